What follows belongs to an exercise in optimizing a design on an open flow for small area and a short achievable clock period; a production flow would make more cautious choices. Where RTL was checked, it was by simulation tests only, not by an equivalence proof against the original. Runs are listed by start time; runs that overlapped did not see each other's results, and the first one shown may already differ from the original design. The series may have gaps, and a smaller design here may also do less where the tests do not look. Function not checked in runs 2 and 6: the RTL went through the layout flow alone. Power and IR drop assume default switching activity.

==> flow/config.mk <==
export PLATFORM = sky130hd
export DESIGN_NAME = data_mem_responder
export DESIGN_NICKNAME = data_mem_responder
export VERILOG_FILES = /design/flow/design.v
export SDC_FILE = /design/flow/constraint.sdc
export NUM_CORES = 4
export LEC_CHECK = 0
export CAP_MARGIN = 20
export CORE_MARGIN = 2
export CORE_UTILIZATION = 30
export PLACE_DENSITY = 0.4
export SLEW_MARGIN = 20
==> flow/constraint.sdc <==
create_clock -name core_clock -period 5.0 [get_ports {Clock}]
set_input_delay 1.0000 -clock core_clock [delete_from_list [all_inputs] [get_ports {Clock}]]
set_output_delay 1.0000 -clock core_clock [all_outputs]
set_load 0.01 [all_outputs]
==> flow/design.v <==
module data_mem_responder #(
    parameter int DATA_WIDTH  = 16,
    parameter int ADDR_WIDTH  = 8,
    parameter int WAIT_CYCLES = 2
) (
    input  logic                  Clock,
    input  logic                  ResetN,
    input  logic                  MemRead,
    input  logic                  MemWrite,
    input  logic [15:0]           Address,
    input  logic [DATA_WIDTH-1:0] WriteData,
    output logic [DATA_WIDTH-1:0] ReadData,
    output logic                  Ready,
    output logic                  Error,
    output logic [1:0]            fsm_state
);
    typedef enum logic [1:0] {
        S_IDLE = 2'd0,
        S_WAIT = 2'd1,
        S_RESP = 2'd2
    } state_t;
    state_t                  state, next_state;
    logic [3:0]              cnt;
    logic [ADDR_WIDTH-1:0]   lat_idx;
    logic [DATA_WIDTH-1:0]   lat_wdata;
    logic                    lat_write;
    logic                    lat_err;
    logic [DATA_WIDTH-1:0]   mem [2**ADDR_WIDTH];
    logic                    req;
    logic                    req_err;
    logic [ADDR_WIDTH-1:0]   req_idx;
    logic                    resp_err;
    logic                    resp_write;
    logic [ADDR_WIDTH-1:0]   resp_idx;
    assign req       = MemRead | MemWrite;
    assign req_idx   = Address[ADDR_WIDTH:1];
    assign req_err   = (MemRead & MemWrite) | Address[0] | (|Address[15:ADDR_WIDTH+1]);
    assign fsm_state = state;
    always_comb begin
        resp_err   = lat_err;
        resp_write = lat_write;
        resp_idx   = lat_idx;
        if (state == S_IDLE) begin
            resp_err   = req_err;
            resp_write = MemWrite;
            resp_idx   = req_idx;
        end
    end
    always_comb begin
        next_state = state;
        Ready      = 1'b0;
        Error      = 1'b0;
        case (state)
            S_IDLE: begin
                if (req) next_state = (WAIT_CYCLES == 0) ? S_RESP : S_WAIT;
            end
            S_WAIT: begin
                if (cnt <= 4'd1) next_state = S_RESP;
            end
            S_RESP: begin
                Ready      = 1'b1;
                Error      = lat_err;
                next_state = S_IDLE;
            end
            default: next_state = S_IDLE;
        endcase
    end
    always_ff @(posedge Clock or negedge ResetN) begin
        if (!ResetN) begin
            state     <= S_IDLE;
            cnt       <= 4'd0;
            lat_idx   <= '0;
            lat_wdata <= '0;
            lat_write <= 1'b0;
            lat_err   <= 1'b0;
            ReadData  <= '0;
        end else begin
            state <= next_state;
            if (state == S_IDLE && req) begin
                cnt       <= 4'(WAIT_CYCLES);
                lat_idx   <= req_idx;
                lat_wdata <= WriteData;
                lat_write <= MemWrite;
                lat_err   <= req_err;
            end else if (state == S_WAIT) begin
                cnt <= cnt - 4'd1;
            end
            if (next_state == S_RESP && state != S_RESP) begin
                ReadData <= (resp_err || resp_write) ? '0 : mem[resp_idx];
            end
        end
    end
    always_ff @(posedge Clock) begin
        if (state == S_RESP && lat_write && !lat_err) begin
            mem[lat_idx] <= lat_wdata;
        end
    end
endmodule
==> flow/run.sh <==
#!/bin/bash
# synth_recipe.tcl (not shown) runs the flow's synth.tcl, then flattens the netlist and writes it again
# the make line also repeats each setting of config.mk as NAME=value (left out here)
make -C /OpenROAD-flow-scripts/flow DESIGN_CONFIG=/design/flow/config.mk WORK_HOME=/design/flow/orfs CLKGATE_MAP_FILE= SYNTH_SCRIPT=/design/flow/synth_recipe.tcl finish
==> results of run 1 <==
[layout by cell type, fill, tap and decap left out, drive strengths merged, types with 201 or more instances in the layout]
master  netlist  layout
buf         378    1204
nand2      1796    1796
nand3       465     465
a31oi       317     317
clkinv        0     201
nor2        316     316
clkbuf      268     562
mux4        357     357
mux2i       374     374
edfxtp     4096    4096
a32oi       236     236
[metal layers]
layer,vias to the layer above,part of all wire
li1,40730,-
met1,51640,0.45
met2,3411,0.47
met3,658,0.059
met4,6,0.024
met5,-,0.000057
[power by group]
group          switching [mW]  total (mW)  internal [mW]
clock                    14.2        33.7           19.5
combinational            35.3        53.4           18.1
sequential               1.50        44.8           43.3
[critical path, cell delays in order, from the launching register on]
cell	delay [ns]
dfrtp_2	0.57
buf_4	0.30
or3b_4	0.46
nand2_8	0.23
buf_4	0.23
buf_12	0.38
mux4_2	0.34
nand2b_1	0.13
a31oi_1	0.11
buf_4	0.16
a2111oi_2	0.45
buf_4	0.24
nand4_1	0.54
o211ai_1	0.31
[cell type report]
class | count | area [µm²] | share of cell area
inverter | 5 | 18.77 | 0.00009624
antenna | 13 | 32.53 | 0.0001668
tap | 7181 | 8985 | 0.04607
sequential | 4144 | 124300 | 0.6372
clock buffer | 562 | 11940 | 0.06124
clock inverter | 279 | 2874 | 0.01474
multi-input combinational | 4977 | 35080 | 0.1799
timing repair buffer | 1258 | 11820 | 0.06062
[cell usage after synthesis (77+ instances only)]
cell type  instances  area share
edfxtp_1        4096        0.76
nand2_1         1795       0.042
nand3_1          465       0.014
mux2i_1          374       0.023
mux4_2           338       0.047
a31oi_1          317       0.012
nor2_1           316      0.0073
clkbuf_1         268      0.0062
a32oi_1          236       0.013
a211oi_1         187      0.0087
and3_1           184      0.0071
buf_2            168      0.0052
o21ai_0          120      0.0037
nand4_1           81      0.0031
a221oi_1          78      0.0042
mux2_2            78      0.0054
buf_4             77      0.0036
[cells by family after synthesis]
| family | synth area share |
|---|---|
| DFF | 0.7663 |
| and+or+nand+nor | 0.07875 |
| AOI/OAI and AO/OA | 0.05375 |
| muxes | 0.07863 |
| buffers and inverters | 0.02236 |
| adders and majority gates | 0.0001544 |
| xor gates and xnor gates | 0.00005405 |
[worst max path at each step]
| stage | start | endpoint | slack [ns] |
|---|---|---|---|
| floorplan | lat_wdata[0] | mem[0][0] | 1.01 |
| global placement | Address[1] | ReadData[8] | -1.13 |
| detailed placement | Address[1] | ReadData[4] | -0.89 |
| CTS | state[0] | ReadData[2] | -0.13 |
| global route | state[0] | ReadData[2] | 0.13 |
| finish | state[0] | ReadData[4] | 0.18 |
[through the flow]
step / hold slack, ns / instances
floorplan: 0.5018 / 9772
global placement: 0.5219 / 17560
detailed placement: 0.5389 / 17560
CTS: 0.04878 / 18400
global route: 0.1127 / 18410
finish: 0.1062 / 18420
[timing repair]
item                                    in CTS  in global routing
resized for setup                            3                  2
endpoints found under the setup margin       3                  2
setup buffers                                3                  0
pin swaps                                    0                  1
[registers in the layout, indices dropped and copies added, names as in the netlist]
register / count
ReadData: 16
lat_err: 1
state: 2
lat_idx: 8
lat_write: 1
mem: 4096
lat_wdata: 16
cnt: 4
==> flow_summary.json, run 1 <==
{
  "ys_warn_count": 1,
  "grtUsageMet3": 0.02893,
  "async_flop_share": 0.01158,
  "antenna_left": 0,
  "tightest_slew_ns": 1.383,
  "rows": 269,
  "postLayoutCellArea_mm2": 0.1950,
  "cts_buffers": 454,
  "crit_fanout": 106,
  "fill_cells": 50510,
  "fin_crit_sh": 0.9633,
  "p_leak_nw": 63.84,
  "synth_edf_count": 4096,
  "fin_nets": 10880,
  "fp.coreArea_mm2": 0.5375,
  "outcome": "complete, no violations",
  "drc": 0,
  "synth_seq_area_share": 0.7663,
  "rr_worst_depth": 13,
  "setup_ws_ns": 0.1833,
  "fmax_ghz": 0.2076,
  "drt-pass1-iter-count": 6,
  "synth_cell_types": 79,
  "viasPerCell": 5.237,
  "antenna_found_initial": 49,
  "clock-sinks": 4144,
  "setup_tns_ns": 0,
  "chipWidth_um": 739.0,
  "max_slew_margin": 0.07810,
  "cts_tree": "done",
  "finalSetupViolCount": 0,
  "ys_seq_elements": 4144,
  "start_util": 0.3015,
  "ys_dominant_reg_cell": "edfxtp_1",
  "hold_path.class": "input port to async pin",
  "rsz0062_at_grt": "no",
  "grt-ovfl-total": 0,
  "synth_area_mm2": 0.1621,
  "syn_inst": 9772,
  "endpoint_kind": "flop",
  "grt_pass1_vias": 95370,
  "area_growth_pct": 20.32,
  "r2r-end": "ReadData[4]",
  "totalWireLength_um": 592200,
  "cap_violations": 0,
  "grt_util_met2": 0.3440,
  "die_h_um": 739.0,
  "clk_pin_slew_ns": 0.06,
  "cts_root_buf": "clkbuf_16",
  "min_period_ns": 4.817,
  "worstSetupPathType": "flop to flop",
  "port_buffers": 55,
  "grt_busiest_layer": "met2",
  "avgSynthCellArea_um2": 16.59,
  "gp_congestion": 0.8249,
  "dp_hpwl_um": 374100,
  "synthesis.nets": 9810,
  "utilization": 0.3628,
  "htreeDepth": 5,
  "vias": 96450,
  "grt.met1_usage": 0.3004,
  "layout-drive-gt1-share": 0.2277,
  "vdd_drop_max_v": 0.0004837,
  "clk_path_buf_depth": 4,
  "grt_pass1_wl_um": 812500,
  "grt_max_degree": 155,
  "start_kind": "flop",
  "clock_skew_ns": 0.08790,
  "drt_iter0_markers": 10630,
  "die_area_mm2": 0.5462,
  "reg2reg_slack_ns": 0.18,
  "routedWlPerCell_um": 32.15,
  "critPathRequiredTime_ns": 5.95,
  "timing.rr.start": "state[0]",
  "arrival_ns": 5.77,
  "p_per_area_mw_per_mm2": 676.4,
  "hold_viol": 0,
  "pre_cts_ws_ns": -0.8862,
  "hold_buffers": 0,
  "io_pins": 56,
  "power_mw": 131.9,
  "clock_latency_ns": 1.06,
  "track_usage": 0.2111,
  "drv_slew": 0,
  "placed_cell_area_mm2": 0.1801
}
==> run 2, diff against run 1 <==
==> flow/design.v (replaced) <==
module data_mem_responder (
    input  logic        Clock,
    input  logic        ResetN,
    input  logic        MemRead,
    input  logic        MemWrite,
    input  logic [15:0] Address,
    input  logic [15:0] WriteData,
    output logic [15:0] ReadData,
    output logic        Ready,
    output logic        Error,
    output logic [1:0]  fsm_state
);
    localparam int NGRP = 4;             
    localparam int GW   = 256 / NGRP;    
    logic st0, st1, w2, err_q, wr_q;
    logic [15:0] roww;                   
    logic acc;
    logic [15:0] row, col;               
    logic [15:0] wdata;
    logic        rd_ok, wr_ok, err_l;
    assign acc = !st0 && !st1 && (MemRead || MemWrite);
    always_ff @(posedge Clock or negedge ResetN) begin
        if (!ResetN) begin
            st0   <= 1'b0;
            st1   <= 1'b0;
            w2    <= 1'b0;
            err_q <= 1'b0;
            wr_q  <= 1'b0;
            roww  <= '0;
        end else begin
            st0   <= acc || (st0 && !w2);
            w2    <= st0 && !w2;
            st1   <= st0 && w2;
            err_q <= st0 && w2 && err_l;
            wr_q  <= st0 && w2 && wr_ok;
            roww  <= row & {16{st0 && w2 && wr_ok}};
        end
    end
    assign fsm_state = {st1, st0};
    assign Ready     = st1;
    assign Error     = err_q;
    logic req_err;
    assign req_err = (MemRead & MemWrite) | Address[0] | (|Address[15:9]);
    always_ff @(posedge Clock) begin
        if (acc) begin
            row   <= 16'(1) << Address[8:5];
            col   <= 16'(1) << Address[4:1];
            wdata <= WriteData;
            err_l <= req_err;
            rd_ok <= MemRead & !req_err;
            wr_ok <= MemWrite & !req_err;
        end
    end
    logic [15:0] wd_g;
    assign wd_g = wdata & {16{wr_q}};
    logic [15:0] mem [256];
    logic [255:0] sel, nwe;
    for (genvar w = 0; w < 256; w++) begin : g_word
        assign sel[w] = row[w / 16] & col[w % 16];
        assign nwe[w] = !(roww[w / 16] & col[w % 16]);
        always_ff @(posedge Clock) begin
            mem[w] <= (mem[w] & {16{nwe[w]}}) | (wd_g & {16{sel[w]}});
        end
    end
    logic [15:0] part [NGRP];
    for (genvar g = 0; g < NGRP; g++) begin : g_grp
        logic [15:0] acc_or;
        always_comb begin
            acc_or = '0;
            for (int k = 0; k < GW; k++)
                acc_or = acc_or | (mem[g * GW + k] & {16{sel[g * GW + k]}});
        end
        always_ff @(posedge Clock) part[g] <= acc_or;
    end
    logic [15:0] rd_or;
    always_comb begin
        rd_or = '0;
        for (int g = 0; g < NGRP; g++) rd_or = rd_or | part[g];
    end
    always_ff @(posedge Clock) ReadData <= rd_or & {16{rd_ok}};
endmodule
--- a/flow/config.mk
+++ b/flow/config.mk
@@ -9,4 +9,4 @@
 export CORE_MARGIN = 2
-export CORE_UTILIZATION = 30
-export PLACE_DENSITY = 0.4
+export CORE_UTILIZATION = 55
+export PLACE_DENSITY = 0.65
 export SLEW_MARGIN = 20
==> run 2 against run 1 <==
Against the previous run: die area fell by 48%; sequential cell count increased by 104; sequential power up 37%; non-clock buffer count fell by 954; highest routed layer unchanged; synthesized cell count is 78% higher; global-route usage up 15 points; still clean; wire length fell by 11%.
==> flow_summary.json, run 2 <==
{
  "avgSynthCellArea_um2": 8.748,
  "async_flop_share": 0.004944,
  "pwr-share-clk": 0.244,
  "die_area_mm2": 0.2815,
  "synth_top_area_cell": "dfxtp_1",
  "clock_skew_ns": 0.04266,
  "whs_ns": 0.2363,
  "routedWlPerCell_um": 25.49,
  "fp.coreArea_mm2": 0.2763,
  "instances_no_fill": 20600,
  "crit_fanout": 21,
  "regMostFlops": "mem",
  "worstSetupPathType": "flop to flop",
  "vias": 130300,
  "clock_latency_ns": 0.98,
  "critPathRequiredTime_ns": 5.82,
  "setup_tns_ns": 0,
  "syn_inst": 17430,
  "io_pins": 56,
  "cts_tree": "done",
  "port_buffers": 55,
  "cts_resized": 0,
  "route.top_layer_used": "met5",
  "synth_seq_area_share": 0.5617,
  "p_per_area_mw_per_mm2": 800.4,
  "arrival_ns": 4.43,
  "yosysMostFrequentCell": "nand2_1",
  "min_period_ns": 3.612,
  "ys_seq_elements": 4248,
  "drt-pass1-iter-count": 9,
  "track_usage": 0.3616,
  "cap_violations": 0,
  "vdd_drop_max_v": 0.0004297,
  "synth_cell_types": 34,
  "area_growth_pct": 10.38,
  "outcome": "complete, no violations",
  "wl_met1_um": 218700,
  "finalSetupViolCount": 0,
  "cts_buffers": 421,
  "cts_root_buf": "clkbuf_16",
  "chipWidth_um": 530.6,
  "synthesis.nets": 17470,
  "postCtsSetupBuffers": 0,
  "synth_top_area_frac": 0.5482,
  "rr_worst_depth": 8,
  "final_common_cell": "nand2_1",
  "reg2reg_slack_ns": 1.39,
  "reg_top3": "mem (4096), part (64)",
  "crit_chain": "buf_12 -> buf_4 -> a22o_1 -> a221oi_1 -> nand3_1 -> a222oi_1 -> buf_4 -> nand4_1",
  "synthTopCellsByArea": "dfxtp_1 (55%), o21ai_0 (13%), nand2_1 (12%), a22oi_1 (4.0%), a22o_1 (3.5%)",
  "fin_crit_sh": 0.7224,
  "viasPerCell": 6.326,
  "start_util": 0.5520,
  "rsz0062_at_grt": "no",
  "synth_edf_count": 51,
  "dr_wl_met2_um": 228800,
  "grt_max_degree": 154,
  "drt_iter0_markers": 15540,
  "synth_area_mm2": 0.1525,
  "route.met3.wl_um": 46430,
  "totalWireLength_um": 525000,
  "dp_hpwl_um": 316300,
  "ys_dominant_reg_cell": "dfxtp_1",
  "clk_pin_slew_ns": 0.06,
  "fmax_ghz": 0.2768,
  "grt_pass1_wl_um": 784200,
  "cp_num_buf_inv": 3,
  "timing.critical_path.slowest_stage_cell": "a222oi_1",
  "drv_slew": 0,
  "gp_congestion": 0.8889,
  "htreeDepth": 5,
  "grt_pass1_vias": 120500,
  "hold_buffers": 0,
  "timing.rr.start": "col[11]",
  "grt-ovfl-total": 0,
  "rows": 193,
  "utilization": 0.6093,
  "pwr-share-comb": 0.301,
  "final_cell_mix": "nand2_1 (4675), dfxtp_1 (4176), o21ai_0 (4111)",
  "max_stage_delay_ns": 0.90,
  "tightest_slew_ns": 1.283,
  "p_int_mw": 85.11,
  "largest_reg_flops": 4096,
  "post-place-cells": 19820,
  "endpoint_kind": "flop",
  "cp_top_family": "compound AO/OA/AOI/OAI gates",
  "fin_nets": 16580,
  "p_leak_nw": 64.64,
  "clock-sinks": 4248,
  "die_h_um": 530.6,
  "cp_common_cell": "buf_4",
  "hold_path.class": "input port to async pin",
  "switching_power_mw": 49.61,
  "ys_warn_count": 3,
  "drc": 0,
  "antenna_found_initial": 17,
  "power_mw": 134.7,
  "antenna_left": 0,
  "hold_viol": 0,
  "start_kind": "flop",
  "max_slew_margin": 0.1450,
  "layout-drive-gt1-share": 0.05769,
  "r2r-end": "part[1][8]",
  "fill_cells": 24580,
  "netSwitchingFraction": 0.3682,
  "yosys-top-cells-count": "nand2_1 (4691), dfxtp_1 (4176), o21ai_0 (4113)",
  "p_seq_frac": 0.456,
  "clk_path_buf_depth": 4
}
==> run 2: cell types whose count changed after synthesis, sizes merged, moves of 317 or more <==
cell	change
a31oi	-317
a22oi	+799
clkbuf	+1045
mux4	-357
nand2	+2895
mux2i	-374
dfxtp	+4176
a22o	+602
edfxtp	-4045
o21ai	+3979
==> run 2: final cells by class <==
cell class	instances	area [µm²]	area share
well taps	3705	4636	0.02754
multi-input cells	11560	60460	0.3591
repair buffers	304	3216	0.01910
inverters	3	11.26	0.00006690
clock buffers	632	12680	0.07534
flip-flops and latches	4248	85660	0.5089
clock inverters	131	1649	0.009797
diodes	9	22.52	0.0001338
==> run 2: worst register-to-register path: stages, from the launching register on <==
cell	delay, ns
edfxtp_1	0.88
buf_12	0.44
buf_4	0.24
a22o_1	0.21
a221oi_1	0.30
nand3_1	0.22
a222oi_1	0.90
buf_4	0.23
nand4_1	0.06
==> run 2: stage by stage <==
step           worst slack, ns  area (µm²)
2_1_floorplan            1.333      152500
3_3_place_gp             1.485      154000
3_5_place_dp             1.475      154000
4_1_cts                  1.473      168300
5_1_grt                  1.427      168300
6_report                 1.388      168300
==> run 2: power groups by stage <==
stage	registers [mW]	clock network (mW)	logic (mW)
3_5_place_dp	61.7	0	39.7
2_1_floorplan	58.6	0	25.9
4_1_cts	61.1	33.0	39.8
3_3_place_gp	61.4	0	38.7
6_report	61.4	32.8	40.5
5_1_grt	63.2	34.4	44.4
==> run 2: kinds of logic after synthesis <==
| group | Yosys count | synth area share |
|---|---|---|
| AND/OR/NAND/NOR | 5235 | 0.1359 |
| buffers and inverters | 1622 | 0.04280 |
| flip-flops | 4248 | 0.5617 |
| AO/OA/AOI/OAI | 6329 | 0.2596 |
==> run 2: how the worst max path moves through the flow <==
stage          startpoint         end  slack, ns  cells after the start
4_1_cts           col[11]  part[1][0]       1.47                      8
2_1_floorplan     MemRead      col[0]       1.33                      2
3_3_place_gp      col[11]  part[3][6]       1.49                      7
5_1_grt            col[4]  part[1][8]       1.43                      8
3_5_place_dp      col[11]  part[1][0]       1.48                      8
6_report          col[11]  part[1][8]       1.39                      8
==> run 2: per-layer routing <==
layer | track usage | vias up
li1 | - | 59980
met1 | 0.4998 | 63350
met2 | 0.5449 | 5869
met3 | 0.05367 | 1077
met4 | 0.1955 | 12
met5 | 0 | -
==> run 3, diff against run 2 <==
--- a/flow/design.v
+++ b/flow/design.v
@@ -66,9 +66,9 @@
     for (genvar g = 0; g < NGRP; g++) begin : g_grp
-        logic [15:0] acc_or;
-        always_comb begin
-            acc_or = '0;
-            for (int k = 0; k < GW; k++)
-                acc_or = acc_or | (mem[g * GW + k] & {16{sel[g * GW + k]}});
+        for (genvar b = 0; b < 16; b++) begin : g_bit
+            logic [GW-1:0] terms;
+            for (genvar k = 0; k < GW; k++) begin : g_term
+                assign terms[k] = mem[g * GW + k][b] & sel[g * GW + k];
+            end
+            always_ff @(posedge Clock) part[g][b] <= |terms;
         end
-        always_ff @(posedge Clock) part[g] <= acc_or;
     end
--- a/flow/config.mk
+++ b/flow/config.mk
@@ -9,4 +9,6 @@
 export CORE_MARGIN = 2
-export CORE_UTILIZATION = 55
-export PLACE_DENSITY = 0.65
+export CORE_UTILIZATION = 60
+export CTS_BUF_LIST = sky130_fd_sc_hd__clkbuf_8
+export CTS_CLUSTER_SIZE = 20
+export PLACE_DENSITY = 0.7
 export SLEW_MARGIN = 20
==> run 3 against run 2 <==
Against the previous run: power down 3.2%; critical path type is now flop to output port; worst hold slack better by 0.11 ns; fmax up 0.27%; die area down 7.6%; sequential cell count unchanged; clock-buffer cell count up 220; sequential share of layout area up 0.22 points; clock skew up 0.0092 ns; core utilization up 5.0 points; largest power group unchanged; first-iteration DRC count up 15%; combinational power down 3%; synthesized area up 0.72%.
==> flow_summary.json, run 3 <==
{
  "outcome": "complete, no violations",
  "clk_path_buf_depth": 4,
  "min_period_ns": 3.603,
  "rsz0062_at_grt": "no",
  "synthTopCellsByArea": "dfxtp_1 (54%), o21ai_0 (14%), nand2_1 (12%), a22oi_1 (6.6%), a22o_1 (3.5%)",
  "area_growth_pct": 9.117,
  "synthesis.nets": 17880,
  "synth_seq_area_share": 0.5576,
  "p_seq_frac": 0.472,
  "synth_edf_count": 51,
  "crit_chain": "clkdlybuf4s50_1",
  "syn_inst": 17840,
  "die_h_um": 510.0,
  "hold_buffers": 1,
  "layout-drive-gt1-share": 0.06522,
  "fin_nets": 17120,
  "ys_dominant_reg_cell": "dfxtp_1",
  "start_kind": "flop",
  "p_per_area_mw_per_mm2": 778.1,
  "reg2reg_slack_ns": 1.44,
  "pwr-share-comb": 0.302,
  "synth_area_mm2": 0.1536,
  "synth_cell_types": 32,
  "power_mw": 130.4,
  "drv_slew": 0,
  "hold_path.class": "input port to flop",
  "setup_tns_ns": 0,
  "regArea_mm2": 0.08566,
  "reg_top3": "mem (4096), part (64)",
  "avgSynthCellArea_um2": 8.609,
  "clock_latency_ns": 1.22,
  "cts_tree": "done",
  "clock_skew_ns": 0.05190,
  "drt_iter0_markers": 17860,
  "synth_top_area_cell": "dfxtp_1",
  "cts_root_buf": "clkbuf_8",
  "chipWidth_um": 510.0,
  "die_area_mm2": 0.2601,
  "ys_warn_count": 3,
  "clk_pin_slew_ns": 0.06,
  "drc": 0,
  "start_util": 0.6038,
  "dp_hpwl_um": 313400,
  "post-place-cells": 19780,
  "cp_top_family": "buffers and inverters",
  "grt_pass1_wl_um": 778100,
  "async_flop_share": 0.004944,
  "viasPerCell": 6.426,
  "fp.coreArea_mm2": 0.2544,
  "worstSetupPathType": "flop to output port",
  "rows": 185,
  "ys_seq_elements": 4248,
  "hold_viol": 0,
  "instances_no_fill": 20980,
  "tightest_slew_ns": 1.264,
  "synth_top_area_frac": 0.5442,
  "cts_resized": 0,
  "critPathRequiredTime_ns": 4.00,
  "fmax_ghz": 0.2776,
  "regMostFlops": "mem",
  "max_slew_margin": 0.1574,
  "crit_fanout": 6,
  "gp_congestion": 0.9486,
  "antenna_left": 0,
  "vias": 134800,
  "fin_crit_sh": 0.7205,
  "clock-sinks": 4248,
  "yosys-top-cells-count": "nand2_1 (4868), dfxtp_1 (4176), o21ai_0 (4176)",
  "p_leak_nw": 66.41,
  "track_usage": 0.3866,
  "port_buffers": 55,
  "finalSetupViolCount": 0,
  "vdd_drop_max_v": 0.0007353,
  "antenna_found_initial": 31,
  "cap_violations": 0,
  "pwr-share-clk": 0.226,
  "yosysMostFrequentCell": "nand2_1",
  "switching_power_mw": 49.79,
  "max_stage_delay_ns": 0.82,
  "final_cell_mix": "nand2_1 (4852), dfxtp_1 (4176), o21ai_0 (4176)",
  "arrival_ns": 2.60,
  "routedWlPerCell_um": 24.93,
  "grt_pass1_vias": 122700,
  "io_pins": 56,
  "cts_buffers": 665,
  "final_common_cell": "nand2_1",
  "htreeDepth": 6,
  "drt-pass1-iter-count": 9,
  "totalWireLength_um": 523200,
  "cp_num_buf_inv": 1,
  "grt_max_degree": 143,
  "postCtsSetupBuffers": 0,
  "netSwitchingFraction": 0.3817,
  "endpoint_kind": "output port",
  "largest_reg_flops": 4096,
  "multi_input_area_mm2": 0.06159,
  "grt-ovfl-total": 0,
  "timing.critical_path.slowest_stage_cell": "clkdlybuf4s50_1",
  "p_int_mw": 80.63,
  "fill_cells": 21970
}
## run 3: worst paths after layout
path                                      to  cells after the start          start
worst max-delay path            fsm_state[0]                      1            st0
worst min-delay path               wdata[15]                      1  WriteData[15]
worst max register to register   part[1][11]                      6         col[9]
worst min register to register     mem[2][9]                      2      mem[2][9]
max in group asynchronous              err_q                      3         ResetN
min in group asynchronous            roww[2]                      3         ResetN
## run 3: worst reg2reg max path, cell delays in order (launching register included)
cell and delay (ns):
edfxtp_1 0.76, buf_12 0.38, buf_12 0.27, a22oi_1 0.58, nand4_1 0.27, a221oi_1 0.99, nand4_1 0.15
## run 3: layout make-up
class / instances / area share
multi-input cells: 11940 / 0.3675
well taps: 3366 / 0.02513
repair buffers: 229 / 0.01589
clock inverters: 332 / 0.01026
flip-flops and latches: 4248 / 0.5110
inverters: 2 / 0.00004479
diodes: 15 / 0.0002239
clock buffers: 852 / 0.06996
## run 3: power groups by stage
stage	sequential (mW)	clock (mW)	combinational [mW]
6_report	61.5	29.5	39.4
3_5_place_dp	61.7	0	38.3
2_1_floorplan	58.6	0	25.8
4_1_cts	61.1	29.6	38.3
5_1_grt	63.2	31.2	43.2
3_3_place_gp	61.4	0	37.2
## run 3: through the flow
step	cell area [µm²]	utilization	hold slack (ns)	worst slack, ns
floorplan	153600	-	0.4190	1.333
global placement	154100	0.6057	0.4328	1.551
detailed placement	154100	0.6058	0.4415	1.577
CTS	167600	0.6587	0.2869	1.274
global route	167600	0.6588	0.3095	1.298
finish	167600	0.6589	0.3475	1.398
## run 3: per-layer routing
| metal | wire [µm] | global-route usage | vias up | share of wire |
|---|---|---|---|---|
| met5 | 117 | 0 | - | 0.00022 |
| met4 | 27550 | 0.1867 | 18 | 0.053 |
| li1 | - | - | 61350 | - |
| met2 | 226000 | 0.5761 | 7256 | 0.43 |
| met3 | 56070 | 0.08026 | 1354 | 0.11 |
| met1 | 213400 | 0.5350 | 64860 | 0.41 |
## run 3: cell families (layout without fill, tap and decap cells)
kind of cell / Yosys count / in the layout / share of synthesized area
AO/OA/AOI/OAI: 6514 / 6514 / 0.2606
other: 0 / 15 / 0
AND/OR/NAND/NOR: 5426 / 5426 / 0.1394
flip-flops: 4248 / 4248 / 0.5576
buffers and inverters: 1655 / 1415 / 0.04228
==> run 4, diff against run 3 <==
==> flow/flow/run.sh (new file) <==
#!/bin/bash
# Standard ORFS layout, except that clock tree synthesis builds larger sink clusters from
# clkbuf_16 and inserts no dummy loads. Each tool's full output goes to its own log here;
# ORFS also keeps its per-step logs under orfs/logs/.
set -euo pipefail
export CTS_ARGS="-sink_clustering_enable -repair_clock_nets -dont_use_dummy_load -buf_list sky130_fd_sc_hd__clkbuf_16 -sink_clustering_size 25 -sink_clustering_max_diameter 60"
bash standard.sh finish > make_finish.log 2>&1
==> flow/standard.sh (new file) <==
#!/bin/bash
# synth_recipe.tcl (not shown) runs the flow's synth.tcl, then flattens the netlist and writes it again
# the make line also repeats each setting of config.mk as NAME=value (left out here)
make -C /OpenROAD-flow-scripts/flow DESIGN_CONFIG=/design/flow/config.mk WORK_HOME=/design/flow/orfs CLKGATE_MAP_FILE= SYNTH_SCRIPT=/design/flow/synth_recipe.tcl "${@:-finish}"
--- a/flow/config.mk
+++ b/flow/config.mk
@@ -10,5 +10,7 @@
 export CORE_UTILIZATION = 60
-export CTS_BUF_LIST = sky130_fd_sc_hd__clkbuf_8
-export CTS_CLUSTER_SIZE = 20
+export CTS_BUF_LIST = sky130_fd_sc_hd__clkbuf_16
+export CTS_CLUSTER_DIAMETER = 60
+export CTS_CLUSTER_SIZE = 25
 export PLACE_DENSITY = 0.7
+export SETUP_SLACK_MARGIN = 2.6
 export SLEW_MARGIN = 20
removed: flow/run.sh
==> run 4 against run 3 <==
Against the previous run: critical endpoint is now part[2][5]; still clean on timing, DRC and antenna; synthesized cell count unchanged; critical path depth increased by 4; worst hold slack got worse by 0.23 ns; die area unchanged; sequential cell count unchanged; first-iteration DRC count increased by 4.2%; non-clock buffer count increased by 107; via count decreased by 1.2%; global-route usage increased by 0.71 points; core utilization decreased by 1.8 points.
==> flow_summary.json, run 4 <==
{
  "drt_iter0_markers": 18600,
  "clk_path_buf_depth": 4,
  "antenna_found_initial": 26,
  "rsz0062_at_grt": "yes",
  "synth_edf_count": 51,
  "chipWidth_um": 510.0,
  "arrival_ns": 3.34,
  "drt-pass1-iter-count": 8,
  "hold_path.class": "input port to async pin",
  "htreeDepth": 4,
  "synth_top_area_cell": "dfxtp_1",
  "io_pins": 56,
  "synthTopCellsByArea": "dfxtp_1 (54%), o21ai_0 (14%), nand2_1 (12%), a22oi_1 (6.6%), a22o_1 (3.5%)",
  "cap_violations": 0,
  "ys_warn_count": 3,
  "hold_buffers": 0,
  "rr_worst_depth": 5,
  "setup_tns_ns": 0,
  "viasPerCell": 6.613,
  "critPathRequiredTime_ns": 5.76,
  "setup.worst_path.end": "part[2][5]",
  "timing.rr.start": "col[4]",
  "async_flop_share": 0.004944,
  "finalSetupViolCount": 0,
  "area_growth_pct": 6.126,
  "vias": 133200,
  "clock_skew_ns": 0.08401,
  "outcome": "complete, no violations",
  "rows": 185,
  "cts_tree": "done",
  "grt_pass1_vias": 119200,
  "p_leak_nw": 62.62,
  "cts_root_buf": "clkbuf_16",
  "worstSetupPathType": "flop to flop",
  "post-place-cells": 19790,
  "synthesis.nets": 17880,
  "instances_no_fill": 20150,
  "reg_top3": "mem (4096), part (64)",
  "fp.coreArea_mm2": 0.2544,
  "r2r-end": "part[2][5]",
  "clock_latency_ns": 0.97,
  "track_usage": 0.3937,
  "final_common_cell": "nand2_1",
  "endpoint_kind": "flop",
  "ys_seq_elements": 4248,
  "antenna_left": 0,
  "yosysMostFrequentCell": "nand2_1",
  "fin_nets": 16800,
  "clk_pin_slew_ns": 0.10,
  "grt-ovfl-total": 0,
  "avgSynthCellArea_um2": 8.609,
  "yosys-top-cells-count": "nand2_1 (4868), dfxtp_1 (4176), o21ai_0 (4176)",
  "gp_congestion": 0.9548,
  "largest_reg_flops": 4096,
  "fin_crit_sh": 0.5154,
  "totalWireLength_um": 544200,
  "die_area_mm2": 0.2601,
  "fmax_ghz": 0.3881,
  "grt_max_degree": 169,
  "p_per_area_mw_per_mm2": 760.0,
  "die_h_um": 510.0,
  "grt_pass1_wl_um": 786700,
  "synth_top_area_frac": 0.5442,
  "reg2reg_slack_ns": 2.42,
  "synth_seq_area_share": 0.5576,
  "synth_area_mm2": 0.1536,
  "drv_slew": 0,
  "crit_start": "col[4]",
  "layout-drive-gt1-share": 0.04868,
  "syn_inst": 17840,
  "port_buffers": 55,
  "max_slew_margin": 0.1260,
  "min_period_ns": 2.577,
  "cts_buffers": 237,
  "max_stage_delay_ns": 0.49,
  "hold_viol": 0,
  "start_util": 0.6038,
  "vdd_drop_max_v": 0.0004553,
  "final_cell_mix": "nand2_1 (4826), dfxtp_1 (4174), o21ai_0 (4127)",
  "routedWlPerCell_um": 27.01,
  "ys_dominant_reg_cell": "dfxtp_1",
  "drc": 0,
  "cp_common_cell": "nand4_1",
  "setup_ws_ns": 2.423,
  "crit_chain": "buf_12 -> a22oi_1 -> nand4_1 -> a221oi_4 -> nand4_1",
  "regMostFlops": "mem",
  "tightest_slew_ns": 1.311,
  "utilization": 0.6408,
  "pre_cts_ws_ns": 1.805,
  "clock-sinks": 4248,
  "timing.critical_path.slowest_stage_cell": "edfxtp_1",
  "start_kind": "flop",
  "synth_cell_types": 32,
  "crit_fanout": 144,
  "dp_hpwl_um": 324400
}
==> run 4: cells by family (layout without fill, tap and decap cells) <==
family / count (synthesis) / after routing / synth area share
AOI/OAI and AO/OA: 6514 / 6514 / 0.2606
buffers and inverters: 1655 / 575 / 0.04228
other: 0 / 20 / 0
DFF: 4248 / 4248 / 0.5576
and+or+nand+nor: 5426 / 5426 / 0.1394
==> run 4: final cells by class <==
class / instances / area, µm²
diodes: 20 / 50.05
clock buffers: 237 / 5931
fillers: 22150 / 91370
inverters: 2 / 22.52
multi-input cells: 11940 / 63110
flip-flops and latches: 4248 / 85670
well taps: 3366 / 4212
repair buffers: 336 / 4030
==> run 4: critical path: cells and delay by family, from the launching register on <==
family / cells / cell delay (ns)
flops: 1 / 0.49
buf+inv: 1 / 0.24
compound gates: 2 / 0.88
simple gates: 2 / 0.50
==> run 4: report_power, final <==
| part | internal [mW] | switching [mW] | leakage (nW) |
|---|---|---|---|
| registers | 51.6 | 10.1 | 35.4 |
| clock network | 8.38 | 11.0 | 2.92 |
| logic | 14.6 | 28.2 | 24.3 |
==> run 4: worst min-delay path by stage <==
stage	slack, ns	from	cells past startpoint	end
after floorplan	0.42	part[3][0]	1	ReadData[0]
after global placement	0.43	mem[193][11]	2	mem[193][11]
after detailed placement	0.44	mem[236][10]	2	mem[236][10]
after CTS	0.07	ResetN	2	roww[3]
after global routing	0.09	ResetN	2	roww[3]
final	0.11	ResetN	2	roww[1]
==> run 4: layer usage <==
| metal | wire length, µm | global-route usage |
|---|---|---|
| met4 | 32110 | 0.1845 |
| met3 | 61040 | 0.07758 |
| met5 | 84 | 0 |
| met1 | 216800 | 0.5455 |
| met2 | 234100 | 0.5915 |
==> run 4: metrics by stage <==
stage	power [mW]	hold slack [ns]	cell area, µm²
4_1_cts	120.7	0.07181	161400
3_3_place_gp	99.30	0.4322	154100
5_1_grt	130.4	0.09425	163000
3_5_place_dp	100.6	0.4413	154100
6_report	123.9	0.1139	163000
2_1_floorplan	84.32	0.4190	153600
==> run 4: timing repair <==
action,in CTS,in global routing
setup endpoints to repair,806,679
resized for setup,307,217
setup buffers,38,40
pin swaps,26,78
cloned,3,23
hold endpoints to repair,0,0
==> run 5, diff against run 4 <==
==> flow/run.sh (new file) <==
#!/bin/bash
# synth_recipe.tcl (not shown) runs the flow's synth.tcl, then flattens the netlist and writes it again
# the make line also repeats each setting of config.mk as NAME=value (left out here)
make -C /OpenROAD-flow-scripts/flow DESIGN_CONFIG=/design/flow/config.mk WORK_HOME=/design/flow/orfs CLKGATE_MAP_FILE= SYNTH_SCRIPT=/design/flow/synth_recipe.tcl finish
removed: flow/flow/run.sh
removed: flow/standard.sh
==> run 5 against run 4 <==
Against the previous run: combinational power barely moved; non-clock buffer count fell by 9; worst hold slack improved by 0.024 ns; synthesized area did not move.
==> flow_summary.json, run 5 <==
{
  "post-place-cells": 19790,
  "synth_top_area_frac": 0.5442,
  "io_pins": 56,
  "drc": 0,
  "pre_cts_ws_ns": 1.805,
  "timing.critical_path.slowest_stage_cell": "dfrtp_2",
  "finalSetupViolCount": 0,
  "async_flop_share": 0.004944,
  "arrival_ns": 1.59,
  "chipWidth_um": 510.0,
  "synth_edf_count": 51,
  "gp_congestion": 0.9548,
  "crit_fanout": 1,
  "vias": 134000,
  "synthesis.nets": 17880,
  "antenna_left": 0,
  "synthMuxAreaShare": 0,
  "setup.worst_path.end": "Error",
  "tightest_slew_ns": 1.319,
  "die_h_um": 510.0,
  "yosysMostFrequentCell": "nand2_1",
  "drt-pass1-iter-count": 10,
  "drt_iter0_markers": 19240,
  "rsz0062_at_grt": "yes",
  "die_area_mm2": 0.2601,
  "grt_pass1_wl_um": 787300,
  "fmax_ghz": 0.3868,
  "reg_top3": "mem (4096), part (64)",
  "r2r-end": "part[2][9]",
  "postLayoutCellArea_mm2": 0.1649,
  "cts_root_buf": "clkbuf_16",
  "clock_latency_ns": 0.98,
  "synth_seq_area_share": 0.5576,
  "rows": 185,
  "fp.coreArea_mm2": 0.2544,
  "reg2reg_slack_ns": 2.48,
  "max_stage_delay_ns": 0.48,
  "fin_crit_sh": 0.5171,
  "grt_max_degree": 169,
  "synth_fa_ha_area_frac": 0,
  "worstSetupPathType": "flop to output port",
  "synthSimpleGateAreaFrac": 0.1394,
  "setup_tns_ns": 0,
  "antenna_found_initial": 38,
  "port_buffers": 55,
  "p_leak_nw": 63.49,
  "cap_violations": 0,
  "vdd_drop_max_v": 0.0004706,
  "synth_comb_area_leader": "compound AO/OA/AOI/OAI gates",
  "cp_num_buf_inv": 1,
  "dp_hpwl_um": 324400,
  "instances_no_fill": 20330,
  "crit_start": "err_q",
  "syn_inst": 17840,
  "rr_worst_depth": 6,
  "htreeDepth": 4,
  "totalWireLength_um": 543800,
  "clk_pin_slew_ns": 0.10,
  "regMostFlops": "mem",
  "setup_ws_ns": 2.415,
  "synth_xor_area_frac": 0,
  "synth_compound_area_frac": 0.2606,
  "grt_pass1_vias": 119600,
  "cp_num_cells": 1,
  "hold_viol": 0,
  "utilization": 0.6481,
  "ys_dominant_reg_cell": "dfxtp_1",
  "final_cell_mix": "nand2_1 (4817), dfxtp_1 (4172), o21ai_0 (4123)",
  "timing.rr.start": "col[5]",
  "min_period_ns": 2.585,
  "start_util": 0.6038,
  "critPathRequiredTime_ns": 4.00,
  "ys_warn_count": 3,
  "crit_chain": "buf_6",
  "outcome": "complete, no violations",
  "cts_tree": "done",
  "grt-ovfl-total": 0,
  "yosys-top-cells-count": "nand2_1 (4868), dfxtp_1 (4176), o21ai_0 (4176)",
  "ys_seq_elements": 4248,
  "start_kind": "flop",
  "routedWlPerCell_um": 26.75,
  "largest_reg_flops": 4096,
  "track_usage": 0.3938,
  "final_common_cell": "nand2_1",
  "clock_skew_ns": 0.06275,
  "cts_buffers": 237,
  "synthTopCellsByArea": "dfxtp_1 (54%), o21ai_0 (14%), nand2_1 (12%), a22oi_1 (6.6%), a22o_1 (3.5%)",
  "layout-drive-gt1-share": 0.05680,
  "clock-sinks": 4248,
  "placed_cell_area_mm2": 0.1541,
  "p_per_area_mw_per_mm2": 768.9,
  "synth_top_area_cell": "dfxtp_1",
  "max_slew_margin": 0.1206,
  "synth_cell_types": 32,
  "drv_slew": 0,
  "area_growth_pct": 7.333,
  "avgSynthCellArea_um2": 8.609,
  "clk_path_buf_depth": 4,
  "viasPerCell": 6.593,
  "synth_area_mm2": 0.1536,
  "fin_nets": 16790,
  "endpoint_kind": "output port",
  "cp_top_family": "flip-flops",
  "hold_path.class": "input port to async pin"
}
run 5: worst register-to-register path: cells and delay by family (launching register included):
kind / cells / cell delay, ns
AOI/OAI and AO/OA: 2 / 1.07
and+or+nand+nor: 2 / 0.52
DFF: 1 / 0.45
buffers and inverters: 2 / 0.34
run 5: cells by family after synthesis:
logic type | after synthesis
AOI/OAI and AO/OA | 6514
buffers and inverters | 1655
DFF | 4248
and+or+nand+nor | 5426
run 5: worst min path at each step:
stage	start	to	cells after the start	slack [ns]
6_report	ResetN	roww[3]	2	0.14
5_1_grt	ResetN	roww[3]	2	0.11
4_1_cts	ResetN	roww[3]	2	0.07
3_5_place_dp	mem[236][10]	mem[236][10]	2	0.44
3_3_place_gp	mem[193][11]	mem[193][11]	2	0.43
2_1_floorplan	part[3][0]	ReadData[0]	1	0.42
run 5: through the flow:
stage	hold slack, ns	power, mW
global placement	0.4322	99.30
CTS	0.07106	123.7
finish	0.1384	126.8
detailed placement	0.4413	100.6
global route	0.1079	133.2
floorplan	0.4190	84.32
run 5: repair_timing:
action	CTS	global route
pin swaps	34	60
setup endpoints to repair	872	898
hold buffers	0	0
setup buffers	37	36
resized for setup	308	237
gates cloned	2	21
run 5: area by class of cell:
| cell class | count | area [µm²] |
|---|---|---|
| diodes | 23 | 57.56 |
| clock buffers | 239 | 5981 |
| clock inverters | 182 | 1893 |
| fillers | 21910 | 89510 |
| inverters | 2 | 22.52 |
| multi-input cells | 11940 | 63100 |
| flip-flops and latches | 4248 | 85670 |
| well taps | 3366 | 4212 |
| repair buffers | 327 | 3934 |
run 5: routing by layer:
layer / track usage / part of all wire / vias to the layer above
met5: 0 / 0.00022 / -
met4: 0.1951 / 0.058 / 16
met3: 0.07775 / 0.11 / 1392
met2: 0.5882 / 0.43 / 7534
met1: 0.5446 / 0.40 / 64570
li1: - / - / 60510
run 5: power breakdown:
group / leakage [nW] / switching [mW] / internal (mW)
clock network: 3.87 / 12.4 / 9.94
registers: 35.4 / 10.1 / 51.6
logic: 24.2 / 28.2 / 14.6
==> run 6, diff against run 5 <==
--- a/flow/design.v
+++ b/flow/design.v
@@ -14,4 +14,5 @@
     localparam int GW   = 256 / NGRP;    
-    logic st0, st1, w2, err_q, wr_q;
+    logic st0, st1, w2, err_q;
     logic [15:0] roww;                   
+    logic [15:0] wd_g;                   
     logic acc;
@@ -27,4 +28,4 @@
             err_q <= 1'b0;
-            wr_q  <= 1'b0;
             roww  <= '0;
+            wd_g  <= '0;
         end else begin
@@ -34,4 +35,4 @@
             err_q <= st0 && w2 && err_l;
-            wr_q  <= st0 && w2 && wr_ok;
             roww  <= row & {16{st0 && w2 && wr_ok}};
+            wd_g  <= wdata & {16{st0 && w2 && wr_ok}};
         end
@@ -53,4 +54,2 @@
     end
-    logic [15:0] wd_g;
-    assign wd_g = wdata & {16{wr_q}};
     logic [15:0] mem [256];
==> flow/flow/run.sh (new file) <==
#!/bin/bash
# Standard ORFS layout, except that clock tree synthesis builds larger sink clusters from
# clkbuf_16 and inserts no dummy loads. Each tool's full output goes to its own log here;
# ORFS also keeps its per-step logs under orfs/logs/.
set -euo pipefail
export CTS_ARGS="-sink_clustering_enable -repair_clock_nets -dont_use_dummy_load -buf_list sky130_fd_sc_hd__clkbuf_16 -sink_clustering_size 28 -sink_clustering_max_diameter 80"
bash standard.sh finish > make_finish.log 2>&1
==> flow/standard.sh (new file) <==
#!/bin/bash
# synth_recipe.tcl (not shown) runs the flow's synth.tcl, then flattens the netlist and writes it again
# the make line also repeats each setting of config.mk as NAME=value (left out here)
make -C /OpenROAD-flow-scripts/flow DESIGN_CONFIG=/design/flow/config.mk WORK_HOME=/design/flow/orfs CLKGATE_MAP_FILE= SYNTH_SCRIPT=/design/flow/synth_recipe.tcl "${@:-finish}"
--- a/flow/config.mk
+++ b/flow/config.mk
@@ -10,7 +10,4 @@
 export CORE_UTILIZATION = 60
-export CTS_BUF_LIST = sky130_fd_sc_hd__clkbuf_16
-export CTS_CLUSTER_DIAMETER = 60
-export CTS_CLUSTER_SIZE = 25
 export PLACE_DENSITY = 0.7
-export SETUP_SLACK_MARGIN = 2.6
+export SETUP_SLACK_MARGIN = 2.55
 export SLEW_MARGIN = 20
removed: flow/run.sh
==> run 6 against run 5 <==
Against the previous run: still clean on timing, DRC and antenna; sequential cell count up 15; die area rose by 1.4%; critical path depth grew 6; combinational power grew 12%; clock power decreased by 24%; first-iteration DRC count down 2.8%; wire length fell by 1.3%; worst setup slack worse by 0.23 ns; power is 0.30% higher; register-to-register slack lost 0.29 ns; cell area decreased by 0.89%; critical endpoint is now part[1][15].
==> flow_summary.json, run 6 <==
{
  "switching_power_mw": 47.46,
  "port_buffers": 55,
  "fill_cells": 19880,
  "pwr-share-clk": 0.133,
  "ys_warn_count": 3,
  "rsz0062_at_grt": "yes",
  "drv_slew": 0,
  "utilization": 0.6309,
  "min_period_ns": 2.813,
  "dp_hpwl_um": 308900,
  "cp_common_cell": "buf_12",
  "start_util": 0.6016,
  "io_pins": 56,
  "p_seq_frac": 0.491,
  "syn_inst": 13930,
  "antenna_found_initial": 30,
  "rows": 187,
  "grt_pass1_wl_um": 780800,
  "synth_area_mm2": 0.1558,
  "track_usage": 0.3821,
  "synth_compound_area_frac": 0.3557,
  "drt_iter0_markers": 18690,
  "drt-pass1-iter-count": 10,
  "hold_buffers": 0,
  "viasPerCell": 7.711,
  "async_flop_share": 0.008445,
  "gp_congestion": 0.9095,
  "regMostFlops": "mem",
  "hold_viol": 0,
  "p_leak_nw": 66.58,
  "synth_xor_area_frac": 0,
  "grt_pass1_vias": 114900,
  "fin_crit_sh": 0.5626,
  "clk_pin_slew_ns": 0.10,
  "final_common_cell": "a22o_1",
  "ys_seq_elements": 4263,
  "critPathRequiredTime_ns": 5.60,
  "cts_buffers": 179,
  "pre_cts_ws_ns": 1.232,
  "reg2reg_slack_ns": 2.19,
  "clock-sinks": 4263,
  "start_kind": "flop",
  "cts_tree": "done",
  "hold_path.class": "input port to async pin",
  "chipWidth_um": 513.6,
  "clock_skew_ns": 0.06228,
  "synthSimpleGateAreaFrac": 0.04074,
  "area_growth_pct": 4.873,
  "largest_reg_flops": 4096,
  "cts_root_buf": "clkbuf_16",
  "reg_top3": "mem (4096), part (64)",
  "drc": 0,
  "outcome": "complete, no violations",
  "layout-drive-gt1-share": 0.06806,
  "grt-ovfl-total": 0,
  "arrival_ns": 3.41,
  "fp.coreArea_mm2": 0.2590,
  "vias": 124000,
  "grt_max_degree": 141,
  "synthTopCellsByArea": "dfxtp_1 (54%), a22o_1 (26%), a22oi_1 (6.6%), clkbuf_1 (3.2%), a222oi_1 (1.3%)",
  "die_area_mm2": 0.2638,
  "worstSetupPathType": "flop to flop",
  "cap_violations": 0,
  "p_per_area_mw_per_mm2": 778.1,
  "routedWlPerCell_um": 33.36,
  "synth_comb_area_leader": "compound AO/OA/AOI/OAI gates",
  "endpoint_kind": "flop",
  "die_h_um": 513.6,
  "synthesis.nets": 13960,
  "synth_seq_area_share": 0.5521,
  "htreeDepth": 4,
  "synth_top_area_frac": 0.5365,
  "synth_fa_ha_area_frac": 0,
  "whs_ns": 0.2519,
  "max_slew_margin": 0.1740,
  "tightest_slew_ns": 1.239,
  "setup_ws_ns": 2.187,
  "pwr-share-comb": 0.376,
  "yosysMostFrequentCell": "a22o_1",
  "clock_latency_ns": 0.88,
  "netSwitchingFraction": 0.3733,
  "p_int_mw": 79.68,
  "clk_path_buf_depth": 3,
  "antenna_left": 0,
  "totalWireLength_um": 536500,
  "final_cell_mix": "a22o_1 (4704), dfxtp_1 (4170), a22oi_1 (1313)",
  "ys_dominant_reg_cell": "dfxtp_1",
  "synth_cell_types": 33,
  "timing.critical_path.slowest_stage_cell": "edfxtp_1",
  "finalSetupViolCount": 0,
  "crit_chain": "buf_4 -> buf_12 -> buf_12 -> a22oi_2 -> nand3_2 -> a221oi_4 -> nand4_1",
  "setup_tns_ns": 0,
  "synthMuxAreaShare": 0,
  "synth_top_area_cell": "dfxtp_1",
  "max_stage_delay_ns": 0.57,
  "vdd_drop_max_v": 0.0004590,
  "crit_fanout": 56,
  "avgSynthCellArea_um2": 11.19,
  "fin_nets": 12700,
  "synth_edf_count": 51,
  "fmax_ghz": 0.3555,
  "yosys-top-cells-count": "a22o_1 (4704), dfxtp_1 (4176), a22oi_1 (1360)"
}
==> run 6: changes by cell type after synthesis, sizes merged <==
cell and delta:
and2 +211, o21ai -4096, nand2 -4368, buf +316, a22o +4096, clkbuf -89
dfrtp +15
==> run 6: worst max-delay path: cells and delay by family, from the launching register on <==
kind,cells,cell delay (ns)
AO/OA/AOI/OAI,2,0.73
buffers and inverters,3,0.54
flip-flops,1,0.57
AND/OR/NAND/NOR,2,0.60
==> run 6: layout make-up <==
type / instances / area [µm²] / share of cell area
Sequential cell: 4263 / 86110 / 0.5269
Multi-Input combinational cell: 7789 / 63360 / 0.3877
Timing Repair Buffer: 432 / 5141 / 0.03146
Clock buffer: 179 / 4479 / 0.02741
Tap cell: 3402 / 4257 / 0.02605
Antenna cell: 18 / 45.04 / 0.0002756
Inverter: 2 / 22.52 / 0.0001378
==> run 6: power groups by stage <==
stage | clock (mW) | combinational, mW | sequential [mW]
after global placement | 0 | 41.6 | 61.9
after CTS | 16.9 | 45.1 | 61.7
after floorplan | 0 | 30.7 | 58.9
final | 16.9 | 47.8 | 62.4
after global routing | 18.1 | 50.0 | 64.0
after detailed placement | 0 | 42.7 | 62.4
==> run 6: final timing paths <==
| check | cells after the start | from | end |
|---|---|---|---|
| max | 7 | col[0] | part[1][15] |
| min | 1 | ResetN | wd_g[9] |
| max reg2reg | 7 | col[0] | part[1][15] |
| min reg2reg | 1 | wdata[5] | wd_g[5] |
| max in group asynchronous | 1 | ResetN | wd_g[15] |
| min in group core_clock | 1 | wdata[5] | wd_g[5] |
==> run 6: what timing repair did <==
action | 4_1_cts | 5_1_grt
gates resized for setup | 324 | 241
pin swaps | 57 | 80
setup buffers | 78 | 35
endpoints found under the setup margin | 1973 | 435
gates cloned | 14 | 20
==> run 6: cells by family after synthesis <==
kind of cell | after synthesis
simple gates | 1269
buf+inv | 1882
flops | 4263
compound gates | 6514
==> run 6: layer usage <==
| layer | routed length, µm | part of all wire | global-route usage | up-vias |
|---|---|---|---|---|
| met2 | 229900 | 0.43 | 0.5613 | 8245 |
| met1 | 215600 | 0.40 | 0.5388 | 62490 |
| met3 | 62570 | 0.12 | 0.07914 | 1286 |
| met4 | 28360 | 0.053 | 0.1771 | 10 |
| met5 | 60 | 0.00011 | 0 | - |
| li1 | - | - | - | 52010 |
==> run 6: through the flow <==
stage | cells | power, mW | area [µm²]
after detailed placement | 15740 | 105.1 | 155200
after global placement | 15740 | 103.5 | 155100
final | 16090 | 127.1 | 163400
after global routing | 16070 | 132.0 | 163400
after floorplan | 13930 | 89.59 | 155800
after CTS | 16010 | 123.8 | 161700
==> run 7, diff against run 6 <==
--- a/flow/design.v
+++ b/flow/design.v
@@ -12,5 +12,5 @@
 );
-    localparam int NGRP = 4;             
+    localparam int NGRP = 8;             
     localparam int GW   = 256 / NGRP;    
-    logic st0, st1, w2, err_q;
+    logic w1, w2, o0, o1, oe;
     logic [15:0] roww;                   
@@ -21,9 +21,10 @@
     logic        rd_ok, wr_ok, err_l;
-    assign acc = !st0 && !st1 && (MemRead || MemWrite);
+    assign acc = !(w1 || w2 || o1) && (MemRead || MemWrite);
     always_ff @(posedge Clock or negedge ResetN) begin
         if (!ResetN) begin
-            st0   <= 1'b0;
-            st1   <= 1'b0;
+            w1    <= 1'b0;
             w2    <= 1'b0;
-            err_q <= 1'b0;
+            o0    <= 1'b0;
+            o1    <= 1'b0;
+            oe    <= 1'b0;
             roww  <= '0;
@@ -31,13 +32,14 @@
         end else begin
-            st0   <= acc || (st0 && !w2);
-            w2    <= st0 && !w2;
-            st1   <= st0 && w2;
-            err_q <= st0 && w2 && err_l;
-            roww  <= row & {16{st0 && w2 && wr_ok}};
-            wd_g  <= wdata & {16{st0 && w2 && wr_ok}};
+            w1    <= acc;
+            w2    <= w1;
+            o0    <= acc || w1;
+            o1    <= w2;
+            oe    <= w2 && err_l;
+            roww  <= row & {16{w2 && wr_ok}};
+            wd_g  <= wdata & {16{w2 && wr_ok}};
         end
     end
-    assign fsm_state = {st1, st0};
-    assign Ready     = st1;
-    assign Error     = err_q;
+    assign fsm_state = {o1, o0};
+    assign Ready     = o1;
+    assign Error     = oe;
     logic req_err;
--- a/flow/config.mk
+++ b/flow/config.mk
@@ -9,4 +9,4 @@
 export CORE_MARGIN = 2
-export CORE_UTILIZATION = 60
-export PLACE_DENSITY = 0.7
+export CORE_UTILIZATION = 65
+export PLACE_DENSITY = 0.75
 export SETUP_SLACK_MARGIN = 2.55
==> run 7 against run 6 <==
Against the previous run: critical path type unchanged; still clean on timing, DRC and antenna; synthesized area grew 0.76%; clock skew rose by 0.0058 ns; critical path depth is 2 lower; sequential cell count grew 65; power fell by 7.9%.
==> flow_summary.json, run 7 <==
{
  "synth_top_area_cell": "dfxtp_1",
  "cts_root_buf": "clkbuf_16",
  "reg2reg_slack_ns": 2.27,
  "syn_inst": 14100,
  "cts_tree": "done",
  "synth_top_area_frac": 0.5407,
  "hold_viol": 0,
  "clock_latency_ns": 0.88,
  "timing.rr.start": "col[9]",
  "totalWireLength_um": 499800,
  "cp_top_family": "compound AO/OA/AOI/OAI gates",
  "grt_max_degree": 175,
  "setup_tns_ns": 0,
  "vias": 122700,
  "max_stage_delay_ns": 0.55,
  "rr_worst_depth": 5,
  "die_area_mm2": 0.2455,
  "setup_ws_ns": 2.267,
  "post-place-cells": 15670,
  "clk_pin_slew_ns": 0.10,
  "cap_violations": 0,
  "drc": 0,
  "area_growth_pct": 2.292,
  "clock-sinks": 4328,
  "chipWidth_um": 495.5,
  "pre_cts_ws_ns": 1.836,
  "endpoint_kind": "flop",
  "crit_chain": "buf_12 -> a22oi_1 -> nand2_1 -> o31ai_2 -> nand4_1",
  "critPathRequiredTime_ns": 5.73,
  "final_cell_mix": "a22o_1 (4464), dfxtp_1 (4232), a22oi_1 (1608)",
  "synth_seq_area_share": 0.5563,
  "final_common_cell": "a22o_1",
  "outcome": "complete, no violations",
  "yosysMostFrequentCell": "a22o_1",
  "rsz0062_at_grt": "yes",
  "drt-pass1-iter-count": 10,
  "grt_pass1_vias": 115000,
  "placed_cell_area_mm2": 0.1556,
  "cts_buffers": 176,
  "ys_seq_elements": 4328,
  "power_mw": 117.1,
  "cp_num_buf_inv": 1,
  "hold_path.class": "input port to async pin",
  "fin_nets": 12730,
  "drt_iter0_markers": 20060,
  "start_kind": "flop",
  "instances_no_fill": 15890,
  "ys_dominant_reg_cell": "dfxtp_1",
  "synth_edf_count": 51,
  "utilization": 0.6683,
  "fmax_ghz": 0.3659,
  "async_flop_share": 0.008549,
  "port_buffers": 55,
  "tightest_slew_ns": 1.182,
  "regMostFlops": "mem",
  "clock_skew_ns": 0.06807,
  "htreeDepth": 4,
  "clk_path_buf_depth": 3,
  "hold_buffers": 0,
  "drv_slew": 0,
  "crit_start": "col[9]",
  "ys_warn_count": 3,
  "min_period_ns": 2.733,
  "avgSynthCellArea_um2": 11.14,
  "synth_area_mm2": 0.1570,
  "vdd_drop_max_v": 0.0004717,
  "arrival_ns": 3.47,
  "timing.critical_path.slowest_stage_cell": "edfxtp_1",
  "yosys-top-cells-count": "a22o_1 (4464), dfxtp_1 (4240), a22oi_1 (1610)",
  "antenna_found_initial": 23,
  "rows": 180,
  "max_slew_margin": 0.2050,
  "grt_pass1_wl_um": 745400,
  "gp_congestion": 0.9377,
  "fp.coreArea_mm2": 0.2403,
  "antenna_left": 0,
  "track_usage": 0.3894,
  "fin_crit_sh": 0.5466,
  "postLayoutCellArea_mm2": 0.1606,
  "routedWlPerCell_um": 31.46,
  "grt-ovfl-total": 0,
  "reg_top3": "mem (4096), part (128)",
  "worstSetupPathType": "flop to flop",
  "die_h_um": 495.5,
  "layout-drive-gt1-share": 0.04413,
  "dp_hpwl_um": 293300,
  "io_pins": 56,
  "synthesis.nets": 14130,
  "crit_fanout": 124,
  "start_util": 0.6533,
  "p_per_area_mw_per_mm2": 729.3,
  "whs_ns": 0.2921,
  "r2r-end": "part[5][13]",
  "finalSetupViolCount": 0,
  "largest_reg_flops": 4096,
  "p_leak_nw": 67.15,
  "viasPerCell": 7.720,
  "synth_cell_types": 28,
  "synthTopCellsByArea": "dfxtp_1 (54%), a22o_1 (25%), a22oi_1 (7.7%), clkbuf_1 (2.8%), buf_2 (1.8%)"
}
## run 7: cell types whose count changed after synthesis, sizes merged, moves of 96 or more
cell,before,now
buf,556,665
o31ai,0,128
nand4,208,112
nand2,500,628
nand3,160,288
a22oi,1360,1648
a22o,4704,4464
clkbuf,1324,1176
a221oi,144,0
## run 7: worst max-delay path by stage
stage | endpoint | depth (start not counted) | slack [ns]
after floorplan | col[0] | 2 | 2.64
after global placement | col[4] | 4 | 1.89
after detailed placement | part[6][14] | 4 | 1.84
after CTS | col[1] | 5 | 2.38
after global routing | Ready | 2 | 2.44
final | part[5][13] | 5 | 2.27
## run 7: routing by layer
metal,up-vias,track usage,share of wire
li1,51920,-,-
met1,61250,0.5496,0.40
met2,8239,0.5655,0.43
met3,1241,0.08322,0.12
met4,10,0.1914,0.055
met5,-,0,0.00017
## run 7: kinds of logic (layout without fill, tap and decap cells)
group	Yosys count	count (layout)	synth area share
AO/OA/AOI/OAI	6530	6530	0.3493
flip-flops	4328	4328	0.5563
other	0	13	0
buffers and inverters	1843	434	0.05145
AND/OR/NAND/NOR	1396	1397	0.04296
## run 7: timing repair
| action | CTS | global route |
|---|---|---|
| pin swaps | 0 | 4 |
| endpoints found under the hold margin | 0 | 0 |
| setup buffers | 18 | 8 |
| endpoints found under the setup margin | 1424 | 487 |
| resized for setup | 129 | 93 |
| gates cloned | 0 | 1 |
## run 7: cell type report
class	instances	area, µm²
Inverter	2	7.507
Fill cell	17840	79710
Multi-Input combinational cell	7927	61880
Antenna cell	13	32.53
Timing Repair Buffer	256	2872
Sequential cell	4328	87410
Clock buffer	176	4404
Tap cell	3185	3985
## run 7: power breakdown
| group | internal, mW | leakage, nW | switching (mW) | total (mW) |
|---|---|---|---|---|
| logic | 17.5 | 28.6 | 23.8 | 41.2 |
| clock network | 6.34 | 2.17 | 10.4 | 16.8 |
| registers | 49.3 | 36.3 | 9.85 | 59.1 |
==> run 8, diff against run 7 <==
==> flow/run.sh (new file) <==
#!/bin/bash
# synth_recipe.tcl (not shown) runs the flow's synth.tcl, then flattens the netlist and writes it again
# the make line also repeats each setting of config.mk as NAME=value (left out here)
make -C /OpenROAD-flow-scripts/flow DESIGN_CONFIG=/design/flow/config.mk WORK_HOME=/design/flow/orfs CLKGATE_MAP_FILE= SYNTH_SCRIPT=/design/flow/synth_recipe.tcl finish
--- a/flow/config.mk
+++ b/flow/config.mk
@@ -10,2 +10,5 @@
 export CORE_UTILIZATION = 65
+export CTS_BUF_LIST = sky130_fd_sc_hd__clkbuf_16
+export CTS_CLUSTER_DIAMETER = 80
+export CTS_CLUSTER_SIZE = 28
 export PLACE_DENSITY = 0.75
removed: flow/flow/run.sh
removed: flow/standard.sh
==> run 8 against run 7 <==
Against the previous run: sequential power barely moved; fmax fell by 1.7%; worst setup slack got worse by 0.048 ns; clock power rose by 5%; non-clock buffer count fell by 1; final cell count rose by 0.45%; cell area rose by 0.35%; die area did not move; clock skew fell by 0.031 ns; critical path type unchanged; register-to-register slack got worse by 0.05 ns; worst hold slack got worse by 0.052 ns; critical path depth did not move.
==> flow_summary.json, run 8 <==
{
  "reg2reg_slack_ns": 2.22,
  "clk_pin_slew_ns": 0.11,
  "hold_viol": 0,
  "clk_path_buf_depth": 3,
  "antenna_found_initial": 26,
  "setup_tns_ns": 0,
  "largest_reg_flops": 4096,
  "multi_input_area_mm2": 0.06187,
  "vdd_drop_max_v": 0.0004690,
  "start_util": 0.6533,
  "rsz0062_at_grt": "yes",
  "htreeDepth": 4,
  "fp.coreArea_mm2": 0.2403,
  "routedWlPerCell_um": 31.36,
  "viasPerCell": 7.711,
  "drt-pass1-iter-count": 8,
  "regArea_mm2": 0.08741,
  "gp_congestion": 0.9377,
  "fill_cells": 17800,
  "synth_top_area_cell": "dfxtp_1",
  "final_cell_mix": "a22o_1 (4464), dfxtp_1 (4231), a22oi_1 (1607)",
  "p_per_area_mw_per_mm2": 731.7,
  "outcome": "complete, no violations",
  "cap_violations": 0,
  "grt_max_degree": 175,
  "rows": 180,
  "clock-sinks": 4328,
  "grt_pass1_vias": 115100,
  "reg_top3": "mem (4096), part (128)",
  "synth_edf_count": 51,
  "crit_fanout": 124,
  "async_flop_share": 0.008549,
  "area_growth_pct": 2.647,
  "vias": 123100,
  "critPathRequiredTime_ns": 5.76,
  "drv_slew": 0,
  "p_leak_nw": 67.53,
  "final_common_cell": "a22o_1",
  "track_usage": 0.3896,
  "endpoint_kind": "flop",
  "synthTopCellsByArea": "dfxtp_1 (54%), a22o_1 (25%), a22oi_1 (7.7%), clkbuf_1 (2.8%), buf_2 (1.8%)",
  "dp_hpwl_um": 293300,
  "yosysMostFrequentCell": "a22o_1",
  "totalWireLength_um": 500400,
  "ys_warn_count": 3,
  "min_period_ns": 2.781,
  "ys_dominant_reg_cell": "dfxtp_1",
  "power_mw": 117.9,
  "io_pins": 56,
  "fmax_ghz": 0.3595,
  "cts_tree": "done",
  "max_slew_margin": 0.1767,
  "ys_seq_elements": 4328,
  "drt_iter0_markers": 19910,
  "die_h_um": 495.5,
  "regMostFlops": "mem",
  "clock_skew_ns": 0.03681,
  "grt-ovfl-total": 0,
  "finalSetupViolCount": 0,
  "synth_area_mm2": 0.1570,
  "clock_latency_ns": 0.91,
  "worstSetupPathType": "flop to flop",
  "start_kind": "flop",
  "synth_cell_types": 28,
  "syn_inst": 14100,
  "layout-drive-gt1-share": 0.04515,
  "yosys-top-cells-count": "a22o_1 (4464), dfxtp_1 (4240), a22oi_1 (1610)",
  "hold_buffers": 0,
  "synthesis.nets": 14130,
  "die_area_mm2": 0.2455,
  "tightest_slew_ns": 1.224,
  "port_buffers": 55,
  "cts_root_buf": "clkbuf_16",
  "timing.rr.start": "col[9]",
  "pre_cts_ws_ns": 1.836,
  "cts_buffers": 176,
  "synth_seq_area_share": 0.5563,
  "whs_ns": 0.2405,
  "arrival_ns": 3.54,
  "rr_worst_depth": 5,
  "chipWidth_um": 495.5,
  "r2r-end": "part[5][14]",
  "synth_top_area_frac": 0.5407,
  "utilization": 0.6706,
  "hold_path.class": "input port to async pin",
  "crit_start": "col[9]",
  "grt_pass1_wl_um": 746300,
  "setup_ws_ns": 2.219,
  "antenna_left": 0,
  "avgSynthCellArea_um2": 11.14,
  "fin_nets": 12730,
  "drc": 0,
  "fin_crit_sh": 0.5563
}
-- run 8: cell types whose count changed in the layout (fill, tap and decap cells not counted), sizes merged --
cell | previous run | this run
buf | 219 | 220
bufinv | 0 | 3
clkbuf | 179 | 183
clkinv | 0 | 14
clkinvlp | 0 | 4
diode | 13 | 16
inv | 2 | 45
-- run 8: cell type report --
type                    instances  area share
well taps                    3185     0.02473
clock buffers                 182     0.02826
repair buffers                255     0.01781
diodes                         16   0.0002485
flip-flops and latches       4328      0.5424
multi-input cells            7927      0.3839
inverters                       2  0.00004658
clock inverters                64    0.002570
-- run 8: report_power, final --
part / internal (mW) / switching (mW) / total, mW
registers: 49.3 / 9.85 / 59.1
clock network: 6.81 / 10.7 / 17.6
logic: 17.5 / 23.8 / 41.2
total: 73.6 / 44.4 / 118
-- run 8: per-layer routing --
metal | global-route usage | wire (µm)
met5 | 0 | 92
met2 | 0.5644 | 214500
met3 | 0.08269 | 58440
met4 | 0.1937 | 27150
met1 | 0.5508 | 200300
-- run 8: what timing repair did --
item                                    4_1_cts  5_1_grt
resized for setup                           127       84
gates cloned                                  0        1
pin swaps                                     0        5
setup buffers                                18        8
endpoints found under the setup margin     1413      414
-- run 8: cell families after synthesis --
logic type,Yosys count,share of synthesized area
flops,4328,0.5563
simple gates,1396,0.04296
buf+inv,1843,0.05145
compound gates,6530,0.3493
-- run 8: worst max-delay path by stage --
| stage | endpoint | slack (ns) | depth (start not counted) |
|---|---|---|---|
| after floorplan | col[0] | 2.64 | 2 |
| after global placement | col[4] | 1.89 | 4 |
| after detailed placement | part[6][14] | 1.84 | 4 |
| after CTS | col[1] | 2.38 | 5 |
| after global routing | Ready | 2.42 | 2 |
| final | part[5][14] | 2.22 | 5 |
-- run 8: per-stage QoR --
| step | cell area [µm²] | cells |
|---|---|---|
| detailed placement | 155600 | 15670 |
| global placement | 155500 | 15660 |
| finish | 161200 | 15960 |
| floorplan | 157000 | 14100 |
| CTS | 160800 | 15930 |
| global route | 161100 | 15950 |
-- run 8: worst max-delay path, cell delays in order, from the launching register on --
cell and delay, ns:
edfxtp_1 0.55, buf_12 0.25, a22oi_1 0.60, nand2_1 0.13, o31ai_1 0.50, nand4_1 0.15
==> run 9, diff against run 8 <==
--- a/flow/design.v
+++ b/flow/design.v
@@ -56,11 +56,15 @@
     end
-    logic [15:0] mem [256];
     logic [255:0] sel, nwe;
-    for (genvar w = 0; w < 256; w++) begin : g_word
+    logic [15:0]  rn [128];              
+    for (genvar w = 0; w < 256; w++) begin : g_sel
         assign sel[w] = row[w / 16] & col[w % 16];
         assign nwe[w] = !(roww[w / 16] & col[w % 16]);
-        always_ff @(posedge Clock) begin
-            mem[w] <= (mem[w] & {16{nwe[w]}}) | (wd_g & {16{sel[w]}});
-        end
     end
+    for (genvar p = 0; p < 128; p++) begin : g_pair
+        dmr_word_pair u_pair (
+            .Clock(Clock), .sel(sel[2 * p +: 2]), .nwe(nwe[2 * p +: 2]), .wd(wd_g),
+            .rn(rn[p])
+        );
+    end
+    localparam int GP = GW / 2;          
     logic [15:0] part [NGRP];
@@ -68,7 +72,7 @@
         for (genvar b = 0; b < 16; b++) begin : g_bit
-            logic [GW-1:0] terms;
-            for (genvar k = 0; k < GW; k++) begin : g_term
-                assign terms[k] = mem[g * GW + k][b] & sel[g * GW + k];
+            logic [GP-1:0] terms;
+            for (genvar k = 0; k < GP; k++) begin : g_term
+                assign terms[k] = rn[g * GP + k][b];
             end
-            always_ff @(posedge Clock) part[g][b] <= |terms;
+            always_ff @(posedge Clock) part[g][b] <= !(&terms);
         end
@@ -82 +86,15 @@
 endmodule
+module dmr_word_pair (
+    input  logic        Clock,
+    input  logic [1:0]  sel,
+    input  logic [1:0]  nwe,
+    input  logic [15:0] wd,
+    output logic [15:0] rn
+);
+    logic [15:0] q0, q1;
+    always_ff @(posedge Clock) begin
+        q0 <= (q0 & {16{nwe[0]}}) | (wd & {16{sel[0]}});
+        q1 <= (q1 & {16{nwe[1]}}) | (wd & {16{sel[1]}});
+    end
+    assign rn = ~((q0 & {16{sel[0]}}) | (q1 & {16{sel[1]}}));
+endmodule
--- a/flow/config.mk
+++ b/flow/config.mk
@@ -16 +16,3 @@
 export SLEW_MARGIN = 20
+export SYNTH_HIERARCHICAL = 1
+export SYNTH_MINIMUM_KEEP_SIZE = 0
==> run 9 against run 8 <==
Against the previous run: first-iteration DRC count is 18% lower; synthesized area grew 0.68%; worst setup slack improved by 0.23 ns; sequential cell count unchanged; final cell count down 2.4%; power is 3.4% higher; still clean on timing, DRC and antenna; largest power group unchanged; clock-buffer cell count up 7; register-to-register slack better by 0.23 ns; global-route usage fell by 1.4 points; cell area is essentially flat; critical path depth is 1 higher; clock power up 4%; highest routed layer unchanged.
==> flow_summary.json, run 9 <==
{
  "hold_viol": 0,
  "crit_chain": "buf_12 -> and2_1 -> buf_4 -> a22oi_1 -> nand4_1 -> or4_4",
  "crit_fanout": 28,
  "chipWidth_um": 497.1,
  "clock-sinks": 4328,
  "start_util": 0.6517,
  "cts_buffers": 181,
  "yosys-top-cells-count": "dfxtp_1 (4240), a22o_1 (3328), a22oi_1 (2048)",
  "die_h_um": 497.1,
  "clk_pin_slew_ns": 0.12,
  "yosysMostFrequentCell": "dfxtp_1",
  "grt_max_degree": 143,
  "p_leak_nw": 62.77,
  "totalWireLength_um": 490000,
  "synthesis.nets": 13180,
  "cts_root_buf": "clkbuf_16",
  "setup_ws_ns": 2.450,
  "hold_buffers": 0,
  "max_stage_delay_ns": 0.60,
  "timing.critical_path.slowest_stage_cell": "or4_4",
  "avgSynthCellArea_um2": 12.03,
  "hold_path.class": "input port to async pin",
  "vias": 117400,
  "synth_cell_types": 27,
  "synth_top_area_frac": 0.5370,
  "start_kind": "flop",
  "layout-drive-gt1-share": 0.1309,
  "p_per_area_mw_per_mm2": 756.5,
  "gp_congestion": 0.9109,
  "reg2reg_slack_ns": 2.45,
  "ys_seq_elements": 4328,
  "instances_no_fill": 15580,
  "synth_edf_count": 51,
  "worstSetupPathType": "flop to flop",
  "dp_hpwl_um": 298800,
  "async_flop_share": 0.008549,
  "arrival_ns": 3.32,
  "grt_pass1_wl_um": 722500,
  "io_pins": 56,
  "synthTopCellsByArea": "dfxtp_1 (54%), a22o_1 (18%), a22oi_1 (9.7%), a22o_2 (4.9%), buf_4 (2.4%)",
  "fin_crit_sh": 0.5099,
  "drv_slew": 0,
  "placed_cell_area_mm2": 0.1538,
  "max_slew_margin": 0.1164,
  "crit_start": "col[15]",
  "antenna_found_initial": 44,
  "final_cell_mix": "dfxtp_1 (4238), a22o_1 (3328), a22oi_1 (1925)",
  "fp.coreArea_mm2": 0.2425,
  "postLayoutCellArea_mm2": 0.1611,
  "track_usage": 0.3755,
  "clk_path_buf_depth": 3,
  "port_buffers": 55,
  "syn_inst": 13140,
  "fin_nets": 12310,
  "tightest_slew_ns": 1.314,
  "drc": 0,
  "clock_latency_ns": 0.92,
  "die_area_mm2": 0.2471,
  "whs_ns": 0.08170,
  "synth_top_area_cell": "dfxtp_1",
  "cap_violations": 0,
  "setup_tns_ns": 0,
  "synth_seq_area_share": 0.5526,
  "viasPerCell": 7.534,
  "routedWlPerCell_um": 31.45,
  "synth_area_mm2": 0.1581,
  "timing.rr.start": "col[15]",
  "htreeDepth": 4,
  "reg_top3": "g_pair.u_pair.q0 (2048), g_pair.u_pair.q1 (2048), part (128)",
  "rows": 181,
  "r2r-end": "part[5][15]",
  "rr_worst_depth": 6,
  "pre_cts_ws_ns": 1.783,
  "ys_dominant_reg_cell": "dfxtp_1",
  "critPathRequiredTime_ns": 5.78,
  "grt_pass1_vias": 108200,
  "cts_tree": "done",
  "area_growth_pct": 1.935,
  "drt-pass1-iter-count": 8,
  "final_common_cell": "dfxtp_1",
  "rsz0062_at_grt": "yes",
  "fill_cells": 17960,
  "ys_warn_count": 11,
  "drt_iter0_markers": 16410,
  "antenna_left": 0,
  "grt-ovfl-total": 0,
  "cp_num_buf_inv": 2,
  "finalSetupViolCount": 0,
  "clock_skew_ns": 0.06708,
  "vdd_drop_max_v": 0.0004110,
  "endpoint_kind": "flop",
  "outcome": "complete, no violations",
  "fmax_ghz": 0.3922,
  "post-place-cells": 15230,
  "cp_top_family": "simple AND/OR/NAND/NOR gates",
  "min_period_ns": 2.550
}
==> run 9: per-layer routing <==
layer / up-vias / GRT usage / share of wire
met4: 38 / 0.1851 / 0.057
met1: 59150 / 0.5197 / 0.40
met3: 1109 / 0.07773 / 0.10
met2: 6600 / 0.5595 / 0.44
li1: 50470 / - / -
met5: - / 0 / 0.00051
==> run 9: how the worst max path moves through the flow <==
stage	end	slack (ns)	cells past startpoint
2_1_floorplan	col[0]	1.90	2
3_3_place_gp	row[3]	1.61	3
3_5_place_dp	part[2][12]	1.78	5
4_1_cts	Ready	2.49	1
5_1_grt	part[4][13]	2.45	6
6_report	part[5][15]	2.45	6
==> run 9: cell type report <==
cell class	instances	area, µm²	area share
diodes	22	55.05	0.0003417
clock buffers	189	4730	0.02935
clock inverters	77	713.2	0.004426
inverters	2	7.507	0.00004659
multi-input cells	7430	60790	0.3773
flip-flops and latches	4328	87400	0.5425
well taps	3202	4006	0.02487
repair buffers	329	3416	0.02120
==> run 9: logic make-up (layout without fill, tap and decap cells) <==
family          count (synthesis)  in the layout  synth area share
buf+inv                      1387            597           0.06946
compound gates               6162           6162            0.3312
flops                        4328           4328            0.5526
other cells                     0             22                 0
simple gates                 1267           1268           0.04681
==> run 9: timing repair <==
item                                    4_1_cts  5_1_grt
endpoints found under the setup margin      739      108
gates cloned                                  3        3
pin swaps                                    36       66
setup buffers                                45       10
resized for setup                           350      180
==> run 9: metrics by stage <==
stage	util	power [mW]
CTS	0.6608	120.1
detailed placement	0.6341	101.3
floorplan	-	88.78
global placement	0.6338	99.35
finish	0.6643	121.9
global route	0.6642	127.0
==> run 9: power by group <==
| group | internal (mW) | total, mW | switching (mW) | leakage (nW) |
|---|---|---|---|---|
| Clock | 7.46 | 18.3 | 10.9 | 2.75 |
| Combinational | 19.2 | 40.3 | 21.1 | 23.7 |
| Sequential | 52.2 | 63.2 | 11.1 | 36.4 |
| Total | 78.8 | 122 | 43.1 | 62.8 |
==> run 9: Yosys stat by module, one instance, submodules excluded <==
module              cell area, µm²  cells
dmr_word_pair                 1131     90
data_mem_responder           13280   1624
==> run 10, diff against run 9 <==
--- a/flow/design.v
+++ b/flow/design.v
@@ -15,3 +15,3 @@
     logic w1, w2, o0, o1, oe;
-    logic [15:0] roww;                   
+    logic        wq;                     
     logic [15:0] wd_g;                   
@@ -29,3 +29,3 @@
             oe    <= 1'b0;
-            roww  <= '0;
+            wq    <= 1'b0;
             wd_g  <= '0;
@@ -37,3 +37,3 @@
             oe    <= w2 && err_l;
-            roww  <= row & {16{w2 && wr_ok}};
+            wq    <= w2 && wr_ok;
             wd_g  <= wdata & {16{w2 && wr_ok}};
@@ -60,3 +60,3 @@
         assign sel[w] = row[w / 16] & col[w % 16];
-        assign nwe[w] = !(roww[w / 16] & col[w % 16]);
+        assign nwe[w] = !(sel[w] & wq);
     end
--- a/flow/config.mk
+++ b/flow/config.mk
@@ -9,8 +9,8 @@
 export CORE_MARGIN = 2
-export CORE_UTILIZATION = 65
+export CORE_UTILIZATION = 60
 export CTS_BUF_LIST = sky130_fd_sc_hd__clkbuf_16
-export CTS_CLUSTER_DIAMETER = 80
-export CTS_CLUSTER_SIZE = 28
-export PLACE_DENSITY = 0.75
-export SETUP_SLACK_MARGIN = 2.55
+export CTS_CLUSTER_DIAMETER = 60
+export CTS_CLUSTER_SIZE = 25
+export PLACE_DENSITY = 0.7
+export SETUP_SLACK_MARGIN = 2.6
 export SLEW_MARGIN = 20
==> run 10 against run 9 <==
Against the previous run: still clean; worst hold slack got worse by 0.0038 ns; global-route usage fell by 1.1 points; register-to-register slack got worse by 0.12 ns; clock-buffer cell count rose by 54; fmax fell by 4.5%; power rose by 7.6%; sequential share of layout area fell by 3.4 points; first-iteration DRC count rose by 7.0%; wire length rose by 6.3%; critical path type unchanged; largest cell class unchanged.
==> flow_summary.json, run 10 <==
{
  "outcome": "complete, no violations",
  "fmax_ghz": 0.3748,
  "clock_latency_ns": 0.96,
  "grt_max_degree": 140,
  "drt-pass1-iter-count": 8,
  "fin_crit_sh": 0.5337,
  "synth_top_area_frac": 0.5381,
  "endpoint_kind": "flop",
  "async_flop_share": 0.005101,
  "grt_pass1_wl_um": 746000,
  "cts_buffers": 237,
  "yosysMostFrequentCell": "dfxtp_1",
  "p_leak_nw": 66.98,
  "p_per_area_mw_per_mm2": 766.8,
  "rows": 188,
  "clk_path_buf_depth": 4,
  "hold_path.class": "input port to async pin",
  "synthesis.nets": 13160,
  "crit_chain": "buf_4 -> buf_6 -> buf_12 -> buf_12 -> buf_8 -> and2_4 -> buf_4 -> buf_12 -> a22oi_2 -> nand4_1 -> or4_1",
  "fp.coreArea_mm2": 0.2620,
  "hold_viol": 0,
  "cts_root_buf": "clkbuf_16",
  "synthTopCellsByArea": "dfxtp_1 (54%), a22o_1 (18%), a22oi_1 (9.7%), a22o_2 (4.9%), buf_4 (2.5%)",
  "chipWidth_um": 516.7,
  "die_area_mm2": 0.2670,
  "antenna_left": 0,
  "antenna_found_initial": 45,
  "cp_num_buf_inv": 7,
  "cp_common_cell": "buf_12",
  "max_slew_margin": 0.1706,
  "arrival_ns": 3.51,
  "drc": 0,
  "utilization": 0.6527,
  "post-place-cells": 15690,
  "start_util": 0.6020,
  "dp_hpwl_um": 307800,
  "placed_cell_area_mm2": 0.1550,
  "port_buffers": 55,
  "crit_fanout": 8,
  "fill_cells": 19640,
  "fin_nets": 12810,
  "max_stage_delay_ns": 0.60,
  "tightest_slew_ns": 1.233,
  "yosys-top-cells-count": "dfxtp_1 (4240), a22o_1 (3328), a22oi_1 (2048)",
  "viasPerCell": 7.367,
  "setup_tns_ns": 0,
  "postLayoutCellArea_mm2": 0.1710,
  "synth_area_mm2": 0.1577,
  "totalWireLength_um": 521100,
  "die_h_um": 516.7,
  "synth_top_area_cell": "dfxtp_1",
  "instances_no_fill": 16500,
  "routedWlPerCell_um": 31.59,
  "layout-drive-gt1-share": 0.1976,
  "drv_slew": 0,
  "finalSetupViolCount": 0,
  "grt_pass1_vias": 110700,
  "clk_pin_slew_ns": 0.10,
  "final_common_cell": "dfxtp_1",
  "avgSynthCellArea_um2": 12.02,
  "final_cell_mix": "dfxtp_1 (4228), a22o_1 (3328), a22oi_1 (1737)",
  "clock-sinks": 4313,
  "cts_tree": "done",
  "rsz0062_at_grt": "yes",
  "start_kind": "flop",
  "cap_violations": 0,
  "ys_dominant_reg_cell": "dfxtp_1",
  "min_period_ns": 2.668,
  "ys_seq_elements": 4313,
  "vdd_drop_max_v": 0.0004936,
  "grt-ovfl-total": 0,
  "area_growth_pct": 8.431,
  "synth_cell_types": 27,
  "timing.critical_path.slowest_stage_cell": "or4_1",
  "vias": 121500,
  "ys_warn_count": 11,
  "io_pins": 56,
  "synth_seq_area_share": 0.5513,
  "htreeDepth": 4,
  "track_usage": 0.3647,
  "reg_top3": "g_pair.u_pair.q0 (2048), g_pair.u_pair.q1 (2048), part (128)",
  "critPathRequiredTime_ns": 5.84,
  "cp_top_family": "simple AND/OR/NAND/NOR gates",
  "clock_skew_ns": 0.06307,
  "gp_congestion": 0.9157,
  "synth_edf_count": 51,
  "worstSetupPathType": "flop to flop",
  "drt_iter0_markers": 17560,
  "syn_inst": 13130
}
==> run 10: per-layer routing <==
layer | vias up | global-route usage | share of wire
li1 | 51700 | - | -
met1 | 61200 | 0.5097 | 0.40
met2 | 7367 | 0.5349 | 0.43
met3 | 1208 | 0.08346 | 0.11
met4 | 36 | 0.1686 | 0.055
met5 | - | 0 | 0.00049
==> run 10: logic make-up after synthesis <==
| family | Yosys count | synth area share |
|---|---|---|
| AOI/OAI and AO/OA | 6162 | 0.3318 |
| DFF | 4313 | 0.5513 |
| buffers and inverters | 1385 | 0.06993 |
| and+or+nand+nor | 1268 | 0.04694 |
==> run 10: report_power, final <==
part           total (mW)  leakage (nW)  switching (mW)  internal (mW)
combinational        45.6          27.0            23.5           22.1
sequential           63.3          36.2            11.2           52.1
clock                22.3          3.82            12.2           10.0
total                 131          67.0            47.0           84.2
==> run 10: worst paths after layout <==
| kind | from | endpoint | slack, ns | depth (start not counted) |
|---|---|---|---|---|
| max | col[1] | part[0][11] | 2.33 | 11 |
| min | ResetN | wq | 0.08 | 1 |
| max reg2reg | col[1] | part[0][11] | 2.33 | 11 |
| min reg2reg | w1 | w2 | 0.47 | 0 |
| max in group asynchronous | ResetN | wd_g[4] | 4.41 | 1 |
| min in group core_clock | w1 | w2 | 0.47 | 0 |
==> run 10: area by class of cell <==
class                           instances  area, µm²  share of cell area
Clock inverter                        168       1760             0.01029
Clock buffer                          243       6081             0.03555
Inverter                                2      7.507          0.00004389
Antenna cell                           30      75.07           0.0004389
Tap cell                             3515       4398             0.02571
Timing Repair Buffer                  770       9390             0.05490
Multi-Input combinational cell       7454      62290              0.3642
Sequential cell                      4313      87040              0.5089
==> run 10: per-stage QoR <==
stage               setup WS (ns)  hold slack, ns  total power, mW
global placement            1.363          0.4410            100.2
floorplan                   1.904          0.3704            88.68
CTS                         2.327         0.05591            127.5
finish                      2.332         0.07794            131.2
detailed placement          1.676          0.4492            102.2
global route                2.331         0.08072            136.0
==> run 10: modules after synthesis (local to each module, per instance) <==
module,area [µm²],flops+latches,cells inside
data_mem_responder,12970,217,1608
dmr_word_pair,1131,32,90
==> run 10: what timing repair did <==
item | in CTS | in global routing
setup buffers | 164 | 122
cloned | 30 | 51
endpoints found under the hold margin | 0 | 0
pin swaps | 234 | 206
hold buffers | 0 | 0
setup endpoints to repair | 3177 | 513
gates resized for setup | 882 | 345
==> run 10: worst register-to-register path: stages, from the launching register on <==
cell and delay (ns):
edfxtp_1 0.41, buf_4 0.15, buf_6 0.11, buf_12 0.12, buf_12 0.14, buf_8 0.14, and2_4 0.17, buf_4 0.15
buf_12 0.14, a22oi_2 0.13, nand4_1 0.31, or4_1 0.60
==> run 11, diff against run 10 <==
--- a/flow/design.v
+++ b/flow/design.v
@@ -15,4 +15,3 @@
     logic w1, w2, o0, o1, oe;
-    logic        wq;                     
-    logic [15:0] wd_g;                   
+    logic [15:0] roww;                   
     logic acc;
@@ -29,4 +28,3 @@
             oe    <= 1'b0;
-            wq    <= 1'b0;
-            wd_g  <= '0;
+            roww  <= '0;
         end else begin
@@ -37,4 +35,3 @@
             oe    <= w2 && err_l;
-            wq    <= w2 && wr_ok;
-            wd_g  <= wdata & {16{w2 && wr_ok}};
+            roww  <= row & {16{w2 && wr_ok}};
         end
@@ -56,7 +53,8 @@
     end
-    logic [255:0] sel, nwe;
+    logic [255:0] sel, we, nwe;
     logic [15:0]  rn [128];              
     for (genvar w = 0; w < 256; w++) begin : g_sel
-        assign sel[w] = row[w / 16] & col[w % 16];
-        assign nwe[w] = !(sel[w] & wq);
+        assign sel[w] = row[w / 16] & col[w % 16];      
+        assign we[w]  = roww[w / 16] & col[w % 16];     
+        assign nwe[w] = !(roww[w / 16] & col[w % 16]);
     end
@@ -64,3 +62,4 @@
         dmr_word_pair u_pair (
-            .Clock(Clock), .sel(sel[2 * p +: 2]), .nwe(nwe[2 * p +: 2]), .wd(wd_g),
+            .Clock(Clock), .sel(sel[2 * p +: 2]), .we(we[2 * p +: 2]), .nwe(nwe[2 * p +: 2]),
+            .wd(wdata),
             .rn(rn[p])
@@ -89,2 +88,3 @@
     input  logic [1:0]  sel,
+    input  logic [1:0]  we,
     input  logic [1:0]  nwe,
@@ -95,4 +95,4 @@
     always_ff @(posedge Clock) begin
-        q0 <= (q0 & {16{nwe[0]}}) | (wd & {16{sel[0]}});
-        q1 <= (q1 & {16{nwe[1]}}) | (wd & {16{sel[1]}});
+        q0 <= (q0 & {16{nwe[0]}}) | (wd & {16{we[0]}});
+        q1 <= (q1 & {16{nwe[1]}}) | (wd & {16{we[1]}});
     end
--- a/flow/config.mk
+++ b/flow/config.mk
@@ -9,8 +9,8 @@
 export CORE_MARGIN = 2
-export CORE_UTILIZATION = 60
+export CORE_UTILIZATION = 65
 export CTS_BUF_LIST = sky130_fd_sc_hd__clkbuf_16
-export CTS_CLUSTER_DIAMETER = 60
-export CTS_CLUSTER_SIZE = 25
-export PLACE_DENSITY = 0.7
-export SETUP_SLACK_MARGIN = 2.6
+export CTS_CLUSTER_DIAMETER = 80
+export CTS_CLUSTER_SIZE = 28
+export PLACE_DENSITY = 0.75
+export SETUP_SLACK_MARGIN = 2.55
 export SLEW_MARGIN = 20
==> run 11 against run 10 <==
Against the previous run: global-route usage up 2.4 points; final cell count down 3.8%; worst setup slack better by 0.064 ns; clock-buffer cell count shrank 58; synthesized cell count up 3.7%; clock skew decreased by 0.029 ns; first-iteration DRC count is 4.4% higher; core utilization decreased by 0.68 points; register-to-register slack improved by 0.06 ns; critical path type unchanged.
==> flow_summary.json, run 11 <==
{
  "synthesis.nets": 13660,
  "reg2reg_slack_ns": 2.40,
  "vias": 119900,
  "layout-drive-gt1-share": 0.07173,
  "ys_warn_count": 11,
  "area_growth_pct": -1.064,
  "hold_viol": 0,
  "placed_cell_area_mm2": 0.1527,
  "routedWlPerCell_um": 32.55,
  "crit_fanout": 19,
  "pwr-share-clk": 0.158,
  "final_common_cell": "dfxtp_1",
  "chipWidth_um": 503.3,
  "grt-ovfl-total": 0,
  "tightest_slew_ns": 1.456,
  "rr_worst_depth": 6,
  "p_per_area_mw_per_mm2": 718.1,
  "synth_fa_ha_area_frac": 0,
  "synth_top_area_frac": 0.5238,
  "synth_comb_area_leader": "compound AO/OA/AOI/OAI gates",
  "grt_pass1_wl_um": 752400,
  "die_area_mm2": 0.2533,
  "clock_latency_ns": 0.89,
  "fin_nets": 12440,
  "r2r-end": "part[1][6]",
  "fmax_ghz": 0.3840,
  "ys_dominant_reg_cell": "dfxtp_1",
  "final_cell_mix": "dfxtp_1 (4224), a22o_1 (4096), a22oi_1 (1909)",
  "timing.rr.start": "col[10]",
  "port_buffers": 55,
  "drc": 0,
  "synth_area_mm2": 0.1621,
  "dp_hpwl_um": 321200,
  "outcome": "complete, no violations",
  "cts_root_buf": "clkbuf_16",
  "cts_buffers": 181,
  "cp_num_buf_inv": 2,
  "die_h_um": 503.3,
  "cp_common_cell": "buf_12",
  "fill_cells": 19140,
  "cp_top_family": "simple AND/OR/NAND/NOR gates",
  "gp_congestion": 0.9714,
  "setup.worst_path.end": "part[1][6]",
  "pwr-share-comb": 0.330,
  "critPathRequiredTime_ns": 5.76,
  "fin_crit_sh": 0.5209,
  "avgSynthCellArea_um2": 11.90,
  "fp.coreArea_mm2": 0.2482,
  "p_leak_nw": 61.80,
  "synthTopCellsByArea": "dfxtp_1 (52%), a22o_1 (22%), a22oi_1 (9.5%), buf_6 (5.3%), buf_8 (2.4%)",
  "worstSetupPathType": "flop to flop",
  "start_util": 0.6529,
  "totalWireLength_um": 516500,
  "hold_buffers": 0,
  "synth_compound_area_frac": 0.3171,
  "async_flop_share": 0.004870,
  "reg_top3": "g_pair.u_pair.q0 (2048), g_pair.u_pair.q1 (2048), part (128)",
  "hold_path.class": "input port to async pin",
  "min_period_ns": 2.604,
  "grt_max_degree": 145,
  "whs_ns": 0.2199,
  "synth_edf_count": 51,
  "synthMuxAreaShare": 0,
  "p_int_mw": 73.25,
  "finalSetupViolCount": 0,
  "cap_violations": 0,
  "io_pins": 56,
  "setup_tns_ns": 0,
  "clock-sinks": 4312,
  "antenna_left": 0,
  "yosys-top-cells-count": "dfxtp_1 (4240), a22o_1 (4096), a22oi_1 (2048)",
  "crit_chain": "buf_12 -> buf_12 -> and2_4 -> a22oi_1 -> nand4_1 -> or4_1",
  "vdd_drop_max_v": 0.0004350,
  "pre_cts_ws_ns": 1.780,
  "htreeDepth": 4,
  "endpoint_kind": "flop",
  "syn_inst": 13620,
  "synth_seq_area_share": 0.5365,
  "p_seq_frac": 0.512,
  "grt_pass1_vias": 111100,
  "clk_pin_slew_ns": 0.11,
  "cts_tree": "done",
  "synth_xor_area_frac": 0,
  "antenna_found_initial": 44,
  "netSwitchingFraction": 0.3638,
  "rows": 183,
  "arrival_ns": 3.36,
  "synth_cell_types": 27,
  "synthSimpleGateAreaFrac": 0.04504,
  "viasPerCell": 7.558,
  "crit_start": "col[10]",
  "ys_seq_elements": 4312,
  "timing.critical_path.slowest_stage_cell": "or4_1",
  "synth_top_area_cell": "dfxtp_1",
  "drt-pass1-iter-count": 6,
  "cp_num_cells": 6,
  "setup_ws_ns": 2.396,
  "yosysMostFrequentCell": "dfxtp_1",
  "rsz0062_at_grt": "yes",
  "max_stage_delay_ns": 0.67,
  "switching_power_mw": 41.89,
  "drt_iter0_markers": 18330,
  "track_usage": 0.3886,
  "clk_path_buf_depth": 3,
  "start_kind": "flop",
  "max_slew_margin": 0.02949,
  "drv_slew": 0,
  "postLayoutCellArea_mm2": 0.1603,
  "clock_skew_ns": 0.03407
}
==> run 11: cell types whose count changed after synthesis, sizes merged <==
cell	before	now
inv	2	258
buf	1309	1564
and2	274	257
clkbuf	74	73
dfrtp	22	21
==> run 11: how the worst min path moves through the flow <==
stage,startpoint,to,slack (ns),depth (start not counted)
floorplan,w1,w2,0.43,0
CTS,ResetN,roww[12],0.18,2
global placement,w1,w2,0.44,0
detailed placement,w1,w2,0.46,0
global route,ResetN,o0,0.21,2
finish,ResetN,w1,0.22,2
==> run 11: power groups by stage <==
stage / logic [mW] / registers [mW] / clock network [mW]
final: 38.0 / 58.9 / 18.2
after CTS: 36.5 / 58.4 / 18.3
after global placement: 34.5 / 58.7 / 0
after floorplan: 24.8 / 57.3 / 0
after detailed placement: 35.6 / 59.2 / 0
after global routing: 39.6 / 60.2 / 19.5
==> run 11: final cells by class <==
class                   count  area, µm²  share of cell area
diodes                     32      80.08           0.0004995
clock buffers             185       4629             0.02887
clock inverters            96      777.0            0.004846
inverters                 258       1085            0.006766
multi-input cells        7414      59880              0.3735
flip-flops and latches   4312      87020              0.5428
well taps                3330       4167             0.02599
repair buffers            240       2688             0.01676
==> run 11: logic make-up after synthesis <==
logic type,Yosys count
buffers and inverters,1895
AND/OR/NAND/NOR,1251
AO/OA/AOI/OAI,6162
flip-flops,4312
==> run 11: layer usage <==
metal / part of all wire / GRT usage / wire length (µm)
met2: 0.43 / 0.5723 / 223900
met1: 0.40 / 0.5428 / 208700
met3: 0.11 / 0.08551 / 56010
met5: 0.00037 / 0 / 190
met4: 0.054 / 0.1827 / 27720
==> run 11: stage by stage <==
| step | util | std cells | power, mW |
|---|---|---|---|
| 6_report | 0.6460 | 15870 | 115.1 |
| 5_1_grt | 0.6457 | 15840 | 119.3 |
| 4_1_cts | 0.6417 | 15810 | 113.2 |
| 3_5_place_dp | 0.6151 | 15480 | 94.74 |
| 3_3_place_gp | 0.6150 | 15480 | 93.15 |
| 2_1_floorplan | - | 13620 | 82.10 |
==> run 11: per-module statistics from Yosys (local to each module, per instance) <==
module	flip-flops and latches	copies in the design	cells inside
data_mem_responder	216	1	1844
dmr_word_pair	32	128	92
==> run 11: timing repair <==
action                      CTS  global route
pin swaps                    35            36
setup buffers                50            23
cloned                        0             3
setup endpoints to repair  2316          1400
gates resized for setup     384           264
==> run 11: worst reg2reg max path, stage by stage, from the launching register on <==
cell,delay (ns)
edfxtp_1,0.46
buf_12,0.18
buf_12,0.19
and2_4,0.30
a22oi_1,0.24
nand4_1,0.45
or4_1,0.67
==> run 12, diff against run 11 <==
--- a/flow/config.mk
+++ b/flow/config.mk
@@ -14,3 +14,3 @@
 export PLACE_DENSITY = 0.75
-export SETUP_SLACK_MARGIN = 2.55
+export SETUP_SLACK_MARGIN = 2.7
 export SLEW_MARGIN = 20
==> run 12 against run 11 <==
Against the previous run: still clean on timing, DRC and antenna; worst setup slack better by 0.0036 ns; worst hold slack better by 0.0083 ns; combinational power up 7.4%; clock skew down 0.0024 ns; clock power about the same; critical endpoint is now part[3][1].
==> flow_summary.json, run 12 <==
{
  "routedWlPerCell_um": 33.18,
  "pwr-share-clk": 0.154,
  "rsz0062_at_grt": "yes",
  "switching_power_mw": 43.50,
  "clk_pin_slew_ns": 0.11,
  "final_cell_mix": "dfxtp_1 (4224), a22o_1 (4096), a22oi_1 (1603)",
  "crit_start": "col[2]",
  "async_flop_share": 0.004870,
  "start_kind": "flop",
  "antenna_found_initial": 47,
  "vdd_drop_max_v": 0.0004365,
  "cts_root_buf": "clkbuf_16",
  "ys_warn_count": 11,
  "hold_buffers": 0,
  "drt_iter0_markers": 18340,
  "gp_congestion": 0.9714,
  "yosysMostFrequentCell": "dfxtp_1",
  "p_leak_nw": 63.53,
  "synth_edf_count": 51,
  "chipWidth_um": 503.3,
  "reg2reg_slack_ns": 2.40,
  "arrival_ns": 3.36,
  "vias": 122100,
  "cp_top_family": "simple AND/OR/NAND/NOR gates",
  "start_util": 0.6529,
  "cts_tree": "done",
  "ys_dominant_reg_cell": "dfxtp_1",
  "grt_pass1_vias": 112300,
  "timing.critical_path.slowest_stage_cell": "or4_1",
  "crit_fanout": 8,
  "min_period_ns": 2.601,
  "layout-drive-gt1-share": 0.1231,
  "area_growth_pct": 1.784,
  "outcome": "complete, no violations",
  "port_buffers": 55,
  "clk_path_buf_depth": 3,
  "die_h_um": 503.3,
  "max_stage_delay_ns": 0.55,
  "synth_top_area_frac": 0.5238,
  "drv_slew": 0,
  "grt_max_degree": 145,
  "endpoint_kind": "flop",
  "tightest_slew_ns": 1.433,
  "viasPerCell": 7.580,
  "pwr-share-comb": 0.345,
  "max_slew_margin": 0.04463,
  "ys_seq_elements": 4312,
  "yosys-top-cells-count": "dfxtp_1 (4240), a22o_1 (4096), a22oi_1 (2048)",
  "syn_inst": 13620,
  "reg_top3": "g_pair.u_pair.q0 (2048), g_pair.u_pair.q1 (2048), part (128)",
  "totalWireLength_um": 534500,
  "avgSynthCellArea_um2": 11.90,
  "cap_violations": 0,
  "cp_num_buf_inv": 3,
  "grt_pass1_wl_um": 763800,
  "timing.rr.start": "col[2]",
  "setup_tns_ns": 0,
  "synthTopCellsByArea": "dfxtp_1 (52%), a22o_1 (22%), a22oi_1 (9.5%), buf_6 (5.3%), buf_8 (2.4%)",
  "finalSetupViolCount": 0,
  "grt-ovfl-total": 0,
  "critPathRequiredTime_ns": 5.76,
  "crit_chain": "buf_12 -> clkbuf_16 -> and2_4 -> buf_4 -> a22oi_2 -> nand4_1 -> or4_1",
  "utilization": 0.6645,
  "clock-sinks": 4312,
  "clock_latency_ns": 0.89,
  "fin_nets": 12690,
  "whs_ns": 0.2281,
  "synthesis.nets": 13660,
  "hold_viol": 0,
  "synth_seq_area_share": 0.5365,
  "fp.coreArea_mm2": 0.2482,
  "p_seq_frac": 0.501,
  "fin_crit_sh": 0.5201,
  "clock_skew_ns": 0.03164,
  "io_pins": 56,
  "drc": 0,
  "fmax_ghz": 0.3845,
  "antenna_left": 0,
  "drt-pass1-iter-count": 10,
  "htreeDepth": 4,
  "cts_buffers": 181,
  "rows": 183,
  "synth_top_area_cell": "dfxtp_1",
  "netSwitchingFraction": 0.3676,
  "synth_cell_types": 27,
  "p_per_area_mw_per_mm2": 717.4,
  "hold_path.class": "input port to async pin",
  "die_area_mm2": 0.2533,
  "worstSetupPathType": "flop to flop",
  "p_int_mw": 74.83,
  "track_usage": 0.3955,
  "synth_area_mm2": 0.1621,
  "final_common_cell": "dfxtp_1",
  "dp_hpwl_um": 321200
}
==> run 12: cell counts after synthesis <==
Identical to the previous run, type by type.
==> run 12: path summary, 6_finish.rpt <==
check / end / depth (start not counted)
max reg2reg: part[3][1] / 7
min reg2reg: w2 / 0
min in group core_clock: w2 / 0
max in group asynchronous: roww[0] / 2
min: roww[10] / 2
max: part[3][1] / 7
==> run 12: stage by stage <==
stage / worst slack (ns) / cell area, µm² / instances / power (mW)
after detailed placement: 1.780 / 152700 / 15480 / 94.74
after global placement: 1.781 / 152600 / 15480 / 93.15
final: 2.399 / 164900 / 16110 / 118.3
after global routing: 2.421 / 164900 / 16080 / 122.3
after CTS: 2.408 / 161500 / 15910 / 114.6
after floorplan: 0.3145 / 162100 / 13620 / 82.10
==> run 12: cells by family (layout without fill, tap and decap cells) <==
logic type             Yosys count  count (layout)  synth area share
AND/OR/NAND/NOR               1251            1287           0.04504
AO/OA/AOI/OAI                 6162            6162            0.3171
flip-flops                    4312            4312            0.5365
buffers and inverters         1895             988            0.1014
other                            0              31                 0
==> run 12: Yosys stat by module, one instance, submodules excluded <==
module	flops+latches	times used	area, µm²	cells inside
dmr_word_pair	32	128	1159	92
data_mem_responder	216	1	13750	1844
==> run 12: layer usage <==
layer  part of all wire  wire length (µm)  vias up  track usage
li1                   -                 -    51330            -
met1               0.39            211100    61680       0.5451
met2               0.43            230700     7783       0.5825
met3               0.11             61240     1282      0.09589
met4              0.058             31080       36       0.1902
met5            0.00067               356        -            0
==> run 12: repair_timing <==
action	4_1_cts	5_1_grt
endpoints found under the setup margin	3770	968
pin swaps	164	288
endpoints found under the hold margin	0	0
resized for setup	832	501
cloned	20	29
setup buffers	129	142
==> run 12: power groups by stage <==
stage / Sequential, mW / Clock (mW) / Combinational, mW
after global routing: 60.6 / 19.5 / 42.2
after detailed placement: 59.2 / 0 / 35.6
after floorplan: 57.3 / 0 / 24.8
final: 59.3 / 18.2 / 40.8
after CTS: 58.5 / 18.3 / 37.8
after global placement: 58.7 / 0 / 34.5
==> run 12: area by class of cell <==
class | count | area [µm²]
Antenna cell | 31 | 77.57
Clock buffer | 185 | 4629
Clock inverter | 96 | 777.0
Fill cell | 18660 | 83260
Inverter | 258 | 1104
Multi-Input combinational cell | 7449 | 62090
Sequential cell | 4312 | 87020
Tap cell | 3330 | 4167
Timing Repair Buffer | 449 | 5084
==> run 13, diff against run 12 <==
--- a/flow/config.mk
+++ b/flow/config.mk
@@ -9,3 +9,3 @@
 export CORE_MARGIN = 2
-export CORE_UTILIZATION = 65
+export CORE_UTILIZATION = 70
 export CTS_BUF_LIST = sky130_fd_sc_hd__clkbuf_16
@@ -13,4 +13,4 @@
 export CTS_CLUSTER_SIZE = 28
-export PLACE_DENSITY = 0.75
-export SETUP_SLACK_MARGIN = 2.7
+export PLACE_DENSITY = 0.8
+export SETUP_SLACK_MARGIN = 2.55
 export SLEW_MARGIN = 20
==> run 13 against run 12 <==
Against the previous run: cell area decreased by 3.7%; highest routed layer unchanged; combinational power decreased by 8.8%; worst hold slack got worse by 0.014 ns; register-to-register slack about the same; power decreased by 3.7%; die area decreased by 7.1%; via count decreased by 1.1%; critical endpoint is now part[3][7]; wire length decreased by 4.9%; worst setup slack got worse by 0.012 ns.
==> flow_summary.json, run 13 <==
{
  "layout-drive-gt1-share": 0.06399,
  "track_usage": 0.4114,
  "drt_iter0_markers": 18590,
  "crit_fanout": 31,
  "synthesis.nets": 13660,
  "drc": 0,
  "synth_fa_ha_area_frac": 0,
  "p_leak_nw": 60.98,
  "async_flop_share": 0.004870,
  "chipWidth_um": 485.1,
  "cap_violations": 0,
  "antenna_found_initial": 63,
  "vdd_drop_max_v": 0.0009612,
  "yosysMostFrequentCell": "dfxtp_1",
  "area_growth_pct": -2.015,
  "antenna_left": 0,
  "port_buffers": 55,
  "synth_comb_area_leader": "compound AO/OA/AOI/OAI gates",
  "postLayoutCellArea_mm2": 0.1588,
  "die_h_um": 485.1,
  "clock_skew_ns": 0.03904,
  "gp_congestion": 0.9918,
  "syn_inst": 13620,
  "grt_pass1_vias": 112000,
  "rows": 176,
  "cts_root_buf": "clkbuf_16",
  "fin_nets": 12400,
  "clock_latency_ns": 0.88,
  "synth_xor_area_frac": 0,
  "max_slew_margin": 0.2108,
  "critPathRequiredTime_ns": 5.76,
  "synthTopCellsByArea": "dfxtp_1 (52%), a22o_1 (22%), a22oi_1 (9.5%), buf_6 (5.3%), buf_8 (2.4%)",
  "drv_slew": 0,
  "synth_top_area_frac": 0.5238,
  "reg2reg_slack_ns": 2.39,
  "start_kind": "flop",
  "finalSetupViolCount": 0,
  "synth_cell_types": 27,
  "htreeDepth": 4,
  "endpoint_kind": "flop",
  "clk_path_buf_depth": 3,
  "cts_tree": "done",
  "outcome": "complete, no violations",
  "totalWireLength_um": 508500,
  "min_period_ns": 2.613,
  "rsz0062_at_grt": "yes",
  "worstSetupPathType": "flop to flop",
  "reg_top3": "g_pair.u_pair.q0 (2048), g_pair.u_pair.q1 (2048), part (128)",
  "fin_crit_sh": 0.5226,
  "ys_seq_elements": 4312,
  "clk_pin_slew_ns": 0.11,
  "dp_hpwl_um": 317200,
  "synth_top_area_cell": "dfxtp_1",
  "avgSynthCellArea_um2": 11.90,
  "hold_buffers": 0,
  "hold_viol": 0,
  "viasPerCell": 7.796,
  "setup_tns_ns": 0,
  "synthSimpleGateAreaFrac": 0.04504,
  "grt_pass1_wl_um": 745900,
  "io_pins": 56,
  "synth_compound_area_frac": 0.3171,
  "synthMuxAreaShare": 0,
  "ys_dominant_reg_cell": "dfxtp_1",
  "yosys-top-cells-count": "dfxtp_1 (4240), a22o_1 (4096), a22oi_1 (2048)",
  "final_cell_mix": "dfxtp_1 (4233), a22o_1 (4096), a22oi_1 (1980)",
  "routedWlPerCell_um": 32.83,
  "hold_path.class": "input port to async pin",
  "die_area_mm2": 0.2354,
  "tightest_slew_ns": 1.175,
  "ys_warn_count": 11,
  "grt-ovfl-total": 0,
  "p_per_area_mw_per_mm2": 717.8,
  "final_common_cell": "dfxtp_1",
  "grt_max_degree": 149,
  "start_util": 0.7042,
  "drt-pass1-iter-count": 6,
  "arrival_ns": 3.38,
  "placed_cell_area_mm2": 0.1521,
  "fmax_ghz": 0.3827,
  "cts_buffers": 175,
  "vias": 120700,
  "synth_edf_count": 51,
  "synth_seq_area_share": 0.5365,
  "clock-sinks": 4312,
  "synth_area_mm2": 0.1621,
  "fp.coreArea_mm2": 0.2301
}
-- run 13: changes by cell type in the layout (fill, tap and decap cells not counted), moves of 29 or more --
cell	change
a22oi_1	+377
a22oi_2	-377
and2_1	+64
and2_2	+29
and2_4	-129
buf_12	-39
buf_4	-128
buf_6	-62
clkinvlp_4	+31
-- run 13: cell type report --
| class | count | area, µm² |
|---|---|---|
| multi-input cells | 7413 | 59540 |
| fillers | 16760 | 71330 |
| clock inverters | 64 | 397.9 |
| repair buffers | 206 | 2141 |
| well taps | 3026 | 3786 |
| clock buffers | 186 | 4654 |
| inverters | 258 | 1235 |
| flip-flops and latches | 4312 | 86970 |
| diodes | 23 | 57.56 |
-- run 13: report_power, final --
part / leakage (nW) / switching [mW] / internal [mW]
registers: 36.2 / 9.85 / 49.4
clock network: 2.63 / 10.6 / 6.93
logic: 22.2 / 20.9 / 16.3
-- run 13: path summary, 6_finish.rpt --
check,from,to,cells past startpoint
max,col[6],part[3][7],5
min,ResetN,w2,2
max reg2reg,col[6],part[3][7],5
min reg2reg,w1,w2,0
max in group asynchronous,ResetN,roww[5],2
min in group core_clock,w1,w2,0
-- run 13: critical path, cell delays in order (launching register included) --
cell      delay, ns
edfxtp_1       0.47
buf_12         0.24
and2_2         0.45
a22oi_1        0.28
nand4_1        0.30
or4_1          0.60
-- run 13: cell families (layout without fill, tap and decap cells) --
kind of cell,after synthesis,in the layout
compound gates,6162,6162
flops,4312,4312
other cells,0,23
buf+inv,1895,714
simple gates,1251,1251
-- run 13: timing repair --
action / CTS / global route
pin swaps: 21 / 36
hold endpoints to repair: 0 / 0
setup buffers: 33 / 8
resized for setup: 356 / 244
endpoints found under the setup margin: 1628 / 1395
-- run 13: layer usage --
| layer | wire, µm | vias up | track usage |
|---|---|---|---|
| li1 | - | 50700 | - |
| met1 | 198500 | 60160 | 0.5704 |
| met2 | 213400 | 8440 | 0.5833 |
| met3 | 64400 | 1410 | 0.1093 |
| met4 | 32000 | 34 | 0.2260 |
| met5 | 281 | - | 0 |
-- run 13: modules after synthesis (local to each module, per instance) --
module | flops+latches | times used
data_mem_responder | 216 | 1
dmr_word_pair | 32 | 128
-- run 13: through the flow --
step | setup slack, ns | total power, mW | util | std cells | hold slack (ns)
after floorplan | 0.3145 | 82.10 | - | 13620 | 0.4281
after global placement | 1.654 | 92.71 | 0.6610 | 15170 | 0.4497
after detailed placement | 1.927 | 94.43 | 0.6612 | 15170 | 0.4583
after CTS | 2.390 | 111.9 | 0.6866 | 15460 | 0.1903
after global routing | 2.415 | 117.9 | 0.6898 | 15470 | 0.2013
final | 2.387 | 114.0 | 0.6900 | 15490 | 0.2140
==> run 14, diff against run 13 <==
--- a/flow/design.v
+++ b/flow/design.v
@@ -16,2 +16,3 @@
     logic [15:0] roww;                   
+    logic [15:0] wd_g;                   
     logic acc;
@@ -29,2 +30,3 @@
             roww  <= '0;
+            wd_g  <= '0;
         end else begin
@@ -36,2 +38,3 @@
             roww  <= row & {16{w2 && wr_ok}};
+            wd_g  <= wdata & {16{w2 && wr_ok}};
         end
@@ -53,7 +56,6 @@
     end
-    logic [255:0] sel, we, nwe;
+    logic [255:0] sel, nwe;
     logic [15:0]  rn [128];              
     for (genvar w = 0; w < 256; w++) begin : g_sel
-        assign sel[w] = row[w / 16] & col[w % 16];      
-        assign we[w]  = roww[w / 16] & col[w % 16];     
+        assign sel[w] = row[w / 16] & col[w % 16];
         assign nwe[w] = !(roww[w / 16] & col[w % 16]);
@@ -62,4 +64,3 @@
         dmr_word_pair u_pair (
-            .Clock(Clock), .sel(sel[2 * p +: 2]), .we(we[2 * p +: 2]), .nwe(nwe[2 * p +: 2]),
-            .wd(wdata),
+            .Clock(Clock), .sel(sel[2 * p +: 2]), .nwe(nwe[2 * p +: 2]), .wd(wd_g),
             .rn(rn[p])
@@ -68,3 +69,3 @@
     localparam int GP = GW / 2;          
-    logic [15:0] part [NGRP];
+    logic [15:0] part_n [NGRP];
     for (genvar g = 0; g < NGRP; g++) begin : g_grp
@@ -75,3 +76,3 @@
             end
-            always_ff @(posedge Clock) part[g][b] <= !(&terms);
+            always_ff @(posedge Clock) part_n[g][b] <= &terms;
         end
@@ -81,3 +82,3 @@
         rd_or = '0;
-        for (int g = 0; g < NGRP; g++) rd_or = rd_or | part[g];
+        for (int g = 0; g < NGRP; g++) rd_or = rd_or | ~part_n[g];
     end
@@ -88,3 +89,2 @@
     input  logic [1:0]  sel,
-    input  logic [1:0]  we,
     input  logic [1:0]  nwe,
@@ -95,4 +95,4 @@
     always_ff @(posedge Clock) begin
-        q0 <= (q0 & {16{nwe[0]}}) | (wd & {16{we[0]}});
-        q1 <= (q1 & {16{nwe[1]}}) | (wd & {16{we[1]}});
+        q0 <= (q0 & {16{nwe[0]}}) | (wd & {16{sel[0]}});
+        q1 <= (q1 & {16{nwe[1]}}) | (wd & {16{sel[1]}});
     end
--- a/flow/config.mk
+++ b/flow/config.mk
@@ -9,3 +9,3 @@
 export CORE_MARGIN = 2
-export CORE_UTILIZATION = 70
+export CORE_UTILIZATION = 65
 export CTS_BUF_LIST = sky130_fd_sc_hd__clkbuf_16
@@ -13,3 +13,3 @@
 export CTS_CLUSTER_SIZE = 28
-export PLACE_DENSITY = 0.8
+export PLACE_DENSITY = 0.75
 export SETUP_SLACK_MARGIN = 2.55
==> run 14 against run 13 <==
Against the previous run: still clean on timing, DRC and antenna; register-to-register slack better by 0.06 ns; cell area up 0.70%; wire length down 4.9%; critical endpoint is now g_pair[107].u_pair.q1[3].
==> flow_summary.json, run 14 <==
{
  "start_util": 0.6553,
  "grt_pass1_vias": 109400,
  "ys_warn_count": 11,
  "totalWireLength_um": 483400,
  "synth_fa_ha_area_frac": 0,
  "hold_path.class": "input port to async pin",
  "clock_latency_ns": 0.88,
  "fp.coreArea_mm2": 0.2410,
  "yosys-top-cells-count": "dfxtp_1 (4240), a22o_1 (3328), a22oi_1 (2048)",
  "port_buffers": 55,
  "fmax_ghz": 0.3923,
  "cts_buffers": 177,
  "cts_root_buf": "clkbuf_16",
  "hold_viol": 0,
  "drt-pass1-iter-count": 7,
  "avgSynthCellArea_um2": 12.01,
  "yosysMostFrequentCell": "dfxtp_1",
  "synthesis.nets": 13180,
  "die_h_um": 496.9,
  "vias": 117700,
  "rows": 180,
  "reg_top3": "g_pair.u_pair.q0 (2048), g_pair.u_pair.q1 (2048), part_n (128)",
  "setup_tns_ns": 0,
  "synth_top_area_cell": "dfxtp_1",
  "synthSimpleGateAreaFrac": 0.04584,
  "synth_compound_area_frac": 0.3315,
  "tightest_slew_ns": 1.161,
  "p_per_area_mw_per_mm2": 758.2,
  "viasPerCell": 7.576,
  "placed_cell_area_mm2": 0.1536,
  "cts_tree": "done",
  "clock-sinks": 4328,
  "die_area_mm2": 0.2469,
  "syn_inst": 13150,
  "grt_max_degree": 137,
  "async_flop_share": 0.008549,
  "dp_hpwl_um": 295100,
  "drv_slew": 0,
  "postLayoutCellArea_mm2": 0.1599,
  "htreeDepth": 4,
  "crit_fanout": 16,
  "critPathRequiredTime_ns": 5.78,
  "worstSetupPathType": "flop to flop",
  "synth_comb_area_leader": "compound AO/OA/AOI/OAI gates",
  "synth_seq_area_share": 0.5531,
  "clk_pin_slew_ns": 0.10,
  "synth_cell_types": 26,
  "layout-drive-gt1-share": 0.1232,
  "ys_dominant_reg_cell": "dfxtp_1",
  "final_common_cell": "dfxtp_1",
  "fin_crit_sh": 0.5098,
  "final_cell_mix": "dfxtp_1 (4235), a22o_1 (3328), a22oi_1 (2019)",
  "min_period_ns": 2.549,
  "antenna_left": 0,
  "ys_seq_elements": 4328,
  "synth_area_mm2": 0.1579,
  "outcome": "complete, no violations",
  "hold_buffers": 0,
  "p_leak_nw": 62.32,
  "start_kind": "flop",
  "area_growth_pct": 1.256,
  "max_slew_margin": 0.2263,
  "chipWidth_um": 496.9,
  "grt-ovfl-total": 0,
  "cap_violations": 0,
  "track_usage": 0.3726,
  "setup_ws_ns": 2.451,
  "gp_congestion": 0.9513,
  "pre_cts_ws_ns": 1.701,
  "finalSetupViolCount": 0,
  "fin_nets": 12300,
  "synth_edf_count": 51,
  "synthTopCellsByArea": "dfxtp_1 (54%), a22o_1 (18%), a22oi_1 (9.7%), a22o_2 (4.9%), buf_4 (2.4%)",
  "arrival_ns": 3.33,
  "clock_skew_ns": 0.04845,
  "rsz0062_at_grt": "yes",
  "synthMuxAreaShare": 0,
  "drt_iter0_markers": 17470,
  "antenna_found_initial": 29,
  "synth_top_area_frac": 0.5375,
  "synth_xor_area_frac": 0,
  "utilization": 0.6635,
  "power_mw": 121.2,
  "routedWlPerCell_um": 31.12,
  "clk_path_buf_depth": 3,
  "io_pins": 56,
  "drc": 0,
  "grt_pass1_wl_um": 719100,
  "vdd_drop_max_v": 0.0006242,
  "endpoint_kind": "flop"
}
[run 14: final timing paths]
check	start	endpoint	slack [ns]	cells past startpoint
max in group asynchronous	ResetN	wd_g[3]	3.92	2
min	ResetN	roww[6]	0.13	1
min reg2reg	w1	w2	0.48	0
min in group core_clock	w1	w2	0.48	0
max reg2reg	roww[13]	g_pair[107].u_pair.q1[3]	2.45	2
max	roww[13]	g_pair[107].u_pair.q1[3]	2.45	2
[run 14: per-module statistics from Yosys, one instance, submodules excluded]
module / times used / cells inside
data_mem_responder: 1 / 1625
dmr_word_pair: 128 / 90
[run 14: metrics by stage]
| step | hold WS (ns) | cells |
|---|---|---|
| floorplan | 0.4281 | 13150 |
| global placement | 0.4336 | 15200 |
| detailed placement | 0.4488 | 15200 |
| CTS | 0.08068 | 15500 |
| global route | 0.1073 | 15520 |
| finish | 0.1289 | 15530 |
[run 14: cell families after synthesis]
group,count (synthesis)
buf+inv,1388
compound gates,6162
flops,4328
simple gates,1267
[run 14: worst max-delay path, cell delays in order, from the launching register on]
cell     delay (ns)
dfrtp_1        1.04
nand2_1        0.85
a22o_2         0.52
[run 14: per-layer routing]
layer | GRT usage | vias up | wire length, µm
met4 | 0.1566 | 22 | 22130
li1 | - | 50450 | -
met1 | 0.5349 | 59160 | 199300
met3 | 0.09320 | 960 | 58340
met5 | 0 | - | 165
met2 | 0.5327 | 7064 | 203400
[run 14: cell type report]
type	count	area (µm²)
sequential	4328	87410
timing repair buffer	325	3198
tap	3185	3985
inverter	2	7.507
antenna	11	27.53
multi-input combinational	7431	60110
clock buffer	190	4755
clock inverter	58	402.9
fill	17890	81090
[run 14: repair_timing]
action | 4_1_cts | 5_1_grt
gates cloned | 0 | 2
setup endpoints to repair | 1147 | 93
pin swaps | 5 | 24
setup buffers | 52 | 13
gates resized for setup | 246 | 90
[run 14: power by group]
part           switching [mW]  internal (mW)  total (mW)
clock                    10.7           7.07        17.8
sequential               10.8           52.2        63.0
combinational            21.6           18.9        40.5
total                    43.1           78.1         121
==> run 15, diff against run 14 <==
--- a/flow/design.v
+++ b/flow/design.v
@@ -16,3 +16,2 @@
     logic [15:0] roww;                   
-    logic [15:0] wd_g;                   
     logic acc;
@@ -30,3 +29,2 @@
             roww  <= '0;
-            wd_g  <= '0;
         end else begin
@@ -38,3 +36,2 @@
             roww  <= row & {16{w2 && wr_ok}};
-            wd_g  <= wdata & {16{w2 && wr_ok}};
         end
@@ -56,6 +53,7 @@
     end
-    logic [255:0] sel, nwe;
+    logic [255:0] sel, we, nwe;
     logic [15:0]  rn [128];              
     for (genvar w = 0; w < 256; w++) begin : g_sel
-        assign sel[w] = row[w / 16] & col[w % 16];
+        assign sel[w] = row[w / 16] & col[w % 16];      
+        assign we[w]  = roww[w / 16] & col[w % 16];     
         assign nwe[w] = !(roww[w / 16] & col[w % 16]);
@@ -64,3 +62,4 @@
         dmr_word_pair u_pair (
-            .Clock(Clock), .sel(sel[2 * p +: 2]), .nwe(nwe[2 * p +: 2]), .wd(wd_g),
+            .Clock(Clock), .sel(sel[2 * p +: 2]), .we(we[2 * p +: 2]), .nwe(nwe[2 * p +: 2]),
+            .wd(wdata),
             .rn(rn[p])
@@ -89,2 +88,3 @@
     input  logic [1:0]  sel,
+    input  logic [1:0]  we,
     input  logic [1:0]  nwe,
@@ -95,4 +95,4 @@
     always_ff @(posedge Clock) begin
-        q0 <= (q0 & {16{nwe[0]}}) | (wd & {16{sel[0]}});
-        q1 <= (q1 & {16{nwe[1]}}) | (wd & {16{sel[1]}});
+        q0 <= (q0 & {16{nwe[0]}}) | (wd & {16{we[0]}});
+        q1 <= (q1 & {16{nwe[1]}}) | (wd & {16{we[1]}});
     end
==> run 15 against run 14 <==
Against the previous run: worst hold slack improved by 0.088 ns; sequential power decreased by 7.1%; first-iteration DRC count increased by 5.2%; register-to-register slack improved by 0.03 ns; global-route usage rose by 0.74 points; non-clock buffer count down 91; largest cell class unchanged.
==> flow_summary.json, run 15 <==
{
  "outcome": "complete, no violations",
  "chipWidth_um": 503.1,
  "htreeDepth": 4,
  "clk_pin_slew_ns": 0.11,
  "placed_cell_area_mm2": 0.1524,
  "worstSetupPathType": "flop to output port",
  "dp_hpwl_um": 317600,
  "syn_inst": 13620,
  "yosysMostFrequentCell": "dfxtp_1",
  "grt_pass1_vias": 110500,
  "grt_max_degree": 145,
  "cts_tree": "done",
  "viasPerCell": 7.541,
  "postLayoutCellArea_mm2": 0.1589,
  "arrival_ns": 1.57,
  "crit_fanout": 2,
  "synthesis.nets": 13660,
  "avgSynthCellArea_um2": 11.89,
  "route.top_layer_used": "met5",
  "totalWireLength_um": 504100,
  "reg_top3": "g_pair.u_pair.q0 (2048), g_pair.u_pair.q1 (2048), part_n (128)",
  "cts_root_buf": "clkbuf_16",
  "synth_cell_types": 26,
  "drv_slew": 0,
  "start_util": 0.6523,
  "clock_skew_ns": 0.03811,
  "vdd_drop_max_v": 0.0006307,
  "final_cell_mix": "dfxtp_1 (4230), a22o_1 (4096), a22oi_1 (2020)",
  "fin_crit_sh": 0.5134,
  "synthTopCellsByArea": "dfxtp_1 (52%), a22o_1 (22%), a22oi_1 (9.5%), buf_6 (5.3%), buf_8 (2.4%)",
  "clk_path_buf_depth": 3,
  "async_flop_share": 0.004870,
  "drc": 0,
  "rsz0062_at_grt": "yes",
  "clock-sinks": 4312,
  "die_h_um": 503.1,
  "drt-pass1-iter-count": 8,
  "synth_top_area_frac": 0.5243,
  "critPathRequiredTime_ns": 4.00,
  "grt-ovfl-total": 0,
  "hold_path.class": "input port to async pin",
  "synth_seq_area_share": 0.5370,
  "ys_dominant_reg_cell": "dfxtp_1",
  "yosys-top-cells-count": "dfxtp_1 (4240), a22o_1 (4096), a22oi_1 (2048)",
  "max_slew_margin": 0.04292,
  "die_area_mm2": 0.2531,
  "io_pins": 56,
  "drt_iter0_markers": 18380,
  "cap_violations": 0,
  "routedWlPerCell_um": 31.89,
  "setup_tns_ns": 0,
  "area_growth_pct": -1.822,
  "min_period_ns": 2.567,
  "fmax_ghz": 0.3895,
  "track_usage": 0.3800,
  "rows": 183,
  "finalSetupViolCount": 0,
  "hold_viol": 0,
  "rr_worst_depth": 6,
  "ys_warn_count": 11,
  "synth_top_area_cell": "dfxtp_1",
  "layout-drive-gt1-share": 0.05045,
  "tightest_slew_ns": 1.436,
  "hold_buffers": 0,
  "final_common_cell": "dfxtp_1",
  "wl_met1_um": 201800,
  "fp.coreArea_mm2": 0.2482,
  "synth_area_mm2": 0.1619,
  "p_per_area_mw_per_mm2": 717.9,
  "antenna_found_initial": 34,
  "p_leak_nw": 61.15,
  "ys_seq_elements": 4312,
  "route.met3.wl_um": 55620,
  "dr_wl_met2_um": 218400,
  "fill_cells": 19180,
  "cts_buffers": 179,
  "gp_congestion": 0.9766,
  "synth_edf_count": 51,
  "clock_latency_ns": 0.90,
  "fin_nets": 12430,
  "start_kind": "flop",
  "grt_pass1_wl_um": 739800,
  "port_buffers": 55,
  "power_mw": 114.1,
  "endpoint_kind": "output port",
  "antenna_left": 0,
  "vias": 119200
}
run 15: cell types whose count changed after synthesis, moves of 16 or more:
cell / before / now
a22o_1: 3328 / 4096
a22o_2: 768 / 0
buf_4: 514 / 2
buf_6: 256 / 768
inv_1: 2 / 258
buf_2: 384 / 528
buf_8: 128 / 256
clkbuf_1: 104 / 74
and3_1: 32 / 16
dfrtp_1: 37 / 21
run 15: cell type report:
| class | count | area, µm² | share of cell area |
|---|---|---|---|
| antenna | 13 | 32.53 | 0.0002047 |
| clock buffer | 186 | 4654 | 0.02928 |
| clock inverter | 65 | 654.4 | 0.004117 |
| inverter | 258 | 1126 | 0.007085 |
| multi-input combinational | 7413 | 58970 | 0.3710 |
| sequential | 4312 | 86970 | 0.5472 |
| tap | 3330 | 4167 | 0.02621 |
| timing repair buffer | 234 | 2372 | 0.01493 |
run 15: power breakdown:
group | leakage (nW) | internal, mW | switching, mW
registers | 36.2 | 49.4 | 9.17
clock network | 2.69 | 7.32 | 10.8
logic | 22.3 | 16.2 | 21.3
run 15: final timing paths:
check                        from            to  slack [ns]
min in group core_clock     err_l            oe        0.47
hold / removal             ResetN      roww[10]        0.22
setup / recovery               o1  fsm_state[1]        2.43
setup reg to reg           col[8]  part_n[0][3]        2.48
hold reg to reg             err_l            oe        0.47
max in group asynchronous  ResetN       roww[6]        4.31
run 15: logic make-up (layout without fill, tap and decap cells):
group,count (synthesis),after routing,share of synthesized area
other cells,0,13,0
compound gates,6162,6162,0.3174
buf+inv,1896,743,0.1015
flops,4312,4312,0.5370
simple gates,1251,1251,0.04409
run 15: modules after synthesis (local to each module, per instance):
| module | cells | cell area [µm²] | copies in the design | flip-flops and latches |
|---|---|---|---|---|
| data_mem_responder | 1845 | 13590 | 1 | 216 |
| dmr_word_pair | 92 | 1159 | 128 | 32 |
run 15: what timing repair did:
| action | 4_1_cts | 5_1_grt |
|---|---|---|
| endpoints found under the setup margin | 2519 | 1135 |
| pin swaps | 5 | 12 |
| setup buffers | 51 | 6 |
| gates resized for setup | 148 | 145 |
| hold endpoints to repair | 0 | 0 |
run 15: critical path, cell delays in order (launching register included):
cell and delay (ns):
dfrtp_2 0.45, buf_6 0.13, buf_6 0.11
run 15: per-layer routing:
| metal | up-vias | GRT usage |
|---|---|---|
| met2 | 7607 | 0.5596 |
| met3 | 1208 | 0.08327 |
| li1 | 50700 | - |
| met5 | - | 0 |
| met1 | 59700 | 0.5277 |
| met4 | 20 | 0.1884 |
run 15: through the flow:
step | std cells | hold WS (ns) | worst slack (ns) | utilization
after floorplan | 13620 | 0.4281 | 0.3145 | -
after global placement | 15490 | 0.4421 | 1.867 | 0.6139
after detailed placement | 15490 | 0.4501 | 1.788 | 0.6140
after CTS | 15790 | 0.1933 | 2.347 | 0.6382
after global routing | 15800 | 0.1864 | 2.382 | 0.6403
final | 15810 | 0.2172 | 2.433 | 0.6404
==> run 16, diff against run 15 <==
--- a/flow/config.mk
+++ b/flow/config.mk
@@ -11,3 +11,3 @@
 export CTS_BUF_LIST = sky130_fd_sc_hd__clkbuf_16
-export CTS_CLUSTER_DIAMETER = 80
+export CTS_CLUSTER_DIAMETER = 70
 export CTS_CLUSTER_SIZE = 28
==> run 16 against run 15 <==
Against the previous run: sequential share of layout area fell by 0.23 points; combinational power about the same; critical path type unchanged; critical path depth stayed put; clock power grew 6%; still clean on timing, DRC and antenna; synthesized cell count stayed put; register-to-register slack worse by 0.04 ns; final cell count up 0.32%; largest power group unchanged; global-route usage up 0.050 points; non-clock buffer count decreased by 5; worst setup slack worse by 0.025 ns; wire length up 0.11%.
==> flow_summary.json, run 16 <==
{
  "fill_cells": 19090,
  "setup_tns_ns": 0,
  "post-place-cells": 15490,
  "cap_violations": 0,
  "yosys-top-cells-count": "dfxtp_1 (4240), a22o_1 (4096), a22oi_1 (2048)",
  "clk_pin_slew_ns": 0.11,
  "htreeDepth": 4,
  "ys_warn_count": 11,
  "antenna_left": 0,
  "ys_seq_elements": 4312,
  "clock_latency_ns": 0.93,
  "io_pins": 56,
  "vdd_drop_max_v": 0.0006311,
  "clock-sinks": 4312,
  "synth_seq_area_share": 0.5370,
  "fin_nets": 12440,
  "endpoint_kind": "output port",
  "worstSetupPathType": "flop to output port",
  "synthTopCellsByArea": "dfxtp_1 (52%), a22o_1 (22%), a22oi_1 (9.5%), buf_6 (5.3%), buf_8 (2.4%)",
  "cts_tree": "done",
  "drt-pass1-iter-count": 9,
  "placed_cell_area_mm2": 0.1524,
  "vias": 119800,
  "avgSynthCellArea_um2": 11.89,
  "grt_pass1_vias": 110600,
  "synth_top_area_cell": "dfxtp_1",
  "grt-ovfl-total": 0,
  "fp.coreArea_mm2": 0.2482,
  "drv_slew": 0,
  "dp_hpwl_um": 317600,
  "clk_path_buf_depth": 3,
  "routedWlPerCell_um": 31.82,
  "cts_root_buf": "clkbuf_16",
  "cts_buffers": 190,
  "final_cell_mix": "dfxtp_1 (4230), a22o_1 (4096), a22oi_1 (2021)",
  "critPathRequiredTime_ns": 4.00,
  "gp_congestion": 0.9766,
  "start_util": 0.6523,
  "final_common_cell": "dfxtp_1",
  "instances_no_fill": 15860,
  "postLayoutCellArea_mm2": 0.1596,
  "die_area_mm2": 0.2531,
  "tightest_slew_ns": 1.439,
  "syn_inst": 13620,
  "rsz0062_at_grt": "yes",
  "crit_fanout": 2,
  "synth_area_mm2": 0.1619,
  "drc": 0,
  "fin_crit_sh": 0.5185,
  "port_buffers": 55,
  "area_growth_pct": -1.410,
  "finalSetupViolCount": 0,
  "synth_top_area_frac": 0.5243,
  "synth_edf_count": 51,
  "hold_viol": 0,
  "viasPerCell": 7.554,
  "grt_pass1_wl_um": 740900,
  "fmax_ghz": 0.3857,
  "totalWireLength_um": 504700,
  "start_kind": "flop",
  "synth_cell_types": 26,
  "reg_top3": "g_pair.u_pair.q0 (2048), g_pair.u_pair.q1 (2048), part_n (128)",
  "p_leak_nw": 61.42,
  "chipWidth_um": 503.1,
  "setup_ws_ns": 2.407,
  "rows": 183,
  "min_period_ns": 2.593,
  "yosysMostFrequentCell": "dfxtp_1",
  "layout-drive-gt1-share": 0.05431,
  "outcome": "complete, no violations",
  "arrival_ns": 1.59,
  "async_flop_share": 0.004870,
  "pre_cts_ws_ns": 1.788,
  "grt_max_degree": 145,
  "drt_iter0_markers": 18530,
  "p_per_area_mw_per_mm2": 721.9,
  "clock_skew_ns": 0.04671,
  "hold_buffers": 0,
  "die_h_um": 503.1,
  "hold_path.class": "input port to async pin",
  "synthesis.nets": 13660,
  "antenna_found_initial": 28,
  "max_slew_margin": 0.04038,
  "track_usage": 0.3805,
  "ys_dominant_reg_cell": "dfxtp_1"
}
-- run 16: power breakdown --
part / switching [mW] / internal [mW]
combinational: 21.3 / 16.1
clock: 11.3 / 7.94
sequential: 9.20 / 49.4
-- run 16: worst max-delay path, cell delays in order, from the launching register on --
cell,delay (ns)
dfrtp_2,0.44
buf_6,0.12
buf_6,0.11
-- run 16: per-stage QoR --
step	hold slack, ns	util	total power [mW]
floorplan	0.4281	-	82.28
global placement	0.4421	0.6139	92.71
detailed placement	0.4501	0.6140	94.39
CTS	0.1770	0.6411	113.6
global route	0.1834	0.6430	119.3
finish	0.2012	0.6431	115.2
-- run 16: layout make-up --
| class | instances | area [µm²] | area share |
|---|---|---|---|
| well taps | 3330 | 4167 | 0.02610 |
| clock buffers | 198 | 4955 | 0.03104 |
| clock inverters | 111 | 1075 | 0.006734 |
| inverters | 258 | 1134 | 0.007102 |
| diodes | 10 | 25.02 | 0.0001568 |
| repair buffers | 229 | 2308 | 0.01446 |
| multi-input cells | 7413 | 58980 | 0.3695 |
| flip-flops and latches | 4312 | 86970 | 0.5449 |
-- run 16: path summary, 6_finish.rpt --
path,startpoint,end,slack (ns),depth (start not counted)
worst max register to register,row[6],part_n[3][3],2.44,4
min in group core_clock,w1,w2,0.48,0
worst max-delay path,o1,fsm_state[1],2.41,2
worst min register to register,w1,w2,0.48,0
max in group asynchronous,ResetN,roww[2],4.31,2
worst min-delay path,ResetN,roww[4],0.20,2
-- run 16: per-module statistics from Yosys (local to each module, per instance) --
module,cell area (µm²),cells
data_mem_responder,13590,1845
dmr_word_pair,1159,92
-- run 16: kinds of logic after synthesis --
group / Yosys count / synth area share
compound gates: 6162 / 0.3174
flops: 4312 / 0.5370
buf+inv: 1896 / 0.1015
simple gates: 1251 / 0.04409
-- run 16: metal layers --
metal,vias up,global-route usage,part of all wire
met5,-,0.001713,0.00017
met4,12,0.1788,0.054
met3,1167,0.08187,0.11
met2,7701,0.5635,0.44
met1,60150,0.5304,0.40
li1,50780,-,-
-- run 16: what timing repair did --
item	CTS	global route
setup buffers	48	5
pin swaps	6	14
endpoints found under the setup margin	2545	1266
gates resized for setup	156	142
==> run 17, diff against run 16 <==
--- a/flow/config.mk
+++ b/flow/config.mk
@@ -9,7 +9,7 @@
 export CORE_MARGIN = 2
-export CORE_UTILIZATION = 65
+export CORE_UTILIZATION = 70
 export CTS_BUF_LIST = sky130_fd_sc_hd__clkbuf_16
-export CTS_CLUSTER_DIAMETER = 70
+export CTS_CLUSTER_DIAMETER = 80
 export CTS_CLUSTER_SIZE = 28
-export PLACE_DENSITY = 0.75
+export PLACE_DENSITY = 0.8
 export SETUP_SLACK_MARGIN = 2.55
==> run 17 against run 16 <==
Against the previous run: still clean on timing, DRC and antenna; highest routed layer unchanged; largest power group unchanged; combinational power about the same; synthesized area unchanged; clock power decreased by 7%.
==> flow_summary.json, run 17 <==
{
  "outcome": "complete, no violations",
  "reg_top3": "g_pair.u_pair.q0 (2048), g_pair.u_pair.q1 (2048), part_n (128)",
  "drc": 0,
  "cap_violations": 0,
  "yosys-top-cells-count": "dfxtp_1 (4240), a22o_1 (4096), a22oi_1 (2048)",
  "critPathRequiredTime_ns": 4.00,
  "clk_pin_slew_ns": 0.11,
  "vdd_drop_max_v": 0.0006719,
  "die_h_um": 484.9,
  "avgSynthCellArea_um2": 11.89,
  "ys_dominant_reg_cell": "dfxtp_1",
  "synthesis.nets": 13660,
  "viasPerCell": 7.756,
  "drv_slew": 0,
  "synth_edf_count": 51,
  "grt_max_degree": 145,
  "layout-drive-gt1-share": 0.05045,
  "ys_warn_count": 11,
  "routedWlPerCell_um": 32.11,
  "final_cell_mix": "dfxtp_1 (4229), a22o_1 (4096), a22oi_1 (2012)",
  "die_area_mm2": 0.2351,
  "antenna_found_initial": 29,
  "area_growth_pct": -2.163,
  "async_flop_share": 0.004870,
  "chipWidth_um": 484.9,
  "dp_hpwl_um": 309500,
  "tightest_slew_ns": 1.428,
  "grt_pass1_vias": 112100,
  "antenna_left": 0,
  "rows": 176,
  "hold_buffers": 0,
  "ys_seq_elements": 4312,
  "fill_cells": 16670,
  "synth_cell_types": 26,
  "multi_input_area_mm2": 0.05909,
  "worstSetupPathType": "flop to output port",
  "rsz0062_at_grt": "yes",
  "crit_fanout": 3,
  "io_pins": 56,
  "final_common_cell": "dfxtp_1",
  "port_buffers": 55,
  "cts_root_buf": "clkbuf_16",
  "setup_tns_ns": 0,
  "synth_seq_area_share": 0.5370,
  "totalWireLength_um": 497600,
  "track_usage": 0.4024,
  "grt-ovfl-total": 0,
  "fin_nets": 12410,
  "cts_buffers": 177,
  "drt-pass1-iter-count": 7,
  "p_per_area_mw_per_mm2": 718.4,
  "regArea_mm2": 0.08697,
  "hold_path.class": "input port to async pin",
  "synth_area_mm2": 0.1619,
  "fp.coreArea_mm2": 0.2299,
  "vias": 120200,
  "p_leak_nw": 60.94,
  "clock_latency_ns": 0.91,
  "hold_viol": 0,
  "finalSetupViolCount": 0,
  "synthTopCellsByArea": "dfxtp_1 (52%), a22o_1 (22%), a22oi_1 (9.5%), buf_6 (5.3%), buf_8 (2.4%)",
  "utilization": 0.6890,
  "grt_pass1_wl_um": 734000,
  "start_util": 0.7042,
  "min_period_ns": 2.575,
  "arrival_ns": 1.57,
  "endpoint_kind": "output port",
  "synth_top_area_cell": "dfxtp_1",
  "setup_ws_ns": 2.425,
  "fin_crit_sh": 0.5150,
  "yosysMostFrequentCell": "dfxtp_1",
  "synth_top_area_frac": 0.5243,
  "fmax_ghz": 0.3884,
  "clock_skew_ns": 0.04708,
  "start_kind": "flop",
  "htreeDepth": 4,
  "max_slew_margin": 0.04783,
  "power_mw": 113.8,
  "drt_iter0_markers": 18530,
  "clock-sinks": 4312,
  "cts_tree": "done",
  "pre_cts_ws_ns": 1.839,
  "gp_congestion": 1.013,
  "syn_inst": 13620,
  "clk_path_buf_depth": 3
}
run 17: cell counts after synthesis:
Identical to the previous run, type by type.
run 17: report_power, final:
group | internal [mW] | leakage, nW | switching (mW)
Sequential | 49.4 | 36.2 | 9.29
Clock | 7.10 | 2.65 | 10.7
Combinational | 16.1 | 22.1 | 21.2
run 17: critical path, cell delays in order, from the launching register on:
cell and delay (ns):
dfrtp_1 0.43, buf_6 0.14, buf_6 0.11
run 17: repair_timing:
action	in CTS	in global routing
cloned	0	0
pin swaps	4	8
resized for setup	169	160
setup buffers	44	9
setup endpoints to repair	2430	1119
run 17: layer usage:
metal	global-route usage	up-vias	part of all wire
met1	0.5524	59880	0.39
met4	0.2111	18	0.060
met3	0.09075	1362	0.12
li1	-	50680	-
met2	0.5938	8275	0.43
met5	0	-	0.00023
run 17: final cells by class:
| cell class | count | share of cell area |
|---|---|---|
| flip-flops and latches | 4312 | 0.5491 |
| multi-input cells | 7413 | 0.3731 |
| clock buffers | 189 | 0.02986 |
| well taps | 3026 | 0.02390 |
| repair buffers | 215 | 0.01359 |
| inverters | 258 | 0.007275 |
| clock inverters | 61 | 0.002844 |
| diodes | 24 | 0.0003792 |
run 17: through the flow:
stage                     hold slack (ns)  cell area (µm²)  instances
after floorplan                    0.4281           161900      13620
after global placement             0.4440           152000      15170
after detailed placement           0.4479           152000      15170
after CTS                          0.1609           157700      15470
after global routing               0.1819           158400      15480
final                              0.1958           158400      15500
run 17: modules after synthesis (local to each module, per instance):
| module | flops+latches | cells | times used | cell area, µm² |
|---|---|---|---|---|
| data_mem_responder | 216 | 1845 | 1 | 13590 |
| dmr_word_pair | 32 | 92 | 128 | 1159 |
run 17: final timing paths:
check                      startpoint                       end  slack (ns)  cells after the start
max                                o1              fsm_state[1]        2.43                      2
min                            ResetN                  roww[13]        0.20                      2
max reg2reg                   roww[6]  g_pair[51].u_pair.q0[10]        2.43                      3
min reg2reg                     err_l                        oe        0.47                      1
max in group asynchronous      ResetN                  roww[15]        4.34                      2
min in group core_clock         err_l                        oe        0.47                      1
run 17: cell families after synthesis:
logic type / count (synthesis) / share of synthesized area
compound gates: 6162 / 0.3174
buf+inv: 1896 / 0.1015
flops: 4312 / 0.5370
simple gates: 1251 / 0.04409

-- static timing again, ports no longer ideal --
The results above use ideal ports. As a check the final layouts listed here were re-extracted and re-timed, cells and wires unchanged.
Step 1 sets driving cells, clkbuf_16 on the clock port and buf_2 on the other inputs (assumed; they add their load-dependent delay and slew).
Step 2 adds t to the input delays and takes it off the output delays; t is the mean of the earliest and latest rising clock arrival at the registers after step 1. Input paths then give back, and output paths get back, about the clock's delay inside the block.
Slacks: ideal / step 1 / step 2; pairs: ideal / step 1.
run | shift t [ns] | slack for setup (ns) | worst hold slack (ns) | slew at the worst register clock pin (ns)
run 1 | 1.130 | 0.183 / 0.183 / -0.644 | 0.106 / 0.017 / 0.553 | 0.07 / 0.07
run 2 | 1.067 | 1.388 / 1.388 / 1.388 | 0.236 / 0.152 / 0.451 | 0.07 / 0.07
run 3 | 1.304 | 1.397 / 1.293 / 1.437 | 0.348 / 0.269 / 0.451 | 0.07 / 0.07
run 4 | 1.036 | 2.423 / 2.332 / 2.006 | 0.114 / 0.110 / 0.451 | 0.10 / 0.10
run 5 | 1.052 | 2.415 / 2.309 / 2.017 | 0.138 / 0.133 / 0.457 | 0.10 / 0.10
run 6 | 0.953 | 2.187 / 2.187 / 1.822 | 0.252 / 0.184 / 0.454 | 0.11 / 0.11
run 7 | 0.948 | 2.267 / 2.267 / 2.024 | 0.292 / 0.231 / 0.475 | 0.11 / 0.11
run 8 | 0.978 | 2.219 / 2.219 / 2.034 | 0.241 / 0.190 / 0.482 | 0.11 / 0.11
run 9 | 0.978 | 2.450 / 2.439 / 1.873 | 0.082 / 0.010 / 0.474 | 0.12 / 0.12
run 10 | 1.032 | 2.332 / 2.332 / 2.199 | 0.078 / 0.002 / 0.468 | 0.10 / 0.10
run 11 | 0.980 | 2.396 / 2.345 / 1.785 | 0.220 / 0.140 / 0.487 | 0.11 / 0.11
run 12 | 0.977 | 2.399 / 2.352 / 1.735 | 0.228 / 0.149 / 0.484 | 0.11 / 0.11
run 13 | 0.965 | 2.387 / 2.358 / 1.824 | 0.214 / 0.137 / 0.485 | 0.11 / 0.11
run 14 | 0.972 | 2.451 / 2.440 / 1.951 | 0.129 / 0.059 / 0.475 | 0.11 / 0.11
run 15 | 0.970 | 2.433 / 2.346 / 1.772 | 0.217 / 0.154 / 0.474 | 0.12 / 0.12
run 16 | 0.991 | 2.407 / 2.322 / 1.780 | 0.201 / 0.138 / 0.480 | 0.11 / 0.11
run 17 | 0.986 | 2.425 / 2.329 / 1.973 | 0.196 / 0.253 / 0.474 | 0.11 / 0.11
With both steps, setup timing fails in run 1, where it was met with ideal ports. The setup slack of run 1, which loses most, moves by 0.000 ns with the drivers and by -0.827 ns with both steps.
